This is an optimization exercise on Yosys and OpenROAD, whose aim is small area, a short achievable clock period and few clock cycles per item, not a production implementation.
RTL that was checked went through simulation tests only; none was proved equivalent to the original.
Runs are listed by start time; runs that overlapped did not see each other's results, and the first one shown may already differ from the original design.
Not every run is shown, and edits may drop behaviour that the tests do not exercise.
For runs 1, 3 to 5, 9, 12 and 13, only the layout was checked, not whether the RTL still works.

## flow/config.mk

```make
export PLATFORM = sky130hd
export DESIGN_NAME = frac_sad_search
export DESIGN_NICKNAME = frac_sad_search
export VERILOG_FILES = /design/flow/design.v
export SDC_FILE = /design/flow/constraint.sdc
export NUM_CORES = 4
export LEC_CHECK = 0
export CAP_MARGIN = 20
export CORE_MARGIN = 2
export CORE_UTILIZATION = 40
export SLEW_MARGIN = 20
```

## flow/run.sh

```bash
#!/bin/bash
# synth_recipe.tcl (not shown) runs the flow's synth.tcl, then flattens the netlist and writes it again
# the make line also repeats each setting of config.mk as NAME=value (left out here)
make -C /OpenROAD-flow-scripts/flow DESIGN_CONFIG=/design/flow/config.mk WORK_HOME=/design/flow/orfs CLKGATE_MAP_FILE= SYNTH_SCRIPT=/design/flow/synth_recipe.tcl finish
```

## flow/design.v

```verilog
module frac_sad_search #(
    parameter int WIDTH     = 8,
    parameter int HEIGHT    = 8,
    parameter int BITDEPTH  = 8,
    parameter int TAPS      = 8,
    parameter int HALF_TAPS = 3,
    parameter int SAD_W     = 14
) (
    input  logic                             clk,
    input  logic                             reset,
    input  logic                             in_valid,
    output logic                             in_ready,
    input  logic [(WIDTH+TAPS)*BITDEPTH-1:0] filter_pix,
    input  logic [WIDTH*BITDEPTH-1:0]        ref_pix,
    output logic                             out_valid,
    input  logic                             out_ack,
    output logic [SAD_W-1:0]                 sad_int,
    output logic [SAD_W-1:0]                 sad_h,
    output logic [SAD_W-1:0]                 sad_v,
    output logic [1:0]                       best_mode,
    output logic [SAD_W-1:0]                 best_sad
);
    localparam int BD   = BITDEPTH;
    localparam int NPX  = WIDTH + TAPS - 1;           
    localparam int LAST = HEIGHT + TAPS - 2;          
    localparam int RSW  = BD + $clog2(WIDTH);         
    localparam int FW   = 16;                         
    function automatic logic [2*FW-1:0] csa(input logic [FW-1:0] x, input logic [FW-1:0] y,
                                            input logic [FW-1:0] z);
        csa = {((x & y) | (x & z) | (y & z)) << 1, x ^ y ^ z};
    endfunction
    function automatic logic [2*FW-1:0] filt_cs(input logic [TAPS*BD-1:0] p);
        logic [BD:0]   a, b, c, d, nb, nd;
        logic [FW-1:0] r0, r1, r2, r3, r4, r5, r6, k;
        logic [2*FW-1:0] t0, t1, t2, t3, t4;
        a  = {1'b0, p[3*BD +: BD]} + {1'b0, p[4*BD +: BD]};
        b  = {1'b0, p[2*BD +: BD]} + {1'b0, p[5*BD +: BD]};
        c  = {1'b0, p[1*BD +: BD]} + {1'b0, p[6*BD +: BD]};
        d  = {1'b0, p[0*BD +: BD]} + {1'b0, p[7*BD +: BD]};
        r0 = FW'(a) << 5;
        r1 = FW'(a) << 3;
        r2 = FW'(c) << 2;
        nb = ~b;                                      
        nd = ~d;                                      
        r3 = FW'(nb) << 3;
        r4 = FW'(nb) << 1;
        r5 = FW'(nb);
        r6 = FW'(nd);
        k  = FW'(32 + 12 - 12 * 512);
        t0 = csa(r0, r1, r2);
        t1 = csa(r3, r4, r5);
        t2 = csa(t0[FW-1:0], t0[2*FW-1:FW], t1[FW-1:0]);
        t3 = csa(t1[2*FW-1:FW], r6, k);
        t4 = csa(t2[FW-1:0], t2[2*FW-1:FW], t3[FW-1:0]);
        filt_cs = csa(t4[FW-1:0], t4[2*FW-1:FW], t3[2*FW-1:FW]);
    endfunction
    function automatic logic [BD-1:0] filt_fin(input logic [2*FW-1:0] cs);
        logic [FW-1:0] s;
        s = cs[FW-1:0] + cs[2*FW-1:FW];
        if (s[FW-1])      filt_fin = {BD{1'b0}};
        else if (s[FW-2]) filt_fin = {BD{1'b1}};
        else              filt_fin = s[FW-3:6];
    endfunction
    logic [3:0]  cnt_q;            
    logic        ov_q;             
    logic        rdy_q;            
    logic        accept;
    logic [3:0]  cnt_d;
    logic        ov_d;
    logic        fin_q;
    assign in_ready = rdy_q;
    assign accept   = in_valid && rdy_q;
    always_comb begin
        cnt_d = cnt_q;
        if (accept) cnt_d = (cnt_q == 4'(LAST)) ? '0 : cnt_q + 4'd1;
        ov_d = ov_q;
        if (ov_q && out_ack) ov_d = 1'b0;
        else if (fin_q)      ov_d = 1'b1;
    end
    always_ff @(posedge clk) begin
        if (reset) begin
            cnt_q <= '0;
            ov_q  <= 1'b0;
            rdy_q <= 1'b1;
        end else begin
            cnt_q <= cnt_d;
            ov_q  <= ov_d;
            rdy_q <= !(ov_d && cnt_d == 4'(TAPS - 1));
        end
    end
    logic [NPX*BD-1:0]   row_q;
    logic [WIDTH*BD-1:0] ref_q;
    logic                v0_q, c0_q, f0_q, l0_q;
    always_ff @(posedge clk) begin
        row_q <= filter_pix[NPX*BD-1:0];
        ref_q <= ref_pix;
        c0_q  <= cnt_q >= 4'(TAPS - 1);
        f0_q  <= cnt_q == 4'(TAPS - 1);
        l0_q  <= cnt_q == 4'(LAST);
    end
    always_ff @(posedge clk) begin
        if (reset) v0_q <= 1'b0;
        else       v0_q <= accept;
    end
    localparam int CW = WIDTH * BD;                   
    localparam int EW = (NPX - WIDTH) * BD;           
    logic [CW-1:0] wc [TAPS-1];
    logic [EW-1:0] we [4];
    always_ff @(posedge clk) begin
        if (v0_q) begin
            for (int r = 0; r < TAPS - 2; r++) wc[r] <= wc[r+1];
            wc[TAPS-2] <= row_q[HALF_TAPS*BD +: CW];
            for (int r = 0; r < 3; r++) we[r] <= we[r+1];
            we[3] <= {row_q[NPX*BD-1 : (HALF_TAPS+WIDTH)*BD], row_q[HALF_TAPS*BD-1:0]};
        end
    end
    logic [NPX*BD-1:0]  hrow;
    logic [TAPS*BD-1:0] vcol [WIDTH];
    logic [2*FW-1:0]    csv [WIDTH], csh [WIDTH];
    always_comb begin
        hrow = {we[0][EW-1 : HALF_TAPS*BD], wc[3], we[0][HALF_TAPS*BD-1:0]};
        for (int x = 0; x < WIDTH; x++) begin
            for (int t = 0; t < TAPS - 1; t++) vcol[x][t*BD +: BD] = wc[t][x*BD +: BD];
            vcol[x][(TAPS-1)*BD +: BD] = row_q[(x+HALF_TAPS)*BD +: BD];
            csv[x] = filt_cs(vcol[x]);
            csh[x] = filt_cs(hrow[x*BD +: TAPS*BD]);
        end
    end
    logic [2*FW-1:0] s1v [WIDTH], s1h [WIDTH];
    logic [BD-1:0]   s1i [WIDTH], s1c [WIDTH];
    logic            v1_q, f1_q, l1_q;
    always_ff @(posedge clk) begin
        for (int x = 0; x < WIDTH; x++) begin
            s1v[x] <= csv[x];
            s1h[x] <= csh[x];
            s1i[x] <= wc[3][x*BD +: BD];
            s1c[x] <= ref_q[x*BD +: BD];
        end
        f1_q <= f0_q;
        l1_q <= l0_q;
    end
    always_ff @(posedge clk) begin
        if (reset) v1_q <= 1'b0;
        else       v1_q <= v0_q && c0_q;
    end
    logic [BD:0] dv [WIDTH], dh [WIDTH], di [WIDTH];
    always_comb begin
        for (int x = 0; x < WIDTH; x++) begin
            logic [BD:0] t;
            t = {1'b0, filt_fin(s1v[x])} - {1'b0, s1c[x]};
            dv[x] = {t[BD], t[BD-1:0] ^ {BD{t[BD]}}};
            t = {1'b0, filt_fin(s1h[x])} - {1'b0, s1c[x]};
            dh[x] = {t[BD], t[BD-1:0] ^ {BD{t[BD]}}};
            t = {1'b0, s1i[x]} - {1'b0, s1c[x]};
            di[x] = {t[BD], t[BD-1:0] ^ {BD{t[BD]}}};
        end
    end
    logic [BD:0] s2v [WIDTH], s2h [WIDTH], s2i [WIDTH];
    logic        v2_q, f2_q, l2_q;
    always_ff @(posedge clk) begin
        for (int x = 0; x < WIDTH; x++) begin
            s2v[x] <= dv[x];
            s2h[x] <= dh[x];
            s2i[x] <= di[x];
        end
        f2_q <= f1_q;
        l2_q <= l1_q;
    end
    always_ff @(posedge clk) begin
        if (reset) v2_q <= 1'b0;
        else       v2_q <= v1_q;
    end
    function automatic logic [RSW-1:0] rowsum(input logic [BD:0] e0, input logic [BD:0] e1,
                                              input logic [BD:0] e2, input logic [BD:0] e3,
                                              input logic [BD:0] e4, input logic [BD:0] e5,
                                              input logic [BD:0] e6, input logic [BD:0] e7);
        logic [3:0] ns;
        ns = 4'(e0[BD]) + 4'(e1[BD]) + 4'(e2[BD]) + 4'(e3[BD])
           + 4'(e4[BD]) + 4'(e5[BD]) + 4'(e6[BD]) + 4'(e7[BD]);
        rowsum = RSW'(e0[BD-1:0]) + RSW'(e1[BD-1:0]) + RSW'(e2[BD-1:0]) + RSW'(e3[BD-1:0])
               + RSW'(e4[BD-1:0]) + RSW'(e5[BD-1:0]) + RSW'(e6[BD-1:0]) + RSW'(e7[BD-1:0])
               + RSW'(ns);
    endfunction
    logic [RSW-1:0] r3i, r3h, r3v;
    logic           v3_q, f3_q, l3_q;
    always_ff @(posedge clk) begin
        r3i  <= rowsum(s2i[0], s2i[1], s2i[2], s2i[3], s2i[4], s2i[5], s2i[6], s2i[7]);
        r3h  <= rowsum(s2h[0], s2h[1], s2h[2], s2h[3], s2h[4], s2h[5], s2h[6], s2h[7]);
        r3v  <= rowsum(s2v[0], s2v[1], s2v[2], s2v[3], s2v[4], s2v[5], s2v[6], s2v[7]);
        f3_q <= f2_q;
        l3_q <= l2_q;
    end
    always_ff @(posedge clk) begin
        if (reset) v3_q <= 1'b0;
        else       v3_q <= v2_q;
    end
    logic [SAD_W-1:0] acc_i, acc_h, acc_v;
    always_ff @(posedge clk) begin
        if (v3_q) begin
            acc_i <= (f3_q ? '0 : acc_i) + SAD_W'(r3i);
            acc_h <= (f3_q ? '0 : acc_h) + SAD_W'(r3h);
            acc_v <= (f3_q ? '0 : acc_v) + SAD_W'(r3v);
        end
    end
    always_ff @(posedge clk) begin
        if (reset) fin_q <= 1'b0;
        else       fin_q <= v3_q && l3_q;
    end
    logic [1:0]       bm_c, bm_q;
    logic [SAD_W-1:0] bs_c, bs_q;
    always_comb begin
        logic hi, vi, vh;
        hi = acc_h < acc_i;
        vi = acc_v < acc_i;
        vh = acc_v < acc_h;
        if (hi) begin
            bm_c = vh ? 2'd2 : 2'd1;
            bs_c = vh ? acc_v : acc_h;
        end else begin
            bm_c = vi ? 2'd2 : 2'd0;
            bs_c = vi ? acc_v : acc_i;
        end
    end
    always_ff @(posedge clk) begin
        if (fin_q) begin
            bm_q <= bm_c;
            bs_q <= bs_c;
        end
    end
    assign out_valid = ov_q;
    assign sad_int   = acc_i;
    assign sad_h     = acc_h;
    assign sad_v     = acc_v;
    assign best_mode = bm_q;
    assign best_sad  = bs_q;
endmodule
```

## flow/constraint.sdc

```tcl
create_clock -name core_clock -period 12.0 [get_ports {clk}]
set_input_delay 2.4000 -clock core_clock [delete_from_list [all_inputs] [get_ports {clk}]]
set_output_delay 2.4000 -clock core_clock [all_outputs]
set_load 0.01 [all_outputs]
```

==> results of run 1 <==
worst max-delay path, cell delays in order (launching register included):
cell and delay [ns]:
edfxtp_1 0.32, buf_4 0.42, inv_1 0.57, fa_1 0.62, nor2b_1 0.13, o21ai_0 0.10
a21boi_0 0.32, o21ai_0 0.19, a21boi_0 0.33, or2_2 0.18, fa_1 0.40, inv_1 0.08
fa_1 0.42, fa_1 0.52, fa_1 0.42
final timing paths:
check / from / to / slack, ns / depth (start not counted)
hold / removal: ref_q[20] / s1c[2][4] / 0.27 / 0
hold reg to reg: ref_q[20] / s1c[2][4] / 0.27 / 0
setup / recovery: wc[3][25] / s1h[3][9] / 6.78 / 14
setup reg to reg: wc[3][25] / s1h[3][9] / 6.78 / 14
stage by stage:
step	util, %	instances
finish	45.6	13400
global placement	43.0	13000
floorplan	-	9192
detailed placement	43.0	13000
CTS	45.6	13300
global route	45.6	13300
synth_stat cells (7+ instances only):
cell type | n | share of area, %
inv_1 | 1628 | 5.8
nor2b_1 | 157 | 0.93
nand3_1 | 46 | 0.22
clkbuf_1 | 16 | 0.057
nand2_1 | 270 | 0.96
o21bai_1 | 50 | 0.36
o311ai_1 | 8 | 0.066
a31oi_1 | 37 | 0.22
a211oi_1 | 19 | 0.14
xor2_1 | 157 | 1.3
nor3b_1 | 21 | 0.15
and3_1 | 13 | 0.077
o21ai_0 | 397 | 1.9
ha_1 | 1441 | 17
o221ai_1 | 12 | 0.10
nor3_2 | 10 | 0.095
o211ai_1 | 14 | 0.10
a21boi_1 | 7 | 0.050
edfxtp_1 | 730 | 21
a21o_1 | 266 | 1.9
and2_1 | 9 | 0.053
o21ai_1 | 12 | 0.057
o21a_1 | 152 | 1.1
a21oi_1 | 440 | 2.1
nor2_1 | 227 | 0.81
nand4_1 | 45 | 0.27
or3_1 | 76 | 0.45
nor3_1 | 89 | 0.42
nand2b_1 | 128 | 0.76
a21boi_0 | 91 | 0.65
or2_2 | 23 | 0.14
fa_1 | 807 | 15
xnor2_1 | 644 | 5.3
buf_2 | 25 | 0.12
dfxtp_1 | 1013 | 19
per-layer routing:
layer	track usage (%)	up-vias	routed length (um)	part of all wire (%)
li1	-	31700	-	-
met1	25.5	31300	116000	46
met2	30.9	1342	116000	46
met3	2.42	426	12100	4.8
met4	7.18	2	10200	4.0
met5	0	-	13	0.0051
sequential cells by signal, summed over array words and instances, names as in the netlist, 2 cells and up:
register,cells
acc_h,14
acc_i,14
acc_v,14
bm_q,2
bs_q,14
cnt_q,4
r3h,11
r3i,11
r3v,11
ref_q,64
row_q,120
s1c,64
s1h,216
s1i,64
s1v,216
s2h,72
s2i,72
s2v,72
wc,448
we,224
cell usage in the layout, fill, tap and decap left out, types with 10 or more instances in the layout:
cell type,n
nand3_1,46
o21a_1,152
clkdlybuf4s50_1,247
and3_1,13
clkbuf_1,23
xnor2_1,644
o21ai_0,397
a21oi_1,440
a211oi_1,19
nor3_2,10
ha_1,1441
nor3b_1,21
clkinvlp_4,16
a31oi_1,26
a31oi_2,12
buf_4,65
o21ai_1,12
o211ai_1,14
xor2_1,157
nand2b_1,128
nand2_1,270
a21o_1,266
a21boi_0,91
dfxtp_1,1011
bufinv_16,12
clkinv_4,11
fa_1,807
edfxtp_1,730
clkbuf_8,20
o21bai_1,50
nor3_1,89
or3_1,76
clkbuf_16,218
clkinv_2,37
nor2_1,227
nor2b_1,157
or2_2,23
nand4_1,45
inv_1,1628
o221ai_1,12
cell families after synthesis:
family,count (synthesis),share of synthesized area (%)
compound gates,1577,9.37
xor+xnor,806,6.73
fa+ha+maj,2248,32.4
buf+inv,1672,5.99
flops,1743,40.0
mux,6,0.0581
simple gates,1140,5.51
layout make-up:
class                   instances  area (sq um)
well taps                    3515          4400
inverters                    1628          6110
flip-flops and latches       1743         42200
clock buffers                 263          5830
diodes                          5          12.5
repair buffers                316          3040
fillers                     24100        143000
multi-input cells            5777         57100
clock inverters               106          1050
==> results.txt, run 1 <==
- Status: no timing/DRC/antenna violations
- Die ar.: 268,000 sq um
- HPWL after detailed placement: 203 mm
- Crit path kind: register to register
- Routed WL per cell: 19.0 um
- Vias per cell: 4.85
- Die Y: 518 um
- Die extent in x: 518 um
- Clock sink count: 1,743
- Synth Flop Type: dfxtp_1
- Antenna-violating nets left: 0
- Final RePlAce weighted congestion: roughly 0.9
- Share of cells above drive strength 1: 4.93%
- Worst Tran Pin Value: approximately 1.1 ns
- Vias in the first global route: approximately 68,000
- NumNets Final: 12,100
- Post-synthesis sequential area ratio: approximately two fifths
- Area growth from synthesis to layout: 13.4%
- Initial Util: 40.2%
- Core Rows: 188
- Synth warn: 16
- Hold_buf cts: 0
- Worst skew pair latency: 0.90 ns
- Required @ worst endpoint: 12.73 ns
- Post-synthesis instance total: approximately 9,200
- Placeable Area: 263,000 sq um
- Drt pass-1 iters: 8
- Slew margin rel.: a little under a quarter
- Drt total wl: 254 mm
- Fin crit period: 5.22 ns
- Final WS setup: just under 7 ns
- Largest net degree at the start of global routing: 157
- H-tree depth: 4
- Synthesized area: roughly 110,000 sq um
- Data arrival, critical path: 5.95 ns
- Synth Register Bits: 1,743
- Final Cell Area: 120,000 sq um
- Remaining DRCs: 0
- Fin crit share: 43.5%
- Iteration-0 DRC Markers: 3,873
- Setup WS pre-CTS: 6.84 ns
- Max-cap violations: 0
- Post-synth EDFFs: 730
- TNS Setup: 0 ns
- CTS tree: built
- Fmax: 192 MHz
- First-pass GRT wire length: 391 mm
- Crit path capture type: register
- CTS Buf Count: 203
- Min-Delay Path Class: register to register
- PostCTS Resize Cnt: 0
- Setup repair after global routing missed its margin: false
- Hold WS: about 0.27 ns
- DR vias: roughly 65,000
- Initial antenna violation count: 22
- Yosys cell types: 80
- Worst Setup Start Kind: register
- Clock buffer depth: 4
- Postcts setup bufs: 0
- Final setup fails: 0
- I/O Buffers: 247
- GRT Util Overall: 18.9%
- Area post-placement: 113,000 sq um
- Ys async rst share: 0%
- Syn Nets: 11,600
- Boundary Pins: 256
- Clock slew at reported path FFs: roughly 0.060 ns
- GRT Residual Overflow: 0
- Root Buffer Master: clkbuf_16
- CP Max Fanout: 14
- Slew Viols, Final: 0
- Final hold violation count: 0
- Clk_skew: 0.0904 ns
- Synth Area per Inst: 11.5 sq um
Power of run 1 is not shown: the default activity estimate is doubtful for this run.
==> inputs of run 2 (changes only) <==
==> flow/design.v (replaced) <==
module frac_sad_search #(
    parameter int WIDTH     = 8,
    parameter int HEIGHT    = 8,
    parameter int BITDEPTH  = 8,
    parameter int TAPS      = 8,
    parameter int HALF_TAPS = 3,
    parameter int SAD_W     = 14
) (
    input  logic                             clk,
    input  logic                             reset,
    input  logic                             in_valid,
    output logic                             in_ready,
    input  logic [(WIDTH+TAPS)*BITDEPTH-1:0] filter_pix,
    input  logic [WIDTH*BITDEPTH-1:0]        ref_pix,
    output logic                             out_valid,
    input  logic                             out_ack,
    output logic [SAD_W-1:0]                 sad_int,
    output logic [SAD_W-1:0]                 sad_h,
    output logic [SAD_W-1:0]                 sad_v,
    output logic [1:0]                       best_mode,
    output logic [SAD_W-1:0]                 best_sad
);
    localparam int BD   = BITDEPTH;
    localparam int NPX  = WIDTH + TAPS - 1;           
    localparam int LAST = HEIGHT + TAPS - 2;          
    localparam int RSW  = BD + $clog2(WIDTH);         
    function automatic logic [BD-1:0] filt8(input logic [TAPS*BD-1:0] p);
        logic [BD:0]  a, b, c, d;
        logic [15:0]  s;
        a = {1'b0, p[3*BD +: BD]} + {1'b0, p[4*BD +: BD]};
        b = {1'b0, p[2*BD +: BD]} + {1'b0, p[5*BD +: BD]};
        c = {1'b0, p[1*BD +: BD]} + {1'b0, p[6*BD +: BD]};
        d = {1'b0, p[0*BD +: BD]} + {1'b0, p[7*BD +: BD]};
        s = ({7'd0, a} << 5) + ({7'd0, a} << 3) + ({7'd0, c} << 2) + 16'd32
          - ({7'd0, b} << 3) - ({7'd0, b} << 1) - {7'd0, b} - {7'd0, d};
        if (s[15])      filt8 = {BD{1'b0}};
        else if (s[14]) filt8 = {BD{1'b1}};
        else            filt8 = s[13:6];
    endfunction
    function automatic logic [BD-1:0] absdiff(input logic [BD-1:0] a, input logic [BD-1:0] b);
        absdiff = (a > b) ? (a - b) : (b - a);
    endfunction
    logic [3:0]  cnt_q;            
    logic        ov_q;             
    logic        accept;
    assign in_ready = !(ov_q && cnt_q == 4'd7);
    assign accept   = in_valid && in_ready;
    always_ff @(posedge clk) begin
        if (reset)       cnt_q <= '0;
        else if (accept) cnt_q <= (cnt_q == 4'(LAST)) ? '0 : cnt_q + 4'd1;
    end
    logic [NPX*BD-1:0]   row_q;
    logic [WIDTH*BD-1:0] ref_q;
    logic                v0_q, c0_q, f0_q, l0_q;
    always_ff @(posedge clk) begin
        row_q <= filter_pix[NPX*BD-1:0];
        ref_q <= ref_pix;
        c0_q  <= cnt_q >= 4'(TAPS - 1);
        f0_q  <= cnt_q == 4'(TAPS - 1);
        l0_q  <= cnt_q == 4'(LAST);
    end
    always_ff @(posedge clk) begin
        if (reset) v0_q <= 1'b0;
        else       v0_q <= accept;
    end
    localparam int CW = WIDTH * BD;                   
    localparam int EW = (NPX - WIDTH) * BD;           
    logic [CW-1:0] wc [TAPS-1];
    logic [EW-1:0] we [4];
    always_ff @(posedge clk) begin
        if (v0_q) begin
            for (int r = 0; r < TAPS - 2; r++) wc[r] <= wc[r+1];
            wc[TAPS-2] <= row_q[HALF_TAPS*BD +: CW];
            for (int r = 0; r < 3; r++) we[r] <= we[r+1];
            we[3] <= {row_q[NPX*BD-1 : (HALF_TAPS+WIDTH)*BD], row_q[HALF_TAPS*BD-1:0]};
        end
    end
    logic [NPX*BD-1:0] hrow;
    logic [BD-1:0]     cv [WIDTH], ch [WIDTH];
    logic [TAPS*BD-1:0] vcol [WIDTH];
    always_comb begin
        hrow = {we[0][EW-1 : HALF_TAPS*BD], wc[3], we[0][HALF_TAPS*BD-1:0]};
        for (int x = 0; x < WIDTH; x++) begin
            for (int t = 0; t < TAPS - 1; t++) vcol[x][t*BD +: BD] = wc[t][x*BD +: BD];
            vcol[x][(TAPS-1)*BD +: BD] = row_q[(x+HALF_TAPS)*BD +: BD];
            cv[x] = filt8(vcol[x]);
            ch[x] = filt8(hrow[x*BD +: TAPS*BD]);
        end
    end
    logic [BD-1:0] v1v [WIDTH], v1h [WIDTH], v1i [WIDTH], v1c [WIDTH];
    logic          v1_q, f1_q, l1_q;
    always_ff @(posedge clk) begin
        for (int x = 0; x < WIDTH; x++) begin
            v1v[x] <= cv[x];
            v1h[x] <= ch[x];
            v1i[x] <= wc[3][x*BD +: BD];
            v1c[x] <= ref_q[x*BD +: BD];
        end
        f1_q <= f0_q;
        l1_q <= l0_q;
    end
    always_ff @(posedge clk) begin
        if (reset) v1_q <= 1'b0;
        else       v1_q <= v0_q && c0_q;
    end
    logic [RSW-1:0] rs_i, rs_h, rs_v;
    always_comb begin
        rs_i = '0; rs_h = '0; rs_v = '0;
        for (int x = 0; x < WIDTH; x++) begin
            rs_i = rs_i + RSW'(absdiff(v1i[x], v1c[x]));
            rs_h = rs_h + RSW'(absdiff(v1h[x], v1c[x]));
            rs_v = rs_v + RSW'(absdiff(v1v[x], v1c[x]));
        end
    end
    logic [RSW-1:0] r2i, r2h, r2v;
    logic           v2_q, f2_q, l2_q;
    always_ff @(posedge clk) begin
        r2i  <= rs_i;
        r2h  <= rs_h;
        r2v  <= rs_v;
        f2_q <= f1_q;
        l2_q <= l1_q;
    end
    always_ff @(posedge clk) begin
        if (reset) v2_q <= 1'b0;
        else       v2_q <= v1_q;
    end
    logic [SAD_W-1:0] acc_i, acc_h, acc_v;
    logic             fin_q;
    always_ff @(posedge clk) begin
        if (v2_q) begin
            acc_i <= (f2_q ? '0 : acc_i) + SAD_W'(r2i);
            acc_h <= (f2_q ? '0 : acc_h) + SAD_W'(r2h);
            acc_v <= (f2_q ? '0 : acc_v) + SAD_W'(r2v);
        end
    end
    always_ff @(posedge clk) begin
        if (reset) fin_q <= 1'b0;
        else       fin_q <= v2_q && l2_q;
    end
    logic [1:0]       bm_c, bm_q;
    logic [SAD_W-1:0] bs_c, bs_q;
    always_comb begin
        logic hi, vi, vh;
        hi = acc_h < acc_i;
        vi = acc_v < acc_i;
        vh = acc_v < acc_h;
        if (hi) begin
            bm_c = vh ? 2'd2 : 2'd1;
            bs_c = vh ? acc_v : acc_h;
        end else begin
            bm_c = vi ? 2'd2 : 2'd0;
            bs_c = vi ? acc_v : acc_i;
        end
    end
    always_ff @(posedge clk) begin
        if (fin_q) begin
            bm_q <= bm_c;
            bs_q <= bs_c;
        end
    end
    always_ff @(posedge clk) begin
        if (reset)                ov_q <= 1'b0;
        else if (ov_q && out_ack) ov_q <= 1'b0;
        else if (fin_q)           ov_q <= 1'b1;
    end
    assign out_valid = ov_q;
    assign sad_int   = acc_i;
    assign sad_h     = acc_h;
    assign sad_v     = acc_v;
    assign best_mode = bm_q;
    assign best_sad  = bs_q;
endmodule
==> run 2 against run 1 <==
Against the previous run: critical path depth rose by 10; setup slack worse by 2.2 ns; non-clock buffer count increased by 3; fmax down 30%; clock-buffer cell count is 58 lower; final cell count fell by 3.0%; first-iteration DRC count shrank 4.8%; wire length fell by 1.2%; via count fell by 1.9%; sequential share of layout area down 6.6 points; critical endpoint is now r2v[10]; largest cell class unchanged.
==> results.txt, run 2 <==
- H-tree depth: 4 (unchanged)
- Synth Flop Type: edfxtp_1
- Slew margin rel.: 28.9% (+5.6 points)
- Worst Setup Start Kind: register
- Most common cell in the netlist: inv_1
- Die ar.: 250,000 sq um (-6.7%)
- Final setup fails: 0 (unchanged)
- Reg-to-reg startpoint: v1c[2][1]
- Synth Area per Inst: 10.7 sq um (-6.5%)
- Die Y: 500 um (-3.4%)
- FILL cells: 22,600 (-6.0%)
- Fin crit period: 7.41 ns (+2.20 ns)
- FF-to-FF setup slack: 4.59 ns (-2.20 ns)
- Ys async rst share: 0% (unchanged)
- Core Rows: 182 (-3.2%)
- Final hold violation count: 0 (unchanged)
- Slew Viols, Final: 0 (unchanged)
- Register Area: 31,700 sq um (-25%)
- GRT Util Overall: 20.1% (+1.2 points)
- Fin crit share: 61.8% (+18 points)
- Fmax: 135 MHz (-30%)
- Yosys cell types: 85 (+6.3%)
- Clock sink count: 1,219 (-30%)
- Routed WL per cell: 19.4 um (+1.8%)
- Crit path kind: register to register
- Synthesized area: 98,400 sq um (-6.8%)
- Initial antenna violation count: 20 (-9.1%)
- Synth top area share: 22.3% (+1.5 points)
- Clock buffer depth: 3 (-1)
- Remaining DRCs: 0 (unchanged)
- First-pass GRT wire length: 383 mm (-1.9%)
- R2r endpoint: r2v[10]
- Synth warn: 10 (-6)
- Status: no timing/DRC/antenna violations
- PostCTS Resize Cnt: 0 (unchanged)
- Clk_skew: 0.0584 ns (-0.0320 ns)
- Worst Hold End: v1c[7][0]
- HPWL after detailed placement: 206 mm (+1.3%)
- Area occupied by multi-input gates: 58,100 sq um (+1.7%)
- Post-synth top cells: inv_1, ha_1, fa_1
- GRT Residual Overflow: 0 (unchanged)
- Setup repair after global routing missed its margin: false
- Data arrival, critical path: 8.12 ns (+2.17 ns)
- DR vias: 63,500 (-1.9%)
- Hold path start: ref_q[56]
- Clock slew at reported path FFs: 0.06 ns (about the same)
- Drt pass-1 iters: 5 (-3)
- Post-placement cell count: 12,700 (-2.4%)
- Syn Nets: 11,700 (+0.57%)
- Worst Tran Pin Value: 1.07 ns (-0.0760 ns)
- Vias in the first global route: 66,300 (-2.0%)
- Die extent in x: 500 um (-3.4%)
- Cells on worst reg2reg path: 24 (+10)
- NumNets Final: 12,100 (+0.16%)
- Hold depth: 0 (unchanged)
- Drt total wl: 251 mm (-1.2%)
- Max-cap violations: 0 (unchanged)
- Largest net degree at the start of global routing: 175 (+11%)
- Final Cell Area: 111,000 sq um (-7.5%)
- Initial Util: 40.1% (-0.087 points)
- Hold_buf cts: 0 (unchanged)
- Largest registers: wc x448, we x224, row_q x120
- Crit path capture type: register
- CTS Buf Count: 150 (-26%)
- Postcts setup bufs: 0 (unchanged)
- Final RePlAce weighted congestion: 0.948 (+2.3%)
- Root Buffer Master: clkbuf_16
- Synth Register Bits: 1,219 (-30%)
- Largest area contributor in the netlist: edfxtp_1
- Post-synthesis instance total: 9,169 (-0.25%)
- Post-synth EDFFs: 730 (unchanged)
- Vias per cell: 4.90 (+1.1%)
- TNS Setup: 0 ns (unchanged)
- Most frequent cells in the layout: inv_1, ha_1, fa_1, edfxtp_1, a21oi_1
- Area growth from synthesis to layout: 12.6%
- Commonest non-fill, non-tap cell in the layout: inv_1
- Area post-placement: 105,000 sq um (-6.6%)
- Boundary Pins: 256 (unchanged)
- CP Max Fanout: 8 (-6)
- Share of cells above drive strength 1: 4.40% (-0.53 points)
- Antenna-violating nets left: 0 (unchanged)
- Post-synthesis sequential area ratio: 32.2% (-7.8 points)
- Required @ worst endpoint: 12.70 ns (-0.03 ns)
- Worst skew pair latency: 0.85 ns (-0.05 ns)
- I/O Buffers: 247 (unchanged)
- Min-Delay Path Class: register to register
- Biggest register: wc
- Max reg flops: 448 (unchanged)
- CTS tree: built
- Placeable Area: 245,000 sq um (-6.6%)
- Largest cells by area after synthesis: edfxtp_1, fa_1, ha_1, dfxtp_1, inv_1
- Fin cells: 13,000 (-3.0%)
- Iteration-0 DRC Markers: 3,688 (-4.8%)
[run 2: changes by cell type in the layout (fill, tap and decap cells not counted), moves of 137 or more]
| cell | change |
|---|---|
| fa_1 | +137 |
| inv_1 | +617 |
| xnor2_1 | -214 |
| o21ai_0 | -178 |
| o21bai_1 | +139 |
| dfxtp_1 | -524 |
[run 2: worst max-delay path: stages, from the launching register on]
cell	delay, ns
dfxtp_1	0.64
inv_1	0.30
fa_1	0.49
a211oi_1	0.23
o21ai_0	0.16
a31oi_1	0.50
nor2_1	0.24
o211a_1	0.28
o21ai_0	0.41
a21boi_0	0.57
fa_1	0.56
fa_1	0.48
fa_1	0.49
inv_1	0.05
fa_1	0.48
inv_1	0.06
fa_1	0.39
a21oi_1	0.15
nor2_1	0.06
nor2_1	0.14
o21bai_1	0.08
a21oi_1	0.21
nor2b_1	0.07
o21ai_0	0.15
nand2b_1	0.08
[run 2: area by class of cell]
type | count | area share [%]
Timing Repair Buffer | 319 | 2.75
Clock buffer | 205 | 4.04
Clock inverter | 77 | 0.897
Multi-Input combinational cell | 5664 | 52.5
Inverter | 2245 | 7.60
Tap cell | 3220 | 3.63
Sequential cell | 1219 | 28.6
Antenna cell | 4 | 0.00903
[run 2: worst max path at each step]
stage	start	endpoint	slack, ns	cells past startpoint
after floorplan	v0_q	wc[0][0]	3.14	0
after global placement	v1c[2][1]	r2v[10]	4.62	24
after detailed placement	v1c[2][1]	r2v[10]	4.54	24
after CTS	v1c[2][1]	r2v[9]	4.51	23
after global routing	v1c[2][1]	r2v[10]	3.93	24
final	v1c[2][1]	r2v[10]	4.59	24
[run 2: logic make-up (layout without fill, tap and decap cells)]
logic type      Yosys count  after routing  synth area share [%]
fa+ha+maj              2337           2337                  36.9
other cells               0              4                     0
xor+xnor                582            582                  5.19
mux                     131            131                  1.38
simple gates           1022           1022                  5.23
buf+inv                2286           2846                  8.73
compound gates         1592           1592                  10.4
flops                  1219           1219                  32.2
[run 2: metrics by stage]
stage	setup slack [ns]	hold WS (ns)	util [%]
2_1_floorplan	3.14	0.310	-
3_3_place_gp	4.62	0.315	43.0
3_5_place_dp	4.54	0.312	43.0
4_1_cts	4.51	0.325	45.2
5_1_grt	3.93	0.330	45.2
6_report	4.59	0.325	45.2
[run 2: layer usage]
layer | part of all wire [%] | global-route usage [%] | wire (um)
met3 | 4.6 | 2.71 | 11500
met1 | 45 | 27.0 | 114000
met5 | 0.0052 | 0 | 13
met2 | 46 | 33.0 | 115000
met4 | 4.0 | 7.49 | 9910
Testbench counts for the RTL of run 2, summed over its fixed seeds: cycles 15,400, blocks 1,024.
Power of run 2 is not shown: default switching activity piles up to over one toggle a cycle in this logic, so the estimate is an artifact.
==> inputs of run 3 (changes only) <==
==> flow/design.v (replaced) <==
module frac_sad_search #(
    parameter int WIDTH     = 8,
    parameter int HEIGHT    = 8,
    parameter int BITDEPTH  = 8,
    parameter int TAPS      = 8,
    parameter int HALF_TAPS = 3,
    parameter int SAD_W     = 14
) (
    input  logic                             clk,
    input  logic                             reset,
    input  logic                             in_valid,
    output logic                             in_ready,
    input  logic [(WIDTH+TAPS)*BITDEPTH-1:0] filter_pix,
    input  logic [WIDTH*BITDEPTH-1:0]        ref_pix,
    output logic                             out_valid,
    input  logic                             out_ack,
    output logic [SAD_W-1:0]                 sad_int,
    output logic [SAD_W-1:0]                 sad_h,
    output logic [SAD_W-1:0]                 sad_v,
    output logic [1:0]                       best_mode,
    output logic [SAD_W-1:0]                 best_sad
);
    localparam int BD   = BITDEPTH;
    localparam int NPX  = WIDTH + TAPS - 1;           
    localparam int LAST = HEIGHT + TAPS - 2;          
    localparam int RSW  = BD + $clog2(WIDTH);         
    logic [3:0]  cnt_q;            
    logic        ov_q;             
    logic        rdy_q;            
    logic        accept;
    logic [3:0]  cnt_d;
    logic        ov_d;
    logic        fin_q;
    assign in_ready = rdy_q;
    assign accept   = in_valid && rdy_q;
    always_comb begin
        cnt_d = cnt_q;
        if (accept) cnt_d = (cnt_q == 4'(LAST)) ? '0 : cnt_q + 4'd1;
        ov_d = ov_q;
        if (ov_q && out_ack) ov_d = 1'b0;
        else if (fin_q)      ov_d = 1'b1;
    end
    always_ff @(posedge clk) begin
        if (reset) begin
            cnt_q <= '0;
            ov_q  <= 1'b0;
            rdy_q <= 1'b1;
        end else begin
            cnt_q <= cnt_d;
            ov_q  <= ov_d;
            rdy_q <= !(ov_d && cnt_d == 4'(TAPS - 1));
        end
    end
    logic [NPX*BD-1:0]   row_q;
    logic [WIDTH*BD-1:0] ref_q;
    logic                v0_q, c0_q, f0_q, l0_q;
    always_ff @(posedge clk) begin
        row_q <= filter_pix[NPX*BD-1:0];
        ref_q <= ref_pix;
        c0_q  <= cnt_q >= 4'(TAPS - 1);
        f0_q  <= cnt_q == 4'(TAPS - 1);
        l0_q  <= cnt_q == 4'(LAST);
    end
    always_ff @(posedge clk) begin
        if (reset) v0_q <= 1'b0;
        else       v0_q <= accept;
    end
    localparam int CW = WIDTH * BD;                   
    localparam int EW = (NPX - WIDTH) * BD;           
    logic [CW-1:0] wc [TAPS-1];
    logic [EW-1:0] we [4];
    always_ff @(posedge clk) begin
        if (v0_q) begin
            for (int r = 0; r < TAPS - 2; r++) wc[r] <= wc[r+1];
            wc[TAPS-2] <= row_q[HALF_TAPS*BD +: CW];
            for (int r = 0; r < 3; r++) we[r] <= we[r+1];
            we[3] <= {row_q[NPX*BD-1 : (HALF_TAPS+WIDTH)*BD], row_q[HALF_TAPS*BD-1:0]};
        end
    end
    logic [NPX*BD-1:0]  hrow;
    logic [TAPS*BD-1:0] vcol [WIDTH];
    always_comb begin
        hrow = {we[0][EW-1 : HALF_TAPS*BD], wc[3], we[0][HALF_TAPS*BD-1:0]};
        for (int x = 0; x < WIDTH; x++) begin
            for (int t = 0; t < TAPS - 1; t++) vcol[x][t*BD +: BD] = wc[t][x*BD +: BD];
            vcol[x][(TAPS-1)*BD +: BD] = row_q[(x+HALF_TAPS)*BD +: BD];
        end
    end
    logic [9:0] vx [WIDTH], vy [WIDTH], hx [WIDTH], hy [WIDTH];
    logic       vc [WIDTH], hc [WIDTH];
    for (genvar x = 0; x < WIDTH; x++) begin : g_filt
        fsad_filt_cs u_v (.p(vcol[x]), .hx(vx[x]), .hy(vy[x]), .c6(vc[x]));
        fsad_filt_cs u_h (.p(hrow[x*BD +: TAPS*BD]), .hx(hx[x]), .hy(hy[x]), .c6(hc[x]));
    end
    logic [9:0]    s1vx [WIDTH], s1vy [WIDTH], s1hx [WIDTH], s1hy [WIDTH];
    logic          s1vc [WIDTH], s1hc [WIDTH];
    logic [BD-1:0] s1i [WIDTH], s1c [WIDTH];
    logic          v1_q, f1_q, l1_q;
    always_ff @(posedge clk) begin
        for (int x = 0; x < WIDTH; x++) begin
            s1vx[x] <= vx[x];
            s1vy[x] <= vy[x];
            s1vc[x] <= vc[x];
            s1hx[x] <= hx[x];
            s1hy[x] <= hy[x];
            s1hc[x] <= hc[x];
            s1i[x]  <= wc[3][x*BD +: BD];
            s1c[x]  <= ref_q[x*BD +: BD];
        end
        f1_q <= f0_q;
        l1_q <= l0_q;
    end
    always_ff @(posedge clk) begin
        if (reset) v1_q <= 1'b0;
        else       v1_q <= v0_q && c0_q;
    end
    logic [BD-1:0] fv [WIDTH], fh [WIDTH];
    for (genvar x = 0; x < WIDTH; x++) begin : g_fin
        fsad_filt_fin u_v (.hx(s1vx[x]), .hy(s1vy[x]), .c6(s1vc[x]), .f(fv[x]));
        fsad_filt_fin u_h (.hx(s1hx[x]), .hy(s1hy[x]), .c6(s1hc[x]), .f(fh[x]));
    end
    logic [BD:0] dv [WIDTH], dh [WIDTH], di [WIDTH];
    always_comb begin
        for (int x = 0; x < WIDTH; x++) begin
            logic [BD:0] t;
            t = {1'b0, fv[x]} - {1'b0, s1c[x]};
            dv[x] = {t[BD], t[BD-1:0] ^ {BD{t[BD]}}};
            t = {1'b0, fh[x]} - {1'b0, s1c[x]};
            dh[x] = {t[BD], t[BD-1:0] ^ {BD{t[BD]}}};
            t = {1'b0, s1i[x]} - {1'b0, s1c[x]};
            di[x] = {t[BD], t[BD-1:0] ^ {BD{t[BD]}}};
        end
    end
    logic [BD:0] s2v [WIDTH], s2h [WIDTH], s2i [WIDTH];
    logic        v2_q, f2_q, l2_q;
    always_ff @(posedge clk) begin
        for (int x = 0; x < WIDTH; x++) begin
            s2v[x] <= dv[x];
            s2h[x] <= dh[x];
            s2i[x] <= di[x];
        end
        f2_q <= f1_q;
        l2_q <= l1_q;
    end
    always_ff @(posedge clk) begin
        if (reset) v2_q <= 1'b0;
        else       v2_q <= v1_q;
    end
    logic [RSW-1:0] rix, riy, rhx, rhy, rvx, rvy;
    fsad_rowsum_cs u_ri (.e0(s2i[0]), .e1(s2i[1]), .e2(s2i[2]), .e3(s2i[3]),
                         .e4(s2i[4]), .e5(s2i[5]), .e6(s2i[6]), .e7(s2i[7]), .rx(rix), .ry(riy));
    fsad_rowsum_cs u_rh (.e0(s2h[0]), .e1(s2h[1]), .e2(s2h[2]), .e3(s2h[3]),
                         .e4(s2h[4]), .e5(s2h[5]), .e6(s2h[6]), .e7(s2h[7]), .rx(rhx), .ry(rhy));
    fsad_rowsum_cs u_rv (.e0(s2v[0]), .e1(s2v[1]), .e2(s2v[2]), .e3(s2v[3]),
                         .e4(s2v[4]), .e5(s2v[5]), .e6(s2v[6]), .e7(s2v[7]), .rx(rvx), .ry(rvy));
    logic [RSW-1:0] r3ix, r3iy, r3hx, r3hy, r3vx, r3vy;
    logic           v3_q, f3_q, l3_q;
    always_ff @(posedge clk) begin
        r3ix <= rix;
        r3iy <= riy;
        r3hx <= rhx;
        r3hy <= rhy;
        r3vx <= rvx;
        r3vy <= rvy;
        f3_q <= f2_q;
        l3_q <= l2_q;
    end
    always_ff @(posedge clk) begin
        if (reset) v3_q <= 1'b0;
        else       v3_q <= v2_q;
    end
    logic [SAD_W-1:0] acc_i, acc_h, acc_v;
    always_ff @(posedge clk) begin
        if (v3_q) begin
            acc_i <= (f3_q ? '0 : acc_i) + SAD_W'(r3ix) + SAD_W'(r3iy);
            acc_h <= (f3_q ? '0 : acc_h) + SAD_W'(r3hx) + SAD_W'(r3hy);
            acc_v <= (f3_q ? '0 : acc_v) + SAD_W'(r3vx) + SAD_W'(r3vy);
        end
    end
    always_ff @(posedge clk) begin
        if (reset) fin_q <= 1'b0;
        else       fin_q <= v3_q && l3_q;
    end
    logic [1:0]       bm_c, bm_q;
    logic [SAD_W-1:0] bs_c, bs_q;
    always_comb begin
        logic hi, vi, vh;
        hi = acc_h < acc_i;
        vi = acc_v < acc_i;
        vh = acc_v < acc_h;
        if (hi) begin
            bm_c = vh ? 2'd2 : 2'd1;
            bs_c = vh ? acc_v : acc_h;
        end else begin
            bm_c = vi ? 2'd2 : 2'd0;
            bs_c = vi ? acc_v : acc_i;
        end
    end
    always_ff @(posedge clk) begin
        if (fin_q) begin
            bm_q <= bm_c;
            bs_q <= bs_c;
        end
    end
    assign out_valid = ov_q;
    assign sad_int   = acc_i;
    assign sad_h     = acc_h;
    assign sad_v     = acc_v;
    assign best_mode = bm_q;
    assign best_sad  = bs_q;
endmodule
module fsad_filt_cs (
    input  logic [63:0] p,
    output logic [9:0]  hx,
    output logic [9:0]  hy,
    output logic        c6
);
    wire n1 = ~p[16];
    wire n2 = ~p[40];
    wire n3 = ~p[0];
    wire n4 = ~p[56];
    wire n5 = ~p[17];
    wire n6 = ~p[41];
    wire n7 = ~p[1];
    wire n8 = ~p[57];
    wire n9 = ~p[18];
    wire n10 = ~p[42];
    wire n11 = ~p[2];
    wire n12 = ~p[58];
    wire n13 = ~p[19];
    wire n14 = ~p[43];
    wire n15 = ~p[3];
    wire n16 = ~p[59];
    wire n17 = ~p[20];
    wire n18 = ~p[44];
    wire n19 = ~p[4];
    wire n20 = ~p[60];
    wire n21 = ~p[21];
    wire n22 = ~p[45];
    wire n23 = ~p[5];
    wire n24 = ~p[61];
    wire n25 = ~p[22];
    wire n26 = ~p[46];
    wire n27 = ~p[6];
    wire n28 = ~p[62];
    wire n29 = ~p[23];
    wire n30 = ~p[47];
    wire n31 = ~p[7];
    wire n32 = ~p[63];
    wire n33, n34;
    assign {n34, n33} = {1'b0, p[24]} + {1'b0, p[26]} + {1'b0, p[32]};
    wire n35, n36;
    assign {n36, n35} = {1'b0, p[25]} + {1'b0, p[27]} + {1'b0, p[33]};
    wire n37, n38;
    assign {n38, n37} = {1'b0, p[26]} + {1'b0, p[28]} + {1'b0, p[34]};
    wire n39, n40;
    assign {n40, n39} = {1'b0, p[24]} + {1'b0, p[32]} + {1'b0, n1};
    wire n41, n42;
    assign {n42, n41} = {1'b0, n9} + {1'b0, n13} + {1'b0, n2};
    wire n43, n44;
    assign {n44, n43} = {1'b0, p[25]} + {1'b0, p[33]} + {1'b0, n5};
    wire n45, n46;
    assign {n46, n45} = {1'b0, n13} + {1'b0, n17} + {1'b0, n6};
    wire n47, n48;
    assign {n48, n47} = {1'b0, n14} + {1'b0, n18} + {1'b0, p[10]};
    wire n49, n50;
    assign {n50, n49} = {1'b0, p[34]} + {1'b0, n9} + {1'b0, n17};
    wire n51, n52;
    assign {n52, n51} = {1'b0, n21} + {1'b0, n10} + {1'b0, n18};
    wire n53, n54;
    assign {n54, n53} = {1'b0, n22} + {1'b0, p[11]} + {1'b0, p[51]};
    wire n55 = n23 ^ n24;
    wire n56 = n23 & n24;
    wire n57, n58;
    assign {n58, n57} = {1'b0, p[35]} + {1'b0, n13} + {1'b0, n21};
    wire n59, n60;
    assign {n60, n59} = {1'b0, n25} + {1'b0, n14} + {1'b0, n22};
    wire n61, n62;
    assign {n62, n61} = {1'b0, n26} + {1'b0, p[12]} + {1'b0, p[52]};
    wire n63, n64;
    assign {n64, n63} = {1'b0, n27} + {1'b0, n28} + {1'b0, n34};
    wire n65, n66;
    assign {n66, n65} = {1'b0, p[36]} + {1'b0, n17} + {1'b0, n25};
    wire n67, n68;
    assign {n68, n67} = {1'b0, n29} + {1'b0, n18} + {1'b0, n26};
    wire n69, n70;
    assign {n70, n69} = {1'b0, n30} + {1'b0, p[13]} + {1'b0, p[53]};
    wire n71, n72;
    assign {n72, n71} = {1'b0, n31} + {1'b0, n32} + {1'b0, n36};
    wire n73, n74;
    assign {n74, n73} = {1'b0, p[27]} + {1'b0, p[29]} + {1'b0, p[35]};
    wire n75, n76;
    assign {n76, n75} = {1'b0, p[37]} + {1'b0, n21} + {1'b0, n29};
    wire n77, n78;
    assign {n78, n77} = {1'b0, n22} + {1'b0, n30} + {1'b0, p[14]};
    wire n79, n80;
    assign {n80, n79} = {1'b0, p[28]} + {1'b0, p[30]} + {1'b0, p[36]};
    wire n81, n82;
    assign {n82, n81} = {1'b0, n5} + {1'b0, n9} + {1'b0, n6};
    wire n83, n84;
    assign {n84, n83} = {1'b0, n10} + {1'b0, n14} + {1'b0, p[9]};
    wire n85, n86;
    assign {n86, n85} = {1'b0, p[49]} + {1'b0, n15} + {1'b0, n16};
    wire n87, n88;
    assign {n88, n87} = {1'b0, p[50]} + {1'b0, n19} + {1'b0, n20};
    wire n89, n90;
    assign {n90, n89} = {1'b0, 1'b1} + {1'b0, n40} + {1'b0, n42};
    wire n91 = n43 ^ n45;
    wire n92 = n43 & n45;
    wire n93, n94;
    assign {n94, n93} = {1'b0, 1'b1} + {1'b0, n33} + {1'b0, n44};
    wire n95, n96;
    assign {n96, n95} = {1'b0, n46} + {1'b0, n48} + {1'b0, n49};
    wire n97, n98;
    assign {n98, n97} = {1'b0, n51} + {1'b0, n53} + {1'b0, n55};
    wire n99, n100;
    assign {n100, n99} = {1'b0, n35} + {1'b0, n50} + {1'b0, n52};
    wire n101, n102;
    assign {n102, n101} = {1'b0, n54} + {1'b0, n56} + {1'b0, n57};
    wire n103, n104;
    assign {n104, n103} = {1'b0, n59} + {1'b0, n61} + {1'b0, n63};
    wire n105, n106;
    assign {n106, n105} = {1'b0, n37} + {1'b0, n58} + {1'b0, n60};
    wire n107, n108;
    assign {n108, n107} = {1'b0, n62} + {1'b0, n64} + {1'b0, n65};
    wire n109, n110;
    assign {n110, n109} = {1'b0, n67} + {1'b0, n69} + {1'b0, n71};
    wire n111, n112;
    assign {n112, n111} = {1'b0, p[54]} + {1'b0, n38} + {1'b0, n66};
    wire n113, n114;
    assign {n114, n113} = {1'b0, n68} + {1'b0, n70} + {1'b0, n72};
    wire n115, n116;
    assign {n116, n115} = {1'b0, n73} + {1'b0, n75} + {1'b0, n77};
    wire n117, n118;
    assign {n118, n117} = {1'b0, p[38]} + {1'b0, n25} + {1'b0, n26};
    wire n119, n120;
    assign {n120, n119} = {1'b0, p[15]} + {1'b0, p[55]} + {1'b0, n74};
    wire n121, n122;
    assign {n122, n121} = {1'b0, n76} + {1'b0, n78} + {1'b0, n79};
    wire n123, n124;
    assign {n124, n123} = {1'b0, p[29]} + {1'b0, p[31]} + {1'b0, p[37]};
    wire n125, n126;
    assign {n126, n125} = {1'b0, p[39]} + {1'b0, n29} + {1'b0, n30};
    wire n127, n128;
    assign {n128, n127} = {1'b0, n1} + {1'b0, n5} + {1'b0, n2};
    wire n129, n130;
    assign {n130, n129} = {1'b0, n10} + {1'b0, p[8]} + {1'b0, p[48]};
    wire n131 = n11 ^ n12;
    wire n132 = n11 & n12;
    wire n133, n134;
    assign {n134, n133} = {1'b0, 1'b1} + {1'b0, n39} + {1'b0, n41};
    wire n135, n136;
    assign {n136, n135} = {1'b0, n82} + {1'b0, n83} + {1'b0, n85};
    wire n137, n138;
    assign {n138, n137} = {1'b0, n47} + {1'b0, n84} + {1'b0, n86};
    wire n139, n140;
    assign {n140, n139} = {1'b0, n87} + {1'b0, n89} + {1'b0, n91};
    wire n141, n142;
    assign {n142, n141} = {1'b0, n88} + {1'b0, n90} + {1'b0, n92};
    wire n143, n144;
    assign {n144, n143} = {1'b0, n93} + {1'b0, n95} + {1'b0, n97};
    wire n145, n146;
    assign {n146, n145} = {1'b0, n94} + {1'b0, n96} + {1'b0, n98};
    wire n147, n148;
    assign {n148, n147} = {1'b0, n99} + {1'b0, n101} + {1'b0, n103};
    wire n149, n150;
    assign {n150, n149} = {1'b0, n100} + {1'b0, n102} + {1'b0, n104};
    wire n151, n152;
    assign {n152, n151} = {1'b0, n105} + {1'b0, n107} + {1'b0, n109};
    wire n153, n154;
    assign {n154, n153} = {1'b0, n106} + {1'b0, n108} + {1'b0, n110};
    wire n155, n156;
    assign {n156, n155} = {1'b0, n111} + {1'b0, n113} + {1'b0, n115};
    wire n157, n158;
    assign {n158, n157} = {1'b0, n112} + {1'b0, n114} + {1'b0, n116};
    wire n159, n160;
    assign {n160, n159} = {1'b0, n117} + {1'b0, n119} + {1'b0, n121};
    wire n161, n162;
    assign {n162, n161} = {1'b0, n80} + {1'b0, n118} + {1'b0, n120};
    wire n163, n164;
    assign {n164, n163} = {1'b0, n122} + {1'b0, n123} + {1'b0, n125};
    wire n165, n166;
    assign {n166, n165} = {1'b0, p[30]} + {1'b0, p[38]} + {1'b0, n124};
    wire n167 = n1 ^ n2;
    wire n168 = n1 & n2;
    wire n169, n170;
    assign {n170, n169} = {1'b0, n6} + {1'b0, n7} + {1'b0, n8};
    wire n171, n172;
    assign {n172, n171} = {1'b0, n81} + {1'b0, n128} + {1'b0, n129};
    wire n173, n174;
    assign {n174, n173} = {1'b0, n130} + {1'b0, n132} + {1'b0, n133};
    wire n175, n176;
    assign {n176, n175} = {1'b0, n134} + {1'b0, n136} + {1'b0, n137};
    wire n177, n178;
    assign {n178, n177} = {1'b0, n138} + {1'b0, n140} + {1'b0, n141};
    wire n179, n180;
    assign {n180, n179} = {1'b0, n142} + {1'b0, n144} + {1'b0, n145};
    wire n181, n182;
    assign {n182, n181} = {1'b0, n146} + {1'b0, n148} + {1'b0, n149};
    wire n183, n184;
    assign {n184, n183} = {1'b0, n150} + {1'b0, n152} + {1'b0, n153};
    wire n185, n186;
    assign {n186, n185} = {1'b0, n154} + {1'b0, n156} + {1'b0, n157};
    wire n187, n188;
    assign {n188, n187} = {1'b0, n158} + {1'b0, n160} + {1'b0, n161};
    wire n189, n190;
    assign {n190, n189} = {1'b0, n126} + {1'b0, n162} + {1'b0, n164};
    wire n191 = p[31] ^ p[39];
    wire n192 = p[31] & p[39];
    wire n193 = n3 ^ n4;
    wire n194 = n3 & n4;
    wire n195, n196;
    assign {n196, n195} = {1'b0, n127} + {1'b0, n168} + {1'b0, n169};
    wire n197, n198;
    assign {n198, n197} = {1'b0, n131} + {1'b0, n170} + {1'b0, n171};
    wire n199, n200;
    assign {n200, n199} = {1'b0, n135} + {1'b0, n172} + {1'b0, n173};
    wire n201, n202;
    assign {n202, n201} = {1'b0, n139} + {1'b0, n174} + {1'b0, n175};
    wire n203, n204;
    assign {n204, n203} = {1'b0, n143} + {1'b0, n176} + {1'b0, n177};
    wire n205, n206;
    assign {n206, n205} = {1'b0, n147} + {1'b0, n178} + {1'b0, n179};
    wire n207, n208;
    assign {n208, n207} = {1'b0, n151} + {1'b0, n180} + {1'b0, n181};
    wire n209, n210;
    assign {n210, n209} = {1'b0, n155} + {1'b0, n182} + {1'b0, n183};
    wire n211, n212;
    assign {n212, n211} = {1'b0, n159} + {1'b0, n184} + {1'b0, n185};
    wire n213, n214;
    assign {n214, n213} = {1'b0, n163} + {1'b0, n186} + {1'b0, n187};
    wire n215, n216;
    assign {n216, n215} = {1'b0, n165} + {1'b0, n188} + {1'b0, n189};
    wire n217, n218;
    assign {n218, n217} = {1'b0, n166} + {1'b0, n190} + {1'b0, n191};
    wire [15:0] x = {1'b0, 1'b0, ~n192, ~n216, ~n214, ~n212, ~n210, ~n208, ~n206, ~n204, ~n202, ~n200, ~n198, ~n196, ~n194, ~n167};
    wire [15:0] y = {1'b0, 1'b0, ~n218, ~n217, ~n215, ~n213, ~n211, ~n209, ~n207, ~n205, ~n203, ~n201, ~n199, ~n197, ~n195, ~n193};
    wire [6:0] lo = {1'b0, x[5:0] ^ 6'd63} + {1'b0, y[5:0] ^ 6'd63};
    assign hx = x[15:6];
    assign hy = y[15:6];
    assign c6 = lo[6];
endmodule
module fsad_filt_fin (
    input  logic [9:0] hx,
    input  logic [9:0] hy,
    input  logic       c6,
    output logic [7:0] f
);
    wire [9:0] s = (hx ^ 10'd255) + (hy ^ 10'd255) + {9'd0, c6} + 10'd928;
    assign f = s[9] ? 8'd0 : s[8] ? 8'd255 : s[7:0];
endmodule
module fsad_rowsum_cs (
    input  logic [8:0]  e0,
    input  logic [8:0]  e1,
    input  logic [8:0]  e2,
    input  logic [8:0]  e3,
    input  logic [8:0]  e4,
    input  logic [8:0]  e5,
    input  logic [8:0]  e6,
    input  logic [8:0]  e7,
    output logic [10:0] rx,
    output logic [10:0] ry
);
    wire n1, n2;
    assign {n2, n1} = {1'b0, e0[0]} + {1'b0, e0[8]} + {1'b0, e1[0]};
    wire n3 = e1[8] ^ e2[0];
    wire n4 = e1[8] & e2[0];
    wire n5, n6;
    assign {n6, n5} = {1'b0, e2[8]} + {1'b0, e3[0]} + {1'b0, e3[8]};
    wire n7, n8;
    assign {n8, n7} = {1'b0, e4[0]} + {1'b0, e4[8]} + {1'b0, e5[0]};
    wire n9, n10;
    assign {n10, n9} = {1'b0, e0[1]} + {1'b0, e1[1]} + {1'b0, e2[1]};
    wire n11 = e3[1] ^ e4[1];
    wire n12 = e3[1] & e4[1];
    wire n13 = e0[2] ^ e1[2];
    wire n14 = e0[2] & e1[2];
    wire n15, n16;
    assign {n16, n15} = {1'b0, e5[8]} + {1'b0, e6[0]} + {1'b0, e6[8]};
    wire n17 = e7[0] ^ e7[8];
    wire n18 = e7[0] & e7[8];
    wire n19, n20;
    assign {n20, n19} = {1'b0, e5[1]} + {1'b0, e6[1]} + {1'b0, e7[1]};
    wire n21, n22;
    assign {n22, n21} = {1'b0, n2} + {1'b0, n4} + {1'b0, n6};
    wire n23 = n8 ^ n9;
    wire n24 = n8 & n9;
    wire n25, n26;
    assign {n26, n25} = {1'b0, e2[2]} + {1'b0, e3[2]} + {1'b0, e4[2]};
    wire n27, n28;
    assign {n28, n27} = {1'b0, e5[2]} + {1'b0, e6[2]} + {1'b0, e7[2]};
    wire n29, n30;
    assign {n30, n29} = {1'b0, n10} + {1'b0, n12} + {1'b0, n13};
    wire n31, n32;
    assign {n32, n31} = {1'b0, e0[3]} + {1'b0, e1[3]} + {1'b0, e2[3]};
    wire n33, n34;
    assign {n34, n33} = {1'b0, e3[3]} + {1'b0, e4[3]} + {1'b0, e5[3]};
    wire n35, n36;
    assign {n36, n35} = {1'b0, e6[3]} + {1'b0, e7[3]} + {1'b0, n14};
    wire n37, n38;
    assign {n38, n37} = {1'b0, e0[4]} + {1'b0, e1[4]} + {1'b0, e2[4]};
    wire n39, n40;
    assign {n40, n39} = {1'b0, e3[4]} + {1'b0, e4[4]} + {1'b0, e5[4]};
    wire n41 = e6[4] ^ e7[4];
    wire n42 = e6[4] & e7[4];
    wire n43, n44;
    assign {n44, n43} = {1'b0, e0[5]} + {1'b0, e1[5]} + {1'b0, e2[5]};
    wire n45, n46;
    assign {n46, n45} = {1'b0, e3[5]} + {1'b0, e4[5]} + {1'b0, e5[5]};
    wire n47 = e6[5] ^ e7[5];
    wire n48 = e6[5] & e7[5];
    wire n49, n50;
    assign {n50, n49} = {1'b0, e0[6]} + {1'b0, e1[6]} + {1'b0, e2[6]};
    wire n51, n52;
    assign {n52, n51} = {1'b0, e3[6]} + {1'b0, e4[6]} + {1'b0, e5[6]};
    wire n53 = e6[6] ^ e7[6];
    wire n54 = e6[6] & e7[6];
    wire n55, n56;
    assign {n56, n55} = {1'b0, e0[7]} + {1'b0, e1[7]} + {1'b0, e2[7]};
    wire n57, n58;
    assign {n58, n57} = {1'b0, e3[7]} + {1'b0, e4[7]} + {1'b0, e5[7]};
    wire n59 = e6[7] ^ e7[7];
    wire n60 = e6[7] & e7[7];
    wire n61, n62;
    assign {n62, n61} = {1'b0, n1} + {1'b0, n3} + {1'b0, n5};
    wire n63, n64;
    assign {n64, n63} = {1'b0, n11} + {1'b0, n16} + {1'b0, n18};
    wire n65 = n19 ^ n21;
    wire n66 = n19 & n21;
    wire n67, n68;
    assign {n68, n67} = {1'b0, n20} + {1'b0, n22} + {1'b0, n24};
    wire n69, n70;
    assign {n70, n69} = {1'b0, n25} + {1'b0, n27} + {1'b0, n29};
    wire n71, n72;
    assign {n72, n71} = {1'b0, n26} + {1'b0, n28} + {1'b0, n30};
    wire n73, n74;
    assign {n74, n73} = {1'b0, n31} + {1'b0, n33} + {1'b0, n35};
    wire n75, n76;
    assign {n76, n75} = {1'b0, n32} + {1'b0, n34} + {1'b0, n36};
    wire n77, n78;
    assign {n78, n77} = {1'b0, n37} + {1'b0, n39} + {1'b0, n41};
    wire n79, n80;
    assign {n80, n79} = {1'b0, n38} + {1'b0, n40} + {1'b0, n42};
    wire n81, n82;
    assign {n82, n81} = {1'b0, n43} + {1'b0, n45} + {1'b0, n47};
    wire n83, n84;
    assign {n84, n83} = {1'b0, n44} + {1'b0, n46} + {1'b0, n48};
    wire n85, n86;
    assign {n86, n85} = {1'b0, n49} + {1'b0, n51} + {1'b0, n53};
    wire n87, n88;
    assign {n88, n87} = {1'b0, n50} + {1'b0, n52} + {1'b0, n54};
    wire n89, n90;
    assign {n90, n89} = {1'b0, n55} + {1'b0, n57} + {1'b0, n59};
    wire n91 = n56 ^ n58;
    wire n92 = n56 & n58;
    wire n93 = n7 ^ n15;
    wire n94 = n7 & n15;
    wire n95, n96;
    assign {n96, n95} = {1'b0, n23} + {1'b0, n62} + {1'b0, n63};
    wire n97, n98;
    assign {n98, n97} = {1'b0, n64} + {1'b0, n66} + {1'b0, n67};
    wire n99, n100;
    assign {n100, n99} = {1'b0, n68} + {1'b0, n70} + {1'b0, n71};
    wire n101, n102;
    assign {n102, n101} = {1'b0, n72} + {1'b0, n74} + {1'b0, n75};
    wire n103, n104;
    assign {n104, n103} = {1'b0, n76} + {1'b0, n78} + {1'b0, n79};
    wire n105, n106;
    assign {n106, n105} = {1'b0, n80} + {1'b0, n82} + {1'b0, n83};
    wire n107, n108;
    assign {n108, n107} = {1'b0, n84} + {1'b0, n86} + {1'b0, n87};
    wire n109, n110;
    assign {n110, n109} = {1'b0, n60} + {1'b0, n88} + {1'b0, n90};
    wire n111 = n17 ^ n61;
    wire n112 = n17 & n61;
    wire n113, n114;
    assign {n114, n113} = {1'b0, n65} + {1'b0, n94} + {1'b0, n95};
    wire n115, n116;
    assign {n116, n115} = {1'b0, n69} + {1'b0, n96} + {1'b0, n97};
    wire n117, n118;
    assign {n118, n117} = {1'b0, n73} + {1'b0, n98} + {1'b0, n99};
    wire n119, n120;
    assign {n120, n119} = {1'b0, n77} + {1'b0, n100} + {1'b0, n101};
    wire n121, n122;
    assign {n122, n121} = {1'b0, n81} + {1'b0, n102} + {1'b0, n103};
    wire n123, n124;
    assign {n124, n123} = {1'b0, n85} + {1'b0, n104} + {1'b0, n105};
    wire n125, n126;
    assign {n126, n125} = {1'b0, n89} + {1'b0, n106} + {1'b0, n107};
    wire n127, n128;
    assign {n128, n127} = {1'b0, n91} + {1'b0, n108} + {1'b0, n109};
    wire n129 = n92 ^ n110;
    wire n130 = n92 & n110;
    assign rx = {n130, n128, n126, n124, n122, n120, n118, n116, n114, n112, n93};
    assign ry = {1'b0, n129, n127, n125, n123, n121, n119, n117, n115, n113, n111};
endmodule
==> run 3 against run 2 <==
Against the previous run: die area is 5.1% higher; via count is 6.6% lower; highest routed layer unchanged; global-route usage is 0.11 points lower; flip-flop and latch count is 394 higher.
==> results.txt, run 3 <==
- Status: no timing/DRC/antenna violations
- Worst Tran Pin Value: 1.16 ns (+0.0903 ns)
- Iteration-0 DRC Markers: 3,803 (+3.1%)
- Postcts setup bufs: 0 (unchanged)
- Biggest register: wc
- Share of cells above drive strength 1: 5.70% (+1.3 points)
- Drt pass-1 iters: 6 (+1)
- I/O Buffers: 247 (unchanged)
- Yosys cell types: 98 (+15%)
- Most frequent cells in the layout: inv_1, fa_1, dfxtp_1, ha_1, edfxtp_1
- CP Max Fanout: 8 (unchanged)
- Initial antenna violation count: 9 (-55%)
- Die ar.: 263,000 sq um (+5.1%)
- Vias in the first global route: 64,200 (-3.1%)
- Clock slew at reported path FFs: 0.06 ns (about the same)
- Vias per cell: 4.79 (-2.3%)
- Routed WL per cell: 20.8 um (+7.7%)
- Ys async rst share: 0% (unchanged)
- GRT Util Overall: 20.0% (-0.11 points)
- Setup repair after global routing missed its margin: false
- Root Buffer Master: clkbuf_16
- Final RePlAce weighted congestion: 0.927 (-2.2%)
- Synth Flop Type: dfxtp_1
- Crit-path cells: inv_1 > ha_1 > fa_1 > a21oi_1 > o21ai_1 > o21ai_0 > nand2b_1 > xnor2_1 > o21ai_1 > xnor2_1 > o21ai_0 > ha_1 > fa_1 > inv_1 > a21oi_1 > o21bai_1 > a221oi_1 > nor2b_1 > o21ai_0 > nand2b_1 > xnor2_1
- Crit path capture type: register
- Final core area utilization: 45.5% (+0.35 points)
- Die Y: 513 um (+2.5%)
- Remaining DRCs: 0 (unchanged)
- DR vias: 59,300 (-6.6%)
- Synth warn: 43 (+33)
- Clock sink count: 1,613 (+32%)
- Setup WS pre-CTS: 6.49 ns (+1.95 ns)
- Largest registers: wc x448, we x224, row_q x120
- Synthesized area: 104,000 sq um (+5.2%)
- Worst Setup Start Kind: register
- Crit path kind: register to register
- Syn Nets: 10,900 (-7.0%)
- Fmax: 173 MHz (+28%)
- Hold_buf cts: 0 (unchanged)
- H-tree depth: 4 (unchanged)
- Largest stage delay, worst path: 0.82 ns (+0.18 ns)
- Largest net degree at the start of global routing: 159 (-9.1%)
- Fin crit share: 48.3% (-13 points)
- Min-Delay Path Class: register to register
- Slew Viols, Final: 0 (unchanged)
- Data arrival, critical path: 6.52 ns (-1.60 ns)
- GRT Residual Overflow: 0 (unchanged)
- Slew margin rel.: 22.9% (-6.0 points)
- Commonest non-fill, non-tap cell in the layout: inv_1
- Drt total wl: 258 mm (+3.0%)
- Die extent in x: 513 um (+2.5%)
- Final WS setup: 6.20 ns (+1.62 ns)
- Max reg flops: 448 (unchanged)
- Final setup fails: 0 (unchanged)
- Area growth from synthesis to layout: 13.1%
- TNS Setup: 0 ns (unchanged)
- Core Rows: 186 (+2.2%)
- Crit-path slowest cell: o21ai_0
- Synth top area share: 30.4% (+8.1 points)
- Synth Area per Inst: 12.3 sq um (+15%)
- Initial Util: 40.3% (+0.13 points)
- Largest cells by area after synthesis: fa_1, edfxtp_1, dfxtp_1, ha_1, inv_1
- Final hold violation count: 0 (unchanged)
- PostCTS Resize Cnt: 0 (unchanged)
- Hold WS: 0.288 ns (-0.0377 ns)
- Antenna-violating nets left: 0 (unchanged)
- Fin crit period: 5.80 ns (-1.62 ns)
- Boundary Pins: 256 (unchanged)
- Post-synthesis instance total: 8,389 (-8.5%)
- Clock buffer depth: 4 (+1)
- Placeable Area: 257,000 sq um (+4.9%)
- Worst skew pair latency: 0.88 ns (+0.03 ns)
- HPWL after detailed placement: 209 mm (+1.4%)
- Post-synth EDFFs: 730 (unchanged)
- Required @ worst endpoint: 12.73 ns (+0.03 ns)
- Most common cell in the netlist: inv_1
- Max-cap violations: 0 (unchanged)
- CTS tree: built
- Largest area contributor in the netlist: fa_1
- NumNets Final: 11,300 (-6.5%)
- First-pass GRT wire length: 394 mm (+2.7%)
- Clk_skew: 0.0997 ns (+0.0414 ns)
- Post-synth top cells: inv_1, fa_1, dfxtp_1
- Post-synthesis sequential area ratio: 38.2% (+6.0 points)
- CTS Buf Count: 189 (+26%)
- Synth Register Bits: 1,613 (+32%)
## run 3: routing by layer
metal,global-route usage [%],share of wire [%],vias up
met1,27.0,44,29900
met4,7.28,4.0,4
li1,-,-,27400
met3,3.36,5.6,436
met5,0,0.013,-
met2,32.4,47,1518
## run 3: final timing paths
check / slack (ns) / endpoint / from / cells after the start
hold reg to reg: 0.29 / s1c[3][5] / ref_q[29] / 0
setup reg to reg: 6.20 / s2v[3][6] / s1vy[3][0] / 21
setup / recovery: 6.20 / s2v[3][6] / s1vy[3][0] / 21
hold / removal: 0.29 / s1c[3][5] / ref_q[29] / 0
## run 3: area by class of cell
cell class,count,area (sq um)
inverter,2043,7670
clock buffer,251,5540
multi-input combinational,4686,56100
tap,3384,4230
fill,23100,140000
timing repair buffer,318,3040
antenna,2,5.00
sequential,1613,39600
clock inverter,92,923
## run 3: per-stage QoR
| stage | cells | area, sq um |
|---|---|---|
| after floorplan | 8389 | 104000 |
| after global placement | 12000 | 111000 |
| after detailed placement | 12000 | 111000 |
| after CTS | 12400 | 117000 |
| after global routing | 12400 | 117000 |
| final | 12400 | 117000 |
## run 3: cell families after synthesis
family	Yosys count	share of synthesized area [%]
xor+xnor	469	4.03
flops	1613	38.2
fa+ha+maj	2307	39.2
buf+inv	2090	7.59
compound gates	1008	6.26
mux	20	0.197
simple gates	882	4.44
## run 3: worst max-delay path, delay by kind of cell (launching register included)
family                     cells  cell delay (ns)
and+or+nand+nor                3             0.47
adders and majority gates      4             1.15
DFF                            1             0.30
AOI/OAI and AO/OA              9             2.62
buffers and inverters          2             0.09
xor gates and xnor gates       3             1.00
Power of run 3 is not shown: the default activity estimate is doubtful for this run.
==> inputs of run 4 (changes only) <==
--- a/flow/design.v
+++ b/flow/design.v
@@ -114,19 +114,14 @@
         if (reset) v1_q <= 1'b0;
         else       v1_q <= v0_q && c0_q;
     end
-    logic [BD-1:0] fv [WIDTH], fh [WIDTH];
-    for (genvar x = 0; x < WIDTH; x++) begin : g_fin
-        fsad_filt_fin u_v (.hx(s1vx[x]), .hy(s1vy[x]), .c6(s1vc[x]), .f(fv[x]));
-        fsad_filt_fin u_h (.hx(s1hx[x]), .hy(s1hy[x]), .c6(s1hc[x]), .f(fh[x]));
-    end
     logic [BD:0] dv [WIDTH], dh [WIDTH], di [WIDTH];
+    for (genvar x = 0; x < WIDTH; x++) begin : g_diff
+        fsad_filt_diff u_v (.hx(s1vx[x]), .hy(s1vy[x]), .c6(s1vc[x]), .c(s1c[x]), .e(dv[x]));
+        fsad_filt_diff u_h (.hx(s1hx[x]), .hy(s1hy[x]), .c6(s1hc[x]), .c(s1c[x]), .e(dh[x]));
+    end
     always_comb begin
         for (int x = 0; x < WIDTH; x++) begin
             logic [BD:0] t;
-            t = {1'b0, fv[x]} - {1'b0, s1c[x]};
-            dv[x] = {t[BD], t[BD-1:0] ^ {BD{t[BD]}}};
-            t = {1'b0, fh[x]} - {1'b0, s1c[x]};
-            dh[x] = {t[BD], t[BD-1:0] ^ {BD{t[BD]}}};
             t = {1'b0, s1i[x]} - {1'b0, s1c[x]};
             di[x] = {t[BD], t[BD-1:0] ^ {BD{t[BD]}}};
         end
@@ -440,14 +435,22 @@
     assign hy = y[15:6];
     assign c6 = lo[6];
 endmodule
-module fsad_filt_fin (
+module fsad_filt_diff (
     input  logic [9:0] hx,
     input  logic [9:0] hy,
     input  logic       c6,
-    output logic [7:0] f
+    input  logic [7:0] c,
+    output logic [8:0] e
 );
-    wire [9:0] s = (hx ^ 10'd255) + (hy ^ 10'd255) + {9'd0, c6} + 10'd928;
-    assign f = s[9] ? 8'd0 : s[8] ? 8'd255 : s[7:0];
+    wire [9:0] x = hx ^ 10'd255;
+    wire [9:0] y = hy ^ 10'd255;
+    wire [9:0] s = x + y + {9'd0, c6} + 10'd928;
+    wire [9:0] t = x + y + {9'd0, c6} + 10'd928 - {2'd0, c};
+    always_comb begin
+        if (s[9])      e = {1'b0, c};            
+        else if (s[8]) e = {1'b0, ~c};           
+        else           e = {t[9], t[7:0] ^ {8{t[9]}}};
+    end
 endmodule
 module fsad_rowsum_cs (
     input  logic [8:0]  e0,
--- a/flow/config.mk
+++ b/flow/config.mk
@@ -5,7 +5,7 @@
 export SDC_FILE = /design/flow/constraint.sdc
 export NUM_CORES = 4
 export LEC_CHECK = 0
-export CAP_MARGIN = 20
+export CAP_MARGIN = 50
 export CORE_MARGIN = 2
 export CORE_UTILIZATION = 40
-export SLEW_MARGIN = 20
+export SLEW_MARGIN = 75
==> run 4 against run 3 <==
Against the previous run: clock skew grew 0.0014 ns; synthesized cell count grew 2.1%; setup slack gained 1.3 ns; utilization grew 0.94 points; die area grew 0.57%; fmax grew 30%; cell area grew 2.9%; non-clock buffer count grew 138; clock-buffer cell count grew 7; register-to-register slack gained 1.3 ns; worst hold slack gained 0.0049 ns; critical endpoint is now s2h[3][7].
==> results.txt, run 4 <==
- Status: no timing/DRC/antenna violations
- Fmax: 225 MHz (+30%)
- Area growth from synthesis to layout: 15.7%
- WP depth: 16 (-24%)
- Die Y: 514 um (+0.29%)
- Largest stage delay, worst path: 0.56 ns (-0.26 ns)
- HPWL after detailed placement: 220 mm (+5.5%)
- Setup repair after global routing missed its margin: false
- NumNets Final: 11,600 (+2.3%)
- Crit path capture type: register
- Synth warn: 40 (-7.0%)
- Post-synth top cells: inv_1, fa_1, dfxtp_1
- Max-cap violations: 0 (unchanged)
- Hold_buf cts: 0 (unchanged)
- Drt total wl: 268 mm (+3.8%)
- Vias per cell: 4.82 (+0.77%)
- H-tree depth: 4 (unchanged)
- Fin crit share: 37.0% (-11 points)
- Post-synthesis instance total: 8,568 (+2.1%)
- Final setup fails: 0 (unchanged)
- Initial antenna violation count: 9 (unchanged)
- Core Rows: 187 (+0.54%)
- Synthesized area: 104,000 sq um (+0.58%)
- Cells on worst reg2reg path: 16 (-24%)
- Crit path kind: register to register
- Die extent in x: 514 um (+0.29%)
- Final hold violation count: 0 (unchanged)
- Slew Viols, Final: 0 (unchanged)
- Largest registers: wc x448, we x224, row_q x120
- Placeable Area: 259,000 sq um (+0.81%)
- Most common cell in the netlist: inv_1
- Remaining DRCs: 0 (unchanged)
- Die ar.: 264,000 sq um (+0.57%)
- Most frequent cells in the layout: inv_1, fa_1, dfxtp_1, edfxtp_1, ha_1
- Biggest register: wc
- Setup WS pre-CTS: 7.57 ns (+1.08 ns)
- Max reg flops: 448 (unchanged)
- CTS tree: built
- First-pass GRT wire length: 405 mm (+3.0%)
- Initial Util: 40.2% (-0.093 points)
- Post-synthesis sequential area ratio: 38.0% (-0.22 points)
- Data arrival, critical path: 5.23 ns (-1.29 ns)
- Final RePlAce weighted congestion: 0.932 (+0.53%)
- Yosys cell types: 89 (-9.2%)
- Worst Setup Start Kind: register
- Ys async rst share: 0% (unchanged)
- Boundary Pins: 256 (unchanged)
- Largest area contributor in the netlist: fa_1
- Worst Tran Pin Value: 0.372 ns (-0.785 ns)
- Synth top area share: 30.2% (-0.17 points)
- PostCTS Resize Cnt: 0 (unchanged)
- Clk_skew: 0.101 ns (+0.00136 ns)
- Commonest non-fill, non-tap cell in the layout: inv_1
- Postcts setup bufs: 0 (unchanged)
- Worst skew pair latency: 0.90 ns (+0.02 ns)
- Share of cells above drive strength 1: 9.38% (+3.7 points)
- Required @ worst endpoint: 12.78 ns (+0.05 ns)
- Synth Register Bits: 1,613 (unchanged)
- Synth Flop Type: dfxtp_1
- Root Buffer Master: clkbuf_16
- Post-synth EDFFs: 730 (unchanged)
- I/O Buffers: 247 (unchanged)
- Clock sink count: 1,613 (unchanged)
- Crit-path slowest cell: clkdlybuf4s50_1
- Drt pass-1 iters: 6 (unchanged)
- Synth Area per Inst: 12.2 sq um (-1.5%)
- Slew margin rel.: 74.7% (+52 points)
- CP bufs+invs: 2 (unchanged)
- Iteration-0 DRC Markers: 4,336 (+14%)
- Routed WL per cell: 21.1 um (+1.2%)
- GRT Residual Overflow: 0 (unchanged)
- Clock buffer depth: 4 (unchanged)
- Clock slew at reported path FFs: 0.06 ns (about the same)
- TNS Setup: 0 ns (unchanged)
- Min-Delay Path Class: register to register
- CP Max Fanout: 4 (-4)
- Hold depth: 0 (unchanged)
- Crit-path cells: inv_1 > ha_1 > fa_1 > a21o_1 > a21o_1 > xor2_1 > nand3_1 > xnor2_1 > ha_1 > or3_1 > o211ai_1 > nor2b_2 > xor2_1 > a21oi_1 > a221oi_1 > clkdlybuf4s50_1
- Largest cells by area after synthesis: fa_1, edfxtp_1, dfxtp_1, ha_1, inv_1
- Final WS setup: 7.55 ns (+1.35 ns)
- Largest net degree at the start of global routing: 49 (-69%)
- Fin crit period: 4.45 ns (-1.35 ns)
- Delay-heaviest family, CP: compound AO/OA/AOI/OAI gates
- Antenna-violating nets left: 0 (unchanged)
- DR vias: 61,300 (+3.4%)
- CTS Buf Count: 191 (+1.1%)
- GRT Util Overall: 20.5% (+0.54 points)
- Vias in the first global route: 65,600 (+2.2%)
- Syn Nets: 11,000 (+1.4%)
[run 4: changes by cell type in the layout (fill, tap and decap cells not counted), moves of 31 or more]
| cell | delta |
|---|---|
| xor2_1 | -42 |
| inv_4 | +34 |
| nand2b_1 | -34 |
| mux2i_1 | +39 |
| nand2_1 | -47 |
| o21ai_0 | -42 |
| dfxtp_1 | -31 |
| nor3_1 | +40 |
| nor2_1 | +150 |
| buf_2 | +59 |
| nand3_1 | +39 |
| ha_1 | -32 |
| a21oi_1 | -167 |
| xnor2_1 | -102 |
[run 4: path summary, 6_finish.rpt]
check | startpoint | slack, ns | end
min | ref_q[23] | 0.29 | s1c[2][7]
min reg2reg | ref_q[23] | 0.29 | s1c[2][7]
max reg2reg | s1hx[3][0] | 7.55 | s2h[3][7]
max | s1hx[3][0] | 7.55 | s2h[3][7]
[run 4: cells by family after synthesis]
group / after synthesis / share of synthesized area (%)
compound gates: 1008 / 6.68
xor+xnor: 375 / 3.17
fa+ha+maj: 2270 / 38.6
buf+inv: 2187 / 7.91
flops: 1613 / 38.0
mux: 65 / 0.632
simple gates: 1050 / 5.01
[run 4: per-layer routing]
| metal | track usage, % | vias to the layer above | routed length, um | part of all wire [%] |
|---|---|---|---|---|
| li1 | - | 28300 | - | - |
| met1 | 28.2 | 30900 | 119000 | 45 |
| met2 | 33.0 | 1567 | 124000 | 46 |
| met3 | 3.47 | 449 | 15200 | 5.7 |
| met4 | 6.77 | 2 | 9420 | 3.5 |
| met5 | 0 | - | 13 | 0.0049 |
[run 4: through the flow]
| stage | cell area (sq um) | utilization (%) | hold slack [ns] | std cells |
|---|---|---|---|---|
| 2_1_floorplan | 104000 | - | 0.310 | 8568 |
| 3_3_place_gp | 111000 | 42.9 | 0.315 | 12200 |
| 3_5_place_dp | 113000 | 43.7 | 0.312 | 12300 |
| 4_1_cts | 120000 | 46.2 | 0.290 | 12700 |
| 5_1_grt | 120000 | 46.5 | 0.292 | 12700 |
| 6_report | 120000 | 46.5 | 0.293 | 12700 |
[run 4: cell type report]
cell class	instances	area (sq um)
Clock inverter	89	986
Sequential cell	1613	39600
Timing Repair Buffer	456	4230
Inverter	2115	8020
Fill cell	23200	139000
Clock buffer	258	5580
Tap cell	3402	4260
Multi-Input combinational cell	4768	57700
Antenna cell	8	20.0
[run 4: worst register-to-register path: stages, from the launching register on]
cell and delay (ns):
dfxtp_1 0.38, inv_1 0.06, ha_1 0.22, fa_1 0.41, a21o_1 0.20, a21o_1 0.21
xor2_1 0.28, nand3_1 0.18, xnor2_1 0.17, ha_1 0.22, or3_1 0.31, o211ai_1 0.30
nor2b_2 0.31, xor2_1 0.17, a21oi_1 0.09, a221oi_1 0.29, clkdlybuf4s50_1 0.56
Power of run 4 is not shown: the default activity estimate is doubtful for this run.
==> inputs of run 5 (changes only) <==
--- a/flow/config.mk
+++ b/flow/config.mk
@@ -8,4 +8,7 @@
 export CAP_MARGIN = 50
 export CORE_MARGIN = 2
 export CORE_UTILIZATION = 40
+export CTS_BUF_LIST = sky130_fd_sc_hd__clkbuf_8
+export CTS_CLUSTER_DIAMETER = 60
+export CTS_CLUSTER_SIZE = 20
 export SLEW_MARGIN = 75
==> run 5 against run 4 <==
Against the previous run: utilization down 0.95 points; cell area down 2.1%; final cell count fell by 0.38%; register-to-register slack worse by 0.02 ns; wire length decreased by 0.51%; non-clock buffer count shrank 1.
==> results.txt, run 5 <==
- Status: no timing/DRC/antenna violations
- Slew margin rel.: 74.3% (-0.38 points)
- Hold path start: ref_q[23]
- PostCTS Resize Cnt: 0 (unchanged)
- Die ar.: 264,000 sq um (unchanged)
- Clock slew at reported path FFs: 0.11 ns (+0.05 ns)
- First-pass GRT wire length: 403 mm (-0.54%)
- Core Rows: 187 (unchanged)
- Largest net degree at the start of global routing: 49 (unchanged)
- Crit path kind: register to primary output
- Slew Viols, Final: 0 (unchanged)
- Area growth from synthesis to layout: 13.3%
- I/O Buffers: 247 (unchanged)
- Largest cells by area after synthesis: fa_1, edfxtp_1, dfxtp_1, ha_1, inv_1
- CTS Buf Count: 166 (-13%)
- Root Buffer Master: clkbuf_8
- Vias in the first global route: 65,300 (-0.46%)
- DR WL met3: 14.1 mm (-6.8%)
- Antenna-violating nets left: 0 (unchanged)
- Worst skew pair latency: 1.02 ns (+0.12 ns)
- Crit path to: sad_v[12]
- CP Max Fanout: 7 (+3)
- Final setup fails: 0 (unchanged)
- HPWL after detailed placement: 220 mm (unchanged)
- Post-synthesis instance total: 8,568 (unchanged)
- Biggest register: wc
- Final hold violation count: 0 (unchanged)
- Commonest non-fill, non-tap cell in the layout: inv_1
- Delay-heaviest family, CP: buffers and inverters
- Ys async rst share: 0% (unchanged)
- H-tree depth: 4 (unchanged)
- DR vias: 61,000 (-0.51%)
- Synth warn: 40 (unchanged)
- Yosys cell types: 89 (unchanged)
- Post-placement cell count: 12,300 (unchanged)
- CP bufs+invs: 1 (-1)
- Synthesized area: 104,000 sq um (unchanged)
- Clock sink count: 1,613 (unchanged)
- Post-synthesis sequential area ratio: 38.0% (unchanged)
- Most common cell in the netlist: inv_1
- Reg-to-reg startpoint: s1hx[3][0]
- Fin crit share: 38.0% (+0.96 points)
- Clk_skew: 0.101 ns (-0.000170 ns)
- Largest stage delay, worst path: 0.60 ns (+0.04 ns)
- Post-synth top cells: inv_1, fa_1, dfxtp_1
- CTS tree: built
- Crit path capture type: primary output
- Max reg flops: 448 (unchanged)
- FILL cells: 23,500 (+1.1%)
- Area occupied by multi-input gates: 57,700 sq um (about the same)
- Synth Register Bits: 1,613 (unchanged)
- Min-Delay Path Class: register to register
- Post-synth EDFFs: 730 (unchanged)
- Largest registers: wc x448, we x224, row_q x120
- Initial Util: 40.2% (unchanged)
- Synth Flop Type: dfxtp_1
- WP depth: 1 (-15)
- Share of cells above drive strength 1: 9.18% (-0.20 points)
- Max-cap violations: 0 (unchanged)
- Worst Tran Pin Value: 0.377 ns (+0.00558 ns)
- Worst Setup SP: acc_v[12]
- GRT Residual Overflow: 0 (unchanged)
- Register Area: 39,600 sq um (about the same)
- Fmax: 219 MHz (-2.5%)
- Required @ worst endpoint: 9.60 ns (-3.18 ns)
- Crit-path slowest cell: clkdlybuf4s50_1
- Remaining DRCs: 0 (unchanged)
- Most frequent cells in the layout: inv_1, fa_1, dfxtp_1, edfxtp_1, ha_1
- GRT Util Overall: 20.4% (-0.12 points)
- Die extent in x: 514 um (unchanged)
- Drt pass-1 iters: 6 (unchanged)
- Synth top area share: 30.2% (unchanged)
- Fin cells: 12,700 (-0.38%)
- Top Layer Used: met5
- Final WS setup: 7.44 ns (-0.116 ns)
- Hold_buf cts: 0 (unchanged)
- Fin crit period: 4.56 ns (+0.116 ns)
- FF-to-FF setup slack: 7.53 ns (-0.02 ns)
- Synth Area per Inst: 12.2 sq um (unchanged)
- Initial antenna violation count: 8 (-1)
- Final RePlAce weighted congestion: 0.932 (unchanged)
- Setup repair after global routing missed its margin: false
- Vias per cell: 4.82 (-0.13%)
- Clock buffer depth: 4 (unchanged)
- DR WL met2: 124 mm (-0.37%)
- Met1 wire length: 119 mm (+0.22%)
- Boundary Pins: 256 (unchanged)
- R2r endpoint: s2h[3][7]
- Die Y: 514 um (unchanged)
- Crit-path cells: clkdlybuf4s50_1
- Syn Nets: 11,000 (unchanged)
- Final core area utilization: 45.5% (-0.95 points)
- Largest area contributor in the netlist: fa_1
- Routed WL per cell: 21.1 um (-0.13%)
- Worst Setup Start Kind: register
- Iteration-0 DRC Markers: 4,261 (-1.7%)
- Postcts setup bufs: 0 (unchanged)
- Drt total wl: 267 mm (-0.51%)
- Data arrival, critical path: 2.16 ns (-3.07 ns)
- TNS Setup: 0 ns (unchanged)
- Setup WS pre-CTS: 7.57 ns (unchanged)
- Placeable Area: 259,000 sq um (unchanged)
- NumNets Final: 11,600 (-0.22%)
- Cells on worst reg2reg path: 16 (unchanged)
==> run 5: worst min-delay path by stage <==
stage / to / slack (ns) / cells past startpoint
CTS: s1c[2][7] / 0.30 / 0
detailed placement: s1c[1][4] / 0.31 / 0
finish: s1c[2][7] / 0.31 / 0
global route: s1c[2][5] / 0.31 / 0
global placement: s1c[4][6] / 0.31 / 0
floorplan: f1_q / 0.31 / 0
==> run 5: logic make-up (layout without fill, tap and decap cells) <==
kind of cell | Yosys count | after routing | synth area share (%)
mux | 65 | 65 | 0.632
compound gates | 1008 | 1008 | 6.68
fa+ha+maj | 2270 | 2270 | 38.6
simple gates | 1050 | 1050 | 5.01
other cells | 0 | 9 | 0
xor+xnor | 375 | 375 | 3.17
buf+inv | 2187 | 2869 | 7.91
flops | 1613 | 1613 | 38.0
==> run 5: routing by layer <==
metal / vias to the layer above / global-route usage [%]
met4: 2 / 6.61
met1: 30800 / 28.2
met3: 426 / 3.23
met2: 1547 / 32.8
li1: 28300 / -
met5: - / 0
==> run 5: cell type report <==
cell class / count / area share (%)
antenna: 9 / 0.0191
clock buffer: 169 / 1.97
clock inverter: 130 / 1.52
inverter: 2115 / 6.80
multi-input combinational: 4768 / 48.9
sequential: 1613 / 33.6
tap: 3402 / 3.61
timing repair buffer: 455 / 3.58
==> run 5: per-stage QoR <==
step           area [sq um]  hold WS (ns)
6_report             118000         0.307
3_5_place_dp         113000         0.312
3_3_place_gp         111000         0.315
4_1_cts              117000         0.303
2_1_floorplan        104000         0.310
5_1_grt              118000         0.314
Power of run 5 is not shown: the default activity estimate is doubtful for this run.
==> inputs of run 6 (changes only) <==
--- a/flow/design.v
+++ b/flow/design.v
@@ -92,9 +92,18 @@
         fsad_filt_cs u_v (.p(vcol[x]), .hx(vx[x]), .hy(vy[x]), .c6(vc[x]));
         fsad_filt_cs u_h (.p(hrow[x*BD +: TAPS*BD]), .hx(hx[x]), .hy(hy[x]), .c6(hc[x]));
     end
+    logic [BD:0] di [WIDTH];
+    always_comb begin
+        for (int x = 0; x < WIDTH; x++) begin
+            logic [BD:0] t;
+            t = {1'b0, wc[3][x*BD +: BD]} - {1'b0, ref_q[x*BD +: BD]};
+            di[x] = {t[BD], t[BD-1:0] ^ {BD{t[BD]}}};
+        end
+    end
     logic [9:0]    s1vx [WIDTH], s1vy [WIDTH], s1hx [WIDTH], s1hy [WIDTH];
     logic          s1vc [WIDTH], s1hc [WIDTH];
-    logic [BD-1:0] s1i [WIDTH], s1c [WIDTH];
+    logic [BD:0]   s1i [WIDTH];
+    logic [BD-1:0] s1c [WIDTH];
     logic          v1_q, f1_q, l1_q;
     always_ff @(posedge clk) begin
         for (int x = 0; x < WIDTH; x++) begin
@@ -104,7 +113,7 @@
             s1hx[x] <= hx[x];
             s1hy[x] <= hy[x];
             s1hc[x] <= hc[x];
-            s1i[x]  <= wc[3][x*BD +: BD];
+            s1i[x]  <= di[x];
             s1c[x]  <= ref_q[x*BD +: BD];
         end
         f1_q <= f0_q;
@@ -114,26 +123,24 @@
         if (reset) v1_q <= 1'b0;
         else       v1_q <= v0_q && c0_q;
     end
-    logic [BD:0] dv [WIDTH], dh [WIDTH], di [WIDTH];
+    logic [BD:0] dv [WIDTH], dh [WIDTH];
     for (genvar x = 0; x < WIDTH; x++) begin : g_diff
         fsad_filt_diff u_v (.hx(s1vx[x]), .hy(s1vy[x]), .c6(s1vc[x]), .c(s1c[x]), .e(dv[x]));
         fsad_filt_diff u_h (.hx(s1hx[x]), .hy(s1hy[x]), .c6(s1hc[x]), .c(s1c[x]), .e(dh[x]));
     end
-    always_comb begin
-        for (int x = 0; x < WIDTH; x++) begin
-            logic [BD:0] t;
-            t = {1'b0, s1i[x]} - {1'b0, s1c[x]};
-            di[x] = {t[BD], t[BD-1:0] ^ {BD{t[BD]}}};
-        end
-    end
-    logic [BD:0] s2v [WIDTH], s2h [WIDTH], s2i [WIDTH];
+    logic [RSW-1:0] rix, riy;
+    fsad_rowsum_cs u_ri (.e0(s1i[0]), .e1(s1i[1]), .e2(s1i[2]), .e3(s1i[3]),
+                         .e4(s1i[4]), .e5(s1i[5]), .e6(s1i[6]), .e7(s1i[7]), .rx(rix), .ry(riy));
+    logic [BD:0]    s2v [WIDTH], s2h [WIDTH];
+    logic [RSW-1:0] r2ix, r2iy;
     logic        v2_q, f2_q, l2_q;
     always_ff @(posedge clk) begin
         for (int x = 0; x < WIDTH; x++) begin
             s2v[x] <= dv[x];
             s2h[x] <= dh[x];
-            s2i[x] <= di[x];
         end
+        r2ix <= rix;
+        r2iy <= riy;
         f2_q <= f1_q;
         l2_q <= l1_q;
     end
@@ -141,18 +148,14 @@
         if (reset) v2_q <= 1'b0;
         else       v2_q <= v1_q;
     end
-    logic [RSW-1:0] rix, riy, rhx, rhy, rvx, rvy;
-    fsad_rowsum_cs u_ri (.e0(s2i[0]), .e1(s2i[1]), .e2(s2i[2]), .e3(s2i[3]),
-                         .e4(s2i[4]), .e5(s2i[5]), .e6(s2i[6]), .e7(s2i[7]), .rx(rix), .ry(riy));
+    logic [RSW-1:0] rhx, rhy, rvx, rvy;
     fsad_rowsum_cs u_rh (.e0(s2h[0]), .e1(s2h[1]), .e2(s2h[2]), .e3(s2h[3]),
                          .e4(s2h[4]), .e5(s2h[5]), .e6(s2h[6]), .e7(s2h[7]), .rx(rhx), .ry(rhy));
     fsad_rowsum_cs u_rv (.e0(s2v[0]), .e1(s2v[1]), .e2(s2v[2]), .e3(s2v[3]),
                          .e4(s2v[4]), .e5(s2v[5]), .e6(s2v[6]), .e7(s2v[7]), .rx(rvx), .ry(rvy));
-    logic [RSW-1:0] r3ix, r3iy, r3hx, r3hy, r3vx, r3vy;
+    logic [RSW-1:0] r3hx, r3hy, r3vx, r3vy;
     logic           v3_q, f3_q, l3_q;
     always_ff @(posedge clk) begin
-        r3ix <= rix;
-        r3iy <= riy;
         r3hx <= rhx;
         r3hy <= rhy;
         r3vx <= rvx;
@@ -164,10 +167,13 @@
         if (reset) v3_q <= 1'b0;
         else       v3_q <= v2_q;
     end
-    logic [SAD_W-1:0] acc_i, acc_h, acc_v;
+    logic [SAD_W-1:0] acc_i;
+    always_ff @(posedge clk) begin
+        if (v2_q) acc_i <= (f2_q ? '0 : acc_i) + SAD_W'(r2ix) + SAD_W'(r2iy);
+    end
+    logic [SAD_W-1:0] acc_h, acc_v;
     always_ff @(posedge clk) begin
         if (v3_q) begin
-            acc_i <= (f3_q ? '0 : acc_i) + SAD_W'(r3ix) + SAD_W'(r3iy);
             acc_h <= (f3_q ? '0 : acc_h) + SAD_W'(r3hx) + SAD_W'(r3hy);
             acc_v <= (f3_q ? '0 : acc_v) + SAD_W'(r3vx) + SAD_W'(r3vy);
         end
--- a/flow/config.mk
+++ b/flow/config.mk
@@ -8,7 +8,7 @@
 export CAP_MARGIN = 50
 export CORE_MARGIN = 2
 export CORE_UTILIZATION = 40
-export CTS_BUF_LIST = sky130_fd_sc_hd__clkbuf_8
+export CTS_BUF_LIST = sky130_fd_sc_hd__clkbuf_8 sky130_fd_sc_hd__clkbuf_16
 export CTS_CLUSTER_DIAMETER = 60
 export CTS_CLUSTER_SIZE = 20
 export SLEW_MARGIN = 75
==> run 6 against run 5 <==
Against the previous run: cell area up 0.81%; worst hold slack improved by 0.022 ns; wire length increased by 2.9%; utilization increased by 0.82 points; fmax about the same; critical endpoint is now s2h[7][1]; die area shrank 0.86%; synthesized area down 0.87%; final cell count decreased by 0.74%.
==> results.txt, run 6 <==
- Min-Delay Path Class: register to register
- Hold_buf cts: 0 (unchanged)
- Vias per cell: 4.88 (+1.4%)
- Crit path kind: register to register
- CTS Buf Count: 159 (-4.2%)
- Worst skew pair latency: 0.85 ns (-0.17 ns)
- Cells on worst reg2reg path: 18 (+2)
- Largest area contributor in the netlist: fa_1
- Synth Register Bits: 1,549 (-4.0%)
- Largest registers: wc x448, we x224, row_q x120
- Routed WL per cell: 21.8 um (+3.7%)
- Core Rows: 186 (-0.53%)
- Syn Nets: 10,900 (-0.82%)
- I/O Buffers: 247 (unchanged)
- Post-synthesis instance total: 8,477 (-1.1%)
- Largest net degree at the start of global routing: 50 (+2.0%)
- Hold depth: 0 (unchanged)
- Synth Flop Type: dfxtp_1
- Max reg flops: 448 (unchanged)
- Postcts setup bufs: 0 (unchanged)
- CTS tree: built
- Clock buffer depth: 3 (-1)
- FILL cells: 23,000 (-2.0%)
- Worst Tran Pin Value: 0.420 ns (+0.0428 ns)
- PostCTS Resize Cnt: 0 (unchanged)
- NumNets Final: 11,500 (-0.65%)
- Reg-to-reg startpoint: s1hy[7][0]
- Fin crit period: 4.56 ns (+0.00335 ns)
- Boundary Pins: 256 (unchanged)
- Die ar.: 262,000 sq um (-0.86%)
- Post-synth top cells: inv_1, fa_1, dfxtp_1
- GRT Util Overall: 21.2% (+0.85 points)
- Antenna-violating nets left: 0 (unchanged)
- Crit path capture type: register
- TNS Setup: 0 ns (unchanged)
- Initial antenna violation count: 9 (+1)
- Root Buffer Master: clkbuf_16
- Biggest register: wc
- Hold path start: l2_q
- Final setup fails: 0 (unchanged)
- Share of cells above drive strength 1: 9.47% (+0.29 points)
- Remaining DRCs: 0 (unchanged)
- Most frequent cells in the layout: inv_1, fa_1, dfxtp_1, edfxtp_1, ha_1
- Most common cell in the netlist: inv_1
- Synth warn: 38 (-5.0%)
- Worst Setup Start Kind: register
- Area growth from synthesis to layout: 15.2%
- Final RePlAce weighted congestion: 0.942 (+1.1%)
- Drt pass-1 iters: 6 (unchanged)
- Synth top area share: 30.4% (+0.26 points)
- Commonest non-fill, non-tap cell in the layout: inv_1
- Slew Viols, Final: 0 (unchanged)
- Worst Hold End: l3_q
- Clock slew at reported path FFs: 0.08 ns (-0.03 ns)
- DR vias: 61,400 (+0.61%)
- Required @ worst endpoint: 12.77 ns (+3.17 ns)
- Slew margin rel.: 71.9% (-2.5 points)
- Iteration-0 DRC Markers: 4,162 (-2.3%)
- Clk_skew: 0.0533 ns (-0.0476 ns)
- R2r endpoint: s2h[7][1]
- Die Y: 512 um (-0.43%)
- Post-synthesis sequential area ratio: 37.1% (-0.91 points)
- Clock sink count: 1,549 (-4.0%)
- Max-cap violations: 0 (unchanged)
- Fmax: 219 MHz (about the same)
- HPWL after detailed placement: 226 mm (+2.8%)
- Final hold violation count: 0 (unchanged)
- Vias in the first global route: 65,900 (+0.91%)
- Initial Util: 40.2% (+0.047 points)
- GRT Residual Overflow: 0 (unchanged)
- Post-synth EDFFs: 730 (unchanged)
- FF-to-FF setup slack: 7.44 ns (-0.09 ns)
- Data arrival, critical path: 5.33 ns (+3.17 ns)
- Placeable Area: 257,000 sq um (-0.98%)
- First-pass GRT wire length: 415 mm (+3.0%)
- Ys async rst share: 0% (unchanged)
- Setup repair after global routing missed its margin: false
- Fin crit share: 38.0% (about the same)
- Status: no timing/DRC/antenna violations
- Drt total wl: 274 mm (+2.9%)
- Die extent in x: 512 um (-0.43%)
- Yosys cell types: 105 (+18%)
- Synth Area per Inst: 12.2 sq um (+0.20%)
- Largest cells by area after synthesis: fa_1, edfxtp_1, dfxtp_1, ha_1, inv_1
- CP Max Fanout: 8 (+1)
- H-tree depth: 4 (unchanged)
- Synthesized area: 103,000 sq um (-0.87%)
-- run 6: cell count changes after synthesis, moves of 37 or more --
cell / previous run / this run
dfxtp_1: 883 / 819
and3_1: 76 / 25
nor2_1: 399 / 350
nor3_1: 91 / 43
a21oi_1: 159 / 199
a221oi_1: 21 / 58
-- run 6: logic make-up after synthesis --
| logic type | Yosys count | share of synthesized area (%) |
|---|---|---|
| fa+ha+maj | 2270 | 38.9 |
| buf+inv | 2165 | 7.92 |
| flops | 1549 | 37.1 |
| compound gates | 1067 | 7.36 |
| simple gates | 966 | 4.65 |
| xor+xnor | 401 | 3.42 |
| mux | 59 | 0.593 |
-- run 6: layer usage --
metal	up-vias	share of wire, %	GRT usage [%]
met5	-	0	0
met4	0	3.9	7.23
met3	433	5.9	4.04
met2	1659	46	33.5
met1	31100	45	29.4
li1	28200	-	-
-- run 6: worst max path at each step --
| stage | startpoint | endpoint | slack [ns] | cells past startpoint |
|---|---|---|---|---|
| finish | s1hy[7][0] | s2h[7][1] | 7.44 | 18 |
| global placement | wc[3][57] | s1hc[7] | 7.05 | 12 |
| floorplan | v0_q | wc[0][0] | 3.14 | 0 |
| detailed placement | s1hx[7][0] | s2h[7][1] | 7.42 | 16 |
| global route | s1hx[7][0] | s2h[7][1] | 7.18 | 18 |
| CTS | s1hx[7][0] | s2h[7][1] | 7.40 | 16 |
-- run 6: worst max-delay path, cell delays in order (launching register included) --
cell,delay (ns)
dfxtp_1,0.31
inv_1,0.04
ha_1,0.24
fa_1,0.44
a21o_1,0.21
a21oi_2,0.26
xor2_2,0.30
nand4b_1,0.16
buf_2,0.19
clkbuf_2,0.18
xnor2_4,0.12
ha_1,0.34
o21ai_0,0.10
a21oi_1,0.21
o22ai_1,0.19
o21ba_2,0.33
xor2_1,0.18
a2111oi_2,0.38
clkdlybuf4s25_1,0.33
-- run 6: through the flow --
step | hold WS (ns) | cells | utilization (%) | worst slack (ns) | instance area [sq um]
finish | 0.329 | 12600 | 46.3 | 7.44 | 119000
global route | 0.337 | 12600 | 46.3 | 7.18 | 119000
CTS | 0.332 | 12500 | 46.1 | 7.40 | 118000
detailed placement | 0.312 | 12200 | 43.9 | 7.42 | 113000
global placement | 0.315 | 12100 | 43.0 | 7.05 | 110000
floorplan | 0.310 | 8477 | - | 3.14 | 103000
-- run 6: layout make-up --
class	count	area (sq um)	area share [%]
Clock inverter	130	1560	1.31
Inverter	2103	7980	6.70
Sequential cell	1549	38400	32.2
Tap cell	3384	4230	3.56
Clock buffer	168	4140	3.48
Timing Repair Buffer	468	4340	3.65
Antenna cell	2	5.00	0.00421
Multi-Input combinational cell	4763	58400	49.1
Testbench counts for the RTL of run 6, summed over its fixed seeds: cycles 15,408, blocks 1,024.
Power of run 6 is not shown: the default activity estimate is doubtful for this run.
==> inputs of run 7 (changes only) <==
==> flow/flow/run.sh (new file) <==
#!/bin/bash
# Standard layout (standard.sh, unchanged synthesis), with port buffers of
# type buf_2.
bash standard.sh 'BUFFER_PORTS_ARGS=-buffer_cell sky130_fd_sc_hd__buf_2' finish > standard.log 2>&1
==> flow/standard.sh (new file) <==
#!/bin/bash
# synth_recipe.tcl (not shown) runs the flow's synth.tcl, then flattens the netlist and writes it again
# the make line also repeats each setting of config.mk as NAME=value (left out here)
make -C /OpenROAD-flow-scripts/flow DESIGN_CONFIG=/design/flow/config.mk WORK_HOME=/design/flow/orfs CLKGATE_MAP_FILE= SYNTH_SCRIPT=/design/flow/synth_recipe.tcl "${@:-finish}"
removed: flow/run.sh
==> run 7 against run 6 <==
Against the previous run: critical path depth decreased by 1; cell area down 0.52%; via count increased by 0.69%; global-route usage barely moved; register-to-register slack lost 0.28 ns; utilization shrank 0.24 points; clock-buffer cell count rose by 4; final cell count increased by 0.19%; sequential share of layout area grew 0.17 points; clock skew decreased by 0.0021 ns; setup slack got worse by 0.28 ns; critical path type unchanged.
==> results.txt, run 7 <==
- Slew Viols, Final: 0 (unchanged)
- Post-synthesis compound-gate area fraction: 7.36% (unchanged)
- Drt pass-1 iters: 5 (-1)
- Final setup fails: 0 (unchanged)
- Boundary Pins: 256 (unchanged)
- First-pass GRT wire length: 417 mm (+0.31%)
- Post-synthesis adder-cell area fraction: 38.9% (unchanged)
- H-tree depth: 4 (unchanged)
- Ys async rst share: 0% (unchanged)
- Status: no timing/DRC/antenna violations
- Die extent in x: 512 um (unchanged)
- Synth warn: 38 (unchanged)
- Initial antenna violation count: 11 (+2)
- Largest net degree at the start of global routing: 50 (unchanged)
- Fin crit period: 4.84 ns (+0.276 ns)
- Largest cells by area after synthesis: fa_1, edfxtp_1, dfxtp_1, ha_1, inv_1
- Iteration-0 DRC Markers: 4,303 (+3.4%)
- Routed WL per cell: 21.8 um (-0.29%)
- Synth Area per Inst: 12.2 sq um (unchanged)
- Hold path start: f1_q
- Vias per cell: 4.91 (+0.50%)
- Remaining DRCs: 0 (unchanged)
- Yosys cell types: 105 (unchanged)
- Final hold violation count: 0 (unchanged)
- XOR/XNOR Fraction of Synth Area: 3.42% (unchanged)
- Clock sink count: 1,549 (unchanged)
- Post-synthesis instance total: 8,477 (unchanged)
- Delay-heaviest family, CP: compound AO/OA/AOI/OAI gates
- Die Y: 512 um (unchanged)
- Max-cap violations: 0 (unchanged)
- Setup repair after global routing missed its margin: false
- Synth Register Bits: 1,549 (unchanged)
- Worst Setup Start Kind: register
- Commonest non-fill, non-tap cell in the layout: inv_1
- Postcts setup bufs: 0 (unchanged)
- CTS Buf Count: 163 (+2.5%)
- Post-synthesis mux area share: 0.593% (unchanged)
- Max reg flops: 448 (unchanged)
- Simple-gate share of the synthesized area: 4.65% (unchanged)
- Share of cells above drive strength 1: 12.6% (+3.1 points)
- Worst Tran Pin Value: 0.466 ns (+0.0462 ns)
- Clock slew at reported path FFs: 0.08 ns (about the same)
- Biggest register: wc
- CP Max Fanout: 8 (unchanged)
- Data arrival, critical path: 5.66 ns (+0.33 ns)
- Largest registers: wc x448, we x224, row_q x120
- Required @ worst endpoint: 12.81 ns (+0.04 ns)
- Clock buffer depth: 3 (unchanged)
- CTS tree: built
- Crit path kind: register to register
- Worst Setup SP: s1hy[7][0]
- TNS Setup: 0 ns (unchanged)
- Fin crit share: 40.3% (+2.3 points)
- PostCTS Resize Cnt: 0 (unchanged)
- Vias in the first global route: 66,400 (+0.69%)
- Final RePlAce weighted congestion: 0.939 (-0.37%)
- Placeable Area: 257,000 sq um (unchanged)
- Root Buffer Master: clkbuf_16
- I/O Buffers: 247 (unchanged)
- Synthesized area: 103,000 sq um (unchanged)
- Initial Util: 40.2% (unchanged)
- Antenna-violating nets left: 0 (unchanged)
- Slew margin rel.: 68.8% (-3.1 points)
- Core Rows: 186 (unchanged)
- Hold_buf cts: 0 (unchanged)
- Most frequent cells in the layout: inv_1, fa_1, dfxtp_1, edfxtp_1, ha_1
- Reg-to-reg startpoint: s1hy[7][0]
- Die ar.: 262,000 sq um (unchanged)
- Area growth from synthesis to layout: 14.6%
- Min-Delay Path Class: register to register
- Post-synth top cells: inv_1, fa_1, dfxtp_1
- Largest area contributor in the netlist: fa_1
- Post-synth EDFFs: 730 (unchanged)
- Clk_skew: 0.0512 ns (-0.00212 ns)
- Crit-path cells: inv_1 > ha_1 > fa_1 > a21o_1 > a21oi_2 > xor2_2 > nand4b_1 > clkdlybuf4s18_2 > xnor2_1 > ha_1 > o21ai_0 > a21oi_1 > o22ai_1 > o21ba_2 > xnor2_1 > a2111oi_2 > clkdlybuf4s50_1
- Syn Nets: 10,900 (unchanged)
- Largest stage delay, worst path: 0.57 ns (+0.13 ns)
- HPWL after detailed placement: 226 mm (-0.26%)
- Synth Flop Type: dfxtp_1
- Combinational family with the most area after synthesis: adder cells
- Drt total wl: 274 mm (-0.10%)
- Synth top area share: 30.4% (unchanged)
- NumNets Final: 11,500 (+0.15%)
- Post-synthesis sequential area ratio: 37.1% (unchanged)
- Crit path capture type: register
- CP bufs+invs: 3 (-1)
- DR vias: 61,800 (+0.69%)
- Most common cell in the netlist: inv_1
- Worst skew pair latency: 0.87 ns (+0.02 ns)
- GRT Residual Overflow: 0 (unchanged)
- GRT Util Overall: 21.3% (+0.032 points)
- Crit-path slowest cell: clkdlybuf4s50_1
- Fmax: 207 MHz (-5.7%)
[run 7: cell counts after synthesis]
No cell type changed its count.
[run 7: stage by stage]
stage	hold slack (ns)	instance area [sq um]	cells	util, %	worst slack, ns
floorplan	0.310	103000	8477	-	3.14
global placement	0.315	109000	12100	42.5	7.01
detailed placement	0.315	112000	12300	43.5	7.30
CTS	0.332	118000	12600	45.8	7.26
global route	0.336	118000	12600	46.1	6.90
finish	0.330	118000	12600	46.1	7.16
[run 7: layout make-up]
type	instances	area [sq um]
Sequential cell	1549	38400
Clock buffer	172	4260
Multi-Input combinational cell	4763	58500
Clock inverter	136	1830
Fill cell	23100	138000
Antenna cell	3	7.51
Tap cell	3384	4230
Inverter	2103	7970
Timing Repair Buffer	481	3230
[run 7: layer usage]
layer | GRT usage [%] | vias up | part of all wire (%)
li1 | - | 28300 | -
met2 | 33.5 | 1750 | 46
met1 | 29.5 | 31300 | 45
met4 | 8.22 | 2 | 4.1
met5 | 0 | - | 0.0044
met3 | 3.33 | 451 | 5.7
[run 7: final timing paths]
| check | cells past startpoint | slack (ns) | endpoint |
|---|---|---|---|
| max reg2reg | 17 | 7.16 | s2h[7][2] |
| min reg2reg | 0 | 0.33 | f2_q |
| max | 17 | 7.16 | s2h[7][2] |
| min | 0 | 0.33 | f2_q |
[run 7: cells by family after synthesis]
kind of cell,count (synthesis)
AOI/OAI and AO/OA,1067
xor gates and xnor gates,401
adders and majority gates,2270
and+or+nand+nor,966
buffers and inverters,2165
muxes,59
DFF,1549
Power of run 7 is not shown: the default activity estimate is doubtful for this run.
==> inputs of run 8 (changes only) <==
==> flow/flow/run.sh (replaced) <==
#!/bin/bash
# Standard layout (standard.sh, unchanged synthesis), with port buffers of
# type buf_2 and timing repair aimed at a tighter setup margin.
bash standard.sh SETUP_SLACK_MARGIN=8 'BUFFER_PORTS_ARGS=-buffer_cell sky130_fd_sc_hd__buf_2' finish > standard.log 2>&1
==> run 8 against run 7 <==
Against the previous run: still clean; setup slack improved by 0.85 ns; synthesized cell count unchanged; die area unchanged; critical path type unchanged; highest routed layer is now met4.
==> results.txt, run 8 <==
- Clock buffer depth: 4 (+1)
- Largest cells by area after synthesis: fa_1, edfxtp_1, dfxtp_1, ha_1, inv_1
- Worst Setup Start Kind: register
- Yosys cell types: 105 (unchanged)
- Most common cell in the netlist: inv_1
- Synth Area per Inst: 12.2 sq um (unchanged)
- Share of cells above drive strength 1: 15.5% (+2.9 points)
- Clk_skew: 0.0895 ns (+0.0383 ns)
- Crit path capture type: register
- GRT Residual Overflow: 0 (unchanged)
- Min-Delay Path Class: register to register
- Synth Flop Type: dfxtp_1
- Biggest register: wc
- Clock slew at reported path FFs: 0.07 ns (about the same)
- Most frequent cells in the layout: inv_1, fa_1, dfxtp_1, edfxtp_1, ha_1
- Area post-placement: 112,000 sq um (about the same)
- Status: no timing/DRC/antenna violations
- Final hold violation count: 0 (unchanged)
- Vias in the first global route: 66,800 (+0.61%)
- Hold_buf cts: 0 (unchanged)
- Crit-path slowest cell: a221oi_2
- Antenna-violating nets left: 0 (unchanged)
- DR vias: 62,100 (+0.42%)
- Setup repair after global routing missed its margin: true
- Crit path to: s2v[3][6]
- TNS Setup: 0 ns (unchanged)
- Die Y: 512 um (unchanged)
- Largest net degree at the start of global routing: 47 (-6.0%)
- Synth Register Bits: 1,549 (unchanged)
- Final RePlAce weighted congestion: 0.948 (+1.0%)
- Remaining DRCs: 0 (unchanged)
- Synthesized area: 103,000 sq um (unchanged)
- Crit path kind: register to register
- Drt total wl: 277 mm (+1.1%)
- Commonest non-fill, non-tap cell in the layout: inv_1
- Fin cells: 12,700 (+1.1%)
- Synth top area share: 30.4% (unchanged)
- Core Rows: 186 (unchanged)
- Routed WL per cell: 21.7 um (about the same)
- First-pass GRT wire length: 419 mm (+0.50%)
- Clock sink count: 1,549 (unchanged)
- FF-to-FF setup slack: 8.01 ns (+0.85 ns)
- Max-cap violations: 0 (unchanged)
- Worst Setup SP: s1vx[3][1]
- Cells on worst reg2reg path: 18 (+1)
- Max reg flops: 448 (unchanged)
- I/O Buffers: 247 (unchanged)
- NumNets Final: 11,700 (+1.3%)
- Required @ worst endpoint: 12.69 ns (-0.12 ns)
- GRT Util Overall: 21.4% (+0.073 points)
- Slew margin rel.: 71.6% (+2.9 points)
- CP Max Fanout: 4 (-4)
- Post-synthesis sequential area ratio: 37.1% (unchanged)
- Boundary Pins: 256 (unchanged)
- Iteration-0 DRC Markers: 3,946 (-8.3%)
- Vias per cell: 4.87 (-0.70%)
- CTS tree: built
- Worst skew pair latency: 0.87 ns (about the same)
- Fmax: 251 MHz (+21%)
- Largest stage delay, worst path: 0.38 ns (-0.19 ns)
- Post-placement cell count: 12,300 (+0.057%)
- Area growth from synthesis to layout: 16.7%
- HPWL after detailed placement: 226 mm (+0.24%)
- Worst Tran Pin Value: 0.424 ns (-0.0417 ns)
- Syn Nets: 10,900 (unchanged)
- Die ar.: 262,000 sq um (unchanged)
- Initial Util: 40.2% (unchanged)
- R2r endpoint: s2v[3][6]
- Die extent in x: 512 um (unchanged)
- Hold depth: 0 (unchanged)
- FILL cells: 22,800 (-1.0%)
- Fin crit share: 33.2% (-7.1 points)
- Ys async rst share: 0% (unchanged)
- Final Cell Area: 120,000 sq um (+1.8%)
- CTS Buf Count: 171 (+4.9%)
- Crit-path cells: inv_1 > ha_1 > a211o_1 > a211oi_4 > buf_4 > nor2_4 > or2_4 > xnor2_1 > ha_2 > or3_1 > o21ai_1 > a21oi_2 > buf_4 > a21o_1 > a21oi_4 > buf_6 > xnor2_1 > a221oi_2
- Initial antenna violation count: 11 (unchanged)
- Placeable Area: 257,000 sq um (unchanged)
- Root Buffer Master: clkbuf_16
- H-tree depth: 4 (unchanged)
- Synth warn: 38 (unchanged)
- Data arrival, critical path: 4.68 ns (-0.98 ns)
- Drt pass-1 iters: 6 (+1)
- Reg-to-reg startpoint: s1vx[3][1]
- Post-synth EDFFs: 730 (unchanged)
- Largest area contributor in the netlist: fa_1
- Post-synthesis instance total: 8,477 (unchanged)
- Largest registers: wc x448, we x224, row_q x120
- Slew Viols, Final: 0 (unchanged)
- Post-synth top cells: inv_1, fa_1, dfxtp_1
- Fin crit period: 3.99 ns (-0.854 ns)
- Final setup fails: 0 (unchanged)
[run 8: cell counts after synthesis]
No cell type changed its count.
[run 8: worst min path at each step]
stage                     from    to  slack, ns
after floorplan           f0_q  f1_q       0.31
after global placement    f1_q  f2_q       0.32
after detailed placement  l1_q  l2_q       0.32
after CTS                 l2_q  l3_q       0.34
after global routing      l2_q  l3_q       0.35
final                     l2_q  l3_q       0.32
[run 8: kinds of logic (layout without fill, tap and decap cells)]
family / count (synthesis) / after routing / synth area share, %
AND/OR/NAND/NOR: 966 / 966 / 4.65
flip-flops: 1549 / 1549 / 37.1
AO/OA/AOI/OAI: 1067 / 1068 / 7.36
other: 0 / 3 / 0
buffers and inverters: 2165 / 3033 / 7.92
multiplexers: 59 / 59 / 0.593
XOR/XNOR: 401 / 401 / 3.42
adder cells (fa/ha/maj): 2270 / 2270 / 38.9
[run 8: per-stage QoR]
step	hold slack, ns	util (%)	worst slack, ns
global route	0.350	46.9	7.83
finish	0.324	46.9	8.01
global placement	0.316	42.5	6.94
CTS	0.337	46.2	7.77
floorplan	0.310	-	6.69
detailed placement	0.315	43.5	7.40
[run 8: repair_timing]
action / CTS / global route
gates cloned: 0 / 1
resized for setup: 117 / 183
endpoints found under the hold margin: 0 / 0
endpoints found under the setup margin: 94 / 121
setup buffers: 64 / 76
pin swaps: 46 / 145
[run 8: area by class of cell]
type,instances,area [sq um],share of cell area (%)
diodes,3,7.51,0.00623
clock buffers,180,4450,3.69
clock inverters,123,1540,1.28
inverters,2103,8000,6.64
multi-input cells,4764,59400,49.3
flip-flops and latches,1549,38400,31.8
well taps,3384,4230,3.51
repair buffers,627,4520,3.75
[run 8: critical path, delay by kind of cell (launching register included)]
kind | cells | cell delay [ns]
AO/OA/AOI/OAI | 7 | 1.60
flip-flops | 1 | 0.32
buffers and inverters | 4 | 0.52
XOR/XNOR | 2 | 0.21
adder cells (fa/ha/maj) | 2 | 0.49
AND/OR/NAND/NOR | 3 | 0.66
[run 8: metal layers]
metal / track usage (%) / share of wire [%]
met1: 29.7 / 45
met2: 34.0 / 46
met3: 2.88 / 5.0
met4: 8.02 / 4.3
met5: 0 / 0
Power of run 8 is not shown: default switching activity piles up to over one toggle a cycle in this logic, so the estimate is an artifact.
==> inputs of run 9 (changes only) <==
--- a/flow/design.v
+++ b/flow/design.v
@@ -123,21 +123,22 @@
         if (reset) v1_q <= 1'b0;
         else       v1_q <= v0_q && c0_q;
     end
-    logic [BD:0] dv [WIDTH], dh [WIDTH];
-    for (genvar x = 0; x < WIDTH; x++) begin : g_diff
-        fsad_filt_diff u_v (.hx(s1vx[x]), .hy(s1vy[x]), .c6(s1vc[x]), .c(s1c[x]), .e(dv[x]));
-        fsad_filt_diff u_h (.hx(s1hx[x]), .hy(s1hy[x]), .c6(s1hc[x]), .c(s1c[x]), .e(dh[x]));
+    logic [BD-1:0] fv [WIDTH], fh [WIDTH];
+    for (genvar x = 0; x < WIDTH; x++) begin : g_fin
+        fsad_filt_fin u_v (.hx(s1vx[x]), .hy(s1vy[x]), .c6(s1vc[x]), .f(fv[x]));
+        fsad_filt_fin u_h (.hx(s1hx[x]), .hy(s1hy[x]), .c6(s1hc[x]), .f(fh[x]));
     end
     logic [RSW-1:0] rix, riy;
     fsad_rowsum_cs u_ri (.e0(s1i[0]), .e1(s1i[1]), .e2(s1i[2]), .e3(s1i[3]),
                          .e4(s1i[4]), .e5(s1i[5]), .e6(s1i[6]), .e7(s1i[7]), .rx(rix), .ry(riy));
-    logic [BD:0]    s2v [WIDTH], s2h [WIDTH];
+    logic [BD-1:0]  s2v [WIDTH], s2h [WIDTH], s2c [WIDTH];
     logic [RSW-1:0] r2ix, r2iy;
     logic        v2_q, f2_q, l2_q;
     always_ff @(posedge clk) begin
         for (int x = 0; x < WIDTH; x++) begin
-            s2v[x] <= dv[x];
-            s2h[x] <= dh[x];
+            s2v[x] <= fv[x];
+            s2h[x] <= fh[x];
+            s2c[x] <= s1c[x];
         end
         r2ix <= rix;
         r2iy <= riy;
@@ -148,11 +149,21 @@
         if (reset) v2_q <= 1'b0;
         else       v2_q <= v1_q;
     end
+    logic [BD:0] dv [WIDTH], dh [WIDTH];
+    always_comb begin
+        for (int x = 0; x < WIDTH; x++) begin
+            logic [BD:0] t;
+            t = {1'b0, s2v[x]} - {1'b0, s2c[x]};
+            dv[x] = {t[BD], t[BD-1:0] ^ {BD{t[BD]}}};
+            t = {1'b0, s2h[x]} - {1'b0, s2c[x]};
+            dh[x] = {t[BD], t[BD-1:0] ^ {BD{t[BD]}}};
+        end
+    end
     logic [RSW-1:0] rhx, rhy, rvx, rvy;
-    fsad_rowsum_cs u_rh (.e0(s2h[0]), .e1(s2h[1]), .e2(s2h[2]), .e3(s2h[3]),
-                         .e4(s2h[4]), .e5(s2h[5]), .e6(s2h[6]), .e7(s2h[7]), .rx(rhx), .ry(rhy));
-    fsad_rowsum_cs u_rv (.e0(s2v[0]), .e1(s2v[1]), .e2(s2v[2]), .e3(s2v[3]),
-                         .e4(s2v[4]), .e5(s2v[5]), .e6(s2v[6]), .e7(s2v[7]), .rx(rvx), .ry(rvy));
+    fsad_rowsum_cs u_rh (.e0(dh[0]), .e1(dh[1]), .e2(dh[2]), .e3(dh[3]),
+                         .e4(dh[4]), .e5(dh[5]), .e6(dh[6]), .e7(dh[7]), .rx(rhx), .ry(rhy));
+    fsad_rowsum_cs u_rv (.e0(dv[0]), .e1(dv[1]), .e2(dv[2]), .e3(dv[3]),
+                         .e4(dv[4]), .e5(dv[5]), .e6(dv[6]), .e7(dv[7]), .rx(rvx), .ry(rvy));
     logic [RSW-1:0] r3hx, r3hy, r3vx, r3vy;
     logic           v3_q, f3_q, l3_q;
     always_ff @(posedge clk) begin
@@ -441,22 +452,14 @@
     assign hy = y[15:6];
     assign c6 = lo[6];
 endmodule
-module fsad_filt_diff (
+module fsad_filt_fin (
     input  logic [9:0] hx,
     input  logic [9:0] hy,
     input  logic       c6,
-    input  logic [7:0] c,
-    output logic [8:0] e
+    output logic [7:0] f
 );
-    wire [9:0] x = hx ^ 10'd255;
-    wire [9:0] y = hy ^ 10'd255;
-    wire [9:0] s = x + y + {9'd0, c6} + 10'd928;
-    wire [9:0] t = x + y + {9'd0, c6} + 10'd928 - {2'd0, c};
-    always_comb begin
-        if (s[9])      e = {1'b0, c};            
-        else if (s[8]) e = {1'b0, ~c};           
-        else           e = {t[9], t[7:0] ^ {8{t[9]}}};
-    end
+    wire [9:0] s = (hx ^ 10'd255) + (hy ^ 10'd255) + {9'd0, c6} + 10'd928;
+    assign f = s[9] ? 8'd0 : s[8] ? 8'd255 : s[7:0];
 endmodule
 module fsad_rowsum_cs (
     input  logic [8:0]  e0,
==> flow/flow/run.sh (replaced) <==
#!/bin/bash
# Standard layout (standard.sh, unchanged synthesis), with port buffers of
# type buf_2 and timing repair aimed at a tighter setup margin.
bash standard.sh SETUP_SLACK_MARGIN=8.3 'BUFFER_PORTS_ARGS=-buffer_cell sky130_fd_sc_hd__buf_2' finish > standard.log 2>&1
==> run 9 against run 8 <==
Against the previous run: still clean on timing, DRC and antenna; cell area rose by 2.5%; global-route usage fell by 0.66 points; non-clock buffer count up 123; wire length shrank 3.2%; utilization grew 1.1 points; setup slack worse by 0.56 ns; worst hold slack worse by 0.0094 ns; via count barely moved; synthesized area increased by 0.17%; largest cell class unchanged.
==> results.txt, run 9 <==
- Crit path capture type: register
- FILL cells: 22,700 (-0.45%)
- HPWL after detailed placement: 218 mm (-3.7%)
- Final core area utilization: 48.1% (+1.1 points)
- Data arrival, critical path: 5.29 ns (+0.61 ns)
- Reg-to-reg startpoint: s2h[2][0]
- Post-synth EDFFs: 730 (unchanged)
- H-tree depth: 4 (unchanged)
- Delay-heaviest family, CP: adder cells
- Drt total wl: 268 mm (-3.2%)
- Max reg flops: 448 (unchanged)
- CTS Buf Count: 156 (-8.8%)
- Cells on worst reg2reg path: 22 (+4)
- Die ar.: 263,000 sq um (+0.17%)
- Fmax: 220 MHz (-12%)
- Synthesized area: 103,000 sq um (+0.17%)
- TNS Setup: 0 ns (unchanged)
- Worst skew pair latency: 0.86 ns (about the same)
- Synth top area share: 30.2% (-0.21 points)
- I/O Buffers: 247 (unchanged)
- Most frequent cells in the layout: inv_1, fa_1, dfxtp_1, edfxtp_1, ha_1
- Syn Nets: 11,000 (+0.35%)
- CP Max Fanout: 2 (-2)
- Die extent in x: 512 um (about the same)
- Clock sink count: 1,597 (+3.1%)
- Most Frequent Cell on Critical Path: inv_2
- Post-synthesis instance total: 8,525 (+0.57%)
- Synth Flop Type: dfxtp_1
- Largest registers: wc x448, we x224, row_q x120
- Yosys cell types: 83 (-21%)
- Post-synthesis sequential area ratio: 38.0% (+0.87 points)
- Initial Util: 40.3% (about the same)
- Hold_buf cts: 0 (unchanged)
- CP bufs+invs: 8 (+4)
- Root Buffer Master: clkbuf_16
- Hold WS: 0.315 ns (-0.00939 ns)
- Fin crit period: 4.54 ns (+0.557 ns)
- Worst Setup Start Kind: register
- Vias in the first global route: 66,600 (-0.27%)
- Commonest non-fill, non-tap cell in the layout: inv_1
- Largest area contributor in the netlist: fa_1
- Worst Hold End: s2c[7][7]
- GRT Util Overall: 20.7% (-0.66 points)
- Area occupied by multi-input gates: 59,700 sq um (+0.61%)
- Register Area: 39,300 sq um (+2.5%)
- Largest stage delay, worst path: 0.52 ns (+0.14 ns)
- Placeable Area: 257,000 sq um (about the same)
- Worst Tran Pin Value: 0.491 ns (+0.0667 ns)
- Final RePlAce weighted congestion: 0.923 (-2.6%)
- DR vias: 62,100 (+0.045%)
- FF-to-FF setup slack: 7.46 ns (-0.56 ns)
- Ys async rst share: 0% (unchanged)
- Synth warn: 43 (+13%)
- Largest cells by area after synthesis: fa_1, edfxtp_1, dfxtp_1, ha_1, inv_1
- Vias per cell: 4.80 (-1.5%)
- Fin crit share: 37.9% (+4.6 points)
- R2r endpoint: r3hy[2]
- Most common cell in the netlist: inv_1
- First-pass GRT wire length: 407 mm (-2.8%)
- Slew Viols, Final: 0 (unchanged)
- Post-synth top cells: inv_1, fa_1, dfxtp_1
- Remaining DRCs: 0 (unchanged)
- NumNets Final: 11,900 (+1.6%)
- DR WL met2: 125 mm (-1.7%)
- Share of cells above drive strength 1: 20.1% (+4.6 points)
- Crit-path cells: inv_1 > ha_2 > inv_2 > fa_2 > a21o_1 > a21oi_2 > o21ai_2 > and3_4 > o21a_4 > nor2_4 > buf_6 > xnor2_4 > fa_2 > inv_2 > ha_4 > inv_2 > fa_1 > inv_2 > fa_2 > inv_2 > fa_2 > inv_2
- Boundary Pins: 256 (unchanged)
- Clock buffer depth: 3 (-1)
- Largest net degree at the start of global routing: 46 (-2.1%)
- Final setup fails: 0 (unchanged)
- Required @ worst endpoint: 12.75 ns (+0.06 ns)
- Synth Area per Inst: 12.1 sq um (-0.39%)
- Slew margin rel.: 67.1% (-4.5 points)
- DR WL met3: 13.7 mm (-1.4%)
- Top Layer Used: met5
- GRT Residual Overflow: 0 (unchanged)
- Min-Delay Path Class: register to register
- Core Rows: 186 (unchanged)
- Setup repair after global routing missed its margin: true
- Iteration-0 DRC Markers: 3,778 (-4.3%)
- Biggest register: wc
- Area growth from synthesis to layout: 19.4%
- Status: no timing/DRC/antenna violations
- Die Y: 512 um (about the same)
- Hold depth: 0 (unchanged)
- Synth Register Bits: 1,597 (+3.1%)
- Final hold violation count: 0 (unchanged)
- Routed WL per cell: 20.7 um (-4.7%)
- Clock slew at reported path FFs: 0.08 ns (about the same)
- Met1 wire length: 118 mm (-4.6%)
- Antenna-violating nets left: 0 (unchanged)
- Hold path start: s1c[7][7]
- Crit path kind: register to register
- Initial antenna violation count: 17 (+6)
- Crit-path slowest cell: fa_2
- Clk_skew: 0.0543 ns (-0.0352 ns)
- Drt pass-1 iters: 5 (-1)
- CTS tree: built
- Max-cap violations: 0 (unchanged)
## run 9: cell count changes after synthesis, sizes merged, moves of 31 or more
cell / previous run / this run
a221oi: 58 / 11
dfxtp: 819 / 867
mux2i: 45 / 14
a21oi: 202 / 259
xor2: 156 / 119
inv: 2103 / 2178
nor3: 43 / 89
or3: 10 / 47
## run 9: how the worst max path moves through the flow
stage	slack, ns	cells after the start	end	start
after global placement	6.64	10	s1hc[6]	wc[3][33]
after global routing	7.34	22	r3hy[2]	s2h[2][0]
final	7.46	22	r3hy[2]	s2h[2][0]
after floorplan	6.69	0	wc[0][0]	v0_q
after CTS	7.44	22	r3hy[2]	s2h[2][0]
after detailed placement	7.05	22	r3hy[2]	s2h[2][0]
## run 9: per-stage QoR
stage / setup slack (ns) / cells / area, sq um
6_report: 7.46 / 12900 / 124000
5_1_grt: 7.34 / 12900 / 123000
4_1_cts: 7.44 / 12800 / 121000
3_5_place_dp: 7.05 / 12300 / 113000
3_3_place_gp: 6.64 / 12200 / 110000
2_1_floorplan: 6.69 / 8525 / 104000
## run 9: cells by family (layout without fill, tap and decap cells)
family,Yosys count,after routing,share of synthesized area (%)
AOI/OAI and AO/OA,1094,1094,7.20
xor gates and xnor gates,389,389,3.30
adders and majority gates,2276,2276,38.8
buffers and inverters,2198,3221,7.99
DFF,1597,1597,38.0
muxes,18,18,0.179
other,0,3,0
and+or+nand+nor,953,953,4.51
## run 9: layout make-up
cell class,instances,share of cell area [%]
Tap cell,3384,3.43
Multi-Input combinational cell,4730,48.4
Clock buffer,165,3.32
Sequential cell,1597,31.9
Inverter,2178,6.73
Timing Repair Buffer,750,5.02
Antenna cell,3,0.00608
Clock inverter,128,1.29
## run 9: per-layer routing
metal  GRT usage [%]  up-vias
li1                -    28800
met5               0        -
met1            28.2    31400
met3            3.39      442
met2            33.5     1458
met4            7.14        8
## run 9: what timing repair did
action | CTS | global route
pin swaps | 227 | 232
setup endpoints to repair | 216 | 232
setup buffers | 183 | 98
gates cloned | 0 | 1
resized for setup | 402 | 226
Power of run 9 is not shown: the default activity estimate is doubtful for this run.
==> inputs of run 10 (changes only) <==
==> flow/design.v: back to that of run 6 <==
==> flow/flow/run.sh (replaced) <==
#!/bin/bash
# Standard layout (standard.sh, unchanged synthesis), with port buffers of
# type buf_1 and timing repair aimed at a tighter setup margin.
bash standard.sh SETUP_SLACK_MARGIN=8 'BUFFER_PORTS_ARGS=-buffer_cell sky130_fd_sc_hd__buf_1' finish > standard.log 2>&1
--- a/flow/config.mk
+++ b/flow/config.mk
@@ -8,7 +8,7 @@
 export CAP_MARGIN = 50
 export CORE_MARGIN = 2
 export CORE_UTILIZATION = 40
-export CTS_BUF_LIST = sky130_fd_sc_hd__clkbuf_8 sky130_fd_sc_hd__clkbuf_16
-export CTS_CLUSTER_DIAMETER = 60
-export CTS_CLUSTER_SIZE = 20
+export CTS_BUF_LIST = sky130_fd_sc_hd__clkbuf_16
+export CTS_CLUSTER_DIAMETER = 80
+export CTS_CLUSTER_SIZE = 30
 export SLEW_MARGIN = 75
==> run 10 against run 9 <==
Against the previous run: still clean on timing, DRC and antenna; critical path depth is 3 lower; sequential share of layout area is 0.49 points higher; synthesized area is 0.17% lower; final cell count is 2.4% lower; utilization is 1.9 points lower; global-route usage is 0.46 points higher; clock-buffer cell count is 53 lower; synthesized cell count is 0.56% lower; via count is 0.68% lower; worst hold slack better by 0.014 ns.
==> results.txt, run 10 <==
- Hold depth: 0 (unchanged)
- Post-synth EDFFs: 730 (unchanged)
- Share of cells above drive strength 1: 12.2% (-7.9 points)
- Clock slew at reported path FFs: 0.10 ns (+0.02 ns)
- Worst skew pair latency: 0.85 ns (about the same)
- Die ar.: 262,000 sq um (-0.17%)
- Synth Flop Type: dfxtp_1
- Drt total wl: 275 mm (+2.6%)
- Biggest register: wc
- Largest stage delay, worst path: 0.56 ns (+0.04 ns)
- Crit path kind: register to register
- Synth top area share: 30.4% (+0.21 points)
- Worst Tran Pin Value: 0.425 ns (-0.0656 ns)
- I/O Buffers: 247 (unchanged)
- Yosys cell types: 105 (+27%)
- Vias per cell: 4.88 (+1.7%)
- Slew margin rel.: 71.6% (+4.5 points)
- Post-synthesis sequential area ratio: 37.1% (-0.87 points)
- Fin cells: 12,600 (-2.4%)
- Synth Register Bits: 1,549 (-3.0%)
- Ys async rst share: 0% (unchanged)
- Die Y: 512 um (about the same)
- Syn Nets: 10,900 (-0.35%)
- Setup repair after global routing missed its margin: true
- Synth warn: 38 (-12%)
- Fmax: 246 MHz (+12%)
- Hold WS: 0.329 ns (+0.0139 ns)
- Worst Setup Start Kind: register
- Largest cells by area after synthesis: fa_1, edfxtp_1, dfxtp_1, ha_1, inv_1
- Required @ worst endpoint: 12.68 ns (-0.07 ns)
- HPWL after detailed placement: 225 mm (+3.5%)
- Routed WL per cell: 21.8 um (+5.1%)
- Crit-path slowest cell: or4_4
- Clock sink count: 1,549 (-3.0%)
- CTS tree: built
- Die extent in x: 512 um (about the same)
- Max reg flops: 448 (unchanged)
- Most frequent cells in the layout: inv_1, fa_1, dfxtp_1, edfxtp_1, ha_1
- Largest net degree at the start of global routing: 51 (+11%)
- H-tree depth: 3 (-1)
- Post-synthesis instance total: 8,477 (-0.56%)
- GRT Residual Overflow: 0 (unchanged)
- Crit path capture type: register
- Iteration-0 DRC Markers: 4,456 (+18%)
- NumNets Final: 11,600 (-2.2%)
- Final hold violation count: 0 (unchanged)
- Drt pass-1 iters: 5 (unchanged)
- Vias in the first global route: 65,800 (-1.2%)
- DR vias: 61,700 (-0.68%)
- Antenna-violating nets left: 0 (unchanged)
- Initial antenna violation count: 10 (-7)
- Hold_buf cts: 0 (unchanged)
- Synthesized area: 103,000 sq um (-0.17%)
- Boundary Pins: 256 (unchanged)
- Clk_skew: 0.0601 ns (+0.00580 ns)
- Most common cell in the netlist: inv_1
- Crit-path cells: inv_2 > ha_4 > fa_2 > a21o_1 > a211o_1 > a21oi_2 > xnor2_2 > buf_6 > a21boi_4 > buf_6 > buf_8 > xnor2_4 > ha_4 > nand2_2 > nor3b_1 > or4_4 > o22a_1 > o221ai_2 > a221oi_1
- GRT Util Overall: 21.1% (+0.46 points)
- Largest registers: wc x448, we x224, row_q x120
- Remaining DRCs: 0 (unchanged)
- Root Buffer Master: clkbuf_16
- Status: no timing/DRC/antenna violations
- Area growth from synthesis to layout: 14.9%
- Min-Delay Path Class: register to register
- Post-placement cell count: 12,300 (-0.57%)
- Fin crit period: 4.07 ns (-0.475 ns)
- FILL cells: 23,100 (+1.6%)
- Data arrival, critical path: 4.74 ns (-0.55 ns)
- Initial Util: 40.2% (about the same)
- Final setup fails: 0 (unchanged)
- Post-synth top cells: inv_1, fa_1, dfxtp_1
- CP Max Fanout: 6 (+4)
- Max-cap violations: 0 (unchanged)
- Synth Area per Inst: 12.2 sq um (+0.40%)
- Slew Viols, Final: 0 (unchanged)
- TNS Setup: 0 ns (unchanged)
- Commonest non-fill, non-tap cell in the layout: inv_1
- Largest area contributor in the netlist: fa_1
- Final RePlAce weighted congestion: 0.951 (+3.0%)
- Clock buffer depth: 3 (unchanged)
- CTS Buf Count: 111 (-29%)
- Core Rows: 186 (unchanged)
- Cells on worst reg2reg path: 19 (-14%)
- First-pass GRT wire length: 414 mm (+1.6%)
- Fin crit share: 33.9% (-4.0 points)
- Placeable Area: 257,000 sq um (about the same)
run 10: cell count changes after synthesis, moves of 30 or more:
| cell | delta |
|---|---|
| mux2i_1 | +30 |
| a221oi_1 | +47 |
| nor3_1 | -37 |
| xor2_1 | +37 |
| inv_1 | -75 |
| dfxtp_1 | -48 |
| or3_1 | -38 |
| a21oi_1 | -59 |
run 10: logic make-up after synthesis:
group,after synthesis,share of synthesized area [%]
multiplexers,59,0.593
AO/OA/AOI/OAI,1067,7.36
buffers and inverters,2165,7.92
flip-flops,1549,37.1
AND/OR/NAND/NOR,966,4.65
adder cells (fa/ha/maj),2270,38.9
XOR/XNOR,401,3.42
run 10: routing by layer:
layer / global-route usage [%] / vias up / share of wire (%)
li1: - / 28300 / -
met1: 29.3 / 31300 / 44
met2: 33.6 / 1680 / 46
met3: 3.29 / 387 / 5.6
met4: 7.84 / 0 / 4.1
met5: 0 / - / 0
run 10: path summary, 6_finish.rpt:
kind | to | start | slack (ns)
max | s2v[3][0] | s1vx[3][0] | 7.93
min | f2_q | f1_q | 0.33
max reg2reg | s2v[3][0] | s1vx[3][0] | 7.93
min reg2reg | f2_q | f1_q | 0.33
run 10: timing repair:
action	in CTS	in global routing
endpoints found under the hold margin	0	0
pin swaps	52	124
setup buffers	63	64
resized for setup	117	244
setup endpoints to repair	93	112
gates cloned	0	0
run 10: layout make-up:
| type | count | area (sq um) | share of cell area [%] |
|---|---|---|---|
| Tap cell | 3384 | 4230 | 3.57 |
| Multi-Input combinational cell | 4763 | 59500 | 50.2 |
| Inverter | 2103 | 8010 | 6.75 |
| Antenna cell | 3 | 7.51 | 0.00633 |
| Clock buffer | 112 | 2800 | 2.36 |
| Timing Repair Buffer | 615 | 4110 | 3.46 |
| Sequential cell | 1549 | 38400 | 32.3 |
| Clock inverter | 99 | 1600 | 1.34 |
run 10: per-stage QoR:
step	setup WS, ns	area (sq um)	util, %
after floorplan	6.69	103000	-
after global placement	6.88	109000	42.3
after detailed placement	7.32	111000	43.3
after CTS	7.99	117000	45.4
after global routing	7.82	119000	46.2
final	7.93	119000	46.2
run 10: worst max-delay path, delay by kind of cell (launching register included):
kind / cells / cell delay [ns]
xor+xnor: 2 / 0.26
simple gates: 3 / 0.72
fa+ha+maj: 3 / 0.74
flops: 1 / 0.34
buf+inv: 4 / 0.41
compound gates: 7 / 1.44
Testbench counts for the RTL of run 10, summed over its fixed seeds: cycles 15,408, blocks 1,024.
Power of run 10 is left out: the tool's default activity adds up to more than one toggle a clock period on the data nets, which glitch-free logic cannot reach.
==> inputs of run 11 (changes only) <==
==> flow/flow/run.sh (replaced) <==
#!/bin/bash
# Standard layout (standard.sh, unchanged synthesis), with port buffers of
# type buf_2, timing repair aimed at a tighter setup margin, and resizing not tied
# to cell footprints.
bash standard.sh SETUP_SLACK_MARGIN=8 MATCH_CELL_FOOTPRINT=0 'BUFFER_PORTS_ARGS=-buffer_cell sky130_fd_sc_hd__buf_2' finish > standard.log 2>&1
--- a/flow/config.mk
+++ b/flow/config.mk
@@ -7,8 +7,9 @@
 export LEC_CHECK = 0
 export CAP_MARGIN = 50
 export CORE_MARGIN = 2
-export CORE_UTILIZATION = 40
-export CTS_BUF_LIST = sky130_fd_sc_hd__clkbuf_16
-export CTS_CLUSTER_DIAMETER = 80
-export CTS_CLUSTER_SIZE = 30
+export CORE_UTILIZATION = 55
+export CTS_BUF_LIST = sky130_fd_sc_hd__clkbuf_8 sky130_fd_sc_hd__clkbuf_16
+export CTS_CLUSTER_DIAMETER = 60
+export CTS_CLUSTER_SIZE = 20
+export PLACE_DENSITY = 0.7
 export SLEW_MARGIN = 75
==> run 11 against run 10 <==
Against the previous run: clock skew decreased by 0.026 ns; final cell count decreased by 7.0%; synthesized area unchanged; fmax increased by 0.44%; wire length decreased by 4.4%; non-clock buffer count decreased by 41; sequential share of layout area increased by 0.25 points; global-route usage increased by 7.0 points; critical endpoint is now s2v[3][7].
==> results.txt, run 11 <==
- GRT Residual Overflow: 0 (unchanged)
- Final RePlAce weighted congestion: 0.976 (+2.6%)
- NumNets Final: 11,600 (-0.095%)
- Initial antenna violation count: 7 (-3)
- CTS tree: built
- CTS Buf Count: 141 (+27%)
- Worst Setup Start Kind: register
- Synth Area per Inst: 12.2 sq um (unchanged)
- Placeable Area: 187,000 sq um (-27%)
- Crit-path cells: inv_2 > ha_4 > fa_2 > ha_4 > nand2_2 > nor3_4 > xor2_4 > ha_4 > or3_4 > o21ai_4 > a21oi_4 > a21o_1 > mux2i_2 > a2bb2oi_1 > o21ai_0 > a222oi_1 > dlymetal6s2s_1 > clkbuf_1
- Hold_buf cts: 0 (unchanged)
- Slew Viols, Final: 0 (unchanged)
- Synth Flop Type: dfxtp_1
- Root Buffer Master: clkbuf_16
- Post-synthesis instance total: 8,477 (unchanged)
- Crit-path slowest cell: fa_2
- CP Max Fanout: 3 (-3)
- Area growth from synthesis to layout: 14.0%
- Worst Tran Pin Value: 0.449 ns (+0.0232 ns)
- Final core area utilization: 62.9% (+17 points)
- Max reg flops: 448 (unchanged)
- Commonest non-fill, non-tap cell in the layout: inv_1
- Clock slew at reported path FFs: 0.07 ns (-0.03 ns)
- Ys async rst share: 0% (unchanged)
- Largest net degree at the start of global routing: 54 (+5.9%)
- Slew margin rel.: 70.1% (-1.5 points)
- Initial Util: 55.1% (+15 points)
- Clock buffer depth: 3 (unchanged)
- Boundary Pins: 256 (unchanged)
- Routed WL per cell: 22.4 um (+2.7%)
- Fin cells: 11,700 (-7.0%)
- Drt pass-1 iters: 7 (+2)
- Data arrival, critical path: 4.79 ns (+0.05 ns)
- Die Y: 437 um (-15%)
- Largest stage delay, worst path: 0.61 ns (+0.05 ns)
- Fin crit share: 33.8% (-0.15 points)
- Most frequent cells in the layout: inv_1, fa_1, dfxtp_1, edfxtp_1, ha_1
- Vias in the first global route: 66,300 (+0.80%)
- Crit path capture type: register
- Clk_skew: 0.0345 ns (-0.0255 ns)
- GRT Util Overall: 28.1% (+7.0 points)
- Largest area contributor in the netlist: fa_1
- Remaining DRCs: 0 (unchanged)
- Synthesized area: 103,000 sq um (unchanged)
- Synth Register Bits: 1,549 (unchanged)
- Clock sink count: 1,549 (unchanged)
- Post-placement cell count: 11,300 (-7.5%)
- Area post-placement: 110,000 sq um (-1.1%)
- Crit path kind: register to register
- TNS Setup: 0 ns (unchanged)
- Required @ worst endpoint: 12.74 ns (+0.06 ns)
- Post-synth EDFFs: 730 (unchanged)
- FF-to-FF setup slack: 7.95 ns (+0.02 ns)
- Die ar.: 191,000 sq um (-27%)
- Post-synthesis sequential area ratio: 37.1% (unchanged)
- DR vias: 62,300 (+1.1%)
- Die extent in x: 437 um (-15%)
- Synth top area share: 30.4% (unchanged)
- Final Cell Area: 118,000 sq um (-0.80%)
- Max-cap violations: 0 (unchanged)
- Vias per cell: 5.31 (+8.6%)
- Worst skew pair latency: 0.84 ns (about the same)
- Post-synth top cells: inv_1, fa_1, dfxtp_1
- First-pass GRT wire length: 399 mm (-3.5%)
- Setup repair after global routing missed its margin: true
- H-tree depth: 4 (+1)
- Biggest register: wc
- Drt total wl: 263 mm (-4.4%)
- Min-Delay Path Class: register to register
- Final setup fails: 0 (unchanged)
- Fmax: 247 MHz (+0.44%)
- I/O Buffers: 247 (unchanged)
- Most common cell in the netlist: inv_1
- Largest cells by area after synthesis: fa_1, edfxtp_1, dfxtp_1, ha_1, inv_1
- Yosys cell types: 105 (unchanged)
- Fin crit period: 4.05 ns (-0.0177 ns)
- Syn Nets: 10,900 (unchanged)
- Most Frequent Cell on Critical Path: ha_4
- Antenna-violating nets left: 0 (unchanged)
- HPWL after detailed placement: 213 mm (-5.5%)
- Final hold violation count: 0 (unchanged)
- Iteration-0 DRC Markers: 4,564 (+2.4%)
- Largest registers: wc x448, we x224, row_q x120
- Synth warn: 38 (unchanged)
- Status: no timing/DRC/antenna violations
- Share of cells above drive strength 1: 14.3% (+2.1 points)
- Core Rows: 159 (-15%)
==> run 11: cell types whose count changed in the layout (fill, tap and decap cells not counted), moves of 23 or more <==
cell,delta
clkbuf_16,+32
buf_4,-24
buf_1,-263
clkbuf_2,+23
buf_2,+204
==> run 11: per-layer routing <==
layer  global-route usage, %  part of all wire [%]
met5                       0                 0.010
met4                    13.3                   5.3
met3                    4.87                   6.6
met2                    43.9                    46
met1                    38.5                    42
==> run 11: critical path, delay by kind of cell, from the launching register on <==
family | cells | cell delay (ns)
adder cells (fa/ha/maj) | 4 | 1.18
AO/OA/AOI/OAI | 6 | 0.90
AND/OR/NAND/NOR | 3 | 0.71
buffers and inverters | 3 | 0.39
flip-flops | 1 | 0.33
XOR/XNOR | 1 | 0.27
multiplexers | 1 | 0.19
==> run 11: layout make-up <==
type | instances | area [sq um]
timing repair buffer | 574 | 4170
sequential | 1549 | 38400
clock inverter | 116 | 1320
antenna | 3 | 7.51
tap | 2495 | 3120
inverter | 2103 | 7990
clock buffer | 146 | 3630
fill | 14300 | 69500
multi-input combinational | 4763 | 59100
==> run 11: worst paths after layout <==
check                   from  cells after the start         to
setup / recovery  s1vx[3][0]                     18  s2v[3][7]
hold / removal          l0_q                      0       l1_q
setup reg to reg  s1vx[3][0]                     18  s2v[3][7]
hold reg to reg         l0_q                      0       l1_q
==> run 11: through the flow <==
| stage | setup WS [ns] | hold slack, ns |
|---|---|---|
| final | 7.95 | 0.328 |
| after floorplan | 6.69 | 0.310 |
| after CTS | 7.80 | 0.330 |
| after detailed placement | 7.36 | 0.313 |
| after global routing | 7.84 | 0.337 |
| after global placement | 6.95 | 0.316 |
==> run 11: timing repair <==
| action | CTS | global route |
|---|---|---|
| setup buffers | 48 | 70 |
| gates resized for setup | 128 | 189 |
| pin swaps | 34 | 120 |
| setup endpoints to repair | 108 | 103 |
| gates cloned | 0 | 0 |
==> run 11: cell families (layout without fill, tap and decap cells) <==
| logic type | count (synthesis) | in the layout | share of synthesized area (%) |
|---|---|---|---|
| xor gates and xnor gates | 401 | 401 | 3.42 |
| adders and majority gates | 2270 | 2270 | 38.9 |
| AOI/OAI and AO/OA | 1067 | 1067 | 7.36 |
| muxes | 59 | 59 | 0.593 |
| and+or+nand+nor | 966 | 966 | 4.65 |
| other | 0 | 3 | 0 |
| buffers and inverters | 2165 | 2939 | 7.92 |
| DFF | 1549 | 1549 | 37.1 |
Power of run 11 is not shown: the default activity estimate is doubtful for this run.
==> inputs of run 12 (changes only) <==
==> flow/design.v (replaced) <==
module frac_sad_search #(
    parameter int WIDTH     = 8,
    parameter int HEIGHT    = 8,
    parameter int BITDEPTH  = 8,
    parameter int TAPS      = 8,
    parameter int HALF_TAPS = 3,
    parameter int SAD_W     = 14
) (
    input  logic                             clk,
    input  logic                             reset,
    input  logic                             in_valid,
    output logic                             in_ready,
    input  logic [(WIDTH+TAPS)*BITDEPTH-1:0] filter_pix,
    input  logic [WIDTH*BITDEPTH-1:0]        ref_pix,
    output logic                             out_valid,
    input  logic                             out_ack,
    output logic [SAD_W-1:0]                 sad_int,
    output logic [SAD_W-1:0]                 sad_h,
    output logic [SAD_W-1:0]                 sad_v,
    output logic [1:0]                       best_mode,
    output logic [SAD_W-1:0]                 best_sad
);
    localparam int BD   = BITDEPTH;
    localparam int NPX  = WIDTH + TAPS - 1;           
    localparam int LAST = HEIGHT + TAPS - 2;          
    localparam int RSW  = BD + $clog2(WIDTH);         
    logic [3:0]  cnt_q;            
    logic        ov_q;             
    logic        rdy_q;            
    logic        accept;
    logic [3:0]  cnt_d;
    logic        ov_d;
    logic        fin_q;
    assign in_ready = rdy_q;
    assign accept   = in_valid && rdy_q;
    always_comb begin
        cnt_d = cnt_q;
        if (accept) cnt_d = (cnt_q == 4'(LAST)) ? '0 : cnt_q + 4'd1;
        ov_d = ov_q;
        if (ov_q && out_ack) ov_d = 1'b0;
        else if (fin_q)      ov_d = 1'b1;
    end
    always_ff @(posedge clk) begin
        if (reset) begin
            cnt_q <= '0;
            ov_q  <= 1'b0;
            rdy_q <= 1'b1;
        end else begin
            cnt_q <= cnt_d;
            ov_q  <= ov_d;
            rdy_q <= !(ov_d && cnt_d == 4'(TAPS - 1));
        end
    end
    logic [NPX*BD-1:0]   row_q;
    logic [WIDTH*BD-1:0] ref_q;
    logic                v0_q, c0_q, f0_q, l0_q;
    always_ff @(posedge clk) begin
        row_q <= filter_pix[NPX*BD-1:0];
        ref_q <= ref_pix;
        c0_q  <= cnt_q >= 4'(TAPS - 1);
        f0_q  <= cnt_q == 4'(TAPS - 1);
        l0_q  <= cnt_q == 4'(LAST);
    end
    always_ff @(posedge clk) begin
        if (reset) v0_q <= 1'b0;
        else       v0_q <= accept;
    end
    localparam int CW = WIDTH * BD;                   
    localparam int EW = (NPX - WIDTH) * BD;           
    logic [CW-1:0] wc [TAPS-1];
    logic [EW-1:0] we [4];
    always_ff @(posedge clk) begin
        if (v0_q) begin
            for (int r = 0; r < TAPS - 2; r++) wc[r] <= wc[r+1];
            wc[TAPS-2] <= row_q[HALF_TAPS*BD +: CW];
            for (int r = 0; r < 3; r++) we[r] <= we[r+1];
            we[3] <= {row_q[NPX*BD-1 : (HALF_TAPS+WIDTH)*BD], row_q[HALF_TAPS*BD-1:0]};
        end
    end
    logic [NPX*BD-1:0]  hrow;
    logic [TAPS*BD-1:0] vcol [WIDTH];
    always_comb begin
        hrow = {we[0][EW-1 : HALF_TAPS*BD], wc[3], we[0][HALF_TAPS*BD-1:0]};
        for (int x = 0; x < WIDTH; x++) begin
            for (int t = 0; t < TAPS - 1; t++) vcol[x][t*BD +: BD] = wc[t][x*BD +: BD];
            vcol[x][(TAPS-1)*BD +: BD] = row_q[(x+HALF_TAPS)*BD +: BD];
        end
    end
    logic [9:0] vx [WIDTH], vy [WIDTH], hx [WIDTH], hy [WIDTH];
    logic       vc [WIDTH], hc [WIDTH];
    for (genvar x = 0; x < WIDTH; x++) begin : g_filt
        fsad_filt_cs u_v (.p(vcol[x]), .hx(vx[x]), .hy(vy[x]), .c6(vc[x]));
        fsad_filt_cs u_h (.p(hrow[x*BD +: TAPS*BD]), .hx(hx[x]), .hy(hy[x]), .c6(hc[x]));
    end
    logic [BD:0] di [WIDTH];
    always_comb begin
        for (int x = 0; x < WIDTH; x++) begin
            logic [BD:0] t;
            t = {1'b0, wc[3][x*BD +: BD]} - {1'b0, ref_q[x*BD +: BD]};
            di[x] = {t[BD], t[BD-1:0] ^ {BD{t[BD]}}};
        end
    end
    logic [9:0]    s1vx [WIDTH], s1vy [WIDTH], s1hx [WIDTH], s1hy [WIDTH];
    logic          s1vc [WIDTH], s1hc [WIDTH];
    logic [BD:0]   s1i [WIDTH];
    logic [BD-1:0] s1c [WIDTH];
    logic          v1_q, f1_q, l1_q;
    always_ff @(posedge clk) begin
        for (int x = 0; x < WIDTH; x++) begin
            s1vx[x] <= vx[x];
            s1vy[x] <= vy[x];
            s1vc[x] <= vc[x];
            s1hx[x] <= hx[x];
            s1hy[x] <= hy[x];
            s1hc[x] <= hc[x];
            s1i[x]  <= di[x];
            s1c[x]  <= ref_q[x*BD +: BD];
        end
        f1_q <= f0_q;
        l1_q <= l0_q;
    end
    always_ff @(posedge clk) begin
        if (reset) v1_q <= 1'b0;
        else       v1_q <= v0_q && c0_q;
    end
    logic [BD:0] dv [WIDTH], dh [WIDTH];
    for (genvar x = 0; x < WIDTH; x++) begin : g_diff
        fsad_filt_diff u_v (.hx(s1vx[x]), .hy(s1vy[x]), .c6(s1vc[x]), .c(s1c[x]), .e(dv[x]));
        fsad_filt_diff u_h (.hx(s1hx[x]), .hy(s1hy[x]), .c6(s1hc[x]), .c(s1c[x]), .e(dh[x]));
    end
    logic [RSW-1:0] rix, riy;
    fsad_rowsum_cs u_ri (.e0(s1i[0]), .e1(s1i[1]), .e2(s1i[2]), .e3(s1i[3]),
                         .e4(s1i[4]), .e5(s1i[5]), .e6(s1i[6]), .e7(s1i[7]), .rx(rix), .ry(riy));
    logic [BD:0]    s2v [WIDTH], s2h [WIDTH];
    logic [RSW-1:0] r2ix, r2iy;
    logic        v2_q, f2_q, l2_q;
    always_ff @(posedge clk) begin
        for (int x = 0; x < WIDTH; x++) begin
            s2v[x] <= dv[x];
            s2h[x] <= dh[x];
        end
        r2ix <= rix;
        r2iy <= riy;
        f2_q <= f1_q;
        l2_q <= l1_q;
    end
    always_ff @(posedge clk) begin
        if (reset) v2_q <= 1'b0;
        else       v2_q <= v1_q;
    end
    logic [RSW-1:0] rhx, rhy, rvx, rvy;
    fsad_rowsum_cs u_rh (.e0(s2h[0]), .e1(s2h[1]), .e2(s2h[2]), .e3(s2h[3]),
                         .e4(s2h[4]), .e5(s2h[5]), .e6(s2h[6]), .e7(s2h[7]), .rx(rhx), .ry(rhy));
    fsad_rowsum_cs u_rv (.e0(s2v[0]), .e1(s2v[1]), .e2(s2v[2]), .e3(s2v[3]),
                         .e4(s2v[4]), .e5(s2v[5]), .e6(s2v[6]), .e7(s2v[7]), .rx(rvx), .ry(rvy));
    logic [RSW-1:0] r3hx, r3hy, r3vx, r3vy;
    logic           v3_q, f3_q, l3_q;
    always_ff @(posedge clk) begin
        r3hx <= rhx;
        r3hy <= rhy;
        r3vx <= rvx;
        r3vy <= rvy;
        f3_q <= f2_q;
        l3_q <= l2_q;
    end
    always_ff @(posedge clk) begin
        if (reset) v3_q <= 1'b0;
        else       v3_q <= v2_q;
    end
    logic [SAD_W-1:0] acc_i;
    always_ff @(posedge clk) begin
        if (v2_q) acc_i <= (f2_q ? '0 : acc_i) + SAD_W'(r2ix) + SAD_W'(r2iy);
    end
    logic [SAD_W-1:0] acc_h, acc_v;
    always_ff @(posedge clk) begin
        if (v3_q) begin
            acc_h <= (f3_q ? '0 : acc_h) + SAD_W'(r3hx) + SAD_W'(r3hy);
            acc_v <= (f3_q ? '0 : acc_v) + SAD_W'(r3vx) + SAD_W'(r3vy);
        end
    end
    always_ff @(posedge clk) begin
        if (reset) fin_q <= 1'b0;
        else       fin_q <= v3_q && l3_q;
    end
    logic [1:0]       bm_c, bm_q;
    logic [SAD_W-1:0] bs_c, bs_q;
    always_comb begin
        logic hi, vi, vh;
        hi = acc_h < acc_i;
        vi = acc_v < acc_i;
        vh = acc_v < acc_h;
        if (hi) begin
            bm_c = vh ? 2'd2 : 2'd1;
            bs_c = vh ? acc_v : acc_h;
        end else begin
            bm_c = vi ? 2'd2 : 2'd0;
            bs_c = vi ? acc_v : acc_i;
        end
    end
    always_ff @(posedge clk) begin
        if (fin_q) begin
            bm_q <= bm_c;
            bs_q <= bs_c;
        end
    end
    assign out_valid = ov_q;
    assign sad_int   = acc_i;
    assign sad_h     = acc_h;
    assign sad_v     = acc_v;
    assign best_mode = bm_q;
    assign best_sad  = bs_q;
endmodule
module fsad_filt_cs (
    input  logic [63:0] p,
    output logic [9:0]  hx,
    output logic [9:0]  hy,
    output logic        c6
);
    wire n1 = ~p[16];
    wire n2 = ~p[40];
    wire n3 = ~p[0];
    wire n4 = ~p[56];
    wire n5 = ~p[17];
    wire n6 = ~p[41];
    wire n7 = ~p[1];
    wire n8 = ~p[57];
    wire n9 = ~p[18];
    wire n10 = ~p[42];
    wire n11 = ~p[2];
    wire n12 = ~p[58];
    wire n13 = ~p[19];
    wire n14 = ~p[43];
    wire n15 = ~p[3];
    wire n16 = ~p[59];
    wire n17 = ~p[20];
    wire n18 = ~p[44];
    wire n19 = ~p[4];
    wire n20 = ~p[60];
    wire n21 = ~p[21];
    wire n22 = ~p[45];
    wire n23 = ~p[5];
    wire n24 = ~p[61];
    wire n25 = ~p[22];
    wire n26 = ~p[46];
    wire n27 = ~p[6];
    wire n28 = ~p[62];
    wire n29 = ~p[23];
    wire n30 = ~p[47];
    wire n31 = ~p[7];
    wire n32 = ~p[63];
    wire n33, n34;
    assign {n34, n33} = {1'b0, n1} + {1'b0, n2} + {1'b0, n3};
    wire n35, n36;
    assign {n36, n35} = {1'b0, n1} + {1'b0, n5} + {1'b0, n2};
    wire n37, n38;
    assign {n38, n37} = {1'b0, n6} + {1'b0, n7} + {1'b0, n8};
    wire n39, n40;
    assign {n40, n39} = {1'b0, n5} + {1'b0, n9} + {1'b0, n6};
    wire n41, n42;
    assign {n42, n41} = {1'b0, n10} + {1'b0, p[8]} + {1'b0, p[48]};
    wire n43, n44;
    assign {n44, n43} = {1'b0, p[24]} + {1'b0, p[32]} + {1'b0, n1};
    wire n45, n46;
    assign {n46, n45} = {1'b0, n9} + {1'b0, n13} + {1'b0, n2};
    wire n47, n48;
    assign {n48, n47} = {1'b0, n10} + {1'b0, n14} + {1'b0, p[9]};
    wire n49, n50;
    assign {n50, n49} = {1'b0, p[49]} + {1'b0, n15} + {1'b0, n16};
    wire n51, n52;
    assign {n52, n51} = {1'b0, p[25]} + {1'b0, p[33]} + {1'b0, n5};
    wire n53, n54;
    assign {n54, n53} = {1'b0, n13} + {1'b0, n17} + {1'b0, n6};
    wire n55, n56;
    assign {n56, n55} = {1'b0, n14} + {1'b0, n18} + {1'b0, p[10]};
    wire n57, n58;
    assign {n58, n57} = {1'b0, p[50]} + {1'b0, n19} + {1'b0, n20};
    wire n59, n60;
    assign {n60, n59} = {1'b0, p[24]} + {1'b0, p[26]} + {1'b0, p[32]};
    wire n61, n62;
    assign {n62, n61} = {1'b0, p[34]} + {1'b0, n9} + {1'b0, n17};
    wire n63, n64;
    assign {n64, n63} = {1'b0, n21} + {1'b0, n10} + {1'b0, n18};
    wire n65, n66;
    assign {n66, n65} = {1'b0, n22} + {1'b0, p[11]} + {1'b0, p[51]};
    wire n67, n68;
    assign {n68, n67} = {1'b0, n23} + {1'b0, n24} + {1'b0, 1'b1};
    wire n69, n70;
    assign {n70, n69} = {1'b0, p[25]} + {1'b0, p[27]} + {1'b0, p[33]};
    wire n71, n72;
    assign {n72, n71} = {1'b0, p[35]} + {1'b0, n13} + {1'b0, n21};
    wire n73, n74;
    assign {n74, n73} = {1'b0, n25} + {1'b0, n14} + {1'b0, n22};
    wire n75, n76;
    assign {n76, n75} = {1'b0, n26} + {1'b0, p[12]} + {1'b0, p[52]};
    wire n77, n78;
    assign {n78, n77} = {1'b0, p[26]} + {1'b0, p[28]} + {1'b0, p[34]};
    wire n79, n80;
    assign {n80, n79} = {1'b0, p[36]} + {1'b0, n17} + {1'b0, n25};
    wire n81, n82;
    assign {n82, n81} = {1'b0, n29} + {1'b0, n18} + {1'b0, n26};
    wire n83, n84;
    assign {n84, n83} = {1'b0, n30} + {1'b0, p[13]} + {1'b0, p[53]};
    wire n85, n86;
    assign {n86, n85} = {1'b0, p[27]} + {1'b0, p[29]} + {1'b0, p[35]};
    wire n87, n88;
    assign {n88, n87} = {1'b0, p[37]} + {1'b0, n21} + {1'b0, n29};
    wire n89, n90;
    assign {n90, n89} = {1'b0, n22} + {1'b0, n30} + {1'b0, p[14]};
    wire n91, n92;
    assign {n92, n91} = {1'b0, p[28]} + {1'b0, p[30]} + {1'b0, p[36]};
    wire n93, n94;
    assign {n94, n93} = {1'b0, p[38]} + {1'b0, n25} + {1'b0, n26};
    wire n95, n96;
    assign {n96, n95} = {1'b0, p[29]} + {1'b0, p[31]} + {1'b0, p[37]};
    wire n97, n98;
    assign {n98, n97} = {1'b0, p[39]} + {1'b0, n29} + {1'b0, n30};
    wire n99, n100;
    assign {n100, n99} = {1'b0, n34} + {1'b0, n35} + {1'b0, n37};
    wire n101, n102;
    assign {n102, n101} = {1'b0, n11} + {1'b0, n12} + {1'b0, n36};
    wire n103, n104;
    assign {n104, n103} = {1'b0, n38} + {1'b0, n39} + {1'b0, n41};
    wire n105, n106;
    assign {n106, n105} = {1'b0, 1'b1} + {1'b0, n40} + {1'b0, n42};
    wire n107, n108;
    assign {n108, n107} = {1'b0, n43} + {1'b0, n45} + {1'b0, n47};
    wire n109, n110;
    assign {n110, n109} = {1'b0, 1'b1} + {1'b0, n44} + {1'b0, n46};
    wire n111, n112;
    assign {n112, n111} = {1'b0, n48} + {1'b0, n50} + {1'b0, n51};
    wire n113, n114;
    assign {n114, n113} = {1'b0, n53} + {1'b0, n55} + {1'b0, n57};
    wire n115, n116;
    assign {n116, n115} = {1'b0, n52} + {1'b0, n54} + {1'b0, n56};
    wire n117, n118;
    assign {n118, n117} = {1'b0, n58} + {1'b0, n59} + {1'b0, n61};
    wire n119, n120;
    assign {n120, n119} = {1'b0, n63} + {1'b0, n65} + {1'b0, n67};
    wire n121, n122;
    assign {n122, n121} = {1'b0, n27} + {1'b0, n28} + {1'b0, n60};
    wire n123, n124;
    assign {n124, n123} = {1'b0, n62} + {1'b0, n64} + {1'b0, n66};
    wire n125, n126;
    assign {n126, n125} = {1'b0, n68} + {1'b0, n69} + {1'b0, n71};
    wire n127, n128;
    assign {n128, n127} = {1'b0, n31} + {1'b0, n32} + {1'b0, n70};
    wire n129, n130;
    assign {n130, n129} = {1'b0, n72} + {1'b0, n74} + {1'b0, n76};
    wire n131, n132;
    assign {n132, n131} = {1'b0, n77} + {1'b0, n79} + {1'b0, n81};
    wire n133, n134;
    assign {n134, n133} = {1'b0, p[54]} + {1'b0, n78} + {1'b0, n80};
    wire n135, n136;
    assign {n136, n135} = {1'b0, n82} + {1'b0, n84} + {1'b0, n85};
    wire n137, n138;
    assign {n138, n137} = {1'b0, p[15]} + {1'b0, p[55]} + {1'b0, n86};
    wire n139, n140;
    assign {n140, n139} = {1'b0, n88} + {1'b0, n90} + {1'b0, n91};
    wire n141, n142;
    assign {n142, n141} = {1'b0, n92} + {1'b0, n94} + {1'b0, n95};
    wire n143, n144;
    assign {n144, n143} = {1'b0, p[30]} + {1'b0, p[38]} + {1'b0, n96};
    wire n145, n146;
    assign {n146, n145} = {1'b0, n100} + {1'b0, n101} + {1'b0, n103};
    wire n147, n148;
    assign {n148, n147} = {1'b0, n49} + {1'b0, n102} + {1'b0, n104};
    wire n149, n150;
    assign {n150, n149} = {1'b0, n106} + {1'b0, n108} + {1'b0, n109};
    wire n151, n152;
    assign {n152, n151} = {1'b0, n110} + {1'b0, n112} + {1'b0, n114};
    wire n153, n154;
    assign {n154, n153} = {1'b0, n115} + {1'b0, n117} + {1'b0, n119};
    wire n155, n156;
    assign {n156, n155} = {1'b0, n73} + {1'b0, n75} + {1'b0, n116};
    wire n157, n158;
    assign {n158, n157} = {1'b0, n118} + {1'b0, n120} + {1'b0, n121};
    wire n159, n160;
    assign {n160, n159} = {1'b0, n83} + {1'b0, n122} + {1'b0, n124};
    wire n161, n162;
    assign {n162, n161} = {1'b0, n126} + {1'b0, n127} + {1'b0, n129};
    wire n163, n164;
    assign {n164, n163} = {1'b0, n87} + {1'b0, n89} + {1'b0, n128};
    wire n165, n166;
    assign {n166, n165} = {1'b0, n130} + {1'b0, n132} + {1'b0, n133};
    wire n167, n168;
    assign {n168, n167} = {1'b0, n93} + {1'b0, n134} + {1'b0, n136};
    wire n169, n170;
    assign {n170, n169} = {1'b0, n97} + {1'b0, n138} + {1'b0, n140};
    wire n171, n172;
    assign {n172, n171} = {1'b0, n98} + {1'b0, n142} + {1'b0, n143};
    wire n173, n174;
    assign {n174, n173} = {1'b0, p[31]} + {1'b0, p[39]} + {1'b0, n144};
    wire n175, n176;
    assign {n176, n175} = {1'b0, n105} + {1'b0, n107} + {1'b0, n146};
    wire n177, n178;
    assign {n178, n177} = {1'b0, n111} + {1'b0, n113} + {1'b0, n148};
    wire n179, n180;
    assign {n180, n179} = {1'b0, n150} + {1'b0, n151} + {1'b0, n153};
    wire n181, n182;
    assign {n182, n181} = {1'b0, n123} + {1'b0, n125} + {1'b0, n152};
    wire n183, n184;
    assign {n184, n183} = {1'b0, n154} + {1'b0, n155} + {1'b0, n157};
    wire n185, n186;
    assign {n186, n185} = {1'b0, n131} + {1'b0, n156} + {1'b0, n158};
    wire n187, n188;
    assign {n188, n187} = {1'b0, n135} + {1'b0, n160} + {1'b0, n162};
    wire n189, n190;
    assign {n190, n189} = {1'b0, n137} + {1'b0, n139} + {1'b0, n164};
    wire n191, n192;
    assign {n192, n191} = {1'b0, n141} + {1'b0, n168} + {1'b0, n169};
    wire n193, n194;
    assign {n194, n193} = {1'b0, n149} + {1'b0, n176} + {1'b0, n177};
    wire n195, n196;
    assign {n196, n195} = {1'b0, n180} + {1'b0, n181} + {1'b0, n183};
    wire n197, n198;
    assign {n198, n197} = {1'b0, n159} + {1'b0, n161} + {1'b0, n182};
    wire n199, n200;
    assign {n200, n199} = {1'b0, n163} + {1'b0, n165} + {1'b0, n186};
    wire n201, n202;
    assign {n202, n201} = {1'b0, n166} + {1'b0, n167} + {1'b0, n188};
    wire n203, n204;
    assign {n204, n203} = {1'b0, n170} + {1'b0, n171} + {1'b0, n192};
    wire n205, n206;
    assign {n206, n205} = {1'b0, n178} + {1'b0, n179} + {1'b0, n194};
    wire n207, n208;
    assign {n208, n207} = {1'b0, n184} + {1'b0, n185} + {1'b0, n196};
    wire n209, n210;
    assign {n210, n209} = {1'b0, n187} + {1'b0, n198} + {1'b0, n199};
    wire n211, n212;
    assign {n212, n211} = {1'b0, n189} + {1'b0, n200} + {1'b0, n201};
    wire n213, n214;
    assign {n214, n213} = {1'b0, n190} + {1'b0, n191} + {1'b0, n202};
    wire n215, n216;
    assign {n216, n215} = {1'b0, n172} + {1'b0, n173} + {1'b0, n204};
    wire [15:0] x = {1'b0, 1'b0, ~n174, ~n215, ~n203, ~n212, ~n210, ~n208, ~n197, ~n195, ~n205, ~n193, ~n147, ~n145, ~n99, ~n4};
    wire [15:0] y = {1'b0, 1'b0, ~n216, 1'b0, ~n214, ~n213, ~n211, ~n209, ~n207, ~n206, 1'b0, 1'b0, ~n175, 1'b0, 1'b0, ~n33};
    wire [6:0] lo = {1'b0, x[5:0] ^ 6'd63} + {1'b0, y[5:0] ^ 6'd9};
    assign hx = x[15:6];
    assign hy = y[15:6];
    assign c6 = lo[6];
endmodule
module fsad_filt_diff (
    input  logic [9:0] hx,
    input  logic [9:0] hy,
    input  logic       c6,
    input  logic [7:0] c,
    output logic [8:0] e
);
    wire [9:0] x = hx ^ 10'd255;
    wire [9:0] y = hy ^ 10'd191;
    wire [9:0] s = x + y + {9'd0, c6} + 10'd928;
    wire [9:0] t = x + y + {9'd0, c6} + 10'd928 - {2'd0, c};
    always_comb begin
        if (s[9])      e = {1'b0, c};            
        else if (s[8]) e = {1'b0, ~c};           
        else           e = {t[9], t[7:0] ^ {8{t[9]}}};
    end
endmodule
module fsad_rowsum_cs (
    input  logic [8:0]  e0,
    input  logic [8:0]  e1,
    input  logic [8:0]  e2,
    input  logic [8:0]  e3,
    input  logic [8:0]  e4,
    input  logic [8:0]  e5,
    input  logic [8:0]  e6,
    input  logic [8:0]  e7,
    output logic [10:0] rx,
    output logic [10:0] ry
);
    wire n1, n2;
    assign {n2, n1} = {1'b0, e0[0]} + {1'b0, e0[8]} + {1'b0, e1[0]};
    wire n3, n4;
    assign {n4, n3} = {1'b0, e1[8]} + {1'b0, e2[0]} + {1'b0, e2[8]};
    wire n5, n6;
    assign {n6, n5} = {1'b0, e3[0]} + {1'b0, e3[8]} + {1'b0, e4[0]};
    wire n7, n8;
    assign {n8, n7} = {1'b0, e4[8]} + {1'b0, e5[0]} + {1'b0, e5[8]};
    wire n9, n10;
    assign {n10, n9} = {1'b0, e6[0]} + {1'b0, e6[8]} + {1'b0, e7[0]};
    wire n11, n12;
    assign {n12, n11} = {1'b0, e0[1]} + {1'b0, e1[1]} + {1'b0, e2[1]};
    wire n13, n14;
    assign {n14, n13} = {1'b0, e3[1]} + {1'b0, e4[1]} + {1'b0, e5[1]};
    wire n15, n16;
    assign {n16, n15} = {1'b0, e0[2]} + {1'b0, e1[2]} + {1'b0, e2[2]};
    wire n17, n18;
    assign {n18, n17} = {1'b0, e3[2]} + {1'b0, e4[2]} + {1'b0, e5[2]};
    wire n19, n20;
    assign {n20, n19} = {1'b0, e0[3]} + {1'b0, e1[3]} + {1'b0, e2[3]};
    wire n21, n22;
    assign {n22, n21} = {1'b0, e3[3]} + {1'b0, e4[3]} + {1'b0, e5[3]};
    wire n23, n24;
    assign {n24, n23} = {1'b0, e0[4]} + {1'b0, e1[4]} + {1'b0, e2[4]};
    wire n25, n26;
    assign {n26, n25} = {1'b0, e3[4]} + {1'b0, e4[4]} + {1'b0, e5[4]};
    wire n27, n28;
    assign {n28, n27} = {1'b0, e0[5]} + {1'b0, e1[5]} + {1'b0, e2[5]};
    wire n29, n30;
    assign {n30, n29} = {1'b0, e3[5]} + {1'b0, e4[5]} + {1'b0, e5[5]};
    wire n31, n32;
    assign {n32, n31} = {1'b0, e0[6]} + {1'b0, e1[6]} + {1'b0, e2[6]};
    wire n33, n34;
    assign {n34, n33} = {1'b0, e3[6]} + {1'b0, e4[6]} + {1'b0, e5[6]};
    wire n35, n36;
    assign {n36, n35} = {1'b0, e0[7]} + {1'b0, e1[7]} + {1'b0, e2[7]};
    wire n37, n38;
    assign {n38, n37} = {1'b0, e3[7]} + {1'b0, e4[7]} + {1'b0, e5[7]};
    wire n39, n40;
    assign {n40, n39} = {1'b0, e7[8]} + {1'b0, n1} + {1'b0, n3};
    wire n41, n42;
    assign {n42, n41} = {1'b0, n5} + {1'b0, n7} + {1'b0, n9};
    wire n43, n44;
    assign {n44, n43} = {1'b0, e6[1]} + {1'b0, e7[1]} + {1'b0, n2};
    wire n45, n46;
    assign {n46, n45} = {1'b0, n4} + {1'b0, n6} + {1'b0, n8};
    wire n47, n48;
    assign {n48, n47} = {1'b0, n10} + {1'b0, n11} + {1'b0, n13};
    wire n49, n50;
    assign {n50, n49} = {1'b0, e6[2]} + {1'b0, e7[2]} + {1'b0, n12};
    wire n51, n52;
    assign {n52, n51} = {1'b0, n14} + {1'b0, n15} + {1'b0, n17};
    wire n53, n54;
    assign {n54, n53} = {1'b0, e6[3]} + {1'b0, e7[3]} + {1'b0, n16};
    wire n55, n56;
    assign {n56, n55} = {1'b0, n18} + {1'b0, n19} + {1'b0, n21};
    wire n57, n58;
    assign {n58, n57} = {1'b0, e6[4]} + {1'b0, e7[4]} + {1'b0, n20};
    wire n59, n60;
    assign {n60, n59} = {1'b0, n22} + {1'b0, n23} + {1'b0, n25};
    wire n61, n62;
    assign {n62, n61} = {1'b0, e6[5]} + {1'b0, e7[5]} + {1'b0, n24};
    wire n63, n64;
    assign {n64, n63} = {1'b0, n26} + {1'b0, n27} + {1'b0, n29};
    wire n65, n66;
    assign {n66, n65} = {1'b0, e6[6]} + {1'b0, e7[6]} + {1'b0, n28};
    wire n67, n68;
    assign {n68, n67} = {1'b0, n30} + {1'b0, n31} + {1'b0, n33};
    wire n69, n70;
    assign {n70, n69} = {1'b0, e6[7]} + {1'b0, e7[7]} + {1'b0, n32};
    wire n71, n72;
    assign {n72, n71} = {1'b0, n34} + {1'b0, n35} + {1'b0, n37};
    wire n73, n74;
    assign {n74, n73} = {1'b0, n40} + {1'b0, n42} + {1'b0, n43};
    wire n75, n76;
    assign {n76, n75} = {1'b0, n44} + {1'b0, n46} + {1'b0, n48};
    wire n77, n78;
    assign {n78, n77} = {1'b0, n50} + {1'b0, n52} + {1'b0, n53};
    wire n79, n80;
    assign {n80, n79} = {1'b0, n54} + {1'b0, n56} + {1'b0, n57};
    wire n81, n82;
    assign {n82, n81} = {1'b0, n58} + {1'b0, n60} + {1'b0, n61};
    wire n83, n84;
    assign {n84, n83} = {1'b0, n62} + {1'b0, n64} + {1'b0, n65};
    wire n85, n86;
    assign {n86, n85} = {1'b0, n66} + {1'b0, n68} + {1'b0, n69};
    wire n87, n88;
    assign {n88, n87} = {1'b0, n36} + {1'b0, n38} + {1'b0, n70};
    wire n89, n90;
    assign {n90, n89} = {1'b0, n45} + {1'b0, n47} + {1'b0, n73};
    wire n91, n92;
    assign {n92, n91} = {1'b0, n49} + {1'b0, n51} + {1'b0, n74};
    wire n93, n94;
    assign {n94, n93} = {1'b0, n55} + {1'b0, n76} + {1'b0, n77};
    wire n95, n96;
    assign {n96, n95} = {1'b0, n59} + {1'b0, n78} + {1'b0, n79};
    wire n97, n98;
    assign {n98, n97} = {1'b0, n63} + {1'b0, n80} + {1'b0, n81};
    wire n99, n100;
    assign {n100, n99} = {1'b0, n67} + {1'b0, n82} + {1'b0, n83};
    wire n101, n102;
    assign {n102, n101} = {1'b0, n71} + {1'b0, n84} + {1'b0, n85};
    wire n103, n104;
    assign {n104, n103} = {1'b0, n72} + {1'b0, n86} + {1'b0, n87};
    wire n105, n106;
    assign {n106, n105} = {1'b0, n75} + {1'b0, n90} + {1'b0, n91};
    wire n107, n108;
    assign {n108, n107} = {1'b0, n92} + {1'b0, n93} + {1'b0, n106};
    wire n109, n110;
    assign {n110, n109} = {1'b0, n94} + {1'b0, n95} + {1'b0, n108};
    wire n111, n112;
    assign {n112, n111} = {1'b0, n96} + {1'b0, n97} + {1'b0, n110};
    wire n113, n114;
    assign {n114, n113} = {1'b0, n98} + {1'b0, n99} + {1'b0, n112};
    wire n115, n116;
    assign {n116, n115} = {1'b0, n100} + {1'b0, n101} + {1'b0, n114};
    wire n117, n118;
    assign {n118, n117} = {1'b0, n102} + {1'b0, n103} + {1'b0, n116};
    wire n119, n120;
    assign {n120, n119} = {1'b0, n88} + {1'b0, n104} + {1'b0, n118};
    assign rx = {n120, n119, n117, n115, n113, n111, n109, n107, n105, n89, n39};
    assign ry = {1'b0, 1'b0, 1'b0, 1'b0, 1'b0, 1'b0, 1'b0, 1'b0, 1'b0, 1'b0, n41};
endmodule
==> flow/flow/run.sh (replaced) <==
#!/bin/bash
# Standard layout (standard.sh, unchanged synthesis), with port buffers of
# type buf_2 and timing repair aimed at a tighter setup margin.
bash standard.sh SETUP_SLACK_MARGIN=8 'BUFFER_PORTS_ARGS=-buffer_cell sky130_fd_sc_hd__buf_2' finish > standard.log 2>&1
--- a/flow/config.mk
+++ b/flow/config.mk
@@ -7,9 +7,8 @@
 export LEC_CHECK = 0
 export CAP_MARGIN = 50
 export CORE_MARGIN = 2
-export CORE_UTILIZATION = 55
+export CORE_UTILIZATION = 40
 export CTS_BUF_LIST = sky130_fd_sc_hd__clkbuf_8 sky130_fd_sc_hd__clkbuf_16
 export CTS_CLUSTER_DIAMETER = 60
 export CTS_CLUSTER_SIZE = 20
-export PLACE_DENSITY = 0.7
 export SLEW_MARGIN = 75
==> run 12 against run 11 <==
Against the previous run: still clean on timing, DRC and antenna; cell area shrank 0.28%; synthesized area fell by 3.4%; critical endpoint is now r3vx[9]; critical path depth down 2; worst hold slack improved by 0.0017 ns; non-clock buffer count rose by 81.
==> results.txt, run 12 <==
- Status: no timing/DRC/antenna violations
- Required @ worst endpoint: 12.80 ns (+0.06 ns)
- Fin crit period: 5.25 ns (+1.20 ns)
- CP Max Fanout: 1 (-2)
- Crit path kind: register to register
- H-tree depth: 4 (unchanged)
- First-pass GRT wire length: 398 mm (-0.40%)
- FF-to-FF setup slack: 6.75 ns (-1.20 ns)
- Remaining DRCs: 0 (unchanged)
- R2r endpoint: r3vx[9]
- I/O Buffers: 247 (unchanged)
- Synth top area share: 33.1% (+2.7 points)
- Initial Util: 40.2% (-15 points)
- Post-synthesis instance total: 8,020 (-5.4%)
- Clk_skew: 0.0641 ns (+0.0296 ns)
- Drt total wl: 266 mm (+1.2%)
- Clock sink count: 1,506 (-2.8%)
- HPWL after detailed placement: 218 mm (+2.5%)
- Antenna-violating nets left: 0 (unchanged)
- Core Rows: 183 (+15%)
- Vias per cell: 4.88 (-8.0%)
- Biggest register: wc
- Synth Register Bits: 1,506 (-2.8%)
- Routed WL per cell: 21.8 um (-2.6%)
- Post-synthesis sequential area ratio: 37.6% (+0.46 points)
- Data arrival, critical path: 6.05 ns (+1.26 ns)
- Boundary Pins: 256 (unchanged)
- Crit path to: r3vx[9]
- Largest cells by area after synthesis: fa_1, edfxtp_1, dfxtp_1, inv_1, ha_1
- Fmax: 190 MHz (-23%)
- DR vias: 59,600 (-4.3%)
- Final RePlAce weighted congestion: 0.950 (-2.6%)
- Max-cap violations: 0 (unchanged)
- Die ar.: 253,000 sq um (+32%)
- Syn Nets: 10,300 (-5.6%)
- GRT Util Overall: 21.3% (-6.8 points)
- Setup repair after global routing missed its margin: true
- Reg-to-reg startpoint: s2v[2][8]
- Area growth from synthesis to layout: 17.7%
- Largest registers: wc x448, we x224, row_q x120
- Setup WS pre-CTS: 6.66 ns (-0.708 ns)
- Hold WS: 0.330 ns (+0.00175 ns)
- Max reg flops: 448 (unchanged)
- CTS tree: built
- Final core area utilization: 47.3% (-16 points)
- Slew Viols, Final: 0 (unchanged)
- Largest net degree at the start of global routing: 53 (-1.9%)
- Worst skew pair latency: 0.87 ns (+0.03 ns)
- Placeable Area: 248,000 sq um (+33%)
- Final WS setup: 6.75 ns (-1.20 ns)
- Clock slew at reported path FFs: 0.08 ns (about the same)
- Met2 Use GR: 34.1% (-9.8 points)
- Clock buffer depth: 3 (unchanged)
- Worst Tran Pin Value: 0.511 ns (+0.0627 ns)
- GRT Residual Overflow: 0 (unchanged)
- Share of cells above drive strength 1: 17.7% (+3.4 points)
- Root Buffer Master: clkbuf_16
- Synthesized area: 99,700 sq um (-3.4%)
- CTS Buf Count: 152 (+7.8%)
- Ys async rst share: 0% (unchanged)
- Hold_buf cts: 0 (unchanged)
- Cells on worst reg2reg path: 16 (-2)
- Final hold violation count: 0 (unchanged)
- Min-Delay Path Class: register to register
- Die Y: 503 um (+15%)
- Commonest non-fill, non-tap cell in the layout: inv_1
- Drt pass-1 iters: 5 (-2)
- Synth Flop Type: dfxtp_1
- TNS Setup: 0 ns (unchanged)
- Initial antenna violation count: 14 (+7)
- Worst Setup Start Kind: register
- Yosys cell types: 92 (-12%)
- Crit path capture type: register
- NumNets Final: 11,100 (-4.6%)
- GRT busiest layer: met2
- Worst Setup SP: s2v[2][8]
- Die extent in x: 503 um (+15%)
- Iteration-0 DRC Markers: 4,045 (-11%)
- Synth Area per Inst: 12.4 sq um (+2.1%)
- Fin crit share: 43.7% (+10 points)
- Most frequent cells in the layout: inv_1, fa_1, dfxtp_1, edfxtp_1, ha_1
- Final setup fails: 0 (unchanged)
- Met1 GRT Util: 28.6% (-9.9 points)
- Post-synth EDFFs: 730 (unchanged)
- FILL cells: 22,100 (+55%)
- Vias in the first global route: 64,100 (-3.4%)
- Post-synth top cells: inv_1, fa_1, dfxtp_1
- Synth warn: 38 (unchanged)
- Met3 Usage GRT: 4.15% (-0.71 points)
- Slew margin rel.: 65.7% (-4.4 points)
- Largest area contributor in the netlist: fa_1
- Most common cell in the netlist: inv_1
-- run 12: changes by cell type after synthesis, sizes merged, moves of 37 or more --
cell / before / now
a221oi: 58 / 21
o21ai: 198 / 148
nor3: 43 / 99
and3: 25 / 99
xnor2: 245 / 319
ha: 700 / 469
dfxtp: 819 / 776
fa: 1570 / 1650
inv: 2103 / 1897
a311oi: 0 / 96
mux2i: 45 / 3
-- run 12: final cells by class --
class | count | area, sq um | share of cell area [%]
diodes | 4 | 10.0 | 0.00853
repair buffers | 655 | 5030 | 4.28
multi-input cells | 4539 | 58000 | 49.4
clock inverters | 126 | 1530 | 1.30
inverters | 1897 | 7220 | 6.15
flip-flops and latches | 1506 | 37500 | 32.0
clock buffers | 160 | 3950 | 3.36
well taps | 3330 | 4170 | 3.55
-- run 12: worst max-delay path, stage by stage (launching register included) --
cell	delay, ns
dfxtp_2	0.33
fa_2	0.65
inv_2	0.05
fa_2	0.34
fa_2	0.35
fa_1	0.53
inv_2	0.05
fa_2	0.38
fa_2	0.35
fa_2	0.35
fa_2	0.35
fa_2	0.34
inv_2	0.06
fa_1	0.16
inv_1	0.05
fa_2	0.33
fa_2	0.52
-- run 12: metal layers --
layer | share of wire, % | vias to the layer above
li1 | - | 27000
met5 | 0.017 | -
met1 | 43 | 30400
met4 | 4.9 | 6
met3 | 6.6 | 501
met2 | 46 | 1753
-- run 12: timing repair --
item                       CTS  global route
pin swaps                   58           121
setup buffers               86            79
gates resized for setup    194           221
setup endpoints to repair  152           166
-- run 12: kinds of logic after synthesis --
family / synth area share (%)
fa+ha+maj: 39.0
buf+inv: 7.45
flops: 37.6
simple gates: 5.12
compound gates: 6.40
xor+xnor: 4.26
mux: 0.154
-- run 12: stage by stage --
stage	std cells	cell area, sq um
after floorplan	8020	99800
after global placement	11600	106000
after detailed placement	11700	109000
after CTS	12100	115000
after global routing	12200	117000
final	12200	117000
-- run 12: how the worst min path moves through the flow --
stage          startpoint    to  slack [ns]  cells past startpoint
2_1_floorplan        f0_q  f1_q        0.31                      0
3_3_place_gp         l2_q  l3_q        0.31                      0
3_5_place_dp         l2_q  l3_q        0.32                      0
4_1_cts              l2_q  l3_q        0.34                      0
5_1_grt              l2_q  l3_q        0.34                      0
6_report             l2_q  l3_q        0.33                      0
Power of run 12 is left out: the tool's default activity adds up to more than one toggle a clock period on the data nets, which glitch-free logic cannot reach.
==> inputs of run 13 (changes only) <==
==> flow/flow/run.sh (replaced) <==
#!/bin/bash
# Standard layout (standard.sh, unchanged synthesis), with port buffers of
# type buf_2, timing repair aimed at a tighter setup margin, and resizing not tied
# to cell footprints.
bash standard.sh SETUP_SLACK_MARGIN=8 MATCH_CELL_FOOTPRINT=0 'BUFFER_PORTS_ARGS=-buffer_cell sky130_fd_sc_hd__buf_2' finish > standard.log 2>&1
--- a/flow/config.mk
+++ b/flow/config.mk
@@ -7,8 +7,9 @@
 export LEC_CHECK = 0
 export CAP_MARGIN = 50
 export CORE_MARGIN = 2
-export CORE_UTILIZATION = 40
+export CORE_UTILIZATION = 55
 export CTS_BUF_LIST = sky130_fd_sc_hd__clkbuf_8 sky130_fd_sc_hd__clkbuf_16
 export CTS_CLUSTER_DIAMETER = 60
 export CTS_CLUSTER_SIZE = 20
+export PLACE_DENSITY = 0.7
 export SLEW_MARGIN = 75
==> run 13 against run 12 <==
Against the previous run: utilization is 17 points higher; non-clock buffer count is 3 lower; setup slack worse by 0.028 ns; global-route usage is 7.2 points higher; clock skew is 0.021 ns lower; critical path depth stayed put; synthesized area stayed put; worst hold slack worse by 0.00070 ns; clock-buffer cell count is 14 lower; die area is 27% lower; final cell count is 8.1% lower; critical path type unchanged; largest cell class unchanged.
==> results.txt, run 13 <==
- Final hold violation count: 0 (unchanged)
- Drt pass-1 iters: 6 (+1)
- Worst skew pair latency: 0.84 ns (-0.03 ns)
- Most frequent cells in the layout: inv_1, fa_1, dfxtp_1, edfxtp_1, ha_1
- Post-synth EDFFs: 730 (unchanged)
- Drt total wl: 258 mm (-3.1%)
- Initial antenna violation count: 12 (-2)
- Routed WL per cell: 23.0 um (+5.4%)
- Synth warn: 38 (unchanged)
- CTS tree: built
- Area occupied by multi-input gates: 57,900 sq um (about the same)
- Biggest register: wc
- Synth top area share: 33.1% (unchanged)
- Largest area contributor in the netlist: fa_1
- Largest registers: wc x448, we x224, row_q x120
- First-pass GRT wire length: 388 mm (-2.5%)
- Most common cell in the netlist: inv_1
- Ys async rst share: 0% (unchanged)
- Iteration-0 DRC Markers: 4,663 (+15%)
- H-tree depth: 4 (unchanged)
- Die extent in x: 430 um (-15%)
- NumNets Final: 11,100 (-0.14%)
- Post-synthesis instance total: 8,020 (unchanged)
- Clk_skew: 0.0429 ns (-0.0212 ns)
- Crit path kind: register to register
- Setup repair after global routing missed its margin: true
- Data arrival, critical path: 6.04 ns (about the same)
- Yosys cell types: 92 (unchanged)
- Synth Register Bits: 1,506 (unchanged)
- Fin cells: 11,200 (-8.1%)
- Max reg flops: 448 (unchanged)
- Area growth from synthesis to layout: 16.0%
- Syn Nets: 10,300 (unchanged)
- GRT Residual Overflow: 0 (unchanged)
- Commonest non-fill, non-tap cell in the layout: inv_1
- CP Max Fanout: 1 (unchanged)
- Post-synthesis sequential area ratio: 37.6% (unchanged)
- Clock slew at reported path FFs: 0.08 ns (about the same)
- Antenna-violating nets left: 0 (unchanged)
- Setup WS pre-CTS: 6.64 ns (-0.0196 ns)
- Register Area: 37,500 sq um (about the same)
- Post-placement cell count: 10,800 (-8.0%)
- Fmax: 189 MHz (-0.53%)
- Die Y: 430 um (-15%)
- HPWL after detailed placement: 209 mm (-4.3%)
- Crit path capture type: register
- Clock buffer depth: 3 (unchanged)
- TNS Setup: 0 ns (unchanged)
- Max-cap violations: 0 (unchanged)
- Worst Tran Pin Value: 0.424 ns (-0.0879 ns)
- Die ar.: 185,000 sq um (-27%)
- Required @ worst endpoint: 12.76 ns (-0.04 ns)
- GRT Util Overall: 28.5% (+7.2 points)
- Worst Setup Start Kind: register
- CTS Buf Count: 140 (-7.9%)
- Largest cells by area after synthesis: fa_1, edfxtp_1, dfxtp_1, inv_1, ha_1
- Synth Area per Inst: 12.4 sq um (unchanged)
- Fin crit share: 44.0% (+0.23 points)
- DR vias: 60,400 (+1.3%)
- Final RePlAce weighted congestion: 0.952 (+0.21%)
- Remaining DRCs: 0 (unchanged)
- Vias per cell: 5.38 (+10%)
- Slew Viols, Final: 0 (unchanged)
- Slew margin rel.: 71.7% (+6.0 points)
- Boundary Pins: 256 (unchanged)
- Share of cells above drive strength 1: 17.4% (-0.29 points)
- Placeable Area: 180,000 sq um (-27%)
- Initial Util: 55.3% (+15 points)
- Root Buffer Master: clkbuf_16
- Largest net degree at the start of global routing: 48 (-9.4%)
- I/O Buffers: 247 (unchanged)
- Clock sink count: 1,506 (unchanged)
- FILL cells: 13,500 (-39%)
- Min-Delay Path Class: register to register
- Core Rows: 156 (-15%)
- Fin crit period: 5.28 ns (+0.0280 ns)
- Synth Flop Type: dfxtp_1
- Synthesized area: 99,700 sq um (unchanged)
- Final setup fails: 0 (unchanged)
- Final WS setup: 6.72 ns (-0.0280 ns)
- Status: no timing/DRC/antenna violations
- Vias in the first global route: 64,000 (-0.17%)
- Post-synth top cells: inv_1, fa_1, dfxtp_1
==> run 13: cell counts after synthesis <==
Identical to the previous run, type by type.
==> run 13: timing repair <==
action	4_1_cts	5_1_grt
gates resized for setup	211	212
endpoints found under the setup margin	164	168
pin swaps	50	137
hold buffers	0	0
setup buffers	73	65
==> run 13: layer usage <==
metal	global-route usage, %	vias to the layer above	wire, um
met5	0	-	30
met4	13.2	4	14000
met3	4.91	547	18600
met2	44.9	2210	119000
met1	38.9	30700	106000
li1	-	27000	-
==> run 13: worst max-delay path, cell delays in order, from the launching register on <==
cell     delay, ns
dfxtp_2       0.33
fa_2          0.66
inv_2         0.05
fa_2          0.35
fa_2          0.37
fa_1          0.51
inv_2         0.05
fa_2          0.38
fa_2          0.35
fa_2          0.35
fa_2          0.34
fa_2          0.34
inv_2         0.06
fa_1          0.16
inv_1         0.05
fa_2          0.34
fa_2          0.52
==> run 13: per-stage QoR <==
| stage | area (sq um) | utilization (%) | hold WS (ns) |
|---|---|---|---|
| 2_1_floorplan | 99800 | - | 0.310 |
| 3_3_place_gp | 104000 | 57.8 | 0.311 |
| 3_5_place_dp | 108000 | 59.6 | 0.316 |
| 4_1_cts | 114000 | 63.1 | 0.331 |
| 5_1_grt | 116000 | 64.1 | 0.336 |
| 6_report | 116000 | 64.1 | 0.329 |
==> run 13: cell families after synthesis <==
kind of cell             share of synthesized area, %
AND/OR/NAND/NOR                                  5.12
AO/OA/AOI/OAI                                    6.40
multiplexers                                    0.154
flip-flops                                       37.6
XOR/XNOR                                         4.26
buffers and inverters                            7.45
adder cells (fa/ha/maj)                          39.0
==> run 13: final timing paths <==
check,startpoint,to,slack (ns),depth (start not counted)
min,f1_q,f2_q,0.33,0
max,s2v[1][8],r3vx[9],6.72,16
max reg2reg,s2v[1][8],r3vx[9],6.72,16
min reg2reg,f1_q,f2_q,0.33,0
==> run 13: layout make-up <==
cell class / instances / share of cell area, %
tap: 2370 / 2.56
timing repair buffer: 652 / 4.33
inverter: 1897 / 6.27
clock buffer: 146 / 3.14
sequential: 1506 / 32.4
multi-input combinational: 4539 / 50.1
antenna: 4 / 0.00865
clock inverter: 114 / 1.17
Power of run 13 is left out for the same reason.
==> inputs of run 14 (changes only) <==
--- a/flow/design.v
+++ b/flow/design.v
@@ -89,8 +89,8 @@
     logic [9:0] vx [WIDTH], vy [WIDTH], hx [WIDTH], hy [WIDTH];
     logic       vc [WIDTH], hc [WIDTH];
     for (genvar x = 0; x < WIDTH; x++) begin : g_filt
-        fsad_filt_cs u_v (.p(vcol[x]), .hx(vx[x]), .hy(vy[x]), .c6(vc[x]));
-        fsad_filt_cs u_h (.p(hrow[x*BD +: TAPS*BD]), .hx(hx[x]), .hy(hy[x]), .c6(hc[x]));
+        fsad_filt_cs u_v (.p(vcol[x]), .hx(vx[x]), .hy(vy[x]), .c6n(vc[x]));
+        fsad_filt_cs u_h (.p(hrow[x*BD +: TAPS*BD]), .hx(hx[x]), .hy(hy[x]), .c6n(hc[x]));
     end
     logic [BD:0] di [WIDTH];
     always_comb begin
@@ -125,8 +125,8 @@
     end
     logic [BD:0] dv [WIDTH], dh [WIDTH];
     for (genvar x = 0; x < WIDTH; x++) begin : g_diff
-        fsad_filt_diff u_v (.hx(s1vx[x]), .hy(s1vy[x]), .c6(s1vc[x]), .c(s1c[x]), .e(dv[x]));
-        fsad_filt_diff u_h (.hx(s1hx[x]), .hy(s1hy[x]), .c6(s1hc[x]), .c(s1c[x]), .e(dh[x]));
+        fsad_filt_diff u_v (.hx(s1vx[x]), .hy(s1vy[x]), .c6n(s1vc[x]), .c(s1c[x]), .e(dv[x]));
+        fsad_filt_diff u_h (.hx(s1hx[x]), .hy(s1hy[x]), .c6n(s1hc[x]), .c(s1c[x]), .e(dh[x]));
     end
     logic [RSW-1:0] rix, riy;
     fsad_rowsum_cs u_ri (.e0(s1i[0]), .e1(s1i[1]), .e2(s1i[2]), .e3(s1i[3]),
@@ -214,7 +214,7 @@
     input  logic [63:0] p,
     output logic [9:0]  hx,
     output logic [9:0]  hy,
-    output logic        c6
+    output logic        c6n
 );
     wire n1 = ~p[16];
     wire n2 = ~p[40];
@@ -432,28 +432,26 @@
     assign {n214, n213} = {1'b0, n190} + {1'b0, n191} + {1'b0, n202};
     wire n215, n216;
     assign {n216, n215} = {1'b0, n172} + {1'b0, n173} + {1'b0, n204};
-    wire [15:0] x = {1'b0, 1'b0, ~n174, ~n215, ~n203, ~n212, ~n210, ~n208, ~n197, ~n195, ~n205, ~n193, ~n147, ~n145, ~n99, ~n4};
-    wire [15:0] y = {1'b0, 1'b0, ~n216, 1'b0, ~n214, ~n213, ~n211, ~n209, ~n207, ~n206, 1'b0, 1'b0, ~n175, 1'b0, 1'b0, ~n33};
-    wire [6:0] lo = {1'b0, x[5:0] ^ 6'd63} + {1'b0, y[5:0] ^ 6'd9};
-    assign hx = x[15:6];
-    assign hy = y[15:6];
-    assign c6 = lo[6];
+    wire [15:0] xi = {1'b1, 1'b1, ~n174, ~n215, ~n203, ~n212, ~n210, ~n208, ~n197, ~n195, ~n205, ~n193, ~n147, ~n145, ~n99, ~n4};
+    wire [15:0] yi = {1'b1, 1'b1, ~n216, 1'b1, ~n214, ~n213, ~n211, ~n209, ~n207, ~n206, 1'b1, 1'b1, ~n175, 1'b1, 1'b1, ~n33};
+    wire [6:0] lo = {1'b0, xi[5:0]} + {1'b0, yi[5:0]} + 7'd1;
+    assign hx  = xi[15:6];
+    assign hy  = yi[15:6];
+    assign c6n = lo[6];
 endmodule
 module fsad_filt_diff (
     input  logic [9:0] hx,
     input  logic [9:0] hy,
-    input  logic       c6,
+    input  logic       c6n,
     input  logic [7:0] c,
     output logic [8:0] e
 );
-    wire [9:0] x = hx ^ 10'd255;
-    wire [9:0] y = hy ^ 10'd191;
-    wire [9:0] s = x + y + {9'd0, c6} + 10'd928;
-    wire [9:0] t = x + y + {9'd0, c6} + 10'd928 - {2'd0, c};
+    wire [9:0] sn = hx + hy + {9'd0, c6n} + 10'd96;
+    wire [9:0] w  = hx + hy + {9'd0, c6n} + 10'd96 + {2'd0, c};
     always_comb begin
-        if (s[9])      e = {1'b0, c};            
-        else if (s[8]) e = {1'b0, ~c};           
-        else           e = {t[9], t[7:0] ^ {8{t[9]}}};
+        if (!sn[9])     e = {1'b0, c};            
+        else if (!sn[8]) e = {1'b0, ~c};          
+        else            e = {~w[9], w[7:0] ^ {8{w[9]}}};
     end
 endmodule
 module fsad_rowsum_cs (
@@ -477,117 +475,117 @@
     wire n7, n8;
     assign {n8, n7} = {1'b0, e4[8]} + {1'b0, e5[0]} + {1'b0, e5[8]};
     wire n9, n10;
-    assign {n10, n9} = {1'b0, e6[0]} + {1'b0, e6[8]} + {1'b0, e7[0]};
+    assign {n10, n9} = {1'b0, e0[1]} + {1'b0, e1[1]} + {1'b0, e2[1]};
     wire n11, n12;
-    assign {n12, n11} = {1'b0, e0[1]} + {1'b0, e1[1]} + {1'b0, e2[1]};
+    assign {n12, n11} = {1'b0, e3[1]} + {1'b0, e4[1]} + {1'b0, e5[1]};
     wire n13, n14;
-    assign {n14, n13} = {1'b0, e3[1]} + {1'b0, e4[1]} + {1'b0, e5[1]};
+    assign {n14, n13} = {1'b0, e0[2]} + {1'b0, e1[2]} + {1'b0, e2[2]};
     wire n15, n16;
-    assign {n16, n15} = {1'b0, e0[2]} + {1'b0, e1[2]} + {1'b0, e2[2]};
+    assign {n16, n15} = {1'b0, e6[0]} + {1'b0, e6[8]} + {1'b0, e7[0]};
     wire n17, n18;
-    assign {n18, n17} = {1'b0, e3[2]} + {1'b0, e4[2]} + {1'b0, e5[2]};
+    assign {n18, n17} = {1'b0, e6[1]} + {1'b0, e7[1]} + {1'b0, n2};
     wire n19, n20;
-    assign {n20, n19} = {1'b0, e0[3]} + {1'b0, e1[3]} + {1'b0, e2[3]};
+    assign {n20, n19} = {1'b0, n4} + {1'b0, n6} + {1'b0, n8};
     wire n21, n22;
-    assign {n22, n21} = {1'b0, e3[3]} + {1'b0, e4[3]} + {1'b0, e5[3]};
+    assign {n22, n21} = {1'b0, e3[2]} + {1'b0, e4[2]} + {1'b0, e5[2]};
     wire n23, n24;
-    assign {n24, n23} = {1'b0, e0[4]} + {1'b0, e1[4]} + {1'b0, e2[4]};
+    assign {n24, n23} = {1'b0, e6[2]} + {1'b0, e7[2]} + {1'b0, n10};
     wire n25, n26;
-    assign {n26, n25} = {1'b0, e3[4]} + {1'b0, e4[4]} + {1'b0, e5[4]};
+    assign {n26, n25} = {1'b0, e0[3]} + {1'b0, e1[3]} + {1'b0, e2[3]};
     wire n27, n28;
-    assign {n28, n27} = {1'b0, e0[5]} + {1'b0, e1[5]} + {1'b0, e2[5]};
+    assign {n28, n27} = {1'b0, e3[3]} + {1'b0, e4[3]} + {1'b0, e5[3]};
     wire n29, n30;
-    assign {n30, n29} = {1'b0, e3[5]} + {1'b0, e4[5]} + {1'b0, e5[5]};
+    assign {n30, n29} = {1'b0, e6[3]} + {1'b0, e7[3]} + {1'b0, n14};
     wire n31, n32;
-    assign {n32, n31} = {1'b0, e0[6]} + {1'b0, e1[6]} + {1'b0, e2[6]};
+    assign {n32, n31} = {1'b0, e0[4]} + {1'b0, e1[4]} + {1'b0, e2[4]};
     wire n33, n34;
-    assign {n34, n33} = {1'b0, e3[6]} + {1'b0, e4[6]} + {1'b0, e5[6]};
-    wire n35, n36;
-    assign {n36, n35} = {1'b0, e0[7]} + {1'b0, e1[7]} + {1'b0, e2[7]};
+    assign {n34, n33} = {1'b0, e3[4]} + {1'b0, e4[4]} + {1'b0, e5[4]};
+    wire n35 = e6[4] ^ e7[4];
+    wire n36 = e6[4] & e7[4];
     wire n37, n38;
-    assign {n38, n37} = {1'b0, e3[7]} + {1'b0, e4[7]} + {1'b0, e5[7]};
+    assign {n38, n37} = {1'b0, e0[5]} + {1'b0, e1[5]} + {1'b0, e2[5]};
     wire n39, n40;
-    assign {n40, n39} = {1'b0, e7[8]} + {1'b0, n1} + {1'b0, n3};
-    wire n41, n42;
-    assign {n42, n41} = {1'b0, n5} + {1'b0, n7} + {1'b0, n9};
+    assign {n40, n39} = {1'b0, e3[5]} + {1'b0, e4[5]} + {1'b0, e5[5]};
+    wire n41 = e6[5] ^ e7[5];
+    wire n42 = e6[5] & e7[5];
     wire n43, n44;
-    assign {n44, n43} = {1'b0, e6[1]} + {1'b0, e7[1]} + {1'b0, n2};
+    assign {n44, n43} = {1'b0, e0[6]} + {1'b0, e1[6]} + {1'b0, e2[6]};
     wire n45, n46;
-    assign {n46, n45} = {1'b0, n4} + {1'b0, n6} + {1'b0, n8};
-    wire n47, n48;
-    assign {n48, n47} = {1'b0, n10} + {1'b0, n11} + {1'b0, n13};
+    assign {n46, n45} = {1'b0, e3[6]} + {1'b0, e4[6]} + {1'b0, e5[6]};
+    wire n47 = e6[6] ^ e7[6];
+    wire n48 = e6[6] & e7[6];
     wire n49, n50;
-    assign {n50, n49} = {1'b0, e6[2]} + {1'b0, e7[2]} + {1'b0, n12};
+    assign {n50, n49} = {1'b0, e0[7]} + {1'b0, e1[7]} + {1'b0, e2[7]};
     wire n51, n52;
-    assign {n52, n51} = {1'b0, n14} + {1'b0, n15} + {1'b0, n17};
-    wire n53, n54;
-    assign {n54, n53} = {1'b0, e6[3]} + {1'b0, e7[3]} + {1'b0, n16};
+    assign {n52, n51} = {1'b0, e3[7]} + {1'b0, e4[7]} + {1'b0, e5[7]};
+    wire n53 = e6[7] ^ e7[7];
+    wire n54 = e6[7] & e7[7];
     wire n55, n56;
-    assign {n56, n55} = {1'b0, n18} + {1'b0, n19} + {1'b0, n21};
+    assign {n56, n55} = {1'b0, e7[8]} + {1'b0, n1} + {1'b0, n3};
     wire n57, n58;
-    assign {n58, n57} = {1'b0, e6[4]} + {1'b0, e7[4]} + {1'b0, n20};
+    assign {n58, n57} = {1'b0, n9} + {1'b0, n11} + {1'b0, n16};
     wire n59, n60;
-    assign {n60, n59} = {1'b0, n22} + {1'b0, n23} + {1'b0, n25};
+    assign {n60, n59} = {1'b0, n12} + {1'b0, n13} + {1'b0, n18};
     wire n61, n62;
-    assign {n62, n61} = {1'b0, e6[5]} + {1'b0, e7[5]} + {1'b0, n24};
+    assign {n62, n61} = {1'b0, n20} + {1'b0, n21} + {1'b0, n23};
     wire n63, n64;
-    assign {n64, n63} = {1'b0, n26} + {1'b0, n27} + {1'b0, n29};
-    wire n65, n66;
-    assign {n66, n65} = {1'b0, e6[6]} + {1'b0, e7[6]} + {1'b0, n28};
+    assign {n64, n63} = {1'b0, n22} + {1'b0, n24} + {1'b0, n25};
+    wire n65 = n27 ^ n29;
+    wire n66 = n27 & n29;
     wire n67, n68;
-    assign {n68, n67} = {1'b0, n30} + {1'b0, n31} + {1'b0, n33};
+    assign {n68, n67} = {1'b0, n26} + {1'b0, n28} + {1'b0, n30};
     wire n69, n70;
-    assign {n70, n69} = {1'b0, e6[7]} + {1'b0, e7[7]} + {1'b0, n32};
+    assign {n70, n69} = {1'b0, n31} + {1'b0, n33} + {1'b0, n35};
     wire n71, n72;
-    assign {n72, n71} = {1'b0, n34} + {1'b0, n35} + {1'b0, n37};
+    assign {n72, n71} = {1'b0, n32} + {1'b0, n34} + {1'b0, n36};
     wire n73, n74;
-    assign {n74, n73} = {1'b0, n40} + {1'b0, n42} + {1'b0, n43};
+    assign {n74, n73} = {1'b0, n37} + {1'b0, n39} + {1'b0, n41};
     wire n75, n76;
-    assign {n76, n75} = {1'b0, n44} + {1'b0, n46} + {1'b0, n48};
+    assign {n76, n75} = {1'b0, n38} + {1'b0, n40} + {1'b0, n42};
     wire n77, n78;
-    assign {n78, n77} = {1'b0, n50} + {1'b0, n52} + {1'b0, n53};
+    assign {n78, n77} = {1'b0, n43} + {1'b0, n45} + {1'b0, n47};
     wire n79, n80;
-    assign {n80, n79} = {1'b0, n54} + {1'b0, n56} + {1'b0, n57};
+    assign {n80, n79} = {1'b0, n44} + {1'b0, n46} + {1'b0, n48};
     wire n81, n82;
-    assign {n82, n81} = {1'b0, n58} + {1'b0, n60} + {1'b0, n61};
+    assign {n82, n81} = {1'b0, n49} + {1'b0, n51} + {1'b0, n53};
     wire n83, n84;
-    assign {n84, n83} = {1'b0, n62} + {1'b0, n64} + {1'b0, n65};
+    assign {n84, n83} = {1'b0, n50} + {1'b0, n52} + {1'b0, n54};
     wire n85, n86;
-    assign {n86, n85} = {1'b0, n66} + {1'b0, n68} + {1'b0, n69};
+    assign {n86, n85} = {1'b0, n5} + {1'b0, n7} + {1'b0, n15};
     wire n87, n88;
-    assign {n88, n87} = {1'b0, n36} + {1'b0, n38} + {1'b0, n70};
+    assign {n88, n87} = {1'b0, n17} + {1'b0, n19} + {1'b0, n56};
     wire n89, n90;
-    assign {n90, n89} = {1'b0, n45} + {1'b0, n47} + {1'b0, n73};
+    assign {n90, n89} = {1'b0, n58} + {1'b0, n59} + {1'b0, n61};
     wire n91, n92;
-    assign {n92, n91} = {1'b0, n49} + {1'b0, n51} + {1'b0, n74};
+    assign {n92, n91} = {1'b0, n60} + {1'b0, n62} + {1'b0, n63};
     wire n93, n94;
-    assign {n94, n93} = {1'b0, n55} + {1'b0, n76} + {1'b0, n77};
+    assign {n94, n93} = {1'b0, n64} + {1'b0, n66} + {1'b0, n67};
     wire n95, n96;
-    assign {n96, n95} = {1'b0, n59} + {1'b0, n78} + {1'b0, n79};
+    assign {n96, n95} = {1'b0, n68} + {1'b0, n70} + {1'b0, n71};
     wire n97, n98;
-    assign {n98, n97} = {1'b0, n63} + {1'b0, n80} + {1'b0, n81};
+    assign {n98, n97} = {1'b0, n72} + {1'b0, n74} + {1'b0, n75};
     wire n99, n100;
-    assign {n100, n99} = {1'b0, n67} + {1'b0, n82} + {1'b0, n83};
+    assign {n100, n99} = {1'b0, n76} + {1'b0, n78} + {1'b0, n79};
     wire n101, n102;
-    assign {n102, n101} = {1'b0, n71} + {1'b0, n84} + {1'b0, n85};
+    assign {n102, n101} = {1'b0, n80} + {1'b0, n82} + {1'b0, n83};
     wire n103, n104;
-    assign {n104, n103} = {1'b0, n72} + {1'b0, n86} + {1'b0, n87};
-    wire n105, n106;
-    assign {n106, n105} = {1'b0, n75} + {1'b0, n90} + {1'b0, n91};
+    assign {n104, n103} = {1'b0, n57} + {1'b0, n86} + {1'b0, n87};
+    wire n105 = n88 ^ n89;
+    wire n106 = n88 & n89;
     wire n107, n108;
-    assign {n108, n107} = {1'b0, n92} + {1'b0, n93} + {1'b0, n106};
+    assign {n108, n107} = {1'b0, n65} + {1'b0, n90} + {1'b0, n91};
     wire n109, n110;
-    assign {n110, n109} = {1'b0, n94} + {1'b0, n95} + {1'b0, n108};
+    assign {n110, n109} = {1'b0, n69} + {1'b0, n92} + {1'b0, n93};
     wire n111, n112;
-    assign {n112, n111} = {1'b0, n96} + {1'b0, n97} + {1'b0, n110};
+    assign {n112, n111} = {1'b0, n73} + {1'b0, n94} + {1'b0, n95};
     wire n113, n114;
-    assign {n114, n113} = {1'b0, n98} + {1'b0, n99} + {1'b0, n112};
+    assign {n114, n113} = {1'b0, n77} + {1'b0, n96} + {1'b0, n97};
     wire n115, n116;
-    assign {n116, n115} = {1'b0, n100} + {1'b0, n101} + {1'b0, n114};
-    wire n117, n118;
-    assign {n118, n117} = {1'b0, n102} + {1'b0, n103} + {1'b0, n116};
-    wire n119, n120;
-    assign {n120, n119} = {1'b0, n88} + {1'b0, n104} + {1'b0, n118};
-    assign rx = {n120, n119, n117, n115, n113, n111, n109, n107, n105, n89, n39};
-    assign ry = {1'b0, 1'b0, 1'b0, 1'b0, 1'b0, 1'b0, 1'b0, 1'b0, 1'b0, 1'b0, n41};
+    assign {n116, n115} = {1'b0, n81} + {1'b0, n98} + {1'b0, n99};
+    wire n117 = n100 ^ n101;
+    wire n118 = n100 & n101;
+    wire n119 = n84 ^ n102;
+    wire n120 = n84 & n102;
+    assign rx = {n120, n118, n116, n114, n112, n110, n108, n106, n104, n103, n55};
+    assign ry = {1'b0, n119, n117, n115, n113, n111, n109, n107, n105, 1'b0, n85};
 endmodule
==> flow/flow/run.sh (replaced) <==
#!/bin/bash
# Standard layout (standard.sh, unchanged synthesis), with port buffers of
# type buf_2 and timing repair aimed at a tighter setup margin.
bash standard.sh SETUP_SLACK_MARGIN=8.2 'BUFFER_PORTS_ARGS=-buffer_cell sky130_fd_sc_hd__buf_2' finish > standard.log 2>&1
--- a/flow/config.mk
+++ b/flow/config.mk
@@ -7,9 +7,8 @@
 export LEC_CHECK = 0
 export CAP_MARGIN = 50
 export CORE_MARGIN = 2
-export CORE_UTILIZATION = 55
+export CORE_UTILIZATION = 40
 export CTS_BUF_LIST = sky130_fd_sc_hd__clkbuf_8 sky130_fd_sc_hd__clkbuf_16
 export CTS_CLUSTER_DIAMETER = 60
 export CTS_CLUSTER_SIZE = 20
-export PLACE_DENSITY = 0.7
 export SLEW_MARGIN = 75
==> run 14 against run 13 <==
Against the previous run: still clean on timing, DRC and antenna; synthesized area is 0.90% lower; utilization is 17 points lower; register-to-register slack better by 1.4 ns; non-clock buffer count is 73 higher; via count is 4.1% lower; sequential share of layout area is 0.18 points higher; die area is 36% higher; critical path depth is 15 lower; setup slack better by 1.4 ns; synthesized cell count is 5.9% lower; final cell count is 4.5% higher; flip-flop and latch count is 24 higher; largest cell class unchanged.
==> results.txt, run 14 <==
- Crit path capture type: primary output
- TNS Setup: 0 ns (unchanged)
- Remaining DRCs: 0 (unchanged)
- Largest stage delay, worst path: 0.49 ns (-0.17 ns)
- Ys async rst share: 0% (unchanged)
- Min-Delay Path Class: register to register
- Fin crit share: 32.7% (-11 points)
- Synth Register Bits: 1,530 (+1.6%)
- Synth warn: 38 (unchanged)
- Clock slew at reported path FFs: 0.07 ns (about the same)
- Crit-path slowest cell: edfxtp_1
- Post-synthesis instance total: 7,545 (-5.9%)
- Placeable Area: 246,000 sq um (+36%)
- Commonest non-fill, non-tap cell in the layout: inv_1
- Largest cells by area after synthesis: fa_1, edfxtp_1, dfxtp_1, ha_1, inv_1
- Core Rows: 182 (+17%)
- CP bufs+invs: 1 (-3)
- CTS Buf Count: 148 (+5.7%)
- Clock sink count: 1,530 (+1.6%)
- Max reg flops: 448 (unchanged)
- Fin crit period: 3.92 ns (-1.35 ns)
- Post-synthesis adder-cell area fraction: 40.9% (+1.9 points)
- Synth Flop Type: dfxtp_1
- Setup repair after global routing missed its margin: true
- Delay-heaviest family, CP: flip-flops
- HPWL after detailed placement: 217 mm (+3.9%)
- I/O Buffers: 247 (unchanged)
- Combinational family with the most area after synthesis: adder cells
- DR WL met2: 122 mm (+1.8%)
- DR vias: 57,900 (-4.1%)
- Post-synth EDFFs: 730 (unchanged)
- Worst skew pair latency: 0.86 ns (+0.02 ns)
- Required @ worst endpoint: 9.60 ns (-3.16 ns)
- Clk_skew: 0.0545 ns (+0.0116 ns)
- Post-synth top cells: fa_1, inv_1, dfxtp_1
- Initial antenna violation count: 16 (+4)
- Iteration-0 DRC Markers: 4,172 (-11%)
- Boundary Pins: 256 (unchanged)
- Largest registers: wc x448, we x224, row_q x120
- Area growth from synthesis to layout: 18.1%
- Largest area contributor in the netlist: fa_1
- Antenna-violating nets left: 0 (unchanged)
- Slew Viols, Final: 0 (unchanged)
- CTS tree: built
- Largest net degree at the start of global routing: 47 (-2.1%)
- Clock buffer depth: 3 (unchanged)
- Drt pass-1 iters: 10 (+4)
- Share of cells above drive strength 1: 20.8% (+3.4 points)
- Most frequent cells in the layout: inv_1, fa_1, dfxtp_1, edfxtp_1, ha_1
- Drt total wl: 267 mm (+3.6%)
- Status: no timing/DRC/antenna violations
- Hold_buf cts: 0 (unchanged)
- First-pass GRT wire length: 397 mm (+2.4%)
- XOR/XNOR Fraction of Synth Area: 3.04% (-1.2 points)
- Post-placement cell count: 11,200 (+3.7%)
- GRT Residual Overflow: 0 (unchanged)
- Simple-gate share of the synthesized area: 4.37% (-0.74 points)
- Initial Util: 40.2% (-15 points)
- Crit path kind: register to primary output
- CP Max Fanout: 3 (+2)
- Vias in the first global route: 61,900 (-3.2%)
- Fin cells: 11,700 (+4.5%)
- Synth top area share: 33.8% (+0.63 points)
- Yosys cell types: 85 (-7.6%)
- Top Layer Used: met5
- Synthesized area: 98,800 sq um (-0.90%)
- DR WL met3: 16.1 mm (-13%)
- Final setup fails: 0 (unchanged)
- GRT Util Overall: 21.5% (-6.9 points)
- Final hold violation count: 0 (unchanged)
- Syn Nets: 9,973 (-3.5%)
- Max-cap violations: 0 (unchanged)
- Post-synthesis compound-gate area fraction: 6.63% (+0.23 points)
- Root Buffer Master: clkbuf_16
- Vias per cell: 4.94 (-8.2%)
- Post-synthesis sequential area ratio: 38.4% (+0.83 points)
- Die Y: 501 um (+17%)
- Die ar.: 251,000 sq um (+36%)
- Worst Setup Start Kind: register
- Fmax: 255 MHz (+35%)
- Worst Tran Pin Value: 0.424 ns (+0.000481 ns)
- Slew margin rel.: 71.5% (-0.20 points)
- Met1 wire length: 117 mm (+11%)
- Biggest register: wc
- Data arrival, critical path: 1.52 ns (-4.52 ns)
- NumNets Final: 10,800 (-2.3%)
- Routed WL per cell: 22.8 um (-0.86%)
- Die extent in x: 501 um (+17%)
- Synth Area per Inst: 13.1 sq um (+5.3%)
- Most common cell in the netlist: fa_1
- Post-synthesis mux area share: 0.236% (+0.081 points)
- Crit-path cells: buf_2
- H-tree depth: 4 (unchanged)
- Final RePlAce weighted congestion: 0.942 (-1.0%)
## run 14: cell count changes after synthesis, sizes merged, moves of 85 or more
cell    change
a311oi     -92
and3       -85
ha         +97
inv       -265
o221a     +102
xor2      -101
## run 14: final cells by class
| cell class | count | area (sq um) |
|---|---|---|
| Timing Repair Buffer | 725 | 6020 |
| Inverter | 1632 | 6330 |
| Multi-Input combinational cell | 4336 | 56700 |
| Antenna cell | 8 | 20.0 |
| Clock inverter | 120 | 1610 |
| Sequential cell | 1530 | 38000 |
| Tap cell | 3220 | 4030 |
| Clock buffer | 158 | 3890 |
| Fill cell | 21400 | 129000 |
## run 14: final timing paths
path / from / endpoint / slack, ns / depth (start not counted)
min reg2reg: l1_q / l2_q / 0.33 / 0
min: l1_q / l2_q / 0.33 / 0
max reg2reg: wc[3][43] / g_diff[3].u_h.hy[1] / 8.11 / 10
max: acc_h[1] / sad_h[1] / 8.08 / 1
## run 14: worst register-to-register path, cell delays in order (launching register included)
cell        delay (ns)
edfxtp_1          0.49
clkinvlp_4        0.26
buf_6             0.20
buf_4             0.14
fa_1              0.50
inv_1             0.05
fa_2              0.35
fa_2              0.45
fa_2              0.48
fa_2              0.40
fa_2              0.52
## run 14: metrics by stage
stage	worst slack, ns	util, %	instance area, sq um	hold WS (ns)
final	8.08	47.5	117000	0.329
after global routing	8.02	47.5	117000	0.333
after CTS	8.01	46.6	115000	0.331
after detailed placement	7.67	43.7	107000	0.315
after global placement	6.75	42.7	105000	0.315
after floorplan	6.69	-	99200	0.310
## run 14: logic make-up after synthesis
logic type,count (synthesis)
and+or+nand+nor,865
buffers and inverters,1679
xor gates and xnor gates,343
AOI/OAI and AO/OA,873
muxes,23
adders and majority gates,2232
DFF,1530
## run 14: layer usage
metal	vias up	track usage (%)
met2	1699	33.7
met5	-	0
met3	446	3.81
met4	10	8.46
met1	29700	29.8
li1	26100	-
## run 14: what timing repair did
action                                  4_1_cts  5_1_grt
gates cloned                                  0        1
endpoints found under the setup margin      194      258
hold endpoints to repair                      0        0
gates resized for setup                     217      242
setup buffers                               125       98
pin swaps                                    68      135
Testbench counts for the RTL of run 14, summed over its fixed seeds: cycles 15,408, blocks 1,024.
Power of run 14 is not shown: the default activity estimate is doubtful for this run.
==> inputs of run 15 (changes only) <==
==> flow/flow/run.sh (replaced) <==
#!/bin/bash
# Standard layout (standard.sh, unchanged synthesis), with port buffers of
# type buf_2 and timing repair aimed at a tighter setup margin.
bash standard.sh SETUP_SLACK_MARGIN=8 'BUFFER_PORTS_ARGS=-buffer_cell sky130_fd_sc_hd__buf_2' finish > standard.log 2>&1
==> run 15 against run 14 <==
Against the previous run: still clean on timing, DRC and antenna; clock-buffer cell count fell by 7; flip-flop and latch count unchanged; sequential share of layout area up 0.79 points; non-clock buffer count decreased by 179; wire length down 2.0%; cell area is 2.5% lower; die area unchanged; first-iteration DRC count is 2.4% higher; critical path type is now register to register; critical endpoint is now g_diff[4].u_h.hy[1]; largest cell class unchanged.
==> results.txt, run 15 <==
- Max-cap violations: 0 (unchanged)
- Share of cells above drive strength 1: 15.4% (-5.3 points)
- Max reg flops: 448 (unchanged)
- GRT Util Overall: 21.3% (-0.28 points)
- Placeable Area: 246,000 sq um (unchanged)
- CP Max Fanout: 2 (-1)
- Met1 wire length: 114 mm (-2.6%)
- Crit path capture type: register
- Initial Util: 40.2% (unchanged)
- Yosys cell types: 85 (unchanged)
- Clock slew at reported path FFs: 0.08 ns (about the same)
- CTS Buf Count: 148 (unchanged)
- Worst Tran Pin Value: 0.466 ns (+0.0418 ns)
- Worst Setup Start Kind: register
- Final hold violation count: 0 (unchanged)
- Die Y: 501 um (unchanged)
- Worst skew pair latency: 0.85 ns (about the same)
- TNS Setup: 0 ns (unchanged)
- Largest cells by area after synthesis: fa_1, edfxtp_1, dfxtp_1, ha_1, inv_1
- Synth top area share: 33.8% (unchanged)
- Clock buffer depth: 3 (unchanged)
- Vias per cell: 4.96 (+0.53%)
- Drt total wl: 262 mm (-2.0%)
- Clk_skew: 0.0445 ns (-0.00998 ns)
- DR vias: 57,300 (-1.1%)
- Antenna-violating nets left: 0 (unchanged)
- Biggest register: wc
- Vias in the first global route: 61,500 (-0.72%)
- Post-synthesis sequential area ratio: 38.4% (unchanged)
- H-tree depth: 4 (unchanged)
- Synth Register Bits: 1,530 (unchanged)
- Post-synthesis adder-cell area fraction: 40.9% (unchanged)
- Crit path kind: register to register
- NumNets Final: 10,600 (-1.7%)
- Fin crit share: 32.8% (+0.11 points)
- Synth Area per Inst: 13.1 sq um (unchanged)
- Final Cell Area: 114,000 sq um (-2.5%)
- Clock sink count: 1,530 (unchanged)
- Largest area contributor in the netlist: fa_1
- Setup WS pre-CTS: 7.61 ns (-0.0641 ns)
- Final WS setup: 8.06 ns (-0.0129 ns)
- I/O Buffers: 247 (unchanged)
- First-pass GRT wire length: 393 mm (-0.94%)
- CTS tree: built
- Routed WL per cell: 22.7 um (-0.41%)
- Required @ worst endpoint: 12.70 ns (+3.10 ns)
- Ys async rst share: 0% (unchanged)
- GRT Residual Overflow: 0 (unchanged)
- Final RePlAce weighted congestion: 0.946 (+0.37%)
- Remaining DRCs: 0 (unchanged)
- Fin crit period: 3.94 ns (+0.0129 ns)
- Post-synth top cells: fa_1, inv_1, dfxtp_1
- Top Layer Used: met5
- Die extent in x: 501 um (unchanged)
- Data arrival, critical path: 4.64 ns (+3.12 ns)
- Post-synthesis compound-gate area fraction: 6.63% (unchanged)
- Fmax: 254 MHz (-0.33%)
- Root Buffer Master: clkbuf_16
- Die ar.: 251,000 sq um (unchanged)
- Combinational family with the most area after synthesis: adder cells
- Post-synthesis instance total: 7,545 (unchanged)
- DR WL met3: 16.6 mm (+3.0%)
- Drt pass-1 iters: 10 (unchanged)
- Boundary Pins: 256 (unchanged)
- Area growth from synthesis to layout: 15.2%
- Slew margin rel.: 68.7% (-2.8 points)
- Post-synth EDFFs: 730 (unchanged)
- Commonest non-fill, non-tap cell in the layout: fa_1
- Synth warn: 38 (unchanged)
- Synthesized area: 98,800 sq um (unchanged)
- Syn Nets: 9,973 (unchanged)
- Iteration-0 DRC Markers: 4,272 (+2.4%)
- Largest registers: wc x448, we x224, row_q x120
- Status: no timing/DRC/antenna violations
- Synth Flop Type: dfxtp_1
- Simple-gate share of the synthesized area: 4.37% (unchanged)
- HPWL after detailed placement: 215 mm (-0.94%)
- Slew Viols, Final: 0 (unchanged)
- Core Rows: 182 (unchanged)
- Min-Delay Path Class: register to register
- XOR/XNOR Fraction of Synth Area: 3.04% (unchanged)
- Final setup fails: 0 (unchanged)
- Post-synthesis mux area share: 0.236% (unchanged)
- Largest net degree at the start of global routing: 49 (+4.3%)
- Area post-placement: 107,000 sq um (-0.52%)
- Setup repair after global routing missed its margin: true
- DR WL met2: 120 mm (-1.6%)
- Most common cell in the netlist: fa_1
- Most frequent cells in the layout: fa_1, inv_1, dfxtp_1, edfxtp_1, ha_1
- Initial antenna violation count: 20 (+4)
==> run 15: cell counts after synthesis <==
No cell type changed its count.
==> run 15: critical path: stages (launching register included) <==
cell and delay, ns:
edfxtp_1 0.42, buf_6 0.16, buf_8 0.13, buf_6 0.13
buf_6 0.12, fa_2 0.52, inv_2 0.04, fa_2 0.36
fa_2 0.59, fa_1 0.43, fa_2 0.41, fa_1 0.51
==> run 15: repair_timing <==
action,4_1_cts,5_1_grt
hold buffers,0,0
endpoints found under the setup margin,96,83
pin swaps,10,37
gates resized for setup,78,92
setup buffers,35,35
==> run 15: cell type report <==
cell class / instances / area (sq um)
inverter: 1632 / 6260
antenna: 3 / 7.51
tap: 3220 / 4030
multi-input combinational: 4336 / 56100
clock inverter: 124 / 1690
fill: 21700 / 132000
sequential: 1530 / 38000
clock buffer: 151 / 3740
timing repair buffer: 546 / 3980
==> run 15: worst paths after layout <==
kind                  start                   to  slack (ns)  cells after the start
hold / removal         f1_q                 f2_q        0.33                      0
hold reg to reg        f1_q                 f2_q        0.33                      0
setup / recovery  wc[3][40]  g_diff[4].u_h.hy[1]        8.06                     11
setup reg to reg  wc[3][40]  g_diff[4].u_h.hy[1]        8.06                     11
==> run 15: routing by layer <==
layer	global-route usage [%]	up-vias
met5	0	-
met2	33.5	1839
met3	3.39	465
li1	-	25700
met4	7.86	6
met1	29.7	29300
==> run 15: stage by stage <==
stage	utilization [%]	hold WS, ns	cells
floorplan	-	0.310	7545
global placement	42.6	0.316	11100
detailed placement	43.5	0.314	11200
CTS	45.9	0.331	11500
global route	46.3	0.341	11500
finish	46.3	0.330	11500
==> run 15: cells by family (layout without fill, tap and decap cells) <==
| kind of cell | Yosys count | after routing |
|---|---|---|
| adders and majority gates | 2232 | 2232 |
| buffers and inverters | 1679 | 2453 |
| DFF | 1530 | 1530 |
| AOI/OAI and AO/OA | 873 | 873 |
| and+or+nand+nor | 865 | 865 |
| xor gates and xnor gates | 343 | 343 |
| muxes | 23 | 23 |
| other | 0 | 3 |
Power of run 15 is not shown: the default activity estimate is doubtful for this run.
==> inputs of run 16 (changes only) <==
--- a/flow/config.mk
+++ b/flow/config.mk
@@ -5,10 +5,10 @@
 export SDC_FILE = /design/flow/constraint.sdc
 export NUM_CORES = 4
 export LEC_CHECK = 0
-export CAP_MARGIN = 50
+export CAP_MARGIN = 30
 export CORE_MARGIN = 2
 export CORE_UTILIZATION = 40
 export CTS_BUF_LIST = sky130_fd_sc_hd__clkbuf_8 sky130_fd_sc_hd__clkbuf_16
 export CTS_CLUSTER_DIAMETER = 60
 export CTS_CLUSTER_SIZE = 20
-export SLEW_MARGIN = 75
+export SLEW_MARGIN = 40
==> run 16 against run 15 <==
Against the previous run: die area unchanged; clock-buffer cell count increased by 8; non-clock buffer count decreased by 49; synthesized cell count stayed put; setup slack worse by 0.019 ns; flip-flop and latch count unchanged; worst hold slack improved by 0.0020 ns; synthesized area stayed put; critical path type unchanged; highest routed layer is now met4.
==> results.txt, run 16 <==
- Synth Register Bits: 1,530 (unchanged)
- Vias per cell: 4.95 (-0.22%)
- Antenna-violating nets left: 0 (unchanged)
- Cells on worst reg2reg path: 9 (-2)
- Die Y: 501 um (unchanged)
- GRT Residual Overflow: 0 (unchanged)
- Final WS setup: 8.04 ns (-0.0195 ns)
- Required @ worst endpoint: 12.71 ns (about the same)
- Die ar.: 251,000 sq um (unchanged)
- Crit path capture type: register
- Fin crit period: 3.96 ns (+0.0195 ns)
- Setup WS pre-CTS: 7.48 ns (-0.126 ns)
- GRT Util Overall: 21.2% (-0.049 points)
- Area occupied by multi-input gates: 54,700 sq um (-2.3%)
- Post-synth top cells: fa_1, inv_1, dfxtp_1
- Final core area utilization: 45.6% (-0.67 points)
- Iteration-0 DRC Markers: 4,592 (+7.5%)
- Root Buffer Master: clkbuf_16
- Final RePlAce weighted congestion: 0.946 (unchanged)
- Fin crit share: 33.0% (+0.16 points)
- Post-synth EDFFs: 730 (unchanged)
- I/O Buffers: 247 (unchanged)
- Yosys cell types: 85 (unchanged)
- Most frequent cells in the layout: fa_1, inv_1, dfxtp_1, edfxtp_1, ha_1
- Clk_skew: 0.0408 ns (-0.00370 ns)
- Largest registers: wc x448, we x224, row_q x120
- Syn Nets: 9,973 (unchanged)
- H-tree depth: 4 (unchanged)
- Max reg flops: 448 (unchanged)
- Data arrival, critical path: 4.67 ns (+0.03 ns)
- NumNets Final: 10,600 (-0.45%)
- Ys async rst share: 0% (unchanged)
- Synthesized area: 98,800 sq um (unchanged)
- Largest net degree at the start of global routing: 161 (+230%)
- Synth Area per Inst: 13.1 sq um (unchanged)
- Largest area contributor in the netlist: fa_1
- Clock buffer depth: 3 (unchanged)
- Fmax: 253 MHz (-0.49%)
- Most common cell in the netlist: fa_1
- R2r endpoint: g_diff[4].u_h.hy[3]
- DR vias: 56,900 (-0.62%)
- Post-synthesis instance total: 7,545 (unchanged)
- Routed WL per cell: 22.7 um (+0.33%)
- Slew Viols, Final: 0 (unchanged)
- Drt total wl: 262 mm (about the same)
- Placeable Area: 246,000 sq um (unchanged)
- Final setup fails: 0 (unchanged)
- Worst Setup SP: wc[3][60]
- Initial Util: 40.2% (unchanged)
- CTS tree: built
- Share of cells above drive strength 1: 12.5% (-2.9 points)
- Worst Tran Pin Value: 0.934 ns (+0.468 ns)
- Register Area: 37,900 sq um (-0.13%)
- Core Rows: 182 (unchanged)
- CTS Buf Count: 149 (+0.68%)
- Post-synthesis sequential area ratio: 38.4% (unchanged)
- Crit path to: g_diff[4].u_h.hy[3]
- Synth top area share: 33.8% (unchanged)
- Clock slew at reported path FFs: 0.08 ns (about the same)
- Biggest register: wc
- Worst skew pair latency: 0.86 ns (about the same)
- Setup repair after global routing missed its margin: true
- Synth Flop Type: dfxtp_1
- Final hold violation count: 0 (unchanged)
- CP Max Fanout: 10 (+8)
- First-pass GRT wire length: 390 mm (-0.77%)
- HPWL after detailed placement: 211 mm (-1.6%)
- Area growth from synthesis to layout: 13.5%
- Boundary Pins: 256 (unchanged)
- Slew margin rel.: 37.3% (-31 points)
- Clock sink count: 1,530 (unchanged)
- Die extent in x: 501 um (unchanged)
- Initial antenna violation count: 17 (-15%)
- Reg-to-reg startpoint: wc[3][60]
- Remaining DRCs: 0 (unchanged)
- Crit path kind: register to register
- Largest cells by area after synthesis: fa_1, edfxtp_1, dfxtp_1, ha_1, inv_1
- Vias in the first global route: 60,700 (-1.2%)
- Min-Delay Path Class: register to register
- TNS Setup: 0 ns (unchanged)
- FF-to-FF setup slack: 8.04 ns (-0.02 ns)
- Status: no timing/DRC/antenna violations
- Max-cap violations: 0 (unchanged)
- Drt pass-1 iters: 9 (-1)
- Commonest non-fill, non-tap cell in the layout: fa_1
- Worst Setup Start Kind: register
- FILL cells: 21,900 (+0.52%)
- Synth warn: 38 (unchanged)
==> run 16: worst min path at each step <==
stage / start / end / depth (start not counted)
after floorplan: f0_q / f1_q / 0
after global placement: f0_q / f1_q / 0
after CTS: f1_q / f2_q / 0
after detailed placement: l2_q / l3_q / 0
final: l1_q / l2_q / 0
after global routing: l1_q / l2_q / 0
==> run 16: cell type report <==
| class | instances | area share (%) |
|---|---|---|
| multi-input cells | 4336 | 48.8 |
| flip-flops and latches | 1530 | 33.8 |
| inverters | 1632 | 5.58 |
| well taps | 3220 | 3.59 |
| clock buffers | 159 | 3.50 |
| repair buffers | 497 | 3.31 |
| clock inverters | 119 | 1.35 |
| diodes | 2 | 0.00446 |
==> run 16: logic make-up (layout without fill, tap and decap cells) <==
kind of cell,after synthesis,in the layout,synth area share (%)
buffers and inverters,1679,2407,6.38
xor gates and xnor gates,343,343,3.04
and+or+nand+nor,865,865,4.37
AOI/OAI and AO/OA,873,873,6.63
other,0,2,0
muxes,23,23,0.236
DFF,1530,1530,38.4
adders and majority gates,2232,2232,40.9
==> run 16: per-layer routing <==
metal | up-vias | routed length (um) | GRT usage, %
li1 | 25600 | - | -
met1 | 29100 | 113000 | 29.1
met2 | 1829 | 119000 | 33.3
met3 | 443 | 19100 | 4.34
met4 | 0 | 10600 | 7.83
met5 | - | 0 | 0
==> run 16: metrics by stage <==
stage	hold WS (ns)	area (sq um)	instances
final	0.332	112000	11500
after global routing	0.338	112000	11500
after CTS	0.331	111000	11400
after detailed placement	0.314	105000	11100
after global placement	0.316	105000	11100
after floorplan	0.310	98800	7545
==> run 16: timing repair <==
item | CTS | global route
setup endpoints to repair | 121 | 78
hold buffers | 0 | 0
setup buffers | 70 | 82
cloned | 0 | 0
pin swaps | 0 | 11
gates resized for setup | 90 | 81
==> run 16: critical path, stage by stage (launching register included) <==
cell	delay [ns]
edfxtp_1	0.38
buf_12	0.20
clkinvlp_4	0.18
buf_4	0.18
fa_1	0.40
fa_1	0.53
fa_1	0.48
fa_1	0.48
fa_1	0.52
fa_1	0.48
Power of run 16 is not shown: the default activity estimate is doubtful for this run.
==> inputs of run 17 (changes only) <==
--- a/flow/config.mk
+++ b/flow/config.mk
@@ -5,10 +5,10 @@
 export SDC_FILE = /design/flow/constraint.sdc
 export NUM_CORES = 4
 export LEC_CHECK = 0
-export CAP_MARGIN = 30
+export CAP_MARGIN = 20
 export CORE_MARGIN = 2
 export CORE_UTILIZATION = 40
 export CTS_BUF_LIST = sky130_fd_sc_hd__clkbuf_8 sky130_fd_sc_hd__clkbuf_16
 export CTS_CLUSTER_DIAMETER = 60
 export CTS_CLUSTER_SIZE = 20
-export SLEW_MARGIN = 40
+export SLEW_MARGIN = 20
==> run 17 against run 16 <==
Against the previous run: still clean; synthesized area unchanged; utilization about the same; flip-flop and latch count unchanged; non-clock buffer count up 16; worst hold slack about the same; global-route usage up 0.12 points; clock skew up 0.0096 ns; first-iteration DRC count up 1.1%; setup slack better by 0.0069 ns; critical path type is now register to primary output.
==> results.txt, run 17 <==
- Ys async rst share: 0% (unchanged)
- GRT Util Overall: 21.3% (+0.12 points)
- Fin crit period: 3.95 ns (-0.00690 ns)
- Final setup fails: 0 (unchanged)
- Simple-gate share of the synthesized area: 4.37% (unchanged)
- Vias per cell: 4.97 (+0.31%)
- Drt total wl: 263 mm (+0.60%)
- Die extent in x: 501 um (unchanged)
- Cells on worst reg2reg path: 8 (-1)
- CP bufs+invs: 1 (-2)
- Hold_buf cts: 0 (unchanged)
- Post-synthesis mux area share: 0.236% (unchanged)
- Fin crit share: 32.9% (-0.058 points)
- FILL cells: 21,800 (-0.10%)
- Routed WL per cell: 22.9 um (+0.51%)
- Clock sink count: 1,530 (unchanged)
- Initial antenna violation count: 20 (+3)
- Post-synthesis sequential area ratio: 38.4% (unchanged)
- Crit-path cells: buf_2
- Post-synthesis compound-gate area fraction: 6.63% (unchanged)
- Remaining DRCs: 0 (unchanged)
- Drt pass-1 iters: 8 (-1)
- Min-Delay Path Class: register to register
- Placeable Area: 246,000 sq um (unchanged)
- I/O Buffers: 247 (unchanged)
- Worst Setup Start Kind: register
- XOR/XNOR Fraction of Synth Area: 3.04% (unchanged)
- Yosys cell types: 85 (unchanged)
- Required @ worst endpoint: 9.60 ns (-3.11 ns)
- Synth Flop Type: dfxtp_1
- Clock buffer depth: 3 (unchanged)
- GRT Residual Overflow: 0 (unchanged)
- Setup repair after global routing missed its margin: false
- HPWL after detailed placement: 211 mm (-0.32%)
- Hold path start: f1_q
- Antenna-violating nets left: 0 (unchanged)
- Biggest register: wc
- Area growth from synthesis to layout: 13.5% (about the same)
- First-pass GRT wire length: 392 mm (+0.57%)
- Syn Nets: 9,973 (unchanged)
- Worst Hold End: f2_q
- Synth Area per Inst: 13.1 sq um (unchanged)
- Post-synth EDFFs: 730 (unchanged)
- TNS Setup: 0 ns (unchanged)
- Worst Tran Pin Value: 1.23 ns (+0.301 ns)
- WP depth: 1 (-8)
- CTS tree: built
- Clk_skew: 0.0504 ns (+0.00960 ns)
- Worst skew pair latency: 0.86 ns (about the same)
- Most common cell in the netlist: fa_1
- Clock slew at reported path FFs: 0.08 ns (about the same)
- Final hold violation count: 0 (unchanged)
- Fmax: 253 MHz (+0.17%)
- Vias in the first global route: 61,000 (+0.37%)
- DR vias: 57,200 (+0.40%)
- H-tree depth: 4 (unchanged)
- Synthesized area: 98,800 sq um (unchanged)
- Root Buffer Master: clkbuf_16
- Largest stage delay, worst path: 0.49 ns (-0.04 ns)
- Slew margin rel.: 17.7% (-20 points)
- Post-synthesis instance total: 7,545 (unchanged)
- Setup WS pre-CTS: 6.78 ns (-0.706 ns)
- Largest area contributor in the netlist: fa_1
- Synth Register Bits: 1,530 (unchanged)
- Max-cap violations: 0 (unchanged)
- Share of cells above drive strength 1: 12.4% (-0.089 points)
- Synth warn: 38 (unchanged)
- Post-synth top cells: fa_1, inv_1, dfxtp_1
- Max reg flops: 448 (unchanged)
- Commonest non-fill, non-tap cell in the layout: fa_1
- NumNets Final: 10,600 (+0.12%)
- FF-to-FF setup slack: 8.06 ns (+0.02 ns)
- Largest cells by area after synthesis: fa_1, edfxtp_1, dfxtp_1, ha_1, inv_1
- Status: no timing/DRC/antenna violations
- Crit path kind: register to primary output
- Reg-to-reg startpoint: wc[3][61]
- Boundary Pins: 256 (unchanged)
- Delay-heaviest family, CP: flip-flops
- Final core area utilization: 45.6% (about the same)
- Largest registers: wc x448, we x224, row_q x120
- Final RePlAce weighted congestion: 0.946 (unchanged)
- R2r endpoint: s1hx[7][6]
- Slew Viols, Final: 0 (unchanged)
- Most frequent cells in the layout: fa_1, inv_1, dfxtp_1, edfxtp_1, ha_1
- Combinational family with the most area after synthesis: adder cells
- Core Rows: 182 (unchanged)
- CTS Buf Count: 146 (-2.0%)
- Synth top area share: 33.8% (unchanged)
- Crit-path slowest cell: edfxtp_1
- Iteration-0 DRC Markers: 4,643 (+1.1%)
- Die ar.: 251,000 sq um (unchanged)
- Final Cell Area: 112,000 sq um (about the same)
- Die Y: 501 um (unchanged)
- Largest net degree at the start of global routing: 183 (+14%)
- Hold depth: 0 (unchanged)
- Crit path capture type: primary output
- Area post-placement: 105,000 sq um (-0.21%)
- Final WS setup: 8.05 ns (+0.00690 ns)
- Data arrival, critical path: 1.55 ns (-3.12 ns)
- Initial Util: 40.2% (unchanged)
- Post-synthesis adder-cell area fraction: 40.9% (unchanged)
- CP Max Fanout: 3 (-7)
[run 17: cell counts after synthesis]
No cell type changed its count.
[run 17: repair_timing]
item | CTS | global route
resized for setup | 96 | 73
setup buffers | 116 | 65
setup endpoints to repair | 226 | 95
pin swaps | 0 | 8
endpoints found under the hold margin | 0 | 0
[run 17: metrics by stage]
stage | hold WS (ns) | instances
floorplan | 0.310 | 7545
global placement | 0.316 | 11100
detailed placement | 0.312 | 11100
CTS | 0.331 | 11400
global route | 0.341 | 11500
finish | 0.332 | 11500
[run 17: how the worst max path moves through the flow]
stage,from,endpoint,slack [ns]
2_1_floorplan,v0_q,wc[0][0],6.69
3_3_place_gp,wc[3][56],s1hc[4],6.83
3_5_place_dp,wc[3][56],s1hc[4],6.78
4_1_cts,wc[3][62],g_diff[3].u_h.hy[1],7.95
5_1_grt,wc[3][4],g_diff[2].u_h.hy[3],7.97
6_report,acc_h[8],sad_h[8],8.05
[run 17: layout make-up]
type                       count  area [sq um]  share of cell area, %
multi-input combinational   4336         54700                   48.8
sequential                  1530         37900                   33.8
inverter                    1632          6280                   5.60
tap                         3220          4030                   3.59
timing repair buffer         513          3850                   3.44
clock buffer                 154          3810                   3.40
clock inverter               119          1530                   1.36
antenna                        1          2.50                0.00223
[run 17: logic make-up (layout without fill, tap and decap cells)]
kind of cell / count (synthesis) / after routing
flip-flops: 1530 / 1530
AO/OA/AOI/OAI: 873 / 873
other: 0 / 1
adder cells (fa/ha/maj): 2232 / 2232
XOR/XNOR: 343 / 343
AND/OR/NAND/NOR: 865 / 865
multiplexers: 23 / 23
buffers and inverters: 1679 / 2418
[run 17: worst register-to-register path, stage by stage, from the launching register on]
cell	delay [ns]
edfxtp_1	0.59
buf_4	0.30
fa_1	0.53
inv_1	0.06
fa_1	0.45
fa_1	0.49
fa_1	0.43
fa_1	0.47
fa_1	0.53
[run 17: metal layers]
layer	up-vias	routed length [um]	GRT usage, %
met5	-	50	0
met3	418	19200	4.31
met2	1903	120000	33.6
met4	6	10000	7.35
met1	29200	113000	29.4
li1	25600	-	-
Power of run 17 is not shown: the default activity estimate is doubtful for this run.
==> inputs of run 18 (changes only) <==
==> flow/config.mk (replaced) <==
export PLATFORM = sky130hd
export DESIGN_NAME = frac_sad_search
export DESIGN_NICKNAME = frac_sad_search
export VERILOG_FILES = /design/flow/design.v
export SDC_FILE = /design/flow/constraint.sdc
export NUM_CORES = 4
export LEC_CHECK = 0
export CAP_MARGIN = 30
export CORE_MARGIN = 2
export CORE_UTILIZATION = 40
export CTS_BUF_LIST = sky130_fd_sc_hd__clkbuf_16
export CTS_CLUSTER_DIAMETER = 80
export CTS_CLUSTER_SIZE = 30
export SLEW_MARGIN = 40
==> run 18 against run 17 <==
Against the previous run: via count down 0.85%; die area stayed put; synthesized area unchanged; setup slack gained 0.010 ns; register-to-register slack better by 0.02 ns; worst hold slack improved by 0.0040 ns; utilization fell by 0.49 points; final cell count decreased by 0.79%.
==> results.txt, run 18 <==
- Status: no timing/DRC/antenna violations
- Max-cap violations: 0 (unchanged)
- Fin crit period: 3.94 ns (-0.0102 ns)
- Crit-path cells: buf_2
- Initial Util: 40.2% (unchanged)
- Final WS setup: 8.06 ns (+0.0102 ns)
- Synth Area per Inst: 13.1 sq um (unchanged)
- Remaining DRCs: 0 (unchanged)
- Commonest non-fill, non-tap cell in the layout: fa_1
- I/O Buffers: 247 (unchanged)
- FILL cells: 21,900 (+0.43%)
- Largest registers: wc x448, we x224, row_q x120
- Final hold violation count: 0 (unchanged)
- GRT Residual Overflow: 0 (unchanged)
- Worst Tran Pin Value: 0.930 ns (-0.304 ns)
- Die extent in x: 501 um (unchanged)
- Crit path kind: register to primary output
- DR vias: 56,700 (-0.85%)
- Ys async rst share: 0% (unchanged)
- CTS Buf Count: 106 (-27%)
- NumNets Final: 10,500 (-0.58%)
- Fin crit share: 32.8% (-0.085 points)
- H-tree depth: 3 (-1)
- CTS tree: built
- Biggest register: wc
- Synth Register Bits: 1,530 (unchanged)
- Max reg flops: 448 (unchanged)
- Crit-path slowest cell: edfxtp_1
- Final Cell Area: 111,000 sq um (-1.1%)
- Setup repair after global routing missed its margin: true
- Worst Hold End: f2_q
- Syn Nets: 9,973 (unchanged)
- Boundary Pins: 256 (unchanged)
- TNS Setup: 0 ns (unchanged)
- Post-synthesis sequential area ratio: 38.4% (unchanged)
- Placeable Area: 246,000 sq um (unchanged)
- Die Y: 501 um (unchanged)
- Hold depth: 0 (unchanged)
- HPWL after detailed placement: 211 mm (+0.32%)
- Post-synthesis instance total: 7,545 (unchanged)
- Required @ worst endpoint: 9.60 ns (about the same)
- Cells on worst reg2reg path: 8 (unchanged)
- First-pass GRT wire length: 388 mm (-1.1%)
- Synth top area share: 33.8% (unchanged)
- Slew margin rel.: 37.5% (+20 points)
- Drt pass-1 iters: 10 (+2)
- Vias in the first global route: 60,200 (-1.2%)
- Worst skew pair latency: 0.85 ns (about the same)
- Synth Flop Type: dfxtp_1
- FF-to-FF setup slack: 8.08 ns (+0.02 ns)
- Largest cells by area after synthesis: fa_1, edfxtp_1, dfxtp_1, ha_1, inv_1
- CP bufs+invs: 1 (unchanged)
- Worst Setup SP: acc_v[6]
- Slew Viols, Final: 0 (unchanged)
- Clock sink count: 1,530 (unchanged)
- Post-synth EDFFs: 730 (unchanged)
- Reg-to-reg startpoint: wc[3][24]
- Clock buffer depth: 3 (unchanged)
- Root Buffer Master: clkbuf_16
- Synth warn: 38 (unchanged)
- Clk_skew: 0.0610 ns (+0.0106 ns)
- Post-synth top cells: fa_1, inv_1, dfxtp_1
- Data arrival, critical path: 1.54 ns (about the same)
- Hold_buf cts: 0 (unchanged)
- Fmax: 254 MHz (+0.26%)
- Iteration-0 DRC Markers: 4,637 (-0.13%)
- Hold path start: f1_q
- Die ar.: 251,000 sq um (unchanged)
- Share of cells above drive strength 1: 11.6% (-0.79 points)
- Largest stage delay, worst path: 0.52 ns (+0.03 ns)
- Crit path capture type: primary output
- R2r endpoint: g_diff[3].u_v.hy[1]
- Min-Delay Path Class: register to register
- Area post-placement: 105,000 sq um (+0.21%)
- Largest area contributor in the netlist: fa_1
- Vias per cell: 4.97 (about the same)
- Initial antenna violation count: 20 (unchanged)
- Largest net degree at the start of global routing: 161 (-12%)
- Setup WS pre-CTS: 7.48 ns (+0.706 ns)
- Most common cell in the netlist: fa_1
- Drt total wl: 261 mm (-0.89%)
- Routed WL per cell: 22.8 um (-0.10%)
- Clock slew at reported path FFs: 0.10 ns (+0.02 ns)
- Antenna-violating nets left: 0 (unchanged)
- Most frequent cells in the layout: fa_1, inv_1, dfxtp_1, edfxtp_1, ha_1
- Final RePlAce weighted congestion: 0.946 (unchanged)
- Core Rows: 182 (unchanged)
- Delay-heaviest family, CP: flip-flops
- Synthesized area: 98,800 sq um (unchanged)
- CP Max Fanout: 4 (+1)
- Yosys cell types: 85 (unchanged)
- GRT Util Overall: 21.1% (-0.25 points)
- Worst Setup Start Kind: register
- Final setup fails: 0 (unchanged)
- Area growth from synthesis to layout: 12.3%
==> run 18: cell counts after synthesis <==
Identical to the previous run, type by type.
==> run 18: how the worst max path moves through the flow <==
stage	slack, ns	cells past startpoint	endpoint
after detailed placement	7.48	10	s1hc[3]
after floorplan	6.69	0	wc[0][0]
after CTS	7.97	10	s1hc[3]
after global placement	6.83	9	s1hc[4]
after global routing	7.95	13	s2h[5][6]
final	8.06	1	sad_v[6]
==> run 18: cell type report <==
cell class              count  area, sq um  area share [%]
diodes                      2         5.00         0.00451
clock inverters            92         1510            1.36
well taps                3220         4030            3.63
flip-flops and latches   1530        37900            34.2
clock buffers             110         2750            2.48
multi-input cells        4336        54700            49.3
repair buffers            492         3700            3.34
inverters                1632         6250            5.64
==> run 18: metal layers <==
metal / part of all wire, % / vias up / global-route usage (%) / wire length (um)
met5: 0.0054 / - / 0 / 14
met4: 3.5 / 2 / 7.03 / 9050
met3: 7.1 / 329 / 4.13 / 18600
met2: 46 / 1798 / 33.4 / 120000
met1: 43 / 29100 / 29.0 / 113000
li1: - / 25400 / - / -
==> run 18: what timing repair did <==
action | CTS | global route
hold endpoints to repair | 0 | 0
resized for setup | 85 | 79
pin swaps | 0 | 5
endpoints found under the setup margin | 119 | 87
gates cloned | 0 | 0
setup buffers | 67 | 80
==> run 18: logic make-up after synthesis <==
family          count (synthesis)  synth area share (%)
xor+xnor                      343                  3.04
compound gates                873                  6.63
flops                        1530                  38.4
fa+ha+maj                    2232                  40.9
simple gates                  865                  4.37
buf+inv                      1679                  6.38
mux                            23                 0.236
==> run 18: through the flow <==
stage,util (%),std cells,hold slack [ns]
2_1_floorplan,-,7545,0.310
3_3_place_gp,42.6,11100,0.316
3_5_place_dp,42.6,11100,0.314
4_1_cts,44.7,11300,0.336
5_1_grt,45.1,11400,0.346
6_report,45.1,11400,0.336
Power of run 18 is not shown: the default activity estimate is doubtful for this run.
==> inputs of run 19 (changes only) <==
==> flow/flow/run.sh (replaced) <==
#!/bin/bash
# Standard layout (standard.sh, unchanged synthesis), with port buffers of
# type buf_2, timing repair aimed at a tighter setup margin, and resizing not tied
# to cell footprints.
bash standard.sh SETUP_SLACK_MARGIN=8 MATCH_CELL_FOOTPRINT=0 'BUFFER_PORTS_ARGS=-buffer_cell sky130_fd_sc_hd__buf_2' finish > standard.log 2>&1
==> run 19 against run 18 <==
Against the previous run: still clean; clock skew down 0.0042 ns; wire length up 0.11%; register-to-register slack about the same; setup slack better by 0.0055 ns; flip-flop and latch count unchanged; die area unchanged; clock-buffer cell count unchanged; worst hold slack about the same; cell area up 0.10%; via count about the same; sequential share of layout area about the same; synthesized area unchanged.
==> results.txt, run 19 <==
- Worst Tran Pin Value: 0.891 ns (-0.0388 ns)
- Die ar.: 251,000 sq um (unchanged)
- Routed WL per cell: 22.8 um (about the same)
- Largest stage delay, worst path: 0.51 ns (about the same)
- Vias per cell: 4.96 (about the same)
- Post-synth top cells: fa_1, inv_1, dfxtp_1
- Commonest non-fill, non-tap cell in the layout: fa_1
- Fmax: 254 MHz (+0.14%)
- Max reg flops: 448 (unchanged)
- Largest area contributor in the netlist: fa_1
- Synth Register Bits: 1,530 (unchanged)
- Die Y: 501 um (unchanged)
- XOR/XNOR Fraction of Synth Area: 3.04% (unchanged)
- Largest registers: wc x448, we x224, row_q x120
- Largest net degree at the start of global routing: 161 (unchanged)
- First-pass GRT wire length: 389 mm (+0.12%)
- Status: no timing/DRC/antenna violations
- CTS Buf Count: 106 (unchanged)
- Final hold violation count: 0 (unchanged)
- FILL cells: 21,900 (-0.055%)
- Post-synthesis mux area share: 0.236% (unchanged)
- Post-synthesis adder-cell area fraction: 40.9% (unchanged)
- Post-synthesis compound-gate area fraction: 6.63% (unchanged)
- Initial Util: 40.2% (unchanged)
- I/O Buffers: 247 (unchanged)
- Largest cells by area after synthesis: fa_1, edfxtp_1, dfxtp_1, ha_1, inv_1
- Synth top area share: 33.8% (unchanged)
- Synth Flop Type: dfxtp_1
- Crit path kind: register to primary output
- Syn Nets: 9,973 (unchanged)
- Clk_skew: 0.0568 ns (-0.00418 ns)
- Required @ worst endpoint: 9.60 ns (about the same)
- Worst skew pair latency: 0.84 ns (about the same)
- Antenna-violating nets left: 0 (unchanged)
- CTS tree: built
- Post-synthesis instance total: 7,545 (unchanged)
- Slew margin rel.: 40.1% (+2.6 points)
- Most frequent cells in the layout: fa_1, inv_1, dfxtp_1, edfxtp_1, ha_1
- Hold path start: l0_q
- Placeable Area: 246,000 sq um (unchanged)
- Remaining DRCs: 0 (unchanged)
- Initial antenna violation count: 21 (+5.0%)
- Clock slew at reported path FFs: 0.10 ns (about the same)
- CP Max Fanout: 3 (-1)
- Final setup fails: 0 (unchanged)
- Ys async rst share: 0% (unchanged)
- Fin crit period: 3.93 ns (-0.00555 ns)
- Slew Viols, Final: 0 (unchanged)
- Final RePlAce weighted congestion: 0.946 (unchanged)
- Iteration-0 DRC Markers: 4,735 (+2.1%)
- GRT Residual Overflow: 0 (unchanged)
- Simple-gate share of the synthesized area: 4.37% (unchanged)
- GRT Util Overall: 21.1% (+0.025 points)
- Worst Setup Start Kind: register
- HPWL after detailed placement: 211 mm (about the same)
- Most common cell in the netlist: fa_1
- Area growth from synthesis to layout: 12.4%
- Synth Area per Inst: 13.1 sq um (unchanged)
- Clock buffer depth: 3 (unchanged)
- Crit-path slowest cell: edfxtp_1
- Combinational family with the most area after synthesis: adder cells
- Fin crit share: 32.8% (-0.046 points)
- Vias in the first global route: 60,300 (+0.12%)
- DR vias: 56,700 (+0.072%)
- Share of cells above drive strength 1: 11.8% (+0.15 points)
- Synthesized area: 98,800 sq um (unchanged)
- Post-synth EDFFs: 730 (unchanged)
- Crit-path cells: buf_2
- Boundary Pins: 256 (unchanged)
- Data arrival, critical path: 1.53 ns (about the same)
- Drt total wl: 261 mm (+0.11%)
- Max-cap violations: 0 (unchanged)
- Clock sink count: 1,530 (unchanged)
- Worst Setup SP: acc_h[8]
- Hold_buf cts: 0 (unchanged)
- Post-synthesis sequential area ratio: 38.4% (unchanged)
- Yosys cell types: 85 (unchanged)
- Root Buffer Master: clkbuf_16
- Delay-heaviest family, CP: flip-flops
- Crit path capture type: primary output
- Min-Delay Path Class: register to register
- CP bufs+invs: 1 (unchanged)
- Synth warn: 38 (unchanged)
- Biggest register: wc
- Core Rows: 182 (unchanged)
- NumNets Final: 10,500 (+0.11%)
- H-tree depth: 3 (unchanged)
- Drt pass-1 iters: 7 (-3)
- Setup repair after global routing missed its margin: true
- TNS Setup: 0 ns (unchanged)
- Die extent in x: 501 um (unchanged)
- Reg-to-reg startpoint: wc[3][24]
## run 19: cell types whose count changed in the layout (fill, tap and decap cells not counted), sizes merged
cell / previous run / this run
buf: 492 / 503
clkinv: 37 / 36
inv: 1667 / 1664
clkbuf: 110 / 111
clkinvlp: 20 / 24
## run 19: final cells by class
type / count / area (sq um) / area share [%]
multi-input combinational: 4336 / 54700 / 49.3
tap: 3220 / 4030 / 3.63
antenna: 2 / 5.00 / 0.00451
timing repair buffer: 504 / 3790 / 3.42
clock inverter: 92 / 1510 / 1.36
clock buffer: 110 / 2750 / 2.48
sequential: 1530 / 37900 / 34.2
inverter: 1632 / 6270 / 5.65
## run 19: kinds of logic (layout without fill, tap and decap cells)
logic type,Yosys count,after routing
compound gates,873,873
xor+xnor,343,343
fa+ha+maj,2232,2232
buf+inv,1679,2338
flops,1530,1530
mux,23,23
other cells,0,2
simple gates,865,865
## run 19: worst paths after layout
path	end	slack [ns]	cells after the start
setup / recovery	sad_h[8]	8.07	1
hold / removal	l1_q	0.34	0
setup reg to reg	g_diff[3].u_v.hy[1]	8.08	8
hold reg to reg	l1_q	0.34	0
## run 19: layer usage
| layer | GRT usage [%] | wire length [um] | share of wire (%) |
|---|---|---|---|
| met2 | 33.3 | 120000 | 46 |
| met4 | 7.48 | 10200 | 3.9 |
| met5 | 0 | 17 | 0.0065 |
| met1 | 29.1 | 113000 | 43 |
| met3 | 4.13 | 18600 | 7.1 |
## run 19: through the flow
stage                     worst slack, ns  utilization [%]  std cells  area, sq um  hold slack [ns]
after detailed placement             7.40             42.6      11100       105000            0.314
after global placement               6.83             42.6      11100       105000            0.316
after global routing                 7.95             45.2      11400       111000            0.346
after CTS                            7.97             44.8      11300       110000            0.336
final                                8.07             45.2      11400       111000            0.336
after floorplan                      6.69                -       7545        98800            0.310
## run 19: timing repair
| item | 4_1_cts | 5_1_grt |
|---|---|---|
| endpoints found under the setup margin | 123 | 94 |
| gates resized for setup | 102 | 79 |
| setup buffers | 75 | 84 |
| pin swaps | 0 | 9 |
Power of run 19 is not shown: the default activity estimate is doubtful for this run.
==> inputs of run 20 (changes only) <==
==> flow/flow/run.sh (replaced) <==
#!/bin/bash
# Standard layout (standard.sh, unchanged synthesis), with port buffers of
# type buf_1 and timing repair aimed at a tighter setup margin.
bash standard.sh SETUP_SLACK_MARGIN=8 'BUFFER_PORTS_ARGS=-buffer_cell sky130_fd_sc_hd__buf_1' finish > standard.log 2>&1
==> run 20 against run 19 <==
Against the previous run: final cell count decreased by 0.31%; highest routed layer unchanged; non-clock buffer count fell by 25; still clean on timing, DRC and antenna; via count decreased by 0.54%; worst hold slack worse by 0.0023 ns; clock-buffer cell count fell by 7.
==> results.txt, run 20 <==
- Post-synthesis adder-cell area fraction: 40.9% (unchanged)
- Core Rows: 182 (unchanged)
- Root Buffer Master: clkbuf_16
- Post-synth top cells: fa_1, inv_1, dfxtp_1
- Biggest register: wc
- Data arrival, critical path: 4.66 ns (+3.13 ns)
- H-tree depth: 3 (unchanged)
- Ys async rst share: 0% (unchanged)
- Clock buffer depth: 3 (unchanged)
- Post-synth EDFFs: 730 (unchanged)
- Fin crit period: 3.96 ns (+0.0252 ns)
- Drt pass-1 iters: 6 (-1)
- Iteration-0 DRC Markers: 4,312 (-8.9%)
- Min-Delay Path Class: register to register
- CTS tree: built
- Initial Util: 40.2% (unchanged)
- NumNets Final: 10,500 (-0.28%)
- Synth top area share: 33.8% (unchanged)
- FILL cells: 22,100 (+0.85%)
- Drt total wl: 261 mm (-0.12%)
- Combinational family with the most area after synthesis: adder cells
- Synth Area per Inst: 13.1 sq um (unchanged)
- Register Area: 37,900 sq um (unchanged)
- Largest net degree at the start of global routing: 173 (+7.5%)
- Routed WL per cell: 22.9 um (+0.19%)
- Area growth from synthesis to layout: 11.5%
- I/O Buffers: 247 (unchanged)
- Cells on worst reg2reg path: 14 (+6)
- Yosys cell types: 85 (unchanged)
- Most common cell in the netlist: fa_1
- Antenna-violating nets left: 0 (unchanged)
- Simple-gate share of the synthesized area: 4.37% (unchanged)
- Fin crit share: 33.0% (+0.21 points)
- Setup repair after global routing missed its margin: true
- Post-synthesis instance total: 7,545 (unchanged)
- Final hold violation count: 0 (unchanged)
- Slew Viols, Final: 0 (unchanged)
- Largest registers: wc x448, we x224, row_q x120
- Fmax: 253 MHz (-0.64%)
- Clk_skew: 0.0691 ns (+0.0123 ns)
- Post-synthesis compound-gate area fraction: 6.63% (unchanged)
- Vias in the first global route: 60,300 (-0.091%)
- Final RePlAce weighted congestion: 0.942 (-0.45%)
- Vias per cell: 4.95 (-0.23%)
- TNS Setup: 0 ns (unchanged)
- Die Y: 501 um (unchanged)
- Placeable Area: 246,000 sq um (unchanged)
- Synthesized area: 98,800 sq um (unchanged)
- Required @ worst endpoint: 12.71 ns (+3.11 ns)
- Post-synthesis sequential area ratio: 38.4% (unchanged)
- Initial antenna violation count: 21 (unchanged)
- GRT Util Overall: 21.1% (about the same)
- Worst Tran Pin Value: 0.920 ns (+0.0285 ns)
- Post-placement cell count: 11,100 (-0.018%)
- Crit path capture type: register
- Synth Register Bits: 1,530 (unchanged)
- Die ar.: 251,000 sq um (unchanged)
- Remaining DRCs: 0 (unchanged)
- XOR/XNOR Fraction of Synth Area: 3.04% (unchanged)
- Synth Flop Type: dfxtp_1
- Slew margin rel.: 38.2% (-1.9 points)
- Hold depth: 0 (unchanged)
- CTS Buf Count: 101 (-4.7%)
- HPWL after detailed placement: 212 mm (+0.51%)
- Share of cells above drive strength 1: 8.37% (-3.4 points)
- Worst skew pair latency: 0.83 ns (about the same)
- Hold WS: 0.333 ns (-0.00227 ns)
- Max-cap violations: 0 (unchanged)
- Commonest non-fill, non-tap cell in the layout: fa_1
- Area occupied by multi-input gates: 54,700 sq um (about the same)
- Max reg flops: 448 (unchanged)
- Status: no timing/DRC/antenna violations
- Synth warn: 38 (unchanged)
- Final Cell Area: 110,000 sq um (-0.76%)
- First-pass GRT wire length: 389 mm (about the same)
- GRT Residual Overflow: 0 (unchanged)
- Most frequent cells in the layout: fa_1, inv_1, dfxtp_1, edfxtp_1, ha_1
- Final setup fails: 0 (unchanged)
- Clock sink count: 1,530 (unchanged)
- CP Max Fanout: 8 (+5)
- Area post-placement: 104,000 sq um (-0.34%)
- Clock slew at reported path FFs: 0.10 ns (about the same)
- Largest cells by area after synthesis: fa_1, edfxtp_1, dfxtp_1, ha_1, inv_1
- Die extent in x: 501 um (unchanged)
- Largest area contributor in the netlist: fa_1
- Worst Setup Start Kind: register
- Hold_buf cts: 0 (unchanged)
- DR vias: 56,400 (-0.54%)
- Fin cells: 11,400 (-0.31%)
- Syn Nets: 9,973 (unchanged)
- Post-synthesis mux area share: 0.236% (unchanged)
- Boundary Pins: 256 (unchanged)
- Crit path kind: register to register
## run 20: cell counts after synthesis
No cell type changed its count.
## run 20: cell type report
class	count	share of cell area [%]
diodes	3	0.00681
well taps	3220	3.66
flip-flops and latches	1530	34.4
multi-input cells	4336	49.7
repair buffers	479	2.95
inverters	1632	5.68
clock inverters	88	1.24
clock buffers	103	2.34
## run 20: path summary, 6_finish.rpt
path | start | slack, ns | to
max | s1hc[0] | 8.04 | s2h[0][5]
min | l0_q | 0.33 | l1_q
max reg2reg | s1hc[0] | 8.04 | s2h[0][5]
min reg2reg | l0_q | 0.33 | l1_q
## run 20: cell families after synthesis
| kind of cell | after synthesis |
|---|---|
| mux | 23 |
| fa+ha+maj | 2232 |
| xor+xnor | 343 |
| simple gates | 865 |
| buf+inv | 1679 |
| flops | 1530 |
| compound gates | 873 |
## run 20: routing by layer
| layer | vias to the layer above | global-route usage, % | part of all wire (%) |
|---|---|---|---|
| met5 | - | 0 | 0.012 |
| met4 | 4 | 6.70 | 3.3 |
| met3 | 346 | 3.93 | 6.5 |
| met2 | 1668 | 33.7 | 46 |
| met1 | 29000 | 29.1 | 44 |
| li1 | 25400 | - | - |
## run 20: critical path, stage by stage (launching register included)
cell      delay [ns]
dfxtp_1         0.33
fa_1            0.56
ha_1            0.27
inv_1           0.08
fa_1            0.21
nor2b_1         0.06
o21ai_1         0.16
a21boi_0        0.18
nor2_1          0.48
ha_1            0.37
o21ai_0         0.12
nor2_1          0.12
o31ai_4         0.48
xnor2_1         0.15
o221a_2         0.26
## run 20: stage by stage
| stage | worst slack [ns] | utilization [%] |
|---|---|---|
| after floorplan | 6.69 | - |
| after global placement | 6.81 | 42.4 |
| after detailed placement | 7.19 | 42.5 |
| after CTS | 7.84 | 44.5 |
| after global routing | 7.97 | 44.8 |
| final | 8.04 | 44.8 |
## run 20: repair_timing
| action | in CTS | in global routing |
|---|---|---|
| setup buffers | 67 | 68 |
| hold endpoints to repair | 0 | 0 |
| gates resized for setup | 84 | 77 |
| pin swaps | 0 | 6 |
| endpoints found under the setup margin | 120 | 81 |
Power of run 20 is not shown: the default activity estimate is doubtful for this run.
==> inputs of run 21 (changes only) <==
==> flow/flow/run.sh (replaced) <==
#!/bin/bash
# Standard layout (standard.sh, unchanged synthesis), with port buffers of
# type buf_2 and timing repair aimed at a tighter setup margin.
bash standard.sh SETUP_SLACK_MARGIN=8 'BUFFER_PORTS_ARGS=-buffer_cell sky130_fd_sc_hd__buf_2' finish > standard.log 2>&1
--- a/flow/config.mk
+++ b/flow/config.mk
@@ -11,4 +11,5 @@
 export CTS_BUF_LIST = sky130_fd_sc_hd__clkbuf_16
 export CTS_CLUSTER_DIAMETER = 80
 export CTS_CLUSTER_SIZE = 30
+export GPL_ROUTABILITY_DRIVEN = 0
 export SLEW_MARGIN = 40
==> run 21 against run 20 <==
Against the previous run: global-route usage shrank 0.34 points; setup slack lost 0.13 ns; fmax decreased by 3.2%; synthesized cell count stayed put; clock skew about the same; critical path type unchanged; register-to-register slack got worse by 0.13 ns; wire length fell by 1.2%; cell area increased by 0.48%; first-iteration DRC count increased by 1.7%; still clean on timing, DRC and antenna; final cell count barely moved; die area unchanged; non-clock buffer count fell by 14.
==> results.txt, run 21 <==
- GRT Residual Overflow: 0 (unchanged)
- Clock slew at reported path FFs: 0.10 ns (about the same)
- Final WS setup: 7.91 ns (-0.133 ns)
- Most Frequent Cell on Critical Path: fa_2
- Initial Util: 40.2% (unchanged)
- Largest cells by area after synthesis: fa_1, edfxtp_1, dfxtp_1, ha_1, inv_1
- Required @ worst endpoint: 12.76 ns (+0.05 ns)
- Synth top area share: 33.8% (unchanged)
- Post-synthesis instance total: 7,545 (unchanged)
- Most common cell in the netlist: fa_1
- Core Rows: 182 (unchanged)
- Worst Setup Start Kind: register
- Largest net degree at the start of global routing: 160 (-7.5%)
- Syn Nets: 9,973 (unchanged)
- Delay-heaviest family, CP: adder cells
- Crit-path slowest cell: fa_2
- Routed WL per cell: 22.6 um (-1.2%)
- Die extent in x: 501 um (unchanged)
- Final hold violation count: 0 (unchanged)
- Synth Area per Inst: 13.1 sq um (unchanged)
- Die ar.: 251,000 sq um (unchanged)
- Worst Tran Pin Value: 0.853 ns (-0.0674 ns)
- Max reg flops: 448 (unchanged)
- Placeable Area: 246,000 sq um (unchanged)
- I/O Buffers: 247 (unchanged)
- Largest area contributor in the netlist: fa_1
- Hold WS: 0.336 ns (+0.00215 ns)
- Hold depth: 0 (unchanged)
- Min-Delay Path Class: register to register
- Commonest non-fill, non-tap cell in the layout: fa_1
- Vias per cell: 4.98 (+0.60%)
- Slew Viols, Final: 0 (unchanged)
- TNS Setup: 0 ns (unchanged)
- Crit path kind: register to register
- Reg-to-reg startpoint: wc[3][26]
- Clk_skew: 0.0689 ns (-0.000145 ns)
- First-pass GRT wire length: 385 mm (-1.1%)
- CP bufs+invs: 4 (+3)
- Initial antenna violation count: 24 (+14%)
- Vias in the first global route: 60,400 (+0.21%)
- Worst skew pair latency: 0.82 ns (about the same)
- Clock buffer depth: 3 (unchanged)
- Final core area utilization: 45.1% (+0.21 points)
- CTS Buf Count: 106 (+5.0%)
- Status: no timing/DRC/antenna violations
- Area growth from synthesis to layout: 12.1%
- Synthesized area: 98,800 sq um (unchanged)
- Antenna-violating nets left: 0 (unchanged)
- Setup repair after global routing missed its margin: true
- Largest registers: wc x448, we x224, row_q x120
- Boundary Pins: 256 (unchanged)
- DR vias: 56,800 (+0.65%)
- Most frequent cells in the layout: fa_1, inv_1, dfxtp_1, edfxtp_1, ha_1
- Data arrival, critical path: 4.85 ns (+0.19 ns)
- Iteration-0 DRC Markers: 4,386 (+1.7%)
- Synth Flop Type: dfxtp_1
- Post-synth EDFFs: 730 (unchanged)
- Yosys cell types: 85 (unchanged)
- Biggest register: wc
- Largest stage delay, worst path: 0.56 ns (about the same)
- Setup WS pre-CTS: 7.36 ns (+0.167 ns)
- R2r endpoint: g_diff[1].u_h.hy[1]
- Fin crit period: 4.09 ns (+0.133 ns)
- FF-to-FF setup slack: 7.91 ns (-0.13 ns)
- CTS tree: built
- Crit path capture type: register
- Cells on worst reg2reg path: 10 (-4)
- HPWL after detailed placement: 208 mm (-2.0%)
- Remaining DRCs: 0 (unchanged)
- Crit-path cells: buf_12 > clkinvlp_4 > buf_6 > fa_1 > inv_1 > fa_2 > fa_1 > fa_2 > fa_2 > fa_2
- Worst Hold End: l2_q
- Die Y: 501 um (unchanged)
- Fin crit share: 34.1% (+1.1 points)
- GRT Util Overall: 20.8% (-0.34 points)
- Max-cap violations: 0 (unchanged)
- Clock sink count: 1,530 (unchanged)
- Post-synthesis sequential area ratio: 38.4% (unchanged)
- Slew margin rel.: 42.8% (+4.5 points)
- Ys async rst share: 0% (unchanged)
- Share of cells above drive strength 1: 11.5% (+3.1 points)
- Root Buffer Master: clkbuf_16
- NumNets Final: 10,500 (-0.086%)
- Hold path start: l1_q
- Drt pass-1 iters: 6 (unchanged)
- Fmax: 244 MHz (-3.2%)
- CP Max Fanout: 5 (-3)
- Synth Register Bits: 1,530 (unchanged)
- Final setup fails: 0 (unchanged)
- H-tree depth: 3 (unchanged)
- Synth warn: 38 (unchanged)
- Drt total wl: 258 mm (-1.2%)
- Post-synth top cells: fa_1, inv_1, dfxtp_1
[run 21: changes by cell type in the layout (fill, tap and decap cells not counted), moves of 9 or more]
cell and delta:
buf_4 -16, fa_1 -20, fa_2 +20, buf_2 +247, buf_1 -247, diode_2 +9
[run 21: worst max-delay path by stage]
stage                   start             endpoint  slack, ns  cells after the start
finish              wc[3][26]  g_diff[1].u_h.hy[1]       7.91                     10
global route        wc[3][26]  g_diff[1].u_h.hy[1]       7.88                     10
CTS                 wc[3][26]  g_diff[2].u_h.hy[1]       7.90                      9
detailed placement  wc[3][26]  g_diff[1].u_h.hy[1]       7.36                      9
global placement     wc[3][9]  g_diff[1].u_h.hy[1]       6.94                      7
floorplan                v0_q             wc[0][0]       6.69                      0
[run 21: cell families (layout without fill, tap and decap cells)]
kind of cell / Yosys count / count (layout) / share of synthesized area (%)
mux: 23 / 23 / 0.236
simple gates: 865 / 865 / 4.37
flops: 1530 / 1530 / 38.4
xor+xnor: 343 / 343 / 3.04
fa+ha+maj: 2232 / 2232 / 40.9
other cells: 0 / 12 / 0
buf+inv: 1679 / 2298 / 6.38
compound gates: 873 / 873 / 6.63
[run 21: cell type report]
class / count / area, sq um
fill: 21900 / 135000
multi-input combinational: 4336 / 54800
sequential: 1530 / 37900
inverter: 1632 / 6240
tap: 3220 / 4030
timing repair buffer: 465 / 3450
clock buffer: 111 / 2780
clock inverter: 90 / 1470
antenna: 12 / 30.0
[run 21: stage by stage]
step | cells | cell area [sq um]
finish | 11400 | 111000
global placement | 11000 | 105000
detailed placement | 11100 | 105000
global route | 11400 | 111000
CTS | 11300 | 110000
floorplan | 7545 | 98800
[run 21: what timing repair did]
| item | CTS | global route |
|---|---|---|
| setup endpoints to repair | 138 | 89 |
| pin swaps | 9 | 20 |
| gates resized for setup | 103 | 65 |
| gates cloned | 0 | 0 |
| hold buffers | 0 | 0 |
| setup buffers | 74 | 51 |
[run 21: layer usage]
layer / track usage, % / part of all wire, %
met5: 0 / 0.0050
met1: 28.2 / 42
met4: 7.82 / 4.6
met3: 4.10 / 7.3
met2: 32.9 / 46
Power of run 21 is not shown: the default activity estimate is doubtful for this run.
==> inputs of run 22 (changes only) <==
--- a/flow/config.mk
+++ b/flow/config.mk
@@ -11,5 +11,5 @@
 export CTS_BUF_LIST = sky130_fd_sc_hd__clkbuf_16
 export CTS_CLUSTER_DIAMETER = 80
 export CTS_CLUSTER_SIZE = 30
-export GPL_ROUTABILITY_DRIVEN = 0
+export PLACE_DENSITY = 0.75
 export SLEW_MARGIN = 40
==> run 22 against run 21 <==
Against the previous run: synthesized area did not move; via count rose by 1.3%; register-to-register slack better by 0.14 ns; critical endpoint is now sad_h[0]; final cell count rose by 0.12%; largest cell class unchanged; first-iteration DRC count rose by 11%; synthesized cell count unchanged; sequential share of layout area hardly changed; setup slack improved by 0.12 ns.
==> results.txt, run 22 <==
- Root Buffer Master: clkbuf_16
- Share of cells above drive strength 1: 11.7% (+0.16 points)
- GRT Residual Overflow: 0 (unchanged)
- Worst Tran Pin Value: 0.839 ns (-0.0137 ns)
- Syn Nets: 9,973 (unchanged)
- Crit-path cells: buf_2
- Met1 wire length: 107 mm (-1.6%)
- Synth top area share: 33.8% (unchanged)
- Combinational family with the most area after synthesis: adder cells
- Placeable Area: 246,000 sq um (unchanged)
- Clk_skew: 0.0641 ns (-0.00480 ns)
- Drt pass-1 iters: 7 (+1)
- Routed WL per cell: 22.7 um (+0.24%)
- Vias in the first global route: 61,400 (+1.7%)
- Post-synthesis compound-gate area fraction: 6.63% (unchanged)
- Iteration-0 DRC Markers: 4,874 (+11%)
- Simple-gate share of the synthesized area: 4.37% (unchanged)
- Biggest register: wc
- Initial antenna violation count: 13 (-46%)
- Largest net degree at the start of global routing: 161 (+0.63%)
- Largest registers: wc x448, we x224, row_q x120
- Synth Flop Type: dfxtp_1
- Fin crit period: 3.97 ns (-0.125 ns)
- Hold path start: l0_q
- Required @ worst endpoint: 9.60 ns (-3.16 ns)
- TNS Setup: 0 ns (unchanged)
- Drt total wl: 259 mm (+0.37%)
- Worst skew pair latency: 0.83 ns (about the same)
- DR WL met3: 19.9 mm (+5.4%)
- Clock slew at reported path FFs: 0.10 ns (about the same)
- DR vias: 57,500 (+1.3%)
- Worst Hold End: l1_q
- Top Layer Used: met5
- CTS Buf Count: 102 (-3.8%)
- Clock sink count: 1,530 (unchanged)
- Most common cell in the netlist: fa_1
- CP bufs+invs: 1 (-3)
- Hold WS: 0.338 ns (+0.00189 ns)
- DR WL met2: 118 mm (about the same)
- Post-synth top cells: fa_1, inv_1, dfxtp_1
- R2r endpoint: s1hx[6][6]
- Largest stage delay, worst path: 0.54 ns (-0.02 ns)
- Post-synth EDFFs: 730 (unchanged)
- Slew margin rel.: 44.0% (+1.3 points)
- H-tree depth: 3 (unchanged)
- Hold_buf cts: 0 (unchanged)
- Yosys cell types: 85 (unchanged)
- Synth warn: 38 (unchanged)
- Clock buffer depth: 3 (unchanged)
- Commonest non-fill, non-tap cell in the layout: fa_1
- Synthesized area: 98,800 sq um (unchanged)
- Worst Setup Start Kind: register
- Area growth from synthesis to layout: 12.2%
- Synth Area per Inst: 13.1 sq um (unchanged)
- Delay-heaviest family, CP: flip-flops
- Final hold violation count: 0 (unchanged)
- Cells on worst reg2reg path: 8 (-2)
- Fin crit share: 33.1% (-1.0 points)
- Post-synthesis mux area share: 0.236% (unchanged)
- Core Rows: 182 (unchanged)
- Setup WS pre-CTS: 7.41 ns (+0.0489 ns)
- Most frequent cells in the layout: fa_1, inv_1, dfxtp_1, edfxtp_1, ha_1
- Hold depth: 0 (unchanged)
- Largest cells by area after synthesis: fa_1, edfxtp_1, dfxtp_1, ha_1, inv_1
- Max-cap violations: 0 (unchanged)
- Vias per cell: 5.04 (+1.2%)
- First-pass GRT wire length: 388 mm (+0.97%)
- Initial Util: 40.2% (unchanged)
- Data arrival, critical path: 1.57 ns (-3.28 ns)
- Antenna-violating nets left: 0 (unchanged)
- Setup repair after global routing missed its margin: true
- Post-synthesis adder-cell area fraction: 40.9% (unchanged)
- Final setup fails: 0 (unchanged)
- Status: no timing/DRC/antenna violations
- Reg-to-reg startpoint: wc[3][47]
- Ys async rst share: 0% (unchanged)
- I/O Buffers: 247 (unchanged)
- Die ar.: 251,000 sq um (unchanged)
- Post-synthesis instance total: 7,545 (unchanged)
- Die extent in x: 501 um (unchanged)
- FF-to-FF setup slack: 8.05 ns (+0.14 ns)
- Final RePlAce weighted congestion: 0.967
- Slew Viols, Final: 0 (unchanged)
- Final WS setup: 8.03 ns (+0.125 ns)
- Die Y: 501 um (unchanged)
- Remaining DRCs: 0 (unchanged)
- Fmax: 252 MHz (+3.2%)
- GRT Util Overall: 20.9% (+0.11 points)
- HPWL after detailed placement: 209 mm (+0.31%)
- Synth Register Bits: 1,530 (unchanged)
- XOR/XNOR Fraction of Synth Area: 3.04% (unchanged)
- NumNets Final: 10,500 (+0.24%)
- Max reg flops: 448 (unchanged)
- CTS tree: built
- Min-Delay Path Class: register to register
- Post-synthesis sequential area ratio: 38.4% (unchanged)
- Crit path kind: register to primary output
- Crit-path slowest cell: edfxtp_1
- CP Max Fanout: 5 (unchanged)
- Largest area contributor in the netlist: fa_1
- Crit path capture type: primary output
- Boundary Pins: 256 (unchanged)
==> run 22: cell count changes in the layout (fill, tap and decap cells not counted), sizes merged <==
cell / before / now
buf: 465 / 494
bufinv: 4 / 1
inv: 1669 / 1662
clkinvlp: 18 / 27
clkinv: 31 / 32
clkbuf: 111 / 104
diode: 12 / 4
==> run 22: through the flow <==
stage / utilization (%) / cell area [sq um] / std cells
finish: 45.1 / 111000 / 11400
global route: 45.1 / 111000 / 11400
CTS: 44.7 / 110000 / 11300
detailed placement: 42.6 / 105000 / 11100
global placement: 42.5 / 105000 / 11000
floorplan: - / 98800 / 7545
==> run 22: worst max-delay path by stage <==
stage | slack, ns | from | to | cells after the start
final | 8.03 | acc_h[0] | sad_h[0] | 1
after global routing | 7.95 | wc[3][47] | s1hx[6][6] | 8
after CTS | 7.96 | acc_h[0] | sad_h[0] | 1
after detailed placement | 7.41 | wc[3][8] | s1hc[3] | 9
after global placement | 6.95 | wc[3][49] | g_diff[4].u_h.hy[1] | 8
after floorplan | 6.69 | v0_q | wc[0][0] | 0
==> run 22: area by class of cell <==
class,count,area [sq um]
flip-flops and latches,1530,37900
diodes,4,10.0
inverters,1632,6250
well taps,3220,4030
clock inverters,90,1510
fillers,21600,135000
repair buffers,494,3700
multi-input cells,4336,54800
clock buffers,104,2600
==> run 22: kinds of logic after synthesis <==
group | count (synthesis)
AO/OA/AOI/OAI | 873
adder cells (fa/ha/maj) | 2232
buffers and inverters | 1679
XOR/XNOR | 343
multiplexers | 23
AND/OR/NAND/NOR | 865
flip-flops | 1530
==> run 22: layer usage <==
metal	up-vias	global-route usage, %
met5	-	0
met4	8	9.17
met3	521	4.31
met2	2130	32.8
met1	29400	28.0
li1	25400	-
==> run 22: timing repair <==
action,CTS,global route
setup endpoints to repair,123,103
pin swaps,0,10
setup buffers,81,70
resized for setup,86,86
Power of run 22 is not shown: the default activity estimate is doubtful for this run.

==> what the ideal ports hide <==
The results above use ideal ports. As a check the final layouts listed here were re-extracted and re-timed, cells and wires unchanged. Step 1 sets driving cells, clkbuf_16 on the clock port and buf_2 on the other inputs (assumed; they add their load-dependent delay and slew). Step 2, shift: input delay + t, output delay - t, t = (earliest + latest rising clock arrival at the registers) / 2. This alone moves slack from input paths to output paths. Three values: ideal ports, drivers, drivers and shift; two values: the first two.
run	t (ns)	slack for setup (ns)	pins driven straight from the clock port
run 1	0.946	6.783 / 6.783 / 6.783	1
run 2	0.917	4.588 / 4.588 / 4.588	1
run 3	0.925	6.205 / 6.205 / 6.205	1
run 4	0.933	7.554 / 7.484 / 7.554	1
run 5	1.046	7.439 / 7.356 / 7.532	1
run 6	0.908	7.435 / 7.435 / 7.435	1
run 7	0.929	7.159 / 7.159 / 7.159	1
run 8	0.917	8.013 / 7.971 / 8.013	1
run 9	0.917	7.457 / 7.457 / 7.457	1
run 10	0.902	7.932 / 7.932 / 7.932	1
run 11	0.917	7.949 / 7.949 / 7.949	1
run 12	0.926	6.751 / 6.751 / 6.751	1
run 13	0.911	6.723 / 6.723 / 6.723	1
run 14	0.924	8.076 / 7.983 / 8.108	1
run 15	0.923	8.064 / 7.980 / 8.064	1
run 16	0.926	8.044 / 7.975 / 8.044	1
run 17	0.928	8.051 / 7.962 / 8.055	1
run 18	0.904	8.061 / 7.973 / 8.078	1
run 19	0.904	8.067 / 7.978 / 8.080	1
run 20	0.887	8.042 / 7.983 / 8.042	1
run 21	0.883	7.909 / 7.909 / 7.909	1
run 22	0.891	8.034 / 7.940 / 8.052	1
After both steps setup and hold are still met in every run listed.
